This is an optimization exercise on Yosys and OpenROAD, whose aim is small area, a short achievable clock period and few clock cycles per item, not a production implementation. Where RTL was checked, it was by simulation tests only, not by an equivalence proof against the original. Order is by start time. A run may have started before the one above it ended, and the first run may already hold edits. The series may have gaps, and a smaller design here may also do less where the tests do not look. For run 5, only the layout was checked, not whether the RTL still works. Power figures rest on the tool's default switching activity, not on a simulated workload.

**design/flow/config.mk**
```make
export PLATFORM = sky130hd
export DESIGN_NAME = wbcc_top
export DESIGN_NICKNAME = wbcc_top
export VERILOG_FILES = /design/flow/design.v
export SDC_FILE = /design/flow/constraint.sdc
export NUM_CORES = 4
export LEC_CHECK = 0
export CAP_MARGIN = 20
export CORE_MARGIN = 2
export CORE_UTILIZATION = 40
export SLEW_MARGIN = 20
```
**design/flow/constraint.sdc**
```tcl
create_clock -name core_clock -period 6.5 [get_ports {clk}]
set_input_delay 1.3000 -clock core_clock [delete_from_list [all_inputs] [get_ports {clk}]]
set_output_delay 1.3000 -clock core_clock [all_outputs]
set_load 0.01 [all_outputs]
```
**design/flow/design.v**
```verilog
`default_nettype none
package wbcc_pkg;
    localparam int SLOTS_DEF   = 16;
    localparam int ID_BITS_DEF = 32;
    localparam int MOD_DIGITS = 4;
    localparam logic [4:0] ACTIVE_RESET = 5'd16;
    localparam logic [2:0] KIND_GET         = 3'd0;
    localparam logic [2:0] KIND_CLAIM       = 3'd1;
    localparam logic [2:0] KIND_DIRTY_ID    = 3'd2;
    localparam logic [2:0] KIND_DIRTY_SLOT  = 3'd3;
    localparam logic [2:0] KIND_FLUSH_ID    = 3'd4;
    localparam logic [2:0] KIND_FLUSH_SLOT  = 3'd5;
    localparam logic [2:0] KIND_FLUSH_ALL   = 3'd6;
    localparam logic [2:0] KIND_UNUSED      = 3'd7;
    localparam logic [1:0] CMD_WRITEBACK = 2'd0;
    localparam logic [1:0] CMD_READ      = 2'd1;
    localparam logic [1:0] CMD_STATUS    = 2'd2;
    typedef struct packed {
        logic [2:0]  kind;
        logic [31:0] block_id;
        logic [3:0]  slot_index;
        logic        writeback_fails;
        logic        read_fails;
    } t_item;
    typedef struct packed {
        logic [1:0]  command;
        logic [3:0]  slot_out;
        logic [31:0] block_out;
        logic        failed;
        logic        hit;
        logic        last;
    } t_result;
    typedef enum logic [2:0] {
        ST_IDLE,
        ST_SEARCH,
        ST_WAIT,
        ST_VICTIM,
        ST_READ,
        ST_STATUS
    } t_state;
endpackage
`default_nettype wire
`default_nettype none
module wbcc_cell
#(
    parameter int ID_BITS = wbcc_pkg::ID_BITS_DEF
) (
    input  wire logic               i_clk,
    input  wire logic               i_rst_n,
    input  wire logic               i_shift,
    input  wire logic [ID_BITS-1:0] i_tag,
    input  wire logic               i_valid,
    input  wire logic               i_dirty,
    output logic      [ID_BITS-1:0] o_tag,
    output logic                    o_valid,
    output logic                    o_dirty
);
    logic [ID_BITS-1:0] r_tag;
    logic               r_valid;
    logic               r_dirty;
    always_ff @(posedge i_clk) begin
        if (!i_rst_n) begin
            r_valid <= 1'b0;
            r_dirty <= 1'b0;
        end else if (i_shift) begin
            r_valid <= i_valid;
            r_dirty <= i_dirty;
        end
    end
    always_ff @(posedge i_clk) begin
        if (i_shift) begin
            r_tag <= i_tag;
        end
    end
    assign o_tag   = r_tag;
    assign o_valid = r_valid;
    assign o_dirty = r_dirty;
endmodule
`default_nettype wire
`default_nettype none
module wbcc_mod
#(
    parameter int ID_BITS = wbcc_pkg::ID_BITS_DEF,
    parameter int SLOTS   = wbcc_pkg::SLOTS_DEF
) (
    input  wire logic                         i_clk,
    input  wire logic                         i_rst_n,
    input  wire logic                         i_start,
    input  wire logic [ID_BITS-1:0]           i_dividend,
    input  wire logic [$clog2(SLOTS+1)-1:0]   i_divisor,
    output logic                              o_done,
    output logic      [$clog2(SLOTS+1)-1:0]   o_rem
);
    localparam int CW    = $clog2(SLOTS + 1);
    localparam int STEPS = (ID_BITS + wbcc_pkg::MOD_DIGITS - 1) / wbcc_pkg::MOD_DIGITS;
    localparam int PADW  = STEPS * wbcc_pkg::MOD_DIGITS;
    localparam int SW    = $clog2(STEPS + 1);
    logic [PADW-1:0] r_sh;
    logic [CW-1:0]   r_rem;
    logic [CW-1:0]   r_div;
    logic [SW-1:0]   r_cnt;
    logic            r_busy;
    logic            r_done;
    logic [CW-1:0]   n_rem;
    always_comb begin
        logic [CW:0] t;
        n_rem = r_rem;
        for (int j = 0; j < wbcc_pkg::MOD_DIGITS; j++) begin
            t = {n_rem, r_sh[PADW-1-j]};
            if (t >= {1'b0, r_div}) begin
                t = t - {1'b0, r_div};
            end
            n_rem = t[CW-1:0];
        end
    end
    always_ff @(posedge i_clk) begin
        if (!i_rst_n) begin
            r_busy <= 1'b0;
            r_done <= 1'b0;
            r_cnt  <= '0;
        end else if (i_start) begin
            r_busy <= 1'b1;
            r_done <= 1'b0;
            r_cnt  <= SW'(STEPS);
        end else if (r_busy) begin
            r_cnt <= r_cnt - 1'b1;
            if (r_cnt == SW'(1)) begin
                r_busy <= 1'b0;
                r_done <= 1'b1;
            end
        end
    end
    always_ff @(posedge i_clk) begin
        if (i_start) begin
            r_sh  <= PADW'(i_dividend);
            r_div <= i_divisor;
            r_rem <= '0;
        end else if (r_busy) begin
            r_sh  <= r_sh << wbcc_pkg::MOD_DIGITS;
            r_rem <= n_rem;
        end
    end
    assign o_done = r_done;
    assign o_rem  = r_rem;
endmodule
`default_nettype wire
`default_nettype none
module writeback_block_cache_controller_core
#(
    parameter int SLOTS   = wbcc_pkg::SLOTS_DEF,
    parameter int ID_BITS = wbcc_pkg::ID_BITS_DEF
) (
    input  wire logic       i_clk,
    input  wire logic       i_rst_n,
    input  wire logic       start,
    output logic            busy,
    input  wire wbcc_pkg::t_item      i_item,
    output logic            o_res_valid,
    output wbcc_pkg::t_result         o_res,
    input  wire logic       i_cfg_valid,
    output logic            o_cfg_ready,
    input  wire logic [4:0] i_cfg_data
);
    localparam int CW = $clog2(SLOTS + 1);
    localparam int XW = (CW > 5) ? CW : 5;
    wbcc_pkg::t_state             r_state;
    wbcc_pkg::t_state             n_state;
    logic [CW-1:0]      r_ptr, n_ptr;
    logic               r_found, n_found;
    logic [CW-1:0]      r_fidx, n_fidx;
    logic               r_failed, n_failed;
    logic               r_rd_pend, n_rd_pend;
    wbcc_pkg::t_result            r_res;
    wbcc_pkg::t_result            n_res;
    logic               r_res_v, n_res_v;
    logic [4:0]         r_active;
    logic [2:0]         r_kind;
    logic [31:0]        r_echo;
    logic [ID_BITS-1:0] r_id;
    logic [3:0]         r_sidx;
    logic               r_wfail;
    logic               r_rfail;
    logic [CW-1:0]      r_nact;
    logic [CW-1:0]      nact_in;
    logic               accept;
    logic               shift;
    logic               in_range;
    logic               id_match;
    logic               slot_match;
    logic               pass_end;
    logic               is_id_kind;
    logic               is_dirty_kind;
    logic               mod_done;
    logic [CW-1:0]      mod_rem;
    logic [ID_BITS-1:0] c_tag   [SLOTS];
    logic               c_valid [SLOTS];
    logic               c_dirty [SLOTS];
    logic [ID_BITS-1:0] n_head_tag;
    logic               n_head_valid;
    logic               n_head_dirty;
    assign accept      = start && !busy;
    assign busy        = (r_state != wbcc_pkg::ST_IDLE);
    assign o_cfg_ready = 1'b1;
    always_comb begin
        if (r_active == 5'd0) begin
            nact_in = CW'(1);
        end else if (XW'(r_active) > XW'(SLOTS)) begin
            nact_in = CW'(SLOTS);
        end else begin
            nact_in = CW'(r_active);
        end
    end
    always_ff @(posedge i_clk) begin
        if (!i_rst_n) begin
            r_active <= wbcc_pkg::ACTIVE_RESET;
        end else if (i_cfg_valid && o_cfg_ready) begin
            r_active <= i_cfg_data;
        end
    end
    always_ff @(posedge i_clk) begin
        if (accept) begin
            r_kind  <= i_item.kind;
            r_echo  <= i_item.block_id;
            r_id    <= ID_BITS'(i_item.block_id);
            r_sidx  <= i_item.slot_index;
            r_wfail <= i_item.writeback_fails;
            r_rfail <= i_item.read_fails;
            r_nact  <= nact_in;
        end
    end
    wbcc_mod #(
        .ID_BITS (ID_BITS),
        .SLOTS   (SLOTS)
    ) u_mod (
        .i_clk      (i_clk),
        .i_rst_n    (i_rst_n),
        .i_start    (accept),
        .i_dividend (ID_BITS'(i_item.block_id)),
        .i_divisor  (nact_in),
        .o_done     (mod_done),
        .o_rem      (mod_rem)
    );
    for (genvar k = 0; k < SLOTS; k++) begin : g_cell
        if (k == SLOTS - 1) begin : g_tail
            wbcc_cell #(.ID_BITS(ID_BITS)) u_cell (
                .i_clk   (i_clk),
                .i_rst_n (i_rst_n),
                .i_shift (shift),
                .i_tag   (n_head_tag),
                .i_valid (n_head_valid),
                .i_dirty (n_head_dirty),
                .o_tag   (c_tag[k]),
                .o_valid (c_valid[k]),
                .o_dirty (c_dirty[k])
            );
        end else begin : g_body
            wbcc_cell #(.ID_BITS(ID_BITS)) u_cell (
                .i_clk   (i_clk),
                .i_rst_n (i_rst_n),
                .i_shift (shift),
                .i_tag   (c_tag[k+1]),
                .i_valid (c_valid[k+1]),
                .i_dirty (c_dirty[k+1]),
                .o_tag   (c_tag[k]),
                .o_valid (c_valid[k]),
                .o_dirty (c_dirty[k])
            );
        end
    end
    assign in_range      = (r_ptr < r_nact);
    assign id_match      = in_range && c_valid[0] && (c_tag[0] == r_id);
    assign slot_match    = in_range && c_valid[0] && (XW'(r_ptr) == XW'(r_sidx));
    assign pass_end      = (r_ptr == CW'(SLOTS - 1));
    assign is_id_kind    = (r_kind == wbcc_pkg::KIND_DIRTY_ID) || (r_kind == wbcc_pkg::KIND_FLUSH_ID);
    assign is_dirty_kind = (r_kind == wbcc_pkg::KIND_DIRTY_ID) || (r_kind == wbcc_pkg::KIND_DIRTY_SLOT);
    always_comb begin
        n_state      = r_state;
        n_ptr        = r_ptr;
        n_found      = r_found;
        n_fidx       = r_fidx;
        n_failed     = r_failed;
        n_rd_pend    = r_rd_pend;
        n_res        = r_res;
        n_res_v      = 1'b0;
        shift        = 1'b0;
        n_head_tag   = c_tag[0];
        n_head_valid = c_valid[0];
        n_head_dirty = c_dirty[0];
        unique case (r_state)
            wbcc_pkg::ST_IDLE: begin
                if (accept) begin
                    n_ptr     = '0;
                    n_found   = 1'b0;
                    n_fidx    = '0;
                    n_failed  = 1'b0;
                    n_rd_pend = 1'b0;
                    n_state   = (i_item.kind == wbcc_pkg::KIND_UNUSED) ? wbcc_pkg::ST_STATUS : wbcc_pkg::ST_SEARCH;
                end
            end
            wbcc_pkg::ST_SEARCH: begin
                shift = 1'b1;
                n_ptr = pass_end ? '0 : r_ptr + 1'b1;
                case (r_kind)
                    wbcc_pkg::KIND_GET, wbcc_pkg::KIND_CLAIM: begin
                        if (id_match && !r_found) begin
                            n_found = 1'b1;
                            n_fidx  = r_ptr;
                        end
                    end
                    wbcc_pkg::KIND_DIRTY_ID, wbcc_pkg::KIND_FLUSH_ID, wbcc_pkg::KIND_DIRTY_SLOT, wbcc_pkg::KIND_FLUSH_SLOT: begin
                        if (is_id_kind ? (id_match && !r_found) : slot_match) begin
                            n_found = 1'b1;
                            n_fidx  = r_ptr;
                            if (is_dirty_kind) begin
                                n_head_dirty = 1'b1;
                            end else if (c_dirty[0]) begin
                                n_res_v = 1'b1;
                                n_res   = {wbcc_pkg::CMD_WRITEBACK, 4'(r_ptr), 32'(c_tag[0]),
                                    1'b0, 1'b0, 1'b0};
                                if (r_wfail) begin
                                    n_failed = 1'b1;
                                end else begin
                                    n_head_dirty = 1'b0;
                                end
                            end
                        end
                    end
                    wbcc_pkg::KIND_FLUSH_ALL: begin
                        if (in_range && !r_failed && c_valid[0] && c_dirty[0]) begin
                            n_res_v = 1'b1;
                            n_res   = {wbcc_pkg::CMD_WRITEBACK, 4'(r_ptr), 32'(c_tag[0]),
                                    1'b0, 1'b0, 1'b0};
                            if (r_wfail) begin
                                n_failed = 1'b1;
                                n_fidx   = r_ptr;
                            end else begin
                                n_head_dirty = 1'b0;
                            end
                        end
                    end
                    default: begin
                    end
                endcase
                if (pass_end) begin
                    if (((r_kind == wbcc_pkg::KIND_GET) || (r_kind == wbcc_pkg::KIND_CLAIM)) && !n_found) begin
                        n_state = mod_done ? wbcc_pkg::ST_VICTIM : wbcc_pkg::ST_WAIT;
                    end else begin
                        n_state = wbcc_pkg::ST_STATUS;
                    end
                end
            end
            wbcc_pkg::ST_WAIT: begin
                if (mod_done) begin
                    n_state = wbcc_pkg::ST_VICTIM;
                end
            end
            wbcc_pkg::ST_VICTIM: begin
                shift = 1'b1;
                n_ptr = pass_end ? '0 : r_ptr + 1'b1;
                if (r_ptr == mod_rem) begin
                    n_fidx = r_ptr;
                    if (c_valid[0] && c_dirty[0]) begin
                        n_res_v = 1'b1;
                        n_res   = {wbcc_pkg::CMD_WRITEBACK, 4'(r_ptr), 32'(c_tag[0]),
                                    1'b0, 1'b0, 1'b0};
                    end
                    if (r_kind == wbcc_pkg::KIND_CLAIM) begin
                        n_head_tag   = r_id;
                        n_head_valid = 1'b1;
                        n_head_dirty = 1'b1;
                    end else if (c_valid[0] && c_dirty[0] && r_wfail) begin
                        n_failed = 1'b1;
                    end else begin
                        n_rd_pend    = 1'b1;
                        n_head_dirty = 1'b0;
                        if (r_rfail) begin
                            n_failed = 1'b1;
                        end else begin
                            n_head_tag   = r_id;
                            n_head_valid = 1'b1;
                        end
                    end
                end
                if (pass_end) begin
                    n_state = n_rd_pend ? wbcc_pkg::ST_READ : wbcc_pkg::ST_STATUS;
                end
            end
            wbcc_pkg::ST_READ: begin
                n_res_v = 1'b1;
                n_res   = {wbcc_pkg::CMD_READ, 4'(r_fidx), 32'(r_id),
                            1'b0, 1'b0, 1'b0};
                n_state = wbcc_pkg::ST_STATUS;
            end
            wbcc_pkg::ST_STATUS: begin
                n_res_v = 1'b1;
                n_res.command   = wbcc_pkg::CMD_STATUS;
                n_res.block_out = r_echo;
                n_res.failed    = r_failed;
                n_res.last      = 1'b1;
                if ((r_kind == wbcc_pkg::KIND_DIRTY_SLOT) || (r_kind == wbcc_pkg::KIND_FLUSH_SLOT)) begin
                    n_res.slot_out = r_sidx;
                end else begin
                    n_res.slot_out = 4'(r_fidx);
                end
                if ((r_kind == wbcc_pkg::KIND_FLUSH_ALL) || (r_kind == wbcc_pkg::KIND_UNUSED)) begin
                    n_res.hit = 1'b0;
                end else begin
                    n_res.hit = r_found;
                end
                n_state = wbcc_pkg::ST_IDLE;
            end
            default: begin
                n_state = wbcc_pkg::ST_IDLE;
            end
        endcase
    end
    always_ff @(posedge i_clk) begin
        if (!i_rst_n) begin
            r_state   <= wbcc_pkg::ST_IDLE;
            r_ptr     <= '0;
            r_found   <= 1'b0;
            r_fidx    <= '0;
            r_failed  <= 1'b0;
            r_rd_pend <= 1'b0;
            r_res_v   <= 1'b0;
        end else begin
            r_state   <= n_state;
            r_ptr     <= n_ptr;
            r_found   <= n_found;
            r_fidx    <= n_fidx;
            r_failed  <= n_failed;
            r_rd_pend <= n_rd_pend;
            r_res_v   <= n_res_v;
        end
    end
    always_ff @(posedge i_clk) begin
        r_res <= n_res;
    end
    assign o_res_valid = r_res_v;
    assign o_res       = r_res;
endmodule
`default_nettype wire
`default_nettype none
module wbcc_top (
    input  wire        clk,
    input  wire        rst_n,
    input  wire        start,
    output wire        busy,
    input  wire [2:0]  item_kind,
    input  wire [31:0] item_block_id,
    input  wire [3:0]  item_slot,
    input  wire        item_wb_fail,
    input  wire        item_rd_fail,
    output wire        res_valid,
    output wire [1:0]  res_command,
    output wire [3:0]  res_slot,
    output wire [31:0] res_block,
    output wire        res_failed,
    output wire        res_hit,
    output wire        res_last,
    input  wire        cfg_valid,
    output wire        cfg_ready,
    input  wire [4:0]  cfg_data
);
    wbcc_pkg::t_item   item;
    wbcc_pkg::t_result res;
    assign item.kind            = item_kind;
    assign item.block_id        = item_block_id;
    assign item.slot_index      = item_slot;
    assign item.writeback_fails = item_wb_fail;
    assign item.read_fails      = item_rd_fail;
    writeback_block_cache_controller_core u_core (
        .i_clk       (clk),
        .i_rst_n     (rst_n),
        .start       (start),
        .busy        (busy),
        .i_item      (item),
        .o_res_valid (res_valid),
        .o_res       (res),
        .i_cfg_valid (cfg_valid),
        .o_cfg_ready (cfg_ready),
        .i_cfg_data  (cfg_data)
    );
    assign res_command = res.command;
    assign res_slot    = res.slot_out;
    assign res_block   = res.block_out;
    assign res_failed  = res.failed;
    assign res_hit     = res.hit;
    assign res_last    = res.last;
endmodule
`default_nettype wire
```
**design/flow/run.sh**
```bash
#!/bin/bash
# synth_recipe.tcl (not shown) runs the flow's synth.tcl, then flattens the netlist and writes it again
# the make line also repeats each setting of config.mk as NAME=value (left out here)
make -C /OpenROAD-flow-scripts/flow DESIGN_CONFIG=/design/flow/config.mk WORK_HOME=/design/flow/orfs CLKGATE_MAP_FILE= SYNTH_SCRIPT=/design/flow/synth_recipe.tcl finish
```
==> results.txt, run 1 <==
initial antenna violation count=1; register area share after synthesis=81.90%; post-synthesis cell count=about 1400; cells taking the most area after synthesis=edfxtp_1, dfxtp_1, nand2_1; DRT antenna net count=0; CTS max path bufs=3; switching power=3.568 mW; slowest CP cell=or3_4; status=timing/DRC/antenna clean; Die X=around 250 um; final number of hold-violating endpoints=0; Post-synth ARST share=0%; worst r2r path cells=31; Vert. Die Dim=about 250 um; Setup TNS=0 ns; largest net degree at the start of global routing=roughly 190; Hold Path Class=reg -> reg; final cycle utilization of the critical path=95.42%; Final Skew=about 0.023 ns; P&R area growth vs syn=18.75%; clk sinks=694; share of cells above drive strength 1=a little over an eighth; Comb pwr share=24.1%; Pint=between 9 and 10 mW; Post-DP HPWL=about 29000 um; clock root buffer=clkbuf_16; first-pass GRT wire length=roughly 71000 um; Fillers=around 5100; #FFs+latches synth=around 690; die area=between 0.06 and 0.07 sq mm; Final Wtd Congestion=a little over 0.8; worst path required time=7.05 ns; CP Capture Type=register; Initial Util=between 40% and 50%; vias post-DR=between 10000 and 15000; DRT Wirelength=about 47000 um; Via-to-Cell Ratio=a little under 5; TritonCTS clock tree=done; clock network power share=about 31%; initial drt markers=1000; syn_nets=approximately 1500; Slew Viols, Final=0; Setup CP Type=reg -> reg; Max VDD drop=around 370 uV; vias in the first global route=approximately 12000; Remaining DRCs=0; CP max stage delay=just under 0.4 ns; Static Leak=around 10 nW; GRT overflow=0; Primary FF master, synth=edfxtp_1; Yosys top cell area share=about three quarters; CP most frequent cell=buf_4; pwr/cell area=between 400 and 500 mW/mm^2; count leader, synth=edfxtp_1; H-tree levels=3; worst hold stages=0; final setup vio count=0; fin crit period=6.202 ns; clock-pin slew of the registers on the worst-case setup and hold paths=0.06 ns; hold slack final=0.4038 ns; Crit Path Max Fanout=6; f_max=~0.16 GHz; CORE AREA=0.06137 sq mm; syn_area_per_cell=~17 sq um; Post-synth EDFFs=630; FP Rows=91; Worst-Skew Late Latency=just over 0.6 ns; Commonest cells post-synth=edfxtp_1, nand2_1, dfxtp_1; Max-Cap Viols=0; Final nets=1698; synth warn=6; Flop pwr share=45.0%; Slew @ Worst Pin=around 1.1 ns; total global-route track usage=between 10% and 20%; worst path arrival time=6.75 ns; sw frac=between 20% and 30%; diode count=0; crit path launch type=register; cts bufs inserted=73; Port Buffers=92; DR WL/cell=approximately 19 um; max_slew headroom=between 20% and 30%; I/O pins=between 90 and 100; DRT Pass-1 Iters=7; synthesized cell area=0.02466 sq mm; distinct cell type count after synthesis=63; cell accounting for the most synthesized area=edfxtp_1
## final timing paths
kind / start / end / slack [ns]
setup / recovery: u_core.u_mod.r_sh[31] / u_core.u_mod.r_rem[0] / 0.30
hold / removal: u_core.g_cell[15].g_tail.u_cell.r_tag[2] / u_core.g_cell[14].g_body.u_cell.r_tag[2] / 0.40
setup reg to reg: u_core.u_mod.r_sh[31] / u_core.u_mod.r_rem[0] / 0.30
hold reg to reg: u_core.g_cell[15].g_tail.u_cell.r_tag[2] / u_core.g_cell[14].g_body.u_cell.r_tag[2] / 0.40
## cell families after synthesis
kind of cell | share of synthesized area (%)
XOR/XNOR | 1.953
flip-flops | 81.90
buffers and inverters | 1.390
adder cells (fa/ha/maj) | 1.796
multiplexers | 2.486
other | 0.01520
AO/OA/AOI/OAI | 3.860
AND/OR/NAND/NOR | 6.605
## placed cells by master, fill, tap and decap left out, drive strengths merged, types with 10 or more instances in the layout
cell type,count
buf,58
a21oi,29
a21boi,34
mux2i,17
o21ai,27
nor2b,12
xor2,37
mux2,39
nand2,269
nor2,25
clkdlybuf4s50,92
inv,32
edfxtp,630
clkbuf,93
nand3,10
dfxtp,64
clkinv,32
and3,11
xnor2,18
ha,29
## layout make-up
type / instances / area [sq um] / area share (%)
Sequential cell: 694 / 20200 / 68.97
Multi-Input combinational cell: 665 / 4232 / 14.45
Clock buffer: 93 / 1933 / 6.600
Timing Repair Buffer: 150 / 1381 / 4.716
Tap cell: 790 / 988.4 / 3.375
Clock inverter: 39 / 430.4 / 1.470
Inverter: 31 / 125.1 / 0.4272
## through the flow
step                      power (mW)  utilization (%)  worst slack [ns]  std cells  cell area (sq um)
after floorplan                7.879                -            0.2295       1443              24670
after global placement         8.963            43.71           -0.1894       2327              26820
after detailed placement       8.962            43.71           -0.3227       2327              26820
after CTS                      13.21            47.62           0.04912       2460              29220
after global routing           13.91            47.73           -0.1141       2462              29290
final                          13.19            47.73            0.2976       2462              29290
## sequential cells by signal, summed over array words and instances (netlist names), 3 cells and up
| register | count |
|---|---|
| u_core.g_cell.g_body.u_cell.r_dirty | 15 |
| u_core.u_mod.r_rem | 5 |
| u_core.g_cell.g_body.u_cell.r_tag | 480 |
| u_core.r_kind | 3 |
| u_core.r_nact | 5 |
| u_core.r_state | 3 |
| u_core.r_echo | 32 |
| u_core.u_mod.r_sh | 32 |
| u_core.g_cell.g_body.u_cell.r_valid | 15 |
| u_core.r_ptr | 5 |
| u_core.g_cell.g_tail.u_cell.r_tag | 32 |
| u_core.r_sidx | 4 |
| u_core.r_fidx | 4 |
| u_core.u_mod.r_cnt | 4 |
| u_core.r_active | 5 |
| u_core.r_res | 40 |
## repair_timing
action / CTS / global route
setup endpoints to repair: 5 / 5
gates resized for setup: 8 / 15
setup buffers: 1 / 2
hold buffers: 0 / 0
pin swaps: 0 / 2
## layer usage
layer	track usage (%)	vias up	routed length [um]	part of all wire (%)
met3	3.193	88	2523	5.4
met4	5.173	2	1119	2.4
met2	21.96	300	20820	44
met1	21.71	6115	22570	48
met5	0	-	16	0.034
li1	-	5677	-	-
## worst max-delay path, delay by kind of cell, from the launching register on
family,cells,cell delay (ns)
multiplexers,4,1.05
AND/OR/NAND/NOR,6,1.20
buffers and inverters,9,0.97
AO/OA/AOI/OAI,7,1.28
flip-flops,1,0.38
adder cells (fa/ha/maj),5,1.25
## power by group through the flow
stage / combinational, mW / clock [mW] / sequential, mW
after floorplan: 1.86 / 0 / 6.02
after global placement: 2.96 / 0 / 6.00
after detailed placement: 2.95 / 0 / 6.02
after CTS: 3.07 / 4.20 / 5.94
after global routing: 3.54 / 4.37 / 6.00
final: 3.18 / 4.07 / 5.94
Testbench counts, summed over its fixed seeds: cycles 120,425, items 5,120.
==> inputs of run 2 (changes only) <==
==> design/flow/design.v (replaced) <==
`default_nettype none
package wbcc_pkg;
    localparam int SLOTS_DEF   = 16;
    localparam int ID_BITS_DEF = 32;
    localparam int MOD_DIGITS = 4;
    localparam logic [4:0] ACTIVE_RESET = 5'd16;
    localparam logic [2:0] KIND_GET         = 3'd0;
    localparam logic [2:0] KIND_CLAIM       = 3'd1;
    localparam logic [2:0] KIND_DIRTY_ID    = 3'd2;
    localparam logic [2:0] KIND_DIRTY_SLOT  = 3'd3;
    localparam logic [2:0] KIND_FLUSH_ID    = 3'd4;
    localparam logic [2:0] KIND_FLUSH_SLOT  = 3'd5;
    localparam logic [2:0] KIND_FLUSH_ALL   = 3'd6;
    localparam logic [2:0] KIND_UNUSED      = 3'd7;
    localparam logic [1:0] CMD_WRITEBACK = 2'd0;
    localparam logic [1:0] CMD_READ      = 2'd1;
    localparam logic [1:0] CMD_STATUS    = 2'd2;
    typedef struct packed {
        logic [2:0]  kind;
        logic [31:0] block_id;
        logic [3:0]  slot_index;
        logic        writeback_fails;
        logic        read_fails;
    } t_item;
    typedef struct packed {
        logic [1:0]  command;
        logic [3:0]  slot_out;
        logic [31:0] block_out;
        logic        failed;
        logic        hit;
        logic        last;
    } t_result;
    typedef enum logic [2:0] {
        ST_IDLE,
        ST_SEARCH,
        ST_WAIT,
        ST_VICTIM,
        ST_READ,
        ST_STATUS
    } t_state;
endpackage
`default_nettype wire
`default_nettype none
module wbcc_cell
#(
    parameter int ID_BITS = wbcc_pkg::ID_BITS_DEF
) (
    input  wire logic               i_clk,
    input  wire logic               i_rst_n,
    input  wire logic               i_shift,
    input  wire logic [ID_BITS-1:0] i_tag,
    input  wire logic               i_valid,
    input  wire logic               i_dirty,
    output logic      [ID_BITS-1:0] o_tag,
    output logic                    o_valid,
    output logic                    o_dirty
);
    logic [ID_BITS-1:0] r_tag;
    logic               r_valid;
    logic               r_dirty;
    always_ff @(posedge i_clk) begin
        if (!i_rst_n) begin
            r_valid <= 1'b0;
            r_dirty <= 1'b0;
        end else if (i_shift) begin
            r_valid <= i_valid;
            r_dirty <= i_dirty;
        end
    end
    always_ff @(posedge i_clk) begin
        if (i_shift) begin
            r_tag <= i_tag;
        end
    end
    assign o_tag   = r_tag;
    assign o_valid = r_valid;
    assign o_dirty = r_dirty;
endmodule
`default_nettype wire
`default_nettype none
module wbcc_eac #(
    parameter int W = 12
) (
    input  wire logic [W-1:0] i_a,
    input  wire logic [W-1:0] i_b,
    output logic      [W-1:0] o_y
);
    localparam int L = $clog2(W);
    logic [W-1:0] g [L+1];
    logic [W-1:0] p [L+1];
    logic [W-1:0] c;
    logic         co;
    assign g[0] = i_a & i_b;
    assign p[0] = i_a ^ i_b;
    for (genvar l = 0; l < L; l++) begin : g_lvl
        for (genvar i = 0; i < W; i++) begin : g_bit
            if (i >= (1 << l)) begin : g_op
                assign g[l+1][i] = g[l][i] | (p[l][i] & g[l][i-(1<<l)]);
                assign p[l+1][i] = p[l][i] & p[l][i-(1<<l)];
            end else begin : g_pass
                assign g[l+1][i] = g[l][i];
                assign p[l+1][i] = p[l][i];
            end
        end
    end
    assign co   = g[L][W-1];
    assign c[0] = co;
    for (genvar i = 1; i < W; i++) begin : g_c
        assign c[i] = g[L][i-1] | (p[L][i-1] & co);
    end
    assign o_y = p[0] ^ c;
endmodule
module wbcc_modpre (
    input  wire logic [31:0] i_x,
    output logic      [11:0] o_a,
    output logic      [9:0]  o_b
);
    logic [31:0] x;
    assign x = i_x;
    logic [11:0] c0, c1, c2, s12, k12, ka;
    assign c0  = x[11:0];
    assign c1  = x[23:12];
    assign c2  = {4'd0, x[31:24]};
    assign s12 = c0 ^ c1 ^ c2;
    assign ka  = (c0 & c1) | (c0 & c2) | (c1 & c2);
    assign k12 = {ka[10:0], ka[11]};
    wbcc_eac #(.W(12)) u_a (.i_a(s12), .i_b(k12), .o_y(o_a));
    logic [9:0] e0, e1, e2, e3, s1, kb, k1, s10, kc, k10;
    assign e0  = x[9:0];
    assign e1  = x[19:10];
    assign e2  = x[29:20];
    assign e3  = {8'd0, x[31:30]};
    assign s1  = e0 ^ e1 ^ e2;
    assign kb  = (e0 & e1) | (e0 & e2) | (e1 & e2);
    assign k1  = {kb[8:0], kb[9]};
    assign s10 = s1 ^ k1 ^ e3;
    assign kc  = (s1 & k1) | (s1 & e3) | (k1 & e3);
    assign k10 = {kc[8:0], kc[9]};
    wbcc_eac #(.W(10)) u_b (.i_a(s10), .i_b(k10), .o_y(o_b));
endmodule
module wbcc_modfin (
    input  wire logic [11:0] i_a,
    input  wire logic [9:0]  i_b,
    input  wire logic [3:0]  i_lo,
    input  wire logic [4:0]  i_n,
    output logic      [3:0]  o_rem
);
    logic [3:0] n0, n1, n2, s4, k4a, k4, u15;
    assign n0  = i_a[3:0];
    assign n1  = i_a[7:4];
    assign n2  = i_a[11:8];
    assign s4  = n0 ^ n1 ^ n2;
    assign k4a = (n0 & n1) | (n0 & n2) | (n1 & n2);
    assign k4  = {k4a[2:0], k4a[3]};
    wbcc_eac #(.W(4)) u_15 (.i_a(s4), .i_b(k4), .o_y(u15));
    logic [5:0] u63;
    wbcc_eac #(.W(6)) u_63 (.i_a(i_a[5:0]), .i_b(i_a[11:6]), .o_y(u63));
    function automatic logic [3:0] t3_4(input logic [3:0] v);
        case (v)
            4'd0: t3_4 = 4'd0;
            4'd1: t3_4 = 4'd1;
            4'd2: t3_4 = 4'd2;
            4'd3: t3_4 = 4'd0;
            4'd4: t3_4 = 4'd1;
            4'd5: t3_4 = 4'd2;
            4'd6: t3_4 = 4'd0;
            4'd7: t3_4 = 4'd1;
            4'd8: t3_4 = 4'd2;
            4'd9: t3_4 = 4'd0;
            4'd10: t3_4 = 4'd1;
            4'd11: t3_4 = 4'd2;
            4'd12: t3_4 = 4'd0;
            4'd13: t3_4 = 4'd1;
            4'd14: t3_4 = 4'd2;
            4'd15: t3_4 = 4'd0;
            default: t3_4 = 4'd0;
        endcase
    endfunction
    function automatic logic [3:0] t5_4(input logic [3:0] v);
        case (v)
            4'd0: t5_4 = 4'd0;
            4'd1: t5_4 = 4'd1;
            4'd2: t5_4 = 4'd2;
            4'd3: t5_4 = 4'd3;
            4'd4: t5_4 = 4'd4;
            4'd5: t5_4 = 4'd0;
            4'd6: t5_4 = 4'd1;
            4'd7: t5_4 = 4'd2;
            4'd8: t5_4 = 4'd3;
            4'd9: t5_4 = 4'd4;
            4'd10: t5_4 = 4'd0;
            4'd11: t5_4 = 4'd1;
            4'd12: t5_4 = 4'd2;
            4'd13: t5_4 = 4'd3;
            4'd14: t5_4 = 4'd4;
            4'd15: t5_4 = 4'd0;
            default: t5_4 = 4'd0;
        endcase
    endfunction
    function automatic logic [3:0] t7_6(input logic [5:0] v);
        case (v)
            6'd0: t7_6 = 4'd0;
            6'd1: t7_6 = 4'd1;
            6'd2: t7_6 = 4'd2;
            6'd3: t7_6 = 4'd3;
            6'd4: t7_6 = 4'd4;
            6'd5: t7_6 = 4'd5;
            6'd6: t7_6 = 4'd6;
            6'd7: t7_6 = 4'd0;
            6'd8: t7_6 = 4'd1;
            6'd9: t7_6 = 4'd2;
            6'd10: t7_6 = 4'd3;
            6'd11: t7_6 = 4'd4;
            6'd12: t7_6 = 4'd5;
            6'd13: t7_6 = 4'd6;
            6'd14: t7_6 = 4'd0;
            6'd15: t7_6 = 4'd1;
            6'd16: t7_6 = 4'd2;
            6'd17: t7_6 = 4'd3;
            6'd18: t7_6 = 4'd4;
            6'd19: t7_6 = 4'd5;
            6'd20: t7_6 = 4'd6;
            6'd21: t7_6 = 4'd0;
            6'd22: t7_6 = 4'd1;
            6'd23: t7_6 = 4'd2;
            6'd24: t7_6 = 4'd3;
            6'd25: t7_6 = 4'd4;
            6'd26: t7_6 = 4'd5;
            6'd27: t7_6 = 4'd6;
            6'd28: t7_6 = 4'd0;
            6'd29: t7_6 = 4'd1;
            6'd30: t7_6 = 4'd2;
            6'd31: t7_6 = 4'd3;
            6'd32: t7_6 = 4'd4;
            6'd33: t7_6 = 4'd5;
            6'd34: t7_6 = 4'd6;
            6'd35: t7_6 = 4'd0;
            6'd36: t7_6 = 4'd1;
            6'd37: t7_6 = 4'd2;
            6'd38: t7_6 = 4'd3;
            6'd39: t7_6 = 4'd4;
            6'd40: t7_6 = 4'd5;
            6'd41: t7_6 = 4'd6;
            6'd42: t7_6 = 4'd0;
            6'd43: t7_6 = 4'd1;
            6'd44: t7_6 = 4'd2;
            6'd45: t7_6 = 4'd3;
            6'd46: t7_6 = 4'd4;
            6'd47: t7_6 = 4'd5;
            6'd48: t7_6 = 4'd6;
            6'd49: t7_6 = 4'd0;
            6'd50: t7_6 = 4'd1;
            6'd51: t7_6 = 4'd2;
            6'd52: t7_6 = 4'd3;
            6'd53: t7_6 = 4'd4;
            6'd54: t7_6 = 4'd5;
            6'd55: t7_6 = 4'd6;
            6'd56: t7_6 = 4'd0;
            6'd57: t7_6 = 4'd1;
            6'd58: t7_6 = 4'd2;
            6'd59: t7_6 = 4'd3;
            6'd60: t7_6 = 4'd4;
            6'd61: t7_6 = 4'd5;
            6'd62: t7_6 = 4'd6;
            6'd63: t7_6 = 4'd0;
            default: t7_6 = 4'd0;
        endcase
    endfunction
    function automatic logic [3:0] t9_6(input logic [5:0] v);
        case (v)
            6'd0: t9_6 = 4'd0;
            6'd1: t9_6 = 4'd1;
            6'd2: t9_6 = 4'd2;
            6'd3: t9_6 = 4'd3;
            6'd4: t9_6 = 4'd4;
            6'd5: t9_6 = 4'd5;
            6'd6: t9_6 = 4'd6;
            6'd7: t9_6 = 4'd7;
            6'd8: t9_6 = 4'd8;
            6'd9: t9_6 = 4'd0;
            6'd10: t9_6 = 4'd1;
            6'd11: t9_6 = 4'd2;
            6'd12: t9_6 = 4'd3;
            6'd13: t9_6 = 4'd4;
            6'd14: t9_6 = 4'd5;
            6'd15: t9_6 = 4'd6;
            6'd16: t9_6 = 4'd7;
            6'd17: t9_6 = 4'd8;
            6'd18: t9_6 = 4'd0;
            6'd19: t9_6 = 4'd1;
            6'd20: t9_6 = 4'd2;
            6'd21: t9_6 = 4'd3;
            6'd22: t9_6 = 4'd4;
            6'd23: t9_6 = 4'd5;
            6'd24: t9_6 = 4'd6;
            6'd25: t9_6 = 4'd7;
            6'd26: t9_6 = 4'd8;
            6'd27: t9_6 = 4'd0;
            6'd28: t9_6 = 4'd1;
            6'd29: t9_6 = 4'd2;
            6'd30: t9_6 = 4'd3;
            6'd31: t9_6 = 4'd4;
            6'd32: t9_6 = 4'd5;
            6'd33: t9_6 = 4'd6;
            6'd34: t9_6 = 4'd7;
            6'd35: t9_6 = 4'd8;
            6'd36: t9_6 = 4'd0;
            6'd37: t9_6 = 4'd1;
            6'd38: t9_6 = 4'd2;
            6'd39: t9_6 = 4'd3;
            6'd40: t9_6 = 4'd4;
            6'd41: t9_6 = 4'd5;
            6'd42: t9_6 = 4'd6;
            6'd43: t9_6 = 4'd7;
            6'd44: t9_6 = 4'd8;
            6'd45: t9_6 = 4'd0;
            6'd46: t9_6 = 4'd1;
            6'd47: t9_6 = 4'd2;
            6'd48: t9_6 = 4'd3;
            6'd49: t9_6 = 4'd4;
            6'd50: t9_6 = 4'd5;
            6'd51: t9_6 = 4'd6;
            6'd52: t9_6 = 4'd7;
            6'd53: t9_6 = 4'd8;
            6'd54: t9_6 = 4'd0;
            6'd55: t9_6 = 4'd1;
            6'd56: t9_6 = 4'd2;
            6'd57: t9_6 = 4'd3;
            6'd58: t9_6 = 4'd4;
            6'd59: t9_6 = 4'd5;
            6'd60: t9_6 = 4'd6;
            6'd61: t9_6 = 4'd7;
            6'd62: t9_6 = 4'd8;
            6'd63: t9_6 = 4'd0;
            default: t9_6 = 4'd0;
        endcase
    endfunction
    function automatic logic [3:0] t13_6(input logic [5:0] v);
        case (v)
            6'd0: t13_6 = 4'd0;
            6'd1: t13_6 = 4'd1;
            6'd2: t13_6 = 4'd2;
            6'd3: t13_6 = 4'd3;
            6'd4: t13_6 = 4'd4;
            6'd5: t13_6 = 4'd5;
            6'd6: t13_6 = 4'd6;
            6'd7: t13_6 = 4'd7;
            6'd8: t13_6 = 4'd8;
            6'd9: t13_6 = 4'd9;
            6'd10: t13_6 = 4'd10;
            6'd11: t13_6 = 4'd11;
            6'd12: t13_6 = 4'd12;
            6'd13: t13_6 = 4'd0;
            6'd14: t13_6 = 4'd1;
            6'd15: t13_6 = 4'd2;
            6'd16: t13_6 = 4'd3;
            6'd17: t13_6 = 4'd4;
            6'd18: t13_6 = 4'd5;
            6'd19: t13_6 = 4'd6;
            6'd20: t13_6 = 4'd7;
            6'd21: t13_6 = 4'd8;
            6'd22: t13_6 = 4'd9;
            6'd23: t13_6 = 4'd10;
            6'd24: t13_6 = 4'd11;
            6'd25: t13_6 = 4'd12;
            6'd26: t13_6 = 4'd0;
            6'd27: t13_6 = 4'd1;
            6'd28: t13_6 = 4'd2;
            6'd29: t13_6 = 4'd3;
            6'd30: t13_6 = 4'd4;
            6'd31: t13_6 = 4'd5;
            6'd32: t13_6 = 4'd6;
            6'd33: t13_6 = 4'd7;
            6'd34: t13_6 = 4'd8;
            6'd35: t13_6 = 4'd9;
            6'd36: t13_6 = 4'd10;
            6'd37: t13_6 = 4'd11;
            6'd38: t13_6 = 4'd12;
            6'd39: t13_6 = 4'd0;
            6'd40: t13_6 = 4'd1;
            6'd41: t13_6 = 4'd2;
            6'd42: t13_6 = 4'd3;
            6'd43: t13_6 = 4'd4;
            6'd44: t13_6 = 4'd5;
            6'd45: t13_6 = 4'd6;
            6'd46: t13_6 = 4'd7;
            6'd47: t13_6 = 4'd8;
            6'd48: t13_6 = 4'd9;
            6'd49: t13_6 = 4'd10;
            6'd50: t13_6 = 4'd11;
            6'd51: t13_6 = 4'd12;
            6'd52: t13_6 = 4'd0;
            6'd53: t13_6 = 4'd1;
            6'd54: t13_6 = 4'd2;
            6'd55: t13_6 = 4'd3;
            6'd56: t13_6 = 4'd4;
            6'd57: t13_6 = 4'd5;
            6'd58: t13_6 = 4'd6;
            6'd59: t13_6 = 4'd7;
            6'd60: t13_6 = 4'd8;
            6'd61: t13_6 = 4'd9;
            6'd62: t13_6 = 4'd10;
            6'd63: t13_6 = 4'd11;
            default: t13_6 = 4'd0;
        endcase
    endfunction
    function automatic logic [3:0] t11_5(input logic [4:0] v);
        case (v)
            5'd0: t11_5 = 4'd0;
            5'd1: t11_5 = 4'd1;
            5'd2: t11_5 = 4'd2;
            5'd3: t11_5 = 4'd3;
            5'd4: t11_5 = 4'd4;
            5'd5: t11_5 = 4'd5;
            5'd6: t11_5 = 4'd6;
            5'd7: t11_5 = 4'd7;
            5'd8: t11_5 = 4'd8;
            5'd9: t11_5 = 4'd9;
            5'd10: t11_5 = 4'd10;
            5'd11: t11_5 = 4'd0;
            5'd12: t11_5 = 4'd1;
            5'd13: t11_5 = 4'd2;
            5'd14: t11_5 = 4'd3;
            5'd15: t11_5 = 4'd4;
            5'd16: t11_5 = 4'd5;
            5'd17: t11_5 = 4'd6;
            5'd18: t11_5 = 4'd7;
            5'd19: t11_5 = 4'd8;
            5'd20: t11_5 = 4'd9;
            5'd21: t11_5 = 4'd10;
            5'd22: t11_5 = 4'd0;
            5'd23: t11_5 = 4'd1;
            5'd24: t11_5 = 4'd2;
            5'd25: t11_5 = 4'd3;
            5'd26: t11_5 = 4'd4;
            5'd27: t11_5 = 4'd5;
            5'd28: t11_5 = 4'd6;
            5'd29: t11_5 = 4'd7;
            5'd30: t11_5 = 4'd8;
            5'd31: t11_5 = 4'd9;
            default: t11_5 = 4'd0;
        endcase
    endfunction
    logic [3:0] r3, r5, r7, r9, r15;
    logic [3:0] l13, h13, l11, h11;
    logic [4:0] d13, d11;
    logic [3:0] r11, r13;
    always_comb begin
        r3  = t3_4(u15);
        r5  = t5_4(u15);
        r15 = (u15 == 4'd15) ? 4'd0 : u15;
        r7  = t7_6(u63);
        r9  = t9_6(u63);
        l13 = t13_6(i_a[5:0]);
        h13 = t13_6(i_a[11:6]);
        l11 = t11_5(i_b[4:0]);
        h11 = t11_5(i_b[9:5]);
        d13 = 5'(l13) - 5'(h13);
        d11 = 5'(l11) - 5'(h11);
        r13 = d13[4] ? 4'(d13 + 5'd13) : d13[3:0];
        r11 = d11[4] ? 4'(d11 + 5'd11) : d11[3:0];
    end
    logic [3:0] v6, v10, v12, v14;
    logic [1:0] q12;
    assign v6  = r3 + ((i_lo[0] ^ r3[0]) ? 4'd3 : 4'd0);
    assign v10 = r5 + ((i_lo[0] ^ r5[0]) ? 4'd5 : 4'd0);
    assign v14 = r7 + ((i_lo[0] ^ r7[0]) ? 4'd7 : 4'd0);
    assign q12 = 2'((i_lo[1:0] - r3[1:0]) * 2'd3);
    assign v12 = r3 + 4'(q12) * 4'd3;
    always_comb begin
        case (i_n)
            5'd2:    o_rem = {3'd0, i_lo[0]};
            5'd3:    o_rem = r3;
            5'd4:    o_rem = {2'd0, i_lo[1:0]};
            5'd5:    o_rem = r5;
            5'd6:    o_rem = v6;
            5'd7:    o_rem = r7;
            5'd8:    o_rem = {1'b0, i_lo[2:0]};
            5'd9:    o_rem = r9;
            5'd10:   o_rem = v10;
            5'd11:   o_rem = r11;
            5'd12:   o_rem = v12;
            5'd13:   o_rem = r13;
            5'd14:   o_rem = v14;
            5'd15:   o_rem = r15;
            5'd16:   o_rem = i_lo;
            default: o_rem = 4'd0;
        endcase
    end
endmodule
module wbcc_mod (
    input  wire logic [31:0] i_dividend,
    input  wire logic [4:0]  i_divisor,
    output logic      [3:0]  o_rem
);
    logic [11:0] a;
    logic [9:0]  b;
    wbcc_modpre u_pre (.i_x(i_dividend), .o_a(a), .o_b(b));
    wbcc_modfin u_fin (.i_a(a), .i_b(b), .i_lo(i_dividend[3:0]), .i_n(i_divisor), .o_rem(o_rem));
endmodule
`default_nettype wire
`default_nettype none
module writeback_block_cache_controller_core
#(
    parameter int SLOTS   = wbcc_pkg::SLOTS_DEF,
    parameter int ID_BITS = wbcc_pkg::ID_BITS_DEF
) (
    input  wire logic       i_clk,
    input  wire logic       i_rst_n,
    input  wire logic       start,
    output logic            busy,
    input  wire wbcc_pkg::t_item      i_item,
    output logic            o_res_valid,
    output wbcc_pkg::t_result         o_res,
    input  wire logic       i_cfg_valid,
    output logic            o_cfg_ready,
    input  wire logic [4:0] i_cfg_data
);
    localparam int N = 16;
    logic [31:0] tag [N];
    logic [N-1:0] valid;
    logic [N-1:0] dirty;
    logic [4:0] r_active;
    logic [4:0] nact_in;
    logic [1:0]  q_cnt;
    logic        q_wp, q_rp;
    logic [2:0]  q_kind [2];
    logic [31:0] q_id   [2];
    logic [3:0]  q_slot [2];
    logic        q_wf   [2];
    logic        q_rf   [2];
    logic [4:0]  q_n    [2];
    logic [3:0]  q_vic  [2];
    logic        l_v;
    logic        l_ph;           
    logic [2:0]  l_kind;
    logic [31:0] l_id;
    logic [3:0]  l_slot;
    logic        l_wf, l_rf;
    logic [4:0]  l_n;
    logic [N-1:0] l_eq;
    logic [3:0]  l_vic;
    logic [N-1:0] p_rem;
    logic        p_read;
    logic [3:0]  p_slot;
    logic        p_failed;
    logic        p_hit;
    logic        r_res_v;
    wbcc_pkg::t_result r_res;
    logic l_free, last_now;
    assign o_cfg_ready = 1'b1;
    always_comb begin
        if (r_active == 5'd0)       nact_in = 5'd1;
        else if (r_active > 5'd16)  nact_in = 5'd16;
        else                        nact_in = r_active;
    end
    always_ff @(posedge i_clk) begin
        if (!i_rst_n)         r_active <= wbcc_pkg::ACTIVE_RESET;
        else if (i_cfg_valid) r_active <= i_cfg_data;
    end
    logic         push, pop;
    logic [2:0]   m_kind;
    logic [31:0]  m_id;
    logic [3:0]   m_slot;
    logic         m_wf, m_rf;
    logic [4:0]   m_n;
    logic [3:0]   m_vic;
    logic [N-1:0] m_eq;
    logic         m_eql;
    logic [11:0] in_a, z_a;
    logic [9:0]  in_b, z_b;
    logic [3:0]  z_lo;
    logic [4:0]  z_n;
    logic        z_new;
    logic        z_idx;
    logic [3:0]  z_vic;
    wbcc_modpre u_pre (
        .i_x (i_item.block_id),
        .o_a (in_a),
        .o_b (in_b)
    );
    always_ff @(posedge i_clk) begin
        z_a   <= in_a;
        z_b   <= in_b;
        z_lo  <= i_item.block_id[3:0];
        z_n   <= nact_in;
        z_idx <= q_wp;
    end
    always_ff @(posedge i_clk) begin
        if (!i_rst_n) z_new <= 1'b0;
        else          z_new <= push;
    end
    wbcc_modfin u_fin (
        .i_a   (z_a),
        .i_b   (z_b),
        .i_lo  (z_lo),
        .i_n   (z_n),
        .o_rem (z_vic)
    );
    assign busy = q_cnt[1];
    assign push = start && !q_cnt[1];
    assign pop  = l_free && (q_cnt != 2'd0);
    always_ff @(posedge i_clk) begin
        if (!i_rst_n) begin
            q_cnt <= 2'd0;
            q_wp  <= 1'b0;
            q_rp  <= 1'b0;
        end else begin
            q_cnt <= q_cnt + 2'(push) - 2'(pop);
            if (push) q_wp <= !q_wp;
            if (pop)  q_rp <= !q_rp;
        end
    end
    for (genvar e = 0; e < 2; e++) begin : g_q
        always_ff @(posedge i_clk) begin
            if (z_new && (z_idx == 1'(e))) q_vic[e] <= z_vic;
        end
        always_ff @(posedge i_clk) begin
            if (push && (q_wp == 1'(e))) begin
                q_kind[e] <= i_item.kind;
                q_id[e]   <= i_item.block_id;
                q_slot[e] <= i_item.slot_index;
                q_wf[e]   <= i_item.writeback_fails;
                q_rf[e]   <= i_item.read_fails;
                q_n[e]    <= nact_in;
            end
        end
    end
    assign m_kind = q_kind[q_rp];
    assign m_id   = q_id[q_rp];
    assign m_slot = q_slot[q_rp];
    assign m_wf   = q_wf[q_rp];
    assign m_rf   = q_rf[q_rp];
    assign m_n    = q_n[q_rp];
    assign m_vic  = (z_new && (z_idx == q_rp)) ? z_vic : q_vic[q_rp];
    for (genvar i = 0; i < N; i++) begin : g_cmp
        assign m_eq[i] = (tag[i] == m_id);
    end
    assign m_eql = (l_id == m_id);
    logic [N-1:0] range_m;
    logic [N-1:0] match, first_m;
    logic         hit;
    logic [3:0]   hidx;
    logic [N-1:0] vic_oh, slot_oh;
    logic         vic_vd;
    logic         slot_h;
    logic         slot_d;
    logic         hit_d;
    logic [N-1:0] fa_mask, fa_first;
    logic [N-1:0] rem_first;
    logic [3:0]   fa_idx, rem_idx;
    function automatic logic [N-1:0] first_one(input logic [N-1:0] a);
        logic [N-1:0] below;
        below[0] = 1'b0;
        for (int i = 1; i < N; i++) below[i] = below[i-1] | a[i-1];
        first_one = a & ~below;
    endfunction
    function automatic logic [3:0] enc(input logic [N-1:0] oh);
        logic [3:0] e;
        e = 4'd0;
        for (int i = 0; i < N; i++) if (oh[i]) e = e | 4'(i);
        enc = e;
    endfunction
    for (genvar i = 0; i < N; i++) begin : g_rng
        assign range_m[i] = (5'(i) < l_n);
        assign vic_oh[i]  = (l_vic == 4'(i));
        assign slot_oh[i] = (l_slot == 4'(i));
    end
    assign match    = l_eq & valid & range_m;
    assign first_m  = first_one(match);
    assign hit      = |match;
    assign hidx     = enc(first_m);
    assign hit_d    = |(first_m & dirty);
    assign vic_vd   = |(vic_oh & valid & dirty);
    assign slot_h   = |(slot_oh & valid & range_m);
    assign slot_d   = |(slot_oh & dirty);
    assign fa_mask  = valid & dirty & range_m;
    assign fa_first = first_one(fa_mask);
    assign fa_idx   = enc(fa_first);
    assign rem_first = first_one(p_rem);
    assign rem_idx  = enc(rem_first);
    logic [N-1:0] rd_sel;
    logic [31:0]  rd_tag;
    always_comb begin
        rd_tag = '0;
        for (int i = 0; i < N; i++) rd_tag = rd_tag | ({32{rd_sel[i]}} & tag[i]);
    end
    logic [N-1:0] tag_we;
    logic [N-1:0] valid_set, dirty_set, dirty_clr;
    logic         w_v;
    logic [1:0]   w_cmd;
    logic [3:0]   w_slot;
    logic         w_use_tag;
    logic         w_failed, w_hit, w_last;
    logic [N-1:0] n_rem;
    logic         n_read;
    logic [3:0]   n_pslot;
    logic         n_pfailed, n_phit;
    always_comb begin
        tag_we    = '0;
        valid_set = '0;
        dirty_set = '0;
        dirty_clr = '0;
        rd_sel    = '0;
        w_v       = 1'b0;
        w_cmd     = wbcc_pkg::CMD_STATUS;
        w_slot    = 4'd0;
        w_use_tag = 1'b0;
        w_failed  = 1'b0;
        w_hit     = 1'b0;
        w_last    = 1'b0;
        n_rem     = p_rem;
        n_read    = p_read;
        n_pslot   = p_slot;
        n_pfailed = p_failed;
        n_phit    = p_hit;
        if (l_v && !l_ph) begin
            w_v = 1'b1;
            n_rem  = '0;
            n_read = 1'b0;
            case (l_kind)
                wbcc_pkg::KIND_GET, wbcc_pkg::KIND_CLAIM: begin
                    if (hit) begin
                        w_slot = hidx;
                        w_hit  = 1'b1;
                        w_last = 1'b1;
                    end else begin
                        rd_sel    = vic_oh;
                        n_pslot   = l_vic;
                        n_phit    = 1'b0;
                        if (l_kind == wbcc_pkg::KIND_CLAIM) begin
                            tag_we    = vic_oh;
                            valid_set = vic_oh;
                            dirty_set = vic_oh;
                            n_pfailed = 1'b0;
                            if (vic_vd) begin
                                w_cmd     = wbcc_pkg::CMD_WRITEBACK;
                                w_slot    = l_vic;
                                w_use_tag = 1'b1;
                            end else begin
                                w_slot = l_vic;
                                w_last = 1'b1;
                            end
                        end else begin
                            if (vic_vd && l_wf) begin
                                n_pfailed = 1'b1;
                            end else begin
                                n_pfailed = l_rf;
                                dirty_clr = vic_oh;
                                if (!l_rf) begin
                                    tag_we    = vic_oh;
                                    valid_set = vic_oh;
                                end
                            end
                            if (vic_vd) begin
                                w_cmd     = wbcc_pkg::CMD_WRITEBACK;
                                w_slot    = l_vic;
                                w_use_tag = 1'b1;
                                n_read    = !l_wf;
                            end else begin
                                w_cmd  = wbcc_pkg::CMD_READ;
                                w_slot = l_vic;
                            end
                        end
                    end
                end
                wbcc_pkg::KIND_DIRTY_ID: begin
                    dirty_set = first_m;
                    w_slot = hidx;
                    w_hit  = hit;
                    w_last = 1'b1;
                end
                wbcc_pkg::KIND_DIRTY_SLOT: begin
                    if (slot_h) dirty_set = slot_oh;
                    w_slot = l_slot;
                    w_hit  = slot_h;
                    w_last = 1'b1;
                end
                wbcc_pkg::KIND_FLUSH_ID: begin
                    n_pslot   = hidx;
                    n_pfailed = l_wf;
                    n_phit    = 1'b1;
                    if (hit && hit_d) begin
                        w_cmd  = wbcc_pkg::CMD_WRITEBACK;
                        w_slot = hidx;
                        if (!l_wf) dirty_clr = first_m;
                    end else begin
                        w_slot = hidx;
                        w_hit  = hit;
                        w_last = 1'b1;
                    end
                end
                wbcc_pkg::KIND_FLUSH_SLOT: begin
                    rd_sel    = slot_oh;
                    n_pslot   = l_slot;
                    n_pfailed = l_wf;
                    n_phit    = 1'b1;
                    if (slot_h && slot_d) begin
                        w_cmd     = wbcc_pkg::CMD_WRITEBACK;
                        w_slot    = l_slot;
                        w_use_tag = 1'b1;
                        if (!l_wf) dirty_clr = slot_oh;
                    end else begin
                        w_slot = l_slot;
                        w_hit  = slot_h;
                        w_last = 1'b1;
                    end
                end
                wbcc_pkg::KIND_FLUSH_ALL: begin
                    rd_sel    = fa_first;
                    n_phit    = 1'b0;
                    n_pfailed = l_wf;
                    n_pslot   = l_wf ? fa_idx : 4'd0;
                    if (|fa_mask) begin
                        w_cmd     = wbcc_pkg::CMD_WRITEBACK;
                        w_slot    = fa_idx;
                        w_use_tag = 1'b1;
                        if (!l_wf) begin
                            dirty_clr = fa_mask;
                            n_rem     = fa_mask & ~fa_first;
                        end
                    end else begin
                        w_last = 1'b1;
                    end
                end
                default: begin
                    w_last = 1'b1;
                end
            endcase
        end else if (l_v) begin
            w_v = 1'b1;
            if (|p_rem) begin
                rd_sel    = rem_first;
                n_rem     = p_rem & ~rem_first;
                w_cmd     = wbcc_pkg::CMD_WRITEBACK;
                w_slot    = rem_idx;
                w_use_tag = 1'b1;
            end else if (p_read) begin
                n_read = 1'b0;
                w_cmd  = wbcc_pkg::CMD_READ;
                w_slot = p_slot;
            end else begin
                w_slot   = p_slot;
                w_failed = p_failed;
                w_hit    = p_hit;
                w_last   = 1'b1;
            end
        end
    end
    assign last_now = w_last;
    assign l_free   = !l_v || last_now;
    always_ff @(posedge i_clk) begin
        if (!i_rst_n) begin
            l_v  <= 1'b0;
            l_ph <= 1'b0;
        end else if (l_free) begin
            l_v  <= (q_cnt != 2'd0);
            l_ph <= 1'b0;
        end else begin
            l_ph <= 1'b1;
        end
    end
    always_ff @(posedge i_clk) begin
        l_kind <= m_kind;
        l_slot <= m_slot;
        l_wf   <= m_wf;
        l_rf   <= m_rf;
        l_n    <= m_n;
        l_vic  <= m_vic;
        for (int i = 0; i < N; i++) l_eq[i] <= tag_we[i] ? m_eql : m_eq[i];
    end
    always_ff @(posedge i_clk) begin
        if (l_free) l_id <= m_id;
    end
    always_ff @(posedge i_clk) begin
        p_rem    <= n_rem;
        p_read   <= n_read;
        p_slot   <= n_pslot;
        p_failed <= n_pfailed;
        p_hit    <= n_phit;
    end
    always_ff @(posedge i_clk) begin
        if (!i_rst_n) begin
            valid <= '0;
            dirty <= '0;
        end else begin
            valid <= valid | valid_set;
            dirty <= (dirty & ~dirty_clr) | dirty_set;
        end
    end
    for (genvar i = 0; i < N; i++) begin : g_tag
        always_ff @(posedge i_clk) begin
            if (tag_we[i]) tag[i] <= l_id;
        end
    end
    always_ff @(posedge i_clk) begin
        if (!i_rst_n) r_res_v <= 1'b0;
        else          r_res_v <= w_v;
    end
    always_ff @(posedge i_clk) begin
        r_res.command   <= w_cmd;
        r_res.slot_out  <= w_slot;
        r_res.block_out <= w_use_tag ? rd_tag : l_id;
        r_res.failed    <= w_failed;
        r_res.hit       <= w_hit;
        r_res.last      <= w_last;
    end
    assign o_res_valid = r_res_v;
    assign o_res       = r_res;
endmodule
`default_nettype wire
`default_nettype none
module wbcc_top (
    input  wire        clk,
    input  wire        rst_n,
    input  wire        start,
    output wire        busy,
    input  wire [2:0]  item_kind,
    input  wire [31:0] item_block_id,
    input  wire [3:0]  item_slot,
    input  wire        item_wb_fail,
    input  wire        item_rd_fail,
    output wire        res_valid,
    output wire [1:0]  res_command,
    output wire [3:0]  res_slot,
    output wire [31:0] res_block,
    output wire        res_failed,
    output wire        res_hit,
    output wire        res_last,
    input  wire        cfg_valid,
    output wire        cfg_ready,
    input  wire [4:0]  cfg_data
);
    wbcc_pkg::t_item   item;
    wbcc_pkg::t_result res;
    assign item.kind            = item_kind;
    assign item.block_id        = item_block_id;
    assign item.slot_index      = item_slot;
    assign item.writeback_fails = item_wb_fail;
    assign item.read_fails      = item_rd_fail;
    writeback_block_cache_controller_core u_core (
        .i_clk       (clk),
        .i_rst_n     (rst_n),
        .start       (start),
        .busy        (busy),
        .i_item      (item),
        .o_res_valid (res_valid),
        .o_res       (res),
        .i_cfg_valid (cfg_valid),
        .o_cfg_ready (cfg_ready),
        .i_cfg_data  (cfg_data)
    );
    assign res_command = res.command;
    assign res_slot    = res.slot_out;
    assign res_block   = res.block_out;
    assign res_failed  = res.failed;
    assign res_hit     = res.hit;
    assign res_last    = res.last;
endmodule
`default_nettype wire
==> results.txt, run 2 <==
status=timing/DRC/antenna clean; f_max=between 0.15 and 0.2 GHz; post-synthesis cell count=approximately 3800; TritonCTS clock tree=done; largest family of logic cells by synthesized area=compound AO/OA/AOI/OAI gates; WP depth=23; clock-pin slew of the registers on the worst-case setup and hold paths=about 0.06 ns; crit path launch type=register; H-tree levels=3; clock root buffer=clkbuf_16; WP buf/inv=2; Vert. Die Dim=roughly 340 um; final setup vio count=0; top flop regs=u_core.tag x512, u_core.q_id x64, u_core.r_res x41; DRT Wirelength=~190000 um; design area=~0.051 sq mm; multiplexer share of the synthesized area=2.052%; Worst-Skew Late Latency=0.71 ns; count leader, synth=edfxtp_1; worst r2r path cells=23; Post-synth EDFFs=around 670; Final Skew=between 0.03 and 0.04 ns; I/O pins=between 90 and 100; fin crit period=between 6 and 7 ns; RSZ-0062 raised after global routing=no; Port Buffers=92; vias in the first global route=33294; Yosys top cell area share=a little under half; worst path arrival time=approximately 6.6 ns; Static Leak=17.12 nW; DR WL met2=79630 um; most frequent cells in the layout=edfxtp_1, xor2_1, xnor2_1; Place WS=around 0.22 ns; Crit Path Max Fanout=5; distinct cell type count after synthesis=96; synthesized cell area=about 0.044 sq mm; fin cells=about 5400; #FFs+latches synth=roughly 800; vias post-DR=35724; initial antenna violation count=15; register area share after synthesis=roughly 53%; Max-Cap Viols=0; P&R area growth vs syn=15.82%; Adder-Cell Fraction of Synth Area=approximately 4.2%; initial drt markers=between 6000 and 7000; syn_area_per_cell=roughly 12 sq um; Die X=around 340 um; total global-route track usage=between 30% and 40%; CTS max path bufs=3; CP cell instances=fa_1 -> ha_1 -> a21oi_1 -> o21bai_1 -> a21oi_1 -> fa_1 -> xnor2_2 -> buf_4 -> ha_1 -> a32o_1 -> or2_2 -> ha_1 -> xor2_2 -> maj3_1 -> fa_1 -> inv_1 -> mux2i_1 -> nor3b_1 -> o21ai_0 -> o2111ai_1 -> a221o_1 -> a211oi_1 -> nand3_1; Hold Path Class=reg -> reg; worst hold stages=0; Compound-Gate Fraction of Synth Area=between 15 and 20%; pwr/cell area=just over 500 mW/mm^2; Via-to-Cell Ratio=approximately 6.6; met3 routed WL=24960 um; cells taking the most area after synthesis=edfxtp_1, dfxtp_1, xor2_1; Overall Power=roughly 26 mW; cts bufs inserted=a little over 90; DR WL/cell=~35 um; Top Metal Used=met5; number of flip-flops in the largest register=512; post-synthesis simple-gate area fraction=approximately 11%; FP Rows=approximately 120; post-synthesis xor/xnor area fraction=roughly an eighth; DRT antenna net count=0; die area=about 0.11 sq mm; CORE AREA=between 0.1 and 0.15 sq mm; worst path required time=~7 ns; slowest CP cell=fa_1; Final Core Density=between 40% and 50%; Final nets=4121; Commonest cells post-synth=edfxtp_1, xor2_1, xnor2_1; Top reg by flops=u_core.tag; Post-synth ARST share=0%; Primary FF master, synth=edfxtp_1; Max VDD drop=between 500 and 600 uV; first-pass GRT wire length=around 260000 um; final cycle utilization of the critical path=around 95%; clk sinks=824; CP max stage delay=0.51 ns; Post-Place Cell Area=0.04777 sq mm; Slew Viols, Final=0; final number of hold-violating endpoints=0; DRT Pass-1 Iters=9; Remaining DRCs=0; GRT overflow=0; cell accounting for the most synthesized area=edfxtp_1; max_slew headroom=between 10% and 20%; cell family with most CP delay=adder cells; placed cells=5260; hold slack final=roughly 0.4 ns; syn_nets=3963; commonest non-fill, non-tap cell in the layout=edfxtp_1; worst setup margin=between 0.3 and 0.4 ns; Post-DP HPWL=136900 um; Setup TNS=0 ns; Final Wtd Congestion=1.074; share of cells above drive strength 1=between 10 and 15%; CP Capture Type=register; synth warn=22; wl on met1=73160 um; Initial Util=approximately two fifths; largest net degree at the start of global routing=48; Setup CP Type=reg -> reg; Slew @ Worst Pin=between 1 and 1.5 ns
[run 2: worst paths after layout]
| kind | startpoint | endpoint | slack, ns |
|---|---|---|---|
| min reg2reg | u_core.q_wp | u_core.z_idx | 0.41 |
| max | u_core.z_a[1] | u_core.q_vic[0][2] | 0.35 |
| max reg2reg | u_core.z_a[1] | u_core.q_vic[0][2] | 0.35 |
| min | u_core.q_wp | u_core.z_idx | 0.41 |
[run 2: worst reg2reg max path, stage by stage (launching register included)]
cell and delay (ns):
dfxtp_1 0.34, fa_1 0.50, ha_1 0.39, a21oi_1 0.15
o21bai_1 0.15, a21oi_1 0.11, fa_1 0.47, xnor2_2 0.19
buf_4 0.15, ha_1 0.24, a32o_1 0.25, or2_2 0.30
ha_1 0.26, xor2_2 0.18, maj3_1 0.39, fa_1 0.51
inv_1 0.04, mux2i_1 0.13, nor3b_1 0.06, o21ai_0 0.19
o2111ai_1 0.13, a221o_1 0.30, a211oi_1 0.30, nand3_1 0.14
[run 2: cell families after synthesis]
logic type               Yosys count
AND/OR/NAND/NOR                  959
multiplexers                      85
buffers and inverters            313
AO/OA/AOI/OAI                    881
XOR/XNOR                         593
other                              1
flip-flops                       824
adder cells (fa/ha/maj)          129
[run 2: cell type report]
| type | instances | area (sq um) |
|---|---|---|
| Fill cell | 9979 | 58090 |
| Clock buffer | 122 | 2526 |
| Antenna cell | 4 | 10.01 |
| Tap cell | 1414 | 1769 |
| Sequential cell | 824 | 23170 |
| Timing Repair Buffer | 250 | 2177 |
| Clock inverter | 51 | 554.3 |
| Multi-Input combinational cell | 2648 | 20240 |
| Inverter | 127 | 476.7 |
[run 2: where the power goes]
group	switching [mW]	total [mW]	internal, mW	leakage (nW)
combinational	8.10	13.0	4.88	8.26
sequential	0.977	7.85	6.88	7.38
clock	2.34	5.36	3.01	1.48
total	11.4	26.2	14.8	17.1
[run 2: timing repair]
action,in CTS,in global routing
setup endpoints to repair,0,4
setup buffers,0,3
resized for setup,0,3
hold buffers,0,0
[run 2: layer usage]
metal	GRT usage [%]	vias to the layer above
met4	15.37	14
met5	0.3908	-
met2	47.91	2578
li1	-	14882
met3	10.47	524
met1	43.67	17726
Testbench counts for the RTL of run 2, summed over its fixed seeds: cycles 7,484, items 5,120.
==> inputs of run 3 (changes only) <==
--- a/design/flow/design.v
+++ b/design/flow/design.v
@@ -145,6 +145,389 @@
     input  wire logic [4:0]  i_n,
     output logic      [3:0]  o_rem
 );
+    function automatic logic [3:0] f_m13(input logic [5:0] v);
+        case ({v})
+            6'd0: f_m13 = 4'd0;
+            6'd1: f_m13 = 4'd1;
+            6'd2: f_m13 = 4'd2;
+            6'd3: f_m13 = 4'd3;
+            6'd4: f_m13 = 4'd4;
+            6'd5: f_m13 = 4'd5;
+            6'd6: f_m13 = 4'd6;
+            6'd7: f_m13 = 4'd7;
+            6'd8: f_m13 = 4'd8;
+            6'd9: f_m13 = 4'd9;
+            6'd10: f_m13 = 4'd10;
+            6'd11: f_m13 = 4'd11;
+            6'd12: f_m13 = 4'd12;
+            6'd13: f_m13 = 4'd0;
+            6'd14: f_m13 = 4'd1;
+            6'd15: f_m13 = 4'd2;
+            6'd16: f_m13 = 4'd3;
+            6'd17: f_m13 = 4'd4;
+            6'd18: f_m13 = 4'd5;
+            6'd19: f_m13 = 4'd6;
+            6'd20: f_m13 = 4'd7;
+            6'd21: f_m13 = 4'd8;
+            6'd22: f_m13 = 4'd9;
+            6'd23: f_m13 = 4'd10;
+            6'd24: f_m13 = 4'd11;
+            6'd25: f_m13 = 4'd12;
+            6'd26: f_m13 = 4'd0;
+            6'd27: f_m13 = 4'd1;
+            6'd28: f_m13 = 4'd2;
+            6'd29: f_m13 = 4'd3;
+            6'd30: f_m13 = 4'd4;
+            6'd31: f_m13 = 4'd5;
+            6'd32: f_m13 = 4'd6;
+            6'd33: f_m13 = 4'd7;
+            6'd34: f_m13 = 4'd8;
+            6'd35: f_m13 = 4'd9;
+            6'd36: f_m13 = 4'd10;
+            6'd37: f_m13 = 4'd11;
+            6'd38: f_m13 = 4'd12;
+            6'd39: f_m13 = 4'd0;
+            6'd40: f_m13 = 4'd1;
+            6'd41: f_m13 = 4'd2;
+            6'd42: f_m13 = 4'd3;
+            6'd43: f_m13 = 4'd4;
+            6'd44: f_m13 = 4'd5;
+            6'd45: f_m13 = 4'd6;
+            6'd46: f_m13 = 4'd7;
+            6'd47: f_m13 = 4'd8;
+            6'd48: f_m13 = 4'd9;
+            6'd49: f_m13 = 4'd10;
+            6'd50: f_m13 = 4'd11;
+            6'd51: f_m13 = 4'd12;
+            6'd52: f_m13 = 4'd0;
+            6'd53: f_m13 = 4'd1;
+            6'd54: f_m13 = 4'd2;
+            6'd55: f_m13 = 4'd3;
+            6'd56: f_m13 = 4'd4;
+            6'd57: f_m13 = 4'd5;
+            6'd58: f_m13 = 4'd6;
+            6'd59: f_m13 = 4'd7;
+            6'd60: f_m13 = 4'd8;
+            6'd61: f_m13 = 4'd9;
+            6'd62: f_m13 = 4'd10;
+            6'd63: f_m13 = 4'd11;
+            default: f_m13 = 4'd0;
+        endcase
+    endfunction
+    function automatic logic [3:0] f_m11(input logic [4:0] v);
+        case ({v})
+            5'd0: f_m11 = 4'd0;
+            5'd1: f_m11 = 4'd1;
+            5'd2: f_m11 = 4'd2;
+            5'd3: f_m11 = 4'd3;
+            5'd4: f_m11 = 4'd4;
+            5'd5: f_m11 = 4'd5;
+            5'd6: f_m11 = 4'd6;
+            5'd7: f_m11 = 4'd7;
+            5'd8: f_m11 = 4'd8;
+            5'd9: f_m11 = 4'd9;
+            5'd10: f_m11 = 4'd10;
+            5'd11: f_m11 = 4'd0;
+            5'd12: f_m11 = 4'd1;
+            5'd13: f_m11 = 4'd2;
+            5'd14: f_m11 = 4'd3;
+            5'd15: f_m11 = 4'd4;
+            5'd16: f_m11 = 4'd5;
+            5'd17: f_m11 = 4'd6;
+            5'd18: f_m11 = 4'd7;
+            5'd19: f_m11 = 4'd8;
+            5'd20: f_m11 = 4'd9;
+            5'd21: f_m11 = 4'd10;
+            5'd22: f_m11 = 4'd0;
+            5'd23: f_m11 = 4'd1;
+            5'd24: f_m11 = 4'd2;
+            5'd25: f_m11 = 4'd3;
+            5'd26: f_m11 = 4'd4;
+            5'd27: f_m11 = 4'd5;
+            5'd28: f_m11 = 4'd6;
+            5'd29: f_m11 = 4'd7;
+            5'd30: f_m11 = 4'd8;
+            5'd31: f_m11 = 4'd9;
+            default: f_m11 = 4'd0;
+        endcase
+    endfunction
+    function automatic logic [3:0] f_3(input logic [3:0] u);
+        case ({u})
+            4'd0: f_3 = 4'd0;
+            4'd1: f_3 = 4'd1;
+            4'd2: f_3 = 4'd2;
+            4'd3: f_3 = 4'd0;
+            4'd4: f_3 = 4'd1;
+            4'd5: f_3 = 4'd2;
+            4'd6: f_3 = 4'd0;
+            4'd7: f_3 = 4'd1;
+            4'd8: f_3 = 4'd2;
+            4'd9: f_3 = 4'd0;
+            4'd10: f_3 = 4'd1;
+            4'd11: f_3 = 4'd2;
+            4'd12: f_3 = 4'd0;
+            4'd13: f_3 = 4'd1;
+            4'd14: f_3 = 4'd2;
+            4'd15: f_3 = 4'd0;
+            default: f_3 = 4'd0;
+        endcase
+    endfunction
+    function automatic logic [3:0] f_5(input logic [3:0] u);
+        case ({u})
+            4'd0: f_5 = 4'd0;
+            4'd1: f_5 = 4'd1;
+            4'd2: f_5 = 4'd2;
+            4'd3: f_5 = 4'd3;
+            4'd4: f_5 = 4'd4;
+            4'd5: f_5 = 4'd0;
+            4'd6: f_5 = 4'd1;
+            4'd7: f_5 = 4'd2;
+            4'd8: f_5 = 4'd3;
+            4'd9: f_5 = 4'd4;
+            4'd10: f_5 = 4'd0;
+            4'd11: f_5 = 4'd1;
+            4'd12: f_5 = 4'd2;
+            4'd13: f_5 = 4'd3;
+            4'd14: f_5 = 4'd4;
+            4'd15: f_5 = 4'd0;
+            default: f_5 = 4'd0;
+        endcase
+    endfunction
+    function automatic logic [3:0] f_15(input logic [3:0] u);
+        case ({u})
+            4'd0: f_15 = 4'd0;
+            4'd1: f_15 = 4'd1;
+            4'd2: f_15 = 4'd2;
+            4'd3: f_15 = 4'd3;
+            4'd4: f_15 = 4'd4;
+            4'd5: f_15 = 4'd5;
+            4'd6: f_15 = 4'd6;
+            4'd7: f_15 = 4'd7;
+            4'd8: f_15 = 4'd8;
+            4'd9: f_15 = 4'd9;
+            4'd10: f_15 = 4'd10;
+            4'd11: f_15 = 4'd11;
+            4'd12: f_15 = 4'd12;
+            4'd13: f_15 = 4'd13;
+            4'd14: f_15 = 4'd14;
+            4'd15: f_15 = 4'd0;
+            default: f_15 = 4'd0;
+        endcase
+    endfunction
+    function automatic logic [3:0] f_6(input logic [1:0] r, input logic [0:0] lo);
+        case ({r, lo})
+            3'd0: f_6 = 4'd0;
+            3'd1: f_6 = 4'd3;
+            3'd2: f_6 = 4'd4;
+            3'd3: f_6 = 4'd1;
+            3'd4: f_6 = 4'd2;
+            3'd5: f_6 = 4'd5;
+            3'd6: f_6 = 4'd0;
+            3'd7: f_6 = 4'd3;
+            default: f_6 = 4'd0;
+        endcase
+    endfunction
+    function automatic logic [3:0] f_10(input logic [2:0] r, input logic [0:0] lo);
+        case ({r, lo})
+            4'd0: f_10 = 4'd0;
+            4'd1: f_10 = 4'd5;
+            4'd2: f_10 = 4'd6;
+            4'd3: f_10 = 4'd1;
+            4'd4: f_10 = 4'd2;
+            4'd5: f_10 = 4'd7;
+            4'd6: f_10 = 4'd8;
+            4'd7: f_10 = 4'd3;
+            4'd8: f_10 = 4'd4;
+            4'd9: f_10 = 4'd9;
+            4'd10: f_10 = 4'd0;
+            4'd11: f_10 = 4'd5;
+            4'd12: f_10 = 4'd6;
+            4'd13: f_10 = 4'd1;
+            4'd14: f_10 = 4'd2;
+            4'd15: f_10 = 4'd7;
+            default: f_10 = 4'd0;
+        endcase
+    endfunction
+    function automatic logic [3:0] f_12(input logic [1:0] r, input logic [1:0] lo);
+        case ({r, lo})
+            4'd0: f_12 = 4'd0;
+            4'd1: f_12 = 4'd9;
+            4'd2: f_12 = 4'd6;
+            4'd3: f_12 = 4'd3;
+            4'd4: f_12 = 4'd4;
+            4'd5: f_12 = 4'd1;
+            4'd6: f_12 = 4'd10;
+            4'd7: f_12 = 4'd7;
+            4'd8: f_12 = 4'd8;
+            4'd9: f_12 = 4'd5;
+            4'd10: f_12 = 4'd2;
+            4'd11: f_12 = 4'd11;
+            4'd12: f_12 = 4'd0;
+            4'd13: f_12 = 4'd9;
+            4'd14: f_12 = 4'd6;
+            4'd15: f_12 = 4'd3;
+            default: f_12 = 4'd0;
+        endcase
+    endfunction
+    function automatic logic [3:0] f_7(input logic [5:0] u);
+        case ({u})
+            6'd0: f_7 = 4'd0;
+            6'd1: f_7 = 4'd1;
+            6'd2: f_7 = 4'd2;
+            6'd3: f_7 = 4'd3;
+            6'd4: f_7 = 4'd4;
+            6'd5: f_7 = 4'd5;
+            6'd6: f_7 = 4'd6;
+            6'd7: f_7 = 4'd0;
+            6'd8: f_7 = 4'd1;
+            6'd9: f_7 = 4'd2;
+            6'd10: f_7 = 4'd3;
+            6'd11: f_7 = 4'd4;
+            6'd12: f_7 = 4'd5;
+            6'd13: f_7 = 4'd6;
+            6'd14: f_7 = 4'd0;
+            6'd15: f_7 = 4'd1;
+            6'd16: f_7 = 4'd2;
+            6'd17: f_7 = 4'd3;
+            6'd18: f_7 = 4'd4;
+            6'd19: f_7 = 4'd5;
+            6'd20: f_7 = 4'd6;
+            6'd21: f_7 = 4'd0;
+            6'd22: f_7 = 4'd1;
+            6'd23: f_7 = 4'd2;
+            6'd24: f_7 = 4'd3;
+            6'd25: f_7 = 4'd4;
+            6'd26: f_7 = 4'd5;
+            6'd27: f_7 = 4'd6;
+            6'd28: f_7 = 4'd0;
+            6'd29: f_7 = 4'd1;
+            6'd30: f_7 = 4'd2;
+            6'd31: f_7 = 4'd3;
+            6'd32: f_7 = 4'd4;
+            6'd33: f_7 = 4'd5;
+            6'd34: f_7 = 4'd6;
+            6'd35: f_7 = 4'd0;
+            6'd36: f_7 = 4'd1;
+            6'd37: f_7 = 4'd2;
+            6'd38: f_7 = 4'd3;
+            6'd39: f_7 = 4'd4;
+            6'd40: f_7 = 4'd5;
+            6'd41: f_7 = 4'd6;
+            6'd42: f_7 = 4'd0;
+            6'd43: f_7 = 4'd1;
+            6'd44: f_7 = 4'd2;
+            6'd45: f_7 = 4'd3;
+            6'd46: f_7 = 4'd4;
+            6'd47: f_7 = 4'd5;
+            6'd48: f_7 = 4'd6;
+            6'd49: f_7 = 4'd0;
+            6'd50: f_7 = 4'd1;
+            6'd51: f_7 = 4'd2;
+            6'd52: f_7 = 4'd3;
+            6'd53: f_7 = 4'd4;
+            6'd54: f_7 = 4'd5;
+            6'd55: f_7 = 4'd6;
+            6'd56: f_7 = 4'd0;
+            6'd57: f_7 = 4'd1;
+            6'd58: f_7 = 4'd2;
+            6'd59: f_7 = 4'd3;
+            6'd60: f_7 = 4'd4;
+            6'd61: f_7 = 4'd5;
+            6'd62: f_7 = 4'd6;
+            6'd63: f_7 = 4'd0;
+            default: f_7 = 4'd0;
+        endcase
+    endfunction
+    function automatic logic [3:0] f_9(input logic [5:0] u);
+        case ({u})
+            6'd0: f_9 = 4'd0;
+            6'd1: f_9 = 4'd1;
+            6'd2: f_9 = 4'd2;
+            6'd3: f_9 = 4'd3;
+            6'd4: f_9 = 4'd4;
+            6'd5: f_9 = 4'd5;
+            6'd6: f_9 = 4'd6;
+            6'd7: f_9 = 4'd7;
+            6'd8: f_9 = 4'd8;
+            6'd9: f_9 = 4'd0;
+            6'd10: f_9 = 4'd1;
+            6'd11: f_9 = 4'd2;
+            6'd12: f_9 = 4'd3;
+            6'd13: f_9 = 4'd4;
+            6'd14: f_9 = 4'd5;
+            6'd15: f_9 = 4'd6;
+            6'd16: f_9 = 4'd7;
+            6'd17: f_9 = 4'd8;
+            6'd18: f_9 = 4'd0;
+            6'd19: f_9 = 4'd1;
+            6'd20: f_9 = 4'd2;
+            6'd21: f_9 = 4'd3;
+            6'd22: f_9 = 4'd4;
+            6'd23: f_9 = 4'd5;
+            6'd24: f_9 = 4'd6;
+            6'd25: f_9 = 4'd7;
+            6'd26: f_9 = 4'd8;
+            6'd27: f_9 = 4'd0;
+            6'd28: f_9 = 4'd1;
+            6'd29: f_9 = 4'd2;
+            6'd30: f_9 = 4'd3;
+            6'd31: f_9 = 4'd4;
+            6'd32: f_9 = 4'd5;
+            6'd33: f_9 = 4'd6;
+            6'd34: f_9 = 4'd7;
+            6'd35: f_9 = 4'd8;
+            6'd36: f_9 = 4'd0;
+            6'd37: f_9 = 4'd1;
+            6'd38: f_9 = 4'd2;
+            6'd39: f_9 = 4'd3;
+            6'd40: f_9 = 4'd4;
+            6'd41: f_9 = 4'd5;
+            6'd42: f_9 = 4'd6;
+            6'd43: f_9 = 4'd7;
+            6'd44: f_9 = 4'd8;
+            6'd45: f_9 = 4'd0;
+            6'd46: f_9 = 4'd1;
+            6'd47: f_9 = 4'd2;
+            6'd48: f_9 = 4'd3;
+            6'd49: f_9 = 4'd4;
+            6'd50: f_9 = 4'd5;
+            6'd51: f_9 = 4'd6;
+            6'd52: f_9 = 4'd7;
+            6'd53: f_9 = 4'd8;
+            6'd54: f_9 = 4'd0;
+            6'd55: f_9 = 4'd1;
+            6'd56: f_9 = 4'd2;
+            6'd57: f_9 = 4'd3;
+            6'd58: f_9 = 4'd4;
+            6'd59: f_9 = 4'd5;
+            6'd60: f_9 = 4'd6;
+            6'd61: f_9 = 4'd7;
+            6'd62: f_9 = 4'd8;
+            6'd63: f_9 = 4'd0;
+            default: f_9 = 4'd0;
+        endcase
+    endfunction
+    function automatic logic [3:0] f_14(input logic [2:0] r, input logic [0:0] lo);
+        case ({r, lo})
+            4'd0: f_14 = 4'd0;
+            4'd1: f_14 = 4'd7;
+            4'd2: f_14 = 4'd8;
+            4'd3: f_14 = 4'd1;
+            4'd4: f_14 = 4'd2;
+            4'd5: f_14 = 4'd9;
+            4'd6: f_14 = 4'd10;
+            4'd7: f_14 = 4'd3;
+            4'd8: f_14 = 4'd4;
+            4'd9: f_14 = 4'd11;
+            4'd10: f_14 = 4'd12;
+            4'd11: f_14 = 4'd5;
+            4'd12: f_14 = 4'd6;
+            4'd13: f_14 = 4'd13;
+            4'd14: f_14 = 4'd0;
+            4'd15: f_14 = 4'd7;
+            default: f_14 = 4'd0;
+        endcase
+    endfunction
     logic [3:0] n0, n1, n2, s4, k4a, k4, u15;
     assign n0  = i_a[3:0];
     assign n1  = i_a[7:4];
@@ -155,334 +538,38 @@
     wbcc_eac #(.W(4)) u_15 (.i_a(s4), .i_b(k4), .o_y(u15));
     logic [5:0] u63;
     wbcc_eac #(.W(6)) u_63 (.i_a(i_a[5:0]), .i_b(i_a[11:6]), .o_y(u63));
-    function automatic logic [3:0] t3_4(input logic [3:0] v);
-        case (v)
-            4'd0: t3_4 = 4'd0;
-            4'd1: t3_4 = 4'd1;
-            4'd2: t3_4 = 4'd2;
-            4'd3: t3_4 = 4'd0;
-            4'd4: t3_4 = 4'd1;
-            4'd5: t3_4 = 4'd2;
-            4'd6: t3_4 = 4'd0;
-            4'd7: t3_4 = 4'd1;
-            4'd8: t3_4 = 4'd2;
-            4'd9: t3_4 = 4'd0;
-            4'd10: t3_4 = 4'd1;
-            4'd11: t3_4 = 4'd2;
-            4'd12: t3_4 = 4'd0;
-            4'd13: t3_4 = 4'd1;
-            4'd14: t3_4 = 4'd2;
-            4'd15: t3_4 = 4'd0;
-            default: t3_4 = 4'd0;
-        endcase
-    endfunction
-    function automatic logic [3:0] t5_4(input logic [3:0] v);
-        case (v)
-            4'd0: t5_4 = 4'd0;
-            4'd1: t5_4 = 4'd1;
-            4'd2: t5_4 = 4'd2;
-            4'd3: t5_4 = 4'd3;
-            4'd4: t5_4 = 4'd4;
-            4'd5: t5_4 = 4'd0;
-            4'd6: t5_4 = 4'd1;
-            4'd7: t5_4 = 4'd2;
-            4'd8: t5_4 = 4'd3;
-            4'd9: t5_4 = 4'd4;
-            4'd10: t5_4 = 4'd0;
-            4'd11: t5_4 = 4'd1;
-            4'd12: t5_4 = 4'd2;
-            4'd13: t5_4 = 4'd3;
-            4'd14: t5_4 = 4'd4;
-            4'd15: t5_4 = 4'd0;
-            default: t5_4 = 4'd0;
-        endcase
-    endfunction
-    function automatic logic [3:0] t7_6(input logic [5:0] v);
-        case (v)
-            6'd0: t7_6 = 4'd0;
-            6'd1: t7_6 = 4'd1;
-            6'd2: t7_6 = 4'd2;
-            6'd3: t7_6 = 4'd3;
-            6'd4: t7_6 = 4'd4;
-            6'd5: t7_6 = 4'd5;
-            6'd6: t7_6 = 4'd6;
-            6'd7: t7_6 = 4'd0;
-            6'd8: t7_6 = 4'd1;
-            6'd9: t7_6 = 4'd2;
-            6'd10: t7_6 = 4'd3;
-            6'd11: t7_6 = 4'd4;
-            6'd12: t7_6 = 4'd5;
-            6'd13: t7_6 = 4'd6;
-            6'd14: t7_6 = 4'd0;
-            6'd15: t7_6 = 4'd1;
-            6'd16: t7_6 = 4'd2;
-            6'd17: t7_6 = 4'd3;
-            6'd18: t7_6 = 4'd4;
-            6'd19: t7_6 = 4'd5;
-            6'd20: t7_6 = 4'd6;
-            6'd21: t7_6 = 4'd0;
-            6'd22: t7_6 = 4'd1;
-            6'd23: t7_6 = 4'd2;
-            6'd24: t7_6 = 4'd3;
-            6'd25: t7_6 = 4'd4;
-            6'd26: t7_6 = 4'd5;
-            6'd27: t7_6 = 4'd6;
-            6'd28: t7_6 = 4'd0;
-            6'd29: t7_6 = 4'd1;
-            6'd30: t7_6 = 4'd2;
-            6'd31: t7_6 = 4'd3;
-            6'd32: t7_6 = 4'd4;
-            6'd33: t7_6 = 4'd5;
-            6'd34: t7_6 = 4'd6;
-            6'd35: t7_6 = 4'd0;
-            6'd36: t7_6 = 4'd1;
-            6'd37: t7_6 = 4'd2;
-            6'd38: t7_6 = 4'd3;
-            6'd39: t7_6 = 4'd4;
-            6'd40: t7_6 = 4'd5;
-            6'd41: t7_6 = 4'd6;
-            6'd42: t7_6 = 4'd0;
-            6'd43: t7_6 = 4'd1;
-            6'd44: t7_6 = 4'd2;
-            6'd45: t7_6 = 4'd3;
-            6'd46: t7_6 = 4'd4;
-            6'd47: t7_6 = 4'd5;
-            6'd48: t7_6 = 4'd6;
-            6'd49: t7_6 = 4'd0;
-            6'd50: t7_6 = 4'd1;
-            6'd51: t7_6 = 4'd2;
-            6'd52: t7_6 = 4'd3;
-            6'd53: t7_6 = 4'd4;
-            6'd54: t7_6 = 4'd5;
-            6'd55: t7_6 = 4'd6;
-            6'd56: t7_6 = 4'd0;
-            6'd57: t7_6 = 4'd1;
-            6'd58: t7_6 = 4'd2;
-            6'd59: t7_6 = 4'd3;
-            6'd60: t7_6 = 4'd4;
-            6'd61: t7_6 = 4'd5;
-            6'd62: t7_6 = 4'd6;
-            6'd63: t7_6 = 4'd0;
-            default: t7_6 = 4'd0;
-        endcase
-    endfunction
-    function automatic logic [3:0] t9_6(input logic [5:0] v);
-        case (v)
-            6'd0: t9_6 = 4'd0;
-            6'd1: t9_6 = 4'd1;
-            6'd2: t9_6 = 4'd2;
-            6'd3: t9_6 = 4'd3;
-            6'd4: t9_6 = 4'd4;
-            6'd5: t9_6 = 4'd5;
-            6'd6: t9_6 = 4'd6;
-            6'd7: t9_6 = 4'd7;
-            6'd8: t9_6 = 4'd8;
-            6'd9: t9_6 = 4'd0;
-            6'd10: t9_6 = 4'd1;
-            6'd11: t9_6 = 4'd2;
-            6'd12: t9_6 = 4'd3;
-            6'd13: t9_6 = 4'd4;
-            6'd14: t9_6 = 4'd5;
-            6'd15: t9_6 = 4'd6;
-            6'd16: t9_6 = 4'd7;
-            6'd17: t9_6 = 4'd8;
-            6'd18: t9_6 = 4'd0;
-            6'd19: t9_6 = 4'd1;
-            6'd20: t9_6 = 4'd2;
-            6'd21: t9_6 = 4'd3;
-            6'd22: t9_6 = 4'd4;
-            6'd23: t9_6 = 4'd5;
-            6'd24: t9_6 = 4'd6;
-            6'd25: t9_6 = 4'd7;
-            6'd26: t9_6 = 4'd8;
-            6'd27: t9_6 = 4'd0;
-            6'd28: t9_6 = 4'd1;
-            6'd29: t9_6 = 4'd2;
-            6'd30: t9_6 = 4'd3;
-            6'd31: t9_6 = 4'd4;
-            6'd32: t9_6 = 4'd5;
-            6'd33: t9_6 = 4'd6;
-            6'd34: t9_6 = 4'd7;
-            6'd35: t9_6 = 4'd8;
-            6'd36: t9_6 = 4'd0;
-            6'd37: t9_6 = 4'd1;
-            6'd38: t9_6 = 4'd2;
-            6'd39: t9_6 = 4'd3;
-            6'd40: t9_6 = 4'd4;
-            6'd41: t9_6 = 4'd5;
-            6'd42: t9_6 = 4'd6;
-            6'd43: t9_6 = 4'd7;
-            6'd44: t9_6 = 4'd8;
-            6'd45: t9_6 = 4'd0;
-            6'd46: t9_6 = 4'd1;
-            6'd47: t9_6 = 4'd2;
-            6'd48: t9_6 = 4'd3;
-            6'd49: t9_6 = 4'd4;
-            6'd50: t9_6 = 4'd5;
-            6'd51: t9_6 = 4'd6;
-            6'd52: t9_6 = 4'd7;
-            6'd53: t9_6 = 4'd8;
-            6'd54: t9_6 = 4'd0;
-            6'd55: t9_6 = 4'd1;
-            6'd56: t9_6 = 4'd2;
-            6'd57: t9_6 = 4'd3;
-            6'd58: t9_6 = 4'd4;
-            6'd59: t9_6 = 4'd5;
-            6'd60: t9_6 = 4'd6;
-            6'd61: t9_6 = 4'd7;
-            6'd62: t9_6 = 4'd8;
-            6'd63: t9_6 = 4'd0;
-            default: t9_6 = 4'd0;
-        endcase
-    endfunction
-    function automatic logic [3:0] t13_6(input logic [5:0] v);
-        case (v)
-            6'd0: t13_6 = 4'd0;
-            6'd1: t13_6 = 4'd1;
-            6'd2: t13_6 = 4'd2;
-            6'd3: t13_6 = 4'd3;
-            6'd4: t13_6 = 4'd4;
-            6'd5: t13_6 = 4'd5;
-            6'd6: t13_6 = 4'd6;
-            6'd7: t13_6 = 4'd7;
-            6'd8: t13_6 = 4'd8;
-            6'd9: t13_6 = 4'd9;
-            6'd10: t13_6 = 4'd10;
-            6'd11: t13_6 = 4'd11;
-            6'd12: t13_6 = 4'd12;
-            6'd13: t13_6 = 4'd0;
-            6'd14: t13_6 = 4'd1;
-            6'd15: t13_6 = 4'd2;
-            6'd16: t13_6 = 4'd3;
-            6'd17: t13_6 = 4'd4;
-            6'd18: t13_6 = 4'd5;
-            6'd19: t13_6 = 4'd6;
-            6'd20: t13_6 = 4'd7;
-            6'd21: t13_6 = 4'd8;
-            6'd22: t13_6 = 4'd9;
-            6'd23: t13_6 = 4'd10;
-            6'd24: t13_6 = 4'd11;
-            6'd25: t13_6 = 4'd12;
-            6'd26: t13_6 = 4'd0;
-            6'd27: t13_6 = 4'd1;
-            6'd28: t13_6 = 4'd2;
-            6'd29: t13_6 = 4'd3;
-            6'd30: t13_6 = 4'd4;
-            6'd31: t13_6 = 4'd5;
-            6'd32: t13_6 = 4'd6;
-            6'd33: t13_6 = 4'd7;
-            6'd34: t13_6 = 4'd8;
-            6'd35: t13_6 = 4'd9;
-            6'd36: t13_6 = 4'd10;
-            6'd37: t13_6 = 4'd11;
-            6'd38: t13_6 = 4'd12;
-            6'd39: t13_6 = 4'd0;
-            6'd40: t13_6 = 4'd1;
-            6'd41: t13_6 = 4'd2;
-            6'd42: t13_6 = 4'd3;
-            6'd43: t13_6 = 4'd4;
-            6'd44: t13_6 = 4'd5;
-            6'd45: t13_6 = 4'd6;
-            6'd46: t13_6 = 4'd7;
-            6'd47: t13_6 = 4'd8;
-            6'd48: t13_6 = 4'd9;
-            6'd49: t13_6 = 4'd10;
-            6'd50: t13_6 = 4'd11;
-            6'd51: t13_6 = 4'd12;
-            6'd52: t13_6 = 4'd0;
-            6'd53: t13_6 = 4'd1;
-            6'd54: t13_6 = 4'd2;
-            6'd55: t13_6 = 4'd3;
-            6'd56: t13_6 = 4'd4;
-            6'd57: t13_6 = 4'd5;
-            6'd58: t13_6 = 4'd6;
-            6'd59: t13_6 = 4'd7;
-            6'd60: t13_6 = 4'd8;
-            6'd61: t13_6 = 4'd9;
-            6'd62: t13_6 = 4'd10;
-            6'd63: t13_6 = 4'd11;
-            default: t13_6 = 4'd0;
-        endcase
-    endfunction
-    function automatic logic [3:0] t11_5(input logic [4:0] v);
-        case (v)
-            5'd0: t11_5 = 4'd0;
-            5'd1: t11_5 = 4'd1;
-            5'd2: t11_5 = 4'd2;
-            5'd3: t11_5 = 4'd3;
-            5'd4: t11_5 = 4'd4;
-            5'd5: t11_5 = 4'd5;
-            5'd6: t11_5 = 4'd6;
-            5'd7: t11_5 = 4'd7;
-            5'd8: t11_5 = 4'd8;
-            5'd9: t11_5 = 4'd9;
-            5'd10: t11_5 = 4'd10;
-            5'd11: t11_5 = 4'd0;
-            5'd12: t11_5 = 4'd1;
-            5'd13: t11_5 = 4'd2;
-            5'd14: t11_5 = 4'd3;
-            5'd15: t11_5 = 4'd4;
-            5'd16: t11_5 = 4'd5;
-            5'd17: t11_5 = 4'd6;
-            5'd18: t11_5 = 4'd7;
-            5'd19: t11_5 = 4'd8;
-            5'd20: t11_5 = 4'd9;
-            5'd21: t11_5 = 4'd10;
-            5'd22: t11_5 = 4'd0;
-            5'd23: t11_5 = 4'd1;
-            5'd24: t11_5 = 4'd2;
-            5'd25: t11_5 = 4'd3;
-            5'd26: t11_5 = 4'd4;
-            5'd27: t11_5 = 4'd5;
-            5'd28: t11_5 = 4'd6;
-            5'd29: t11_5 = 4'd7;
-            5'd30: t11_5 = 4'd8;
-            5'd31: t11_5 = 4'd9;
-            default: t11_5 = 4'd0;
-        endcase
-    endfunction
-    logic [3:0] r3, r5, r7, r9, r15;
-    logic [3:0] l13, h13, l11, h11;
-    logic [4:0] d13, d11;
-    logic [3:0] r11, r13;
-    always_comb begin
-        r3  = t3_4(u15);
-        r5  = t5_4(u15);
-        r15 = (u15 == 4'd15) ? 4'd0 : u15;
-        r7  = t7_6(u63);
-        r9  = t9_6(u63);
-        l13 = t13_6(i_a[5:0]);
-        h13 = t13_6(i_a[11:6]);
-        l11 = t11_5(i_b[4:0]);
-        h11 = t11_5(i_b[9:5]);
-        d13 = 5'(l13) - 5'(h13);
-        d11 = 5'(l11) - 5'(h11);
-        r13 = d13[4] ? 4'(d13 + 5'd13) : d13[3:0];
-        r11 = d11[4] ? 4'(d11 + 5'd11) : d11[3:0];
-    end
-    logic [3:0] v6, v10, v12, v14;
-    logic [1:0] q12;
-    assign v6  = r3 + ((i_lo[0] ^ r3[0]) ? 4'd3 : 4'd0);
-    assign v10 = r5 + ((i_lo[0] ^ r5[0]) ? 4'd5 : 4'd0);
-    assign v14 = r7 + ((i_lo[0] ^ r7[0]) ? 4'd7 : 4'd0);
-    assign q12 = 2'((i_lo[1:0] - r3[1:0]) * 2'd3);
-    assign v12 = r3 + 4'(q12) * 4'd3;
+    logic [3:0] l13, h13, l11, h11, r11, r13;
+    logic [4:0] d13, e13, d11, e11;
+    assign l13 = f_m13(i_a[5:0]);
+    assign h13 = f_m13(i_a[11:6]);
+    assign l11 = f_m11(i_b[4:0]);
+    assign h11 = f_m11(i_b[9:5]);
+    assign d13 = {1'b0, l13} + {1'b1, ~h13} + 5'd1;
+    assign e13 = {1'b0, l13} + {1'b0, ~h13} + 5'd14;
+    assign d11 = {1'b0, l11} + {1'b1, ~h11} + 5'd1;
+    assign e11 = {1'b0, l11} + {1'b0, ~h11} + 5'd12;
+    assign r13 = d13[4] ? e13[3:0] : d13[3:0];
+    assign r11 = d11[4] ? e11[3:0] : d11[3:0];
+    logic [3:0] r3, r5, r7;
+    assign r3 = f_3(u15);
+    assign r5 = f_5(u15);
+    assign r7 = f_7(u63);
     always_comb begin
         case (i_n)
             5'd2:    o_rem = {3'd0, i_lo[0]};
             5'd3:    o_rem = r3;
             5'd4:    o_rem = {2'd0, i_lo[1:0]};
             5'd5:    o_rem = r5;
-            5'd6:    o_rem = v6;
+            5'd6:    o_rem = f_6(r3[1:0], i_lo[0]);
             5'd7:    o_rem = r7;
             5'd8:    o_rem = {1'b0, i_lo[2:0]};
-            5'd9:    o_rem = r9;
-            5'd10:   o_rem = v10;
+            5'd9:    o_rem = f_9(u63);
+            5'd10:   o_rem = f_10(r5[2:0], i_lo[0]);
             5'd11:   o_rem = r11;
-            5'd12:   o_rem = v12;
+            5'd12:   o_rem = f_12(r3[1:0], i_lo[1:0]);
             5'd13:   o_rem = r13;
-            5'd14:   o_rem = v14;
-            5'd15:   o_rem = r15;
+            5'd14:   o_rem = f_14(r7[2:0], i_lo[0]);
+            5'd15:   o_rem = f_15(u15);
             5'd16:   o_rem = i_lo;
             default: o_rem = 4'd0;
         endcase
@@ -537,7 +624,7 @@
     logic [31:0] l_id;
     logic [3:0]  l_slot;
     logic        l_wf, l_rf;
-    logic [4:0]  l_n;
+    logic [N-1:0] l_rng;         
     logic [N-1:0] l_eq;
     logic [3:0]  l_vic;
     logic [N-1:0] p_rem;
@@ -650,10 +737,10 @@
     logic [N-1:0] rem_first;
     logic [3:0]   fa_idx, rem_idx;
     function automatic logic [N-1:0] first_one(input logic [N-1:0] a);
-        logic [N-1:0] below;
-        below[0] = 1'b0;
-        for (int i = 1; i < N; i++) below[i] = below[i-1] | a[i-1];
-        first_one = a & ~below;
+        logic [N-1:0] o;
+        o = a;
+        for (int d = 1; d < N; d = d * 2) o = o | (o << d);
+        first_one = a & ~(o << 1);
     endfunction
     function automatic logic [3:0] enc(input logic [N-1:0] oh);
         logic [3:0] e;
@@ -662,10 +749,10 @@
         enc = e;
     endfunction
     for (genvar i = 0; i < N; i++) begin : g_rng
-        assign range_m[i] = (5'(i) < l_n);
         assign vic_oh[i]  = (l_vic == 4'(i));
         assign slot_oh[i] = (l_slot == 4'(i));
     end
+    assign range_m  = l_rng;
     assign match    = l_eq & valid & range_m;
     assign first_m  = first_one(match);
     assign hit      = |match;
@@ -865,7 +952,7 @@
         l_slot <= m_slot;
         l_wf   <= m_wf;
         l_rf   <= m_rf;
-        l_n    <= m_n;
+        for (int i = 0; i < N; i++) l_rng[i] <= (5'(i) < m_n);
         l_vic  <= m_vic;
         for (int i = 0; i < N; i++) l_eq[i] <= tag_we[i] ? m_eql : m_eq[i];
     end
==> results.txt, run 3 <==
cells taking the most area after synthesis=edfxtp_1, xnor2_1, dfxtp_1; Resize count post-CTS=0; DRT antenna net count=0; RSZ-0062 raised after global routing=no; Post-synth EDFFs=approximately 670; Post-DP HPWL=~120000 um; vias in the first global route=32457; cell accounting for the most synthesized area=edfxtp_1; CP max stage delay=0.60 ns; Post-synth ARST share=0%; Setup TNS=0 ns; DR WL/cell=~29 um; Final Skew=0.05195 ns; Final nets=~4000; GRT overflow=0; syn_nets=4019; WP buf/inv=2; number of flip-flops in the largest register=a little over 500; Port Buffers=92; CTS max path bufs=3; FP Rows=122; Final Wtd Congestion=about 1.0; TritonCTS clock tree=done; clk sinks=between 800 and 900; vias post-DR=approximately 34000; Worst-Skew Late Latency=around 0.70 ns; final cycle utilization of the critical path=between 80% and 90%; Max VDD drop=683.9 uV; I/O pins=94; worst path arrival time=just over 6 ns; final setup vio count=0; P&R area growth vs syn=14.22%; fin crit period=~5.5 ns; max_slew headroom=about 17%; cts bufs inserted=a little over 90; slowest CP cell=fa_1; Setup CP Type=in -> reg; #FFs+latches synth=between 800 and 900; synth warn=22; placed cells=approximately 5300; cell family with most CP delay=adder cells; design area=0.05076 sq mm; Top reg by flops=u_core.tag; clock root buffer=clkbuf_16; synthesized cell area=about 0.044 sq mm; initial antenna violation count=1; Max-Cap Viols=0; clock-pin slew of the registers on the worst-case setup and hold paths=around 0.05 ns; Slew Viols, Final=0; Remaining DRCs=0; Vert. Die Dim=337.3 um; CP Capture Type=register; crit path launch type=input port; top flop regs=u_core.tag x512, u_core.q_id x64, u_core.r_res x41; first-pass GRT wire length=230100 um; distinct cell type count after synthesis=approximately 110; Post-CTS Hold Fix Bufs=0; f_max=0.1808 GHz; Primary FF master, synth=edfxtp_1; most frequent cells in the layout=edfxtp_1, xnor2_1, nand2_1; commonest non-fill, non-tap cell in the layout=edfxtp_1; DRT Wirelength=160800 um; register area share after synthesis=a little over half; Via-to-Cell Ratio=~6.2; initial drt markers=slightly below 5000; CP cell instances=clkdlybuf4s50_1 -> fa_1 -> fa_1 -> ha_1 -> a21o_1 -> a21o_1 -> a21oi_1 -> o31a_1 -> o21a_1 -> o21ai_0 -> nand2_1 -> xnor2_1 -> inv_1 -> ha_1 -> mux2i_1 -> o21ai_0 -> and3_1 -> a31o_2; status=timing/DRC/antenna clean; die area=~0.11 sq mm; worst path required time=7.06 ns; Slew @ Worst Pin=between 1 and 1.5 ns; Crit Path Max Fanout=5; count leader, synth=edfxtp_1; post-synthesis cell count=roughly 3800; Commonest cells post-synth=edfxtp_1, xnor2_1, nand2_1; syn_area_per_cell=about 12 sq um; Post-Place Cell Area=roughly 0.048 sq mm; largest net degree at the start of global routing=46; total global-route track usage=between 20% and 30%; CORE AREA=0.1104 sq mm; fin cells=approximately 5500; pwr/cell area=about 500 mW/mm^2; H-tree levels=3; Die X=roughly 340 um; final number of hold-violating endpoints=0; DRT Pass-1 Iters=10; Static Leak=approximately 16 nW; share of cells above drive strength 1=a little over a tenth; Hold Path Class=reg -> reg; Post-CTS Setup Inserts=0; Initial Util=40.27%; Yosys top cell area share=about 45%
## run 3: cell count changes after synthesis, moves of 36 or more
cell / before / now
xnor2_1: 276 / 571
buf_2: 20 / 59
clkbuf_1: 143 / 95
nand2_1: 232 / 268
xor2_1: 317 / 16
nand4_1: 138 / 95
buf_1: 9 / 47
nor4_1: 96 / 148
## run 3: routing by layer
metal  GRT usage (%)  share of wire (%)  vias up
met5               0                  0        -
met4           11.45                4.6        0
met3           3.912                9.4      328
met2           43.27                 45     2032
met1           38.84                 41    17004
li1                -                  -    14823
## run 3: cells by family after synthesis
logic type / count (synthesis) / share of synthesized area, %
AOI/OAI and AO/OA: 857 / 14.50
xor gates and xnor gates: 590 / 11.68
adders and majority gates: 134 / 4.330
muxes: 87 / 2.128
buffers and inverters: 345 / 3.316
DFF: 835 / 52.61
and+or+nand+nor: 986 / 11.42
other: 1 / 0.008438
## run 3: path summary, 6_finish.rpt
| path | slack (ns) | endpoint | cells after the start | startpoint |
|---|---|---|---|---|
| setup / recovery | 0.97 | u_core.u_fin.h11[1] | 18 | item_block_id[0] |
| hold / removal | 0.41 | u_core.z_idx | 0 | u_core.q_wp |
| setup reg to reg | 0.99 | u_core.q_vic[0][3] | 18 | u_core.z_a[6] |
| hold reg to reg | 0.41 | u_core.z_idx | 0 | u_core.q_wp |
## run 3: power breakdown
group | internal [mW] | switching (mW) | total, mW
registers | 6.87 | 0.794 | 7.66
logic | 4.79 | 8.04 | 12.8
clock network | 2.90 | 2.23 | 5.13
total | 14.6 | 11.1 | 25.6
## run 3: stage by stage
stage	util, %	hold slack (ns)	worst slack (ns)	total power [mW]
global placement	43.31	0.3991	0.5000	20.19
floorplan	-	0.3551	1.438	16.46
global route	45.99	0.4273	0.7080	27.03
finish	45.99	0.4131	0.9691	25.62
CTS	45.95	0.4129	1.037	25.45
detailed placement	43.31	0.4045	0.4323	20.32
## run 3: layout make-up
type                       count  area (sq um)
tap                         1488          1862
antenna                        2         5.005
clock inverter                39         375.4
multi-input combinational   2655         20150
inverter                     122         457.9
fill                       10069         59600
clock buffer                 125          2537
timing repair buffer         229          1987
sequential                   835         23390
Testbench counts for the RTL of run 3, summed over its fixed seeds: cycles 7,484, items 5,120.
==> inputs of run 4 (changes only) <==
--- a/design/flow/config.mk
+++ b/design/flow/config.mk
@@ -8,4 +8,5 @@
 export CAP_MARGIN = 20
 export CORE_MARGIN = 2
 export CORE_UTILIZATION = 40
+export SETUP_SLACK_MARGIN = 2.0
 export SLEW_MARGIN = 20
==> results.txt, run 4 <==
status=timing/DRC/antenna clean; synthesized cell area=approximately 0.044 sq mm; H-tree levels=3; crit path launch type=register; vias post-DR=~34000; syn_area_per_cell=around 12 sq um; initial drt markers=5164; fin crit period=roughly 4.6 ns; final number of hold-violating endpoints=0; Via-to-Cell Ratio=6.221; syn_nets=between 4000 and 5000; Slew @ Worst Pin=between 1 and 1.5 ns; final cycle utilization of the critical path=between 70 and 80%; slowest CP cell=fa_2; max_slew headroom=a little under a fifth; synth warn=22; I/O pins=between 90 and 100; final setup vio count=0; worst path required time=~7 ns; Final Core Density=between 40% and 50%; Remaining DRCs=0; hold path endpoint=u_core.z_idx; CP most frequent cell=ha_4; total global-route track usage=about 28%; top flop regs=u_core.tag x512, u_core.q_id x64, u_core.r_res x41; CP cell instances=fa_1 -> ha_4 -> nand3_2 -> a31oi_1 -> nor2_1 -> fa_2 -> inv_4 -> ha_4 -> mux4_2 -> ha_4 -> inv_4 -> nor3_2 -> o21ai_1 -> and3_1 -> or3b_4 -> or2_4; R2R Path End=u_core.q_vic[1][3]; CORE AREA=0.1104 sq mm; worst setup margin=between 1.5 and 2 ns; HP Start=u_core.q_wp; first element of the critical path=u_core.z_a[6]; DRT Pass-1 Iters=6; Max VDD drop=820.3 uV; cts bufs inserted=approximately 90; clk sinks=about 840; vias in the first global route=~33000; distinct cell type count after synthesis=approximately 110; pwr/cell area=about 540 mW/mm^2; CP max stage delay=0.61 ns; largest net degree at the start of global routing=46; DRT Wirelength=between 150000 and 200000 um; Vert. Die Dim=approximately 340 um; Final nets=about 4200; die area=around 0.11 sq mm; Static Leak=16.82 nW; cell accounting for the most synthesized area=edfxtp_1; RSZ-0062 raised after global routing=yes; register-to-register setup slack=1.94 ns; Final Wtd Congestion=between 1 and 1.5; CTS max path bufs=3; Place WS=about 0.67 ns; Post-DP HPWL=roughly 120000 um; register area share after synthesis=between 50% and 60%; Commonest cells post-synth=edfxtp_1, xnor2_1, nand2_1; Primary FF master, synth=edfxtp_1; clock-pin slew of the registers on the worst-case setup and hold paths=0.06 ns; post-synthesis cell count=around 3800; count leader, synth=edfxtp_1; DRT antenna net count=0; Setup TNS=0 ns; Slew Viols, Final=0; Die X=roughly 340 um; worst path arrival time=between 4 and 5 ns; P&R area growth vs syn=16.88%; Initial Util=about 40%; initial antenna violation count=3; Post-Place Cell Area=approximately 0.048 sq mm; DR WL/cell=a little under 30 um; worst r2r path cells=16; design area=approximately 0.052 sq mm; Final Skew=approximately 0.071 ns; TritonCTS clock tree=done; Max-Cap Viols=0; first-pass GRT wire length=around 230000 um; f_max=approximately 0.22 GHz; Top reg by flops=u_core.tag; commonest non-fill, non-tap cell in the layout=edfxtp_1; Worst-Skew Late Latency=between 0.7 and 0.8 ns; clock root buffer=clkbuf_16; Crit Path Max Fanout=4; Setup CP Type=reg -> reg; most frequent cells in the layout=edfxtp_1, xnor2_1, nand2_1; number of flip-flops in the largest register=512; CP Capture Type=register; Hold Path Class=reg -> reg; Post-synth ARST share=0%; FP Rows=122; Critical R2R Launch=u_core.z_a[6]; Post-synth EDFFs=666; share of cells above drive strength 1=between 10% and 20%; Port Buffers=between 90 and 100; Yosys top cell area share=45.00%; worst hold stages=0; cells taking the most area after synthesis=edfxtp_1, xnor2_1, dfxtp_1; #FFs+latches synth=between 800 and 900; GRT overflow=0
## run 4: changes by cell type in the layout (fill, tap and decap cells not counted), moves of 9 or more
cell / delta
fa_2: +9
inv_1: -13
dfxtp_1: -9
clkbuf_2: +19
inv_2: +9
ha_4: +25
fa_1: -9
xnor2_1: -9
buf_4: +42
ha_1: -32
clkdlybuf4s50_1: -32
## run 4: timing repair
action,CTS,global route
setup buffers,29,20
cloned,1,0
gates resized for setup,129,129
pin swaps,29,51
hold buffers,0,0
endpoints found under the setup margin,54,60
## run 4: worst max-delay path by stage
stage                          endpoint  slack, ns  cells after the start
global route         u_core.q_vic[1][3]       1.77                     16
detailed placement  u_core.u_fin.h11[1]       0.67                     18
global placement    u_core.u_fin.h11[1]       0.71                     18
finish               u_core.q_vic[1][3]       1.94                     16
floorplan           u_core.u_fin.h11[1]       1.59                     17
CTS                     u_core.l_vic[3]       2.00                     17
## run 4: report_power, final
group          switching, mW  internal, mW
combinational           8.86          6.22
clock                   2.30          2.99
sequential             0.777          6.88
## run 4: kinds of logic after synthesis
logic type | after synthesis | synth area share, %
compound gates | 857 | 14.50
xor+xnor | 590 | 11.68
fa+ha+maj | 134 | 4.330
buf+inv | 345 | 3.316
flops | 835 | 52.61
mux | 87 | 2.128
other cells | 1 | 0.008438
simple gates | 986 | 11.42
## run 4: per-stage QoR
step | hold slack [ns] | instances | power [mW]
6_report | 0.4095 | 5544 | 28.03
5_1_grt | 0.4268 | 5543 | 29.57
4_1_cts | 0.4090 | 5523 | 27.03
3_5_place_dp | 0.4016 | 5321 | 20.44
3_3_place_gp | 0.3946 | 5321 | 20.35
2_1_floorplan | 0.3551 | 3835 | 16.70
## run 4: cell type report
class                           count  area [sq um]
Antenna cell                        1         2.502
Clock buffer                      122          2579
Clock inverter                     50         505.5
Fill cell                       10003         58420
Inverter                          122         475.5
Multi-Input combinational cell   2655         20950
Sequential cell                   835         23400
Tap cell                         1488          1862
Timing Repair Buffer              270          2165
Timing Repair inverter              1         5.005
## run 4: critical path, delay by kind of cell (launching register included)
family	cells	cell delay, ns
AND/OR/NAND/NOR	6	1.05
adder cells (fa/ha/maj)	5	1.93
multiplexers	1	0.52
flip-flops	1	0.35
AO/OA/AOI/OAI	2	0.31
buffers and inverters	2	0.12
## run 4: layer usage
metal	wire length (um)	track usage, %
met4	7698	12.15
met5	41	0
met1	66130	38.63
met3	16170	5.271
met2	72640	43.07
==> inputs of run 5 (changes only) <==
--- a/design/flow/design.v
+++ b/design/flow/design.v
@@ -146,387 +146,92 @@
     output logic      [3:0]  o_rem
 );
     function automatic logic [3:0] f_m13(input logic [5:0] v);
-        case ({v})
-            6'd0: f_m13 = 4'd0;
-            6'd1: f_m13 = 4'd1;
-            6'd2: f_m13 = 4'd2;
-            6'd3: f_m13 = 4'd3;
-            6'd4: f_m13 = 4'd4;
-            6'd5: f_m13 = 4'd5;
-            6'd6: f_m13 = 4'd6;
-            6'd7: f_m13 = 4'd7;
-            6'd8: f_m13 = 4'd8;
-            6'd9: f_m13 = 4'd9;
-            6'd10: f_m13 = 4'd10;
-            6'd11: f_m13 = 4'd11;
-            6'd12: f_m13 = 4'd12;
-            6'd13: f_m13 = 4'd0;
-            6'd14: f_m13 = 4'd1;
-            6'd15: f_m13 = 4'd2;
-            6'd16: f_m13 = 4'd3;
-            6'd17: f_m13 = 4'd4;
-            6'd18: f_m13 = 4'd5;
-            6'd19: f_m13 = 4'd6;
-            6'd20: f_m13 = 4'd7;
-            6'd21: f_m13 = 4'd8;
-            6'd22: f_m13 = 4'd9;
-            6'd23: f_m13 = 4'd10;
-            6'd24: f_m13 = 4'd11;
-            6'd25: f_m13 = 4'd12;
-            6'd26: f_m13 = 4'd0;
-            6'd27: f_m13 = 4'd1;
-            6'd28: f_m13 = 4'd2;
-            6'd29: f_m13 = 4'd3;
-            6'd30: f_m13 = 4'd4;
-            6'd31: f_m13 = 4'd5;
-            6'd32: f_m13 = 4'd6;
-            6'd33: f_m13 = 4'd7;
-            6'd34: f_m13 = 4'd8;
-            6'd35: f_m13 = 4'd9;
-            6'd36: f_m13 = 4'd10;
-            6'd37: f_m13 = 4'd11;
-            6'd38: f_m13 = 4'd12;
-            6'd39: f_m13 = 4'd0;
-            6'd40: f_m13 = 4'd1;
-            6'd41: f_m13 = 4'd2;
-            6'd42: f_m13 = 4'd3;
-            6'd43: f_m13 = 4'd4;
-            6'd44: f_m13 = 4'd5;
-            6'd45: f_m13 = 4'd6;
-            6'd46: f_m13 = 4'd7;
-            6'd47: f_m13 = 4'd8;
-            6'd48: f_m13 = 4'd9;
-            6'd49: f_m13 = 4'd10;
-            6'd50: f_m13 = 4'd11;
-            6'd51: f_m13 = 4'd12;
-            6'd52: f_m13 = 4'd0;
-            6'd53: f_m13 = 4'd1;
-            6'd54: f_m13 = 4'd2;
-            6'd55: f_m13 = 4'd3;
-            6'd56: f_m13 = 4'd4;
-            6'd57: f_m13 = 4'd5;
-            6'd58: f_m13 = 4'd6;
-            6'd59: f_m13 = 4'd7;
-            6'd60: f_m13 = 4'd8;
-            6'd61: f_m13 = 4'd9;
-            6'd62: f_m13 = 4'd10;
-            6'd63: f_m13 = 4'd11;
-            default: f_m13 = 4'd0;
-        endcase
+        logic [5:0] k;
+        k = {v};
+        f_m13[0] = 1'(64'haaa5552aa9554aaa >> k);
+        f_m13[1] = 1'(64'hccc6663331998ccc >> k);
+        f_m13[2] = 1'(64'h0f087843c21e10f0 >> k);
+        f_m13[3] = 1'(64'hf00f807c03e01f00 >> k);
     endfunction
     function automatic logic [3:0] f_m11(input logic [4:0] v);
-        case ({v})
-            5'd0: f_m11 = 4'd0;
-            5'd1: f_m11 = 4'd1;
-            5'd2: f_m11 = 4'd2;
-            5'd3: f_m11 = 4'd3;
-            5'd4: f_m11 = 4'd4;
-            5'd5: f_m11 = 4'd5;
-            5'd6: f_m11 = 4'd6;
-            5'd7: f_m11 = 4'd7;
-            5'd8: f_m11 = 4'd8;
-            5'd9: f_m11 = 4'd9;
-            5'd10: f_m11 = 4'd10;
-            5'd11: f_m11 = 4'd0;
-            5'd12: f_m11 = 4'd1;
-            5'd13: f_m11 = 4'd2;
-            5'd14: f_m11 = 4'd3;
-            5'd15: f_m11 = 4'd4;
-            5'd16: f_m11 = 4'd5;
-            5'd17: f_m11 = 4'd6;
-            5'd18: f_m11 = 4'd7;
-            5'd19: f_m11 = 4'd8;
-            5'd20: f_m11 = 4'd9;
-            5'd21: f_m11 = 4'd10;
-            5'd22: f_m11 = 4'd0;
-            5'd23: f_m11 = 4'd1;
-            5'd24: f_m11 = 4'd2;
-            5'd25: f_m11 = 4'd3;
-            5'd26: f_m11 = 4'd4;
-            5'd27: f_m11 = 4'd5;
-            5'd28: f_m11 = 4'd6;
-            5'd29: f_m11 = 4'd7;
-            5'd30: f_m11 = 4'd8;
-            5'd31: f_m11 = 4'd9;
-            default: f_m11 = 4'd0;
-        endcase
+        logic [4:0] k;
+        k = {v};
+        f_m11[0] = 1'(32'haa9552aa >> k);
+        f_m11[1] = 1'(32'h332664cc >> k);
+        f_m11[2] = 1'(32'h3c0780f0 >> k);
+        f_m11[3] = 1'(32'hc0380700 >> k);
     endfunction
     function automatic logic [3:0] f_3(input logic [3:0] u);
-        case ({u})
-            4'd0: f_3 = 4'd0;
-            4'd1: f_3 = 4'd1;
-            4'd2: f_3 = 4'd2;
-            4'd3: f_3 = 4'd0;
-            4'd4: f_3 = 4'd1;
-            4'd5: f_3 = 4'd2;
-            4'd6: f_3 = 4'd0;
-            4'd7: f_3 = 4'd1;
-            4'd8: f_3 = 4'd2;
-            4'd9: f_3 = 4'd0;
-            4'd10: f_3 = 4'd1;
-            4'd11: f_3 = 4'd2;
-            4'd12: f_3 = 4'd0;
-            4'd13: f_3 = 4'd1;
-            4'd14: f_3 = 4'd2;
-            4'd15: f_3 = 4'd0;
-            default: f_3 = 4'd0;
-        endcase
+        logic [3:0] k;
+        k = {u};
+        f_3[0] = 1'(16'h2492 >> k);
+        f_3[1] = 1'(16'h4924 >> k);
+        f_3[2] = 1'(16'h0000 >> k);
+        f_3[3] = 1'(16'h0000 >> k);
     endfunction
     function automatic logic [3:0] f_5(input logic [3:0] u);
-        case ({u})
-            4'd0: f_5 = 4'd0;
-            4'd1: f_5 = 4'd1;
-            4'd2: f_5 = 4'd2;
-            4'd3: f_5 = 4'd3;
-            4'd4: f_5 = 4'd4;
-            4'd5: f_5 = 4'd0;
-            4'd6: f_5 = 4'd1;
-            4'd7: f_5 = 4'd2;
-            4'd8: f_5 = 4'd3;
-            4'd9: f_5 = 4'd4;
-            4'd10: f_5 = 4'd0;
-            4'd11: f_5 = 4'd1;
-            4'd12: f_5 = 4'd2;
-            4'd13: f_5 = 4'd3;
-            4'd14: f_5 = 4'd4;
-            4'd15: f_5 = 4'd0;
-            default: f_5 = 4'd0;
-        endcase
+        logic [3:0] k;
+        k = {u};
+        f_5[0] = 1'(16'h294a >> k);
+        f_5[1] = 1'(16'h318c >> k);
+        f_5[2] = 1'(16'h4210 >> k);
+        f_5[3] = 1'(16'h0000 >> k);
     endfunction
     function automatic logic [3:0] f_15(input logic [3:0] u);
-        case ({u})
-            4'd0: f_15 = 4'd0;
-            4'd1: f_15 = 4'd1;
-            4'd2: f_15 = 4'd2;
-            4'd3: f_15 = 4'd3;
-            4'd4: f_15 = 4'd4;
-            4'd5: f_15 = 4'd5;
-            4'd6: f_15 = 4'd6;
-            4'd7: f_15 = 4'd7;
-            4'd8: f_15 = 4'd8;
-            4'd9: f_15 = 4'd9;
-            4'd10: f_15 = 4'd10;
-            4'd11: f_15 = 4'd11;
-            4'd12: f_15 = 4'd12;
-            4'd13: f_15 = 4'd13;
-            4'd14: f_15 = 4'd14;
-            4'd15: f_15 = 4'd0;
-            default: f_15 = 4'd0;
-        endcase
+        logic [3:0] k;
+        k = {u};
+        f_15[0] = 1'(16'h2aaa >> k);
+        f_15[1] = 1'(16'h4ccc >> k);
+        f_15[2] = 1'(16'h70f0 >> k);
+        f_15[3] = 1'(16'h7f00 >> k);
     endfunction
     function automatic logic [3:0] f_6(input logic [1:0] r, input logic [0:0] lo);
-        case ({r, lo})
-            3'd0: f_6 = 4'd0;
-            3'd1: f_6 = 4'd3;
-            3'd2: f_6 = 4'd4;
-            3'd3: f_6 = 4'd1;
-            3'd4: f_6 = 4'd2;
-            3'd5: f_6 = 4'd5;
-            3'd6: f_6 = 4'd0;
-            3'd7: f_6 = 4'd3;
-            default: f_6 = 4'd0;
-        endcase
+        logic [2:0] k;
+        k = {r, lo};
+        f_6[0] = 1'(8'haa >> k);
+        f_6[1] = 1'(8'h92 >> k);
+        f_6[2] = 1'(8'h24 >> k);
+        f_6[3] = 1'(8'h00 >> k);
     endfunction
     function automatic logic [3:0] f_10(input logic [2:0] r, input logic [0:0] lo);
-        case ({r, lo})
-            4'd0: f_10 = 4'd0;
-            4'd1: f_10 = 4'd5;
-            4'd2: f_10 = 4'd6;
-            4'd3: f_10 = 4'd1;
-            4'd4: f_10 = 4'd2;
-            4'd5: f_10 = 4'd7;
-            4'd6: f_10 = 4'd8;
-            4'd7: f_10 = 4'd3;
-            4'd8: f_10 = 4'd4;
-            4'd9: f_10 = 4'd9;
-            4'd10: f_10 = 4'd0;
-            4'd11: f_10 = 4'd5;
-            4'd12: f_10 = 4'd6;
-            4'd13: f_10 = 4'd1;
-            4'd14: f_10 = 4'd2;
-            4'd15: f_10 = 4'd7;
-            default: f_10 = 4'd0;
-        endcase
+        logic [3:0] k;
+        k = {r, lo};
+        f_10[0] = 1'(16'haaaa >> k);
+        f_10[1] = 1'(16'hd0b4 >> k);
+        f_10[2] = 1'(16'h9926 >> k);
+        f_10[3] = 1'(16'h0240 >> k);
     endfunction
     function automatic logic [3:0] f_12(input logic [1:0] r, input logic [1:0] lo);
-        case ({r, lo})
-            4'd0: f_12 = 4'd0;
-            4'd1: f_12 = 4'd9;
-            4'd2: f_12 = 4'd6;
-            4'd3: f_12 = 4'd3;
-            4'd4: f_12 = 4'd4;
-            4'd5: f_12 = 4'd1;
-            4'd6: f_12 = 4'd10;
-            4'd7: f_12 = 4'd7;
-            4'd8: f_12 = 4'd8;
-            4'd9: f_12 = 4'd5;
-            4'd10: f_12 = 4'd2;
-            4'd11: f_12 = 4'd11;
-            4'd12: f_12 = 4'd0;
-            4'd13: f_12 = 4'd9;
-            4'd14: f_12 = 4'd6;
-            4'd15: f_12 = 4'd3;
-            default: f_12 = 4'd0;
-        endcase
+        logic [3:0] k;
+        k = {r, lo};
+        f_12[0] = 1'(16'haaaa >> k);
+        f_12[1] = 1'(16'hcccc >> k);
+        f_12[2] = 1'(16'h4294 >> k);
+        f_12[3] = 1'(16'h2942 >> k);
     endfunction
     function automatic logic [3:0] f_7(input logic [5:0] u);
-        case ({u})
-            6'd0: f_7 = 4'd0;
-            6'd1: f_7 = 4'd1;
-            6'd2: f_7 = 4'd2;
-            6'd3: f_7 = 4'd3;
-            6'd4: f_7 = 4'd4;
-            6'd5: f_7 = 4'd5;
-            6'd6: f_7 = 4'd6;
-            6'd7: f_7 = 4'd0;
-            6'd8: f_7 = 4'd1;
-            6'd9: f_7 = 4'd2;
-            6'd10: f_7 = 4'd3;
-            6'd11: f_7 = 4'd4;
-            6'd12: f_7 = 4'd5;
-            6'd13: f_7 = 4'd6;
-            6'd14: f_7 = 4'd0;
-            6'd15: f_7 = 4'd1;
-            6'd16: f_7 = 4'd2;
-            6'd17: f_7 = 4'd3;
-            6'd18: f_7 = 4'd4;
-            6'd19: f_7 = 4'd5;
-            6'd20: f_7 = 4'd6;
-            6'd21: f_7 = 4'd0;
-            6'd22: f_7 = 4'd1;
-            6'd23: f_7 = 4'd2;
-            6'd24: f_7 = 4'd3;
-            6'd25: f_7 = 4'd4;
-            6'd26: f_7 = 4'd5;
-            6'd27: f_7 = 4'd6;
-            6'd28: f_7 = 4'd0;
-            6'd29: f_7 = 4'd1;
-            6'd30: f_7 = 4'd2;
-            6'd31: f_7 = 4'd3;
-            6'd32: f_7 = 4'd4;
-            6'd33: f_7 = 4'd5;
-            6'd34: f_7 = 4'd6;
-            6'd35: f_7 = 4'd0;
-            6'd36: f_7 = 4'd1;
-            6'd37: f_7 = 4'd2;
-            6'd38: f_7 = 4'd3;
-            6'd39: f_7 = 4'd4;
-            6'd40: f_7 = 4'd5;
-            6'd41: f_7 = 4'd6;
-            6'd42: f_7 = 4'd0;
-            6'd43: f_7 = 4'd1;
-            6'd44: f_7 = 4'd2;
-            6'd45: f_7 = 4'd3;
-            6'd46: f_7 = 4'd4;
-            6'd47: f_7 = 4'd5;
-            6'd48: f_7 = 4'd6;
-            6'd49: f_7 = 4'd0;
-            6'd50: f_7 = 4'd1;
-            6'd51: f_7 = 4'd2;
-            6'd52: f_7 = 4'd3;
-            6'd53: f_7 = 4'd4;
-            6'd54: f_7 = 4'd5;
-            6'd55: f_7 = 4'd6;
-            6'd56: f_7 = 4'd0;
-            6'd57: f_7 = 4'd1;
-            6'd58: f_7 = 4'd2;
-            6'd59: f_7 = 4'd3;
-            6'd60: f_7 = 4'd4;
-            6'd61: f_7 = 4'd5;
-            6'd62: f_7 = 4'd6;
-            6'd63: f_7 = 4'd0;
-            default: f_7 = 4'd0;
-        endcase
+        logic [5:0] k;
+        k = {u};
+        f_7[0] = 1'(64'h2a54a952a54a952a >> k);
+        f_7[1] = 1'(64'h4c993264c993264c >> k);
+        f_7[2] = 1'(64'h70e1c3870e1c3870 >> k);
+        f_7[3] = 1'(64'h0000000000000000 >> k);
     endfunction
     function automatic logic [3:0] f_9(input logic [5:0] u);
-        case ({u})
-            6'd0: f_9 = 4'd0;
-            6'd1: f_9 = 4'd1;
-            6'd2: f_9 = 4'd2;
-            6'd3: f_9 = 4'd3;
-            6'd4: f_9 = 4'd4;
-            6'd5: f_9 = 4'd5;
-            6'd6: f_9 = 4'd6;
-            6'd7: f_9 = 4'd7;
-            6'd8: f_9 = 4'd8;
-            6'd9: f_9 = 4'd0;
-            6'd10: f_9 = 4'd1;
-            6'd11: f_9 = 4'd2;
-            6'd12: f_9 = 4'd3;
-            6'd13: f_9 = 4'd4;
-            6'd14: f_9 = 4'd5;
-            6'd15: f_9 = 4'd6;
-            6'd16: f_9 = 4'd7;
-            6'd17: f_9 = 4'd8;
-            6'd18: f_9 = 4'd0;
-            6'd19: f_9 = 4'd1;
-            6'd20: f_9 = 4'd2;
-            6'd21: f_9 = 4'd3;
-            6'd22: f_9 = 4'd4;
-            6'd23: f_9 = 4'd5;
-            6'd24: f_9 = 4'd6;
-            6'd25: f_9 = 4'd7;
-            6'd26: f_9 = 4'd8;
-            6'd27: f_9 = 4'd0;
-            6'd28: f_9 = 4'd1;
-            6'd29: f_9 = 4'd2;
-            6'd30: f_9 = 4'd3;
-            6'd31: f_9 = 4'd4;
-            6'd32: f_9 = 4'd5;
-            6'd33: f_9 = 4'd6;
-            6'd34: f_9 = 4'd7;
-            6'd35: f_9 = 4'd8;
-            6'd36: f_9 = 4'd0;
-            6'd37: f_9 = 4'd1;
-            6'd38: f_9 = 4'd2;
-            6'd39: f_9 = 4'd3;
-            6'd40: f_9 = 4'd4;
-            6'd41: f_9 = 4'd5;
-            6'd42: f_9 = 4'd6;
-            6'd43: f_9 = 4'd7;
-            6'd44: f_9 = 4'd8;
-            6'd45: f_9 = 4'd0;
-            6'd46: f_9 = 4'd1;
-            6'd47: f_9 = 4'd2;
-            6'd48: f_9 = 4'd3;
-            6'd49: f_9 = 4'd4;
-            6'd50: f_9 = 4'd5;
-            6'd51: f_9 = 4'd6;
-            6'd52: f_9 = 4'd7;
-            6'd53: f_9 = 4'd8;
-            6'd54: f_9 = 4'd0;
-            6'd55: f_9 = 4'd1;
-            6'd56: f_9 = 4'd2;
-            6'd57: f_9 = 4'd3;
-            6'd58: f_9 = 4'd4;
-            6'd59: f_9 = 4'd5;
-            6'd60: f_9 = 4'd6;
-            6'd61: f_9 = 4'd7;
-            6'd62: f_9 = 4'd8;
-            6'd63: f_9 = 4'd0;
-            default: f_9 = 4'd0;
-        endcase
+        logic [5:0] k;
+        k = {u};
+        f_9[0] = 1'(64'h2a954aa552a954aa >> k);
+        f_9[1] = 1'(64'h33198cc6633198cc >> k);
+        f_9[2] = 1'(64'h3c1e0f0783c1e0f0 >> k);
+        f_9[3] = 1'(64'h4020100804020100 >> k);
     endfunction
     function automatic logic [3:0] f_14(input logic [2:0] r, input logic [0:0] lo);
-        case ({r, lo})
-            4'd0: f_14 = 4'd0;
-            4'd1: f_14 = 4'd7;
-            4'd2: f_14 = 4'd8;
-            4'd3: f_14 = 4'd1;
-            4'd4: f_14 = 4'd2;
-            4'd5: f_14 = 4'd9;
-            4'd6: f_14 = 4'd10;
-            4'd7: f_14 = 4'd3;
-            4'd8: f_14 = 4'd4;
-            4'd9: f_14 = 4'd11;
-            4'd10: f_14 = 4'd12;
-            4'd11: f_14 = 4'd5;
-            4'd12: f_14 = 4'd6;
-            4'd13: f_14 = 4'd13;
-            4'd14: f_14 = 4'd0;
-            4'd15: f_14 = 4'd7;
-            default: f_14 = 4'd0;
-        endcase
+        logic [3:0] k;
+        k = {r, lo};
+        f_14[0] = 1'(16'haaaa >> k);
+        f_14[1] = 1'(16'h92d2 >> k);
+        f_14[2] = 1'(16'hbd02 >> k);
+        f_14[3] = 1'(16'h2664 >> k);
     endfunction
     logic [3:0] n0, n1, n2, s4, k4a, k4, u15;
     assign n0  = i_a[3:0];
--- a/design/flow/config.mk
+++ b/design/flow/config.mk
@@ -7,6 +7,9 @@
 export LEC_CHECK = 0
 export CAP_MARGIN = 20
 export CORE_MARGIN = 2
-export CORE_UTILIZATION = 40
-export SETUP_SLACK_MARGIN = 2.0
+export CORE_UTILIZATION = 60
+export CTS_BUF_LIST = sky130_fd_sc_hd__clkbuf_16
+export CTS_CLUSTER_DIAMETER = 100
+export CTS_CLUSTER_SIZE = 25
+export SETUP_SLACK_MARGIN = 2.5
 export SLEW_MARGIN = 20
==> results.txt, run 5 <==
Port Buffers=92; clock root buffer=clkbuf_16; worst path required time=about 7 ns; worst hold stages=0; Post-Place Cell Area=about 0.047 sq mm; Post-synth ARST share=0%; max_slew headroom=around 5.9%; HP Start=u_core.q_wp; fin crit period=~4.8 ns; final number of hold-violating endpoints=0; Max-Cap Viols=0; number of flip-flops in the largest register=around 510; post-synthesis xor/xnor area fraction=11.72%; most frequent cells in the layout=edfxtp_1, xnor2_1, nand2_1; hold path endpoint=u_core.z_idx; Top reg by flops=u_core.tag; Primary FF master, synth=edfxtp_1; CP cell instances=fa_1 -> ha_4 -> a21o_1 -> a21o_1 -> a21o_1 -> fa_2 -> xnor2_4 -> inv_4 -> ha_4 -> inv_2 -> mux4_2 -> buf_6 -> ha_4 -> inv_2 -> nor3_2 -> nand2_1 -> o211ai_1 -> a211o_1 -> a2111oi_4 -> a22o_1 -> nand3_2; Static Leak=16.39 nW; DR WL/cell=about 37 um; DRT Pass-1 Iters=10; status=timing/DRC/antenna clean; RSZ-0062 raised after global routing=yes; Final Wtd Congestion=1.134; Via-to-Cell Ratio=about 7.7; CTS max path bufs=3; Fillers=about 5100; Hold Path Class=reg -> reg; Die X=273.9 um; Initial Util=roughly three fifths; P&R area growth vs syn=14.08%; FP Rows=98; Worst-Skew Late Latency=0.67 ns; share of cells above drive strength 1=approximately 14%; Setup TNS=0 ns; worst path arrival time=between 5 and 6 ns; count leader, synth=edfxtp_1; die area=between 0.07 and 0.08 sq mm; Adder-Cell Fraction of Synth Area=approximately 4.3%; largest net degree at the start of global routing=47; Setup CP Type=reg -> reg; distinct cell type count after synthesis=between 90 and 100; largest family of logic cells by synthesized area=compound AO/OA/AOI/OAI gates; multiplexer share of the synthesized area=about 1.7%; Final Skew=approximately 0.055 ns; vias post-DR=38013; syn_nets=4020; R2R Path End=u_core.l_vic[1]; design area=around 0.05 sq mm; synthesized cell area=0.04372 sq mm; clock-pin slew of the registers on the worst-case setup and hold paths=~0.10 ns; CP Capture Type=register; DRT Wirelength=around 180000 um; Remaining DRCs=0; Slew @ Worst Pin=around 1.4 ns; Compound-Gate Fraction of Synth Area=between 10 and 15%; TritonCTS clock tree=done; pwr/cell area=543.3 mW/mm^2; first-pass GRT wire length=about 260000 um; Post-synth EDFFs=about 670; final cycle utilization of the critical path=~74%; Slew Viols, Final=0; register area share after synthesis=53.21%; worst r2r path cells=21; final setup vio count=0; CORE AREA=0.07185 sq mm; post-synthesis cell count=~3800; top flop regs=u_core.tag x512, u_core.q_id x64, u_core.r_res x41; slowest CP cell=fa_1; crit path launch type=register; f_max=0.2072 GHz; DRT antenna net count=0; post-synthesis simple-gate area fraction=around 12%; Post-CTS Hold Fix Bufs=0; cell accounting for the most synthesized area=edfxtp_1; commonest non-fill, non-tap cell in the layout=edfxtp_1; #FFs+latches synth=between 800 and 900; synth warn=22; Vert. Die Dim=roughly 270 um; Post-DP HPWL=between 100000 and 150000 um; Register Area=0.02332 sq mm; Max VDD drop=about 900 uV; CP max stage delay=about 0.58 ns; Commonest cells post-synth=edfxtp_1, xnor2_1, nand2_1; total global-route track usage=a little under half; I/O pins=94; register-to-register setup slack=~1.7 ns; cts bufs inserted=41; Crit Path Max Fanout=4; initial antenna violation count=20; Critical R2R Launch=u_core.z_a[1]; clk sinks=around 830; syn_area_per_cell=11.39 sq um; Yosys top cell area share=between 40% and 50%; multi-input logic area=between 0.02 and 0.025 sq mm; cells taking the most area after synthesis=edfxtp_1, xnor2_1, dfxtp_1; Final nets=roughly 4100; initial drt markers=between 9000 and 10000; vias in the first global route=around 35000; H-tree levels=2; GRT overflow=0
run 5: changes by cell type after synthesis, moves of 28 or more:
cell	before	now
clkbuf_1	95	170
a221oi_1	68	12
buf_2	59	7
nand3_1	86	137
a222oi_1	41	91
nand2_1	268	219
a21oi_1	103	140
a211oi_1	18	48
nor2_1	162	192
a22o_1	36	8
run 5: layout make-up:
class	count	area share (%)
multi-input combinational	2669	41.77
sequential	829	46.77
tap	950	2.383
inverter	108	0.8354
antenna	4	0.02007
clock inverter	31	0.4164
clock buffer	42	2.107
timing repair buffer	317	5.702
run 5: per-stage QoR:
stage / setup slack, ns / utilization (%) / hold WS, ns / power (mW) / instances
2_1_floorplan: 1.543 / - / 0.3657 / 16.39 / 3838
3_3_place_gp: 1.048 / 64.97 / 0.3972 / 20.12 / 4749
3_5_place_dp: 0.8470 / 65.04 / 0.4038 / 20.65 / 4750
4_1_cts: 1.634 / 68.48 / 0.4331 / 25.07 / 4921
5_1_grt: 1.523 / 69.41 / 0.4747 / 28.04 / 4948
6_report: 1.674 / 69.41 / 0.4507 / 27.10 / 4950
run 5: logic make-up (layout without fill, tap and decap cells):
logic type,count (synthesis),count (layout)
simple gates,1030,1033
flops,829,829
xor+xnor,585,585
compound gates,844,845
mux,73,73
buf+inv,344,498
other cells,1,5
fa+ha+maj,132,132
run 5: critical path, delay by kind of cell (launching register included):
family,cells,cell delay (ns)
compound gates,7,1.46
xor+xnor,1,0.21
fa+ha+maj,5,1.63
buf+inv,4,0.33
flops,1,0.36
mux,1,0.54
simple gates,3,0.20
run 5: worst max-delay path by stage:
| stage | to | startpoint | cells after the start | slack [ns] |
|---|---|---|---|---|
| finish | u_core.l_vic[1] | u_core.z_a[1] | 21 | 1.67 |
| global route | u_core.l_vic[1] | u_core.z_a[1] | 21 | 1.52 |
| CTS | u_core.l_vic[1] | u_core.z_a[5] | 21 | 1.63 |
| detailed placement | u_core.l_vic[1] | u_core.z_a[10] | 18 | 0.85 |
| global placement | u_core.l_vic[1] | u_core.z_a[10] | 18 | 1.05 |
| floorplan | u_core.l_eq[11] | u_core.valid[2] | 10 | 1.54 |
run 5: repair_timing:
| item | in CTS | in global routing |
|---|---|---|
| endpoints found under the hold margin | 0 | 0 |
| setup buffers | 94 | 24 |
| endpoints found under the setup margin | 656 | 386 |
| pin swaps | 53 | 50 |
| cloned | 4 | 0 |
| gates resized for setup | 134 | 123 |
run 5: metal layers:
layer,up-vias,routed length [um],global-route usage (%)
met5,-,620,3.787
met4,34,13070,23.64
met3,933,33850,24.60
met2,3961,74600,67.35
met1,18255,62640,60.49
li1,14830,-,-
run 5: where the power goes:
part | internal, mW | leakage [nW] | switching [mW]
Combinational | 6.44 | 8.28 | 9.84
Sequential | 6.76 | 7.43 | 1.01
Clock | 1.22 | 0.685 | 1.83
Total | 14.4 | 16.4 | 12.7
==> inputs of run 6 (changes only) <==
--- a/design/flow/design.v
+++ b/design/flow/design.v
@@ -113,7 +113,9 @@
 module wbcc_modpre (
     input  wire logic [31:0] i_x,
     output logic      [11:0] o_a,
-    output logic      [9:0]  o_b
+    output logic      [9:0]  o_b,
+    output logic      [3:0]  o_u15,
+    output logic      [5:0]  o_u63
 );
     logic [31:0] x;
     assign x = i_x;
@@ -137,10 +139,51 @@
     assign kc  = (s1 & k1) | (s1 & e3) | (k1 & e3);
     assign k10 = {kc[8:0], kc[9]};
     wbcc_eac #(.W(10)) u_b (.i_a(s10), .i_b(k10), .o_y(o_b));
+    logic [3:0] d [8];
+    for (genvar i = 0; i < 8; i++) begin : g_nib
+        assign d[i] = x[4*i +: 4];
+    end
+    logic [3:0] f1s, f1k, f2s, f2k, f3s, f3k, f4s, f4k, f5s, f5k, f6s, f6k;
+    function automatic logic [3:0] rot4(input logic [3:0] v);
+        rot4 = {v[2:0], v[3]};
+    endfunction
+    assign f1s = d[0] ^ d[1] ^ d[2];
+    assign f1k = rot4((d[0] & d[1]) | (d[0] & d[2]) | (d[1] & d[2]));
+    assign f2s = d[3] ^ d[4] ^ d[5];
+    assign f2k = rot4((d[3] & d[4]) | (d[3] & d[5]) | (d[4] & d[5]));
+    assign f3s = d[6] ^ d[7] ^ f1s;
+    assign f3k = rot4((d[6] & d[7]) | (d[6] & f1s) | (d[7] & f1s));
+    assign f4s = f1k ^ f2s ^ f2k;
+    assign f4k = rot4((f1k & f2s) | (f1k & f2k) | (f2s & f2k));
+    assign f5s = f3s ^ f3k ^ f4s;
+    assign f5k = rot4((f3s & f3k) | (f3s & f4s) | (f3k & f4s));
+    assign f6s = f5s ^ f5k ^ f4k;
+    assign f6k = rot4((f5s & f5k) | (f5s & f4k) | (f5k & f4k));
+    wbcc_eac #(.W(4)) u_15 (.i_a(f6s), .i_b(f6k), .o_y(o_u15));
+    logic [5:0] g [6];
+    for (genvar i = 0; i < 5; i++) begin : g_dig
+        assign g[i] = x[6*i +: 6];
+    end
+    assign g[5] = {4'd0, x[31:30]};
+    logic [5:0] h1s, h1k, h2s, h2k, h3s, h3k, h4s, h4k;
+    function automatic logic [5:0] rot6(input logic [5:0] v);
+        rot6 = {v[4:0], v[5]};
+    endfunction
+    assign h1s = g[0] ^ g[1] ^ g[2];
+    assign h1k = rot6((g[0] & g[1]) | (g[0] & g[2]) | (g[1] & g[2]));
+    assign h2s = g[3] ^ g[4] ^ g[5];
+    assign h2k = rot6((g[3] & g[4]) | (g[3] & g[5]) | (g[4] & g[5]));
+    assign h3s = h1s ^ h1k ^ h2s;
+    assign h3k = rot6((h1s & h1k) | (h1s & h2s) | (h1k & h2s));
+    assign h4s = h3s ^ h3k ^ h2k;
+    assign h4k = rot6((h3s & h3k) | (h3s & h2k) | (h3k & h2k));
+    wbcc_eac #(.W(6)) u_63 (.i_a(h4s), .i_b(h4k), .o_y(o_u63));
 endmodule
 module wbcc_modfin (
     input  wire logic [11:0] i_a,
     input  wire logic [9:0]  i_b,
+    input  wire logic [3:0]  i_u15,
+    input  wire logic [5:0]  i_u63,
     input  wire logic [3:0]  i_lo,
     input  wire logic [4:0]  i_n,
     output logic      [3:0]  o_rem
@@ -233,16 +276,10 @@
         f_14[2] = 1'(16'hbd02 >> k);
         f_14[3] = 1'(16'h2664 >> k);
     endfunction
-    logic [3:0] n0, n1, n2, s4, k4a, k4, u15;
-    assign n0  = i_a[3:0];
-    assign n1  = i_a[7:4];
-    assign n2  = i_a[11:8];
-    assign s4  = n0 ^ n1 ^ n2;
-    assign k4a = (n0 & n1) | (n0 & n2) | (n1 & n2);
-    assign k4  = {k4a[2:0], k4a[3]};
-    wbcc_eac #(.W(4)) u_15 (.i_a(s4), .i_b(k4), .o_y(u15));
+    logic [3:0] u15;
     logic [5:0] u63;
-    wbcc_eac #(.W(6)) u_63 (.i_a(i_a[5:0]), .i_b(i_a[11:6]), .o_y(u63));
+    assign u15 = i_u15;
+    assign u63 = i_u63;
     logic [3:0] l13, h13, l11, h11, r11, r13;
     logic [4:0] d13, e13, d11, e11;
     assign l13 = f_m13(i_a[5:0]);
@@ -287,8 +324,11 @@
 );
     logic [11:0] a;
     logic [9:0]  b;
-    wbcc_modpre u_pre (.i_x(i_dividend), .o_a(a), .o_b(b));
-    wbcc_modfin u_fin (.i_a(a), .i_b(b), .i_lo(i_dividend[3:0]), .i_n(i_divisor), .o_rem(o_rem));
+    logic [3:0]  u15;
+    logic [5:0]  u63;
+    wbcc_modpre u_pre (.i_x(i_dividend), .o_a(a), .o_b(b), .o_u15(u15), .o_u63(u63));
+    wbcc_modfin u_fin (.i_a(a), .i_b(b), .i_u15(u15), .i_u63(u63), .i_lo(i_dividend[3:0]),
+                       .i_n(i_divisor), .o_rem(o_rem));
 endmodule
 `default_nettype wire
 `default_nettype none
@@ -361,6 +401,8 @@
     logic         m_eql;
     logic [11:0] in_a, z_a;
     logic [9:0]  in_b, z_b;
+    logic [3:0]  in_u15, z_u15;
+    logic [5:0]  in_u63, z_u63;
     logic [3:0]  z_lo;
     logic [4:0]  z_n;
     logic        z_new;
@@ -369,11 +411,15 @@
     wbcc_modpre u_pre (
         .i_x (i_item.block_id),
         .o_a (in_a),
-        .o_b (in_b)
+        .o_b (in_b),
+        .o_u15 (in_u15),
+        .o_u63 (in_u63)
     );
     always_ff @(posedge i_clk) begin
         z_a   <= in_a;
         z_b   <= in_b;
+        z_u15 <= in_u15;
+        z_u63 <= in_u63;
         z_lo  <= i_item.block_id[3:0];
         z_n   <= nact_in;
         z_idx <= q_wp;
@@ -385,6 +431,8 @@
     wbcc_modfin u_fin (
         .i_a   (z_a),
         .i_b   (z_b),
+        .i_u15 (z_u15),
+        .i_u63 (z_u63),
         .i_lo  (z_lo),
         .i_n   (z_n),
         .o_rem (z_vic)
--- a/design/flow/config.mk
+++ b/design/flow/config.mk
@@ -7,7 +7,7 @@
 export LEC_CHECK = 0
 export CAP_MARGIN = 20
 export CORE_MARGIN = 2
-export CORE_UTILIZATION = 60
+export CORE_UTILIZATION = 50
 export CTS_BUF_LIST = sky130_fd_sc_hd__clkbuf_16
 export CTS_CLUSTER_DIAMETER = 100
 export CTS_CLUSTER_SIZE = 25
==> results.txt, run 6 <==
CORE AREA=~0.090 sq mm; RSZ-0062 raised after global routing=yes; commonest non-fill, non-tap cell in the layout=edfxtp_1; max_slew headroom=between 20% and 30%; Fillers=between 7000 and 8000; Worst-Skew Late Latency=about 0.66 ns; pwr/cell area=~400 mW/mm^2; Post-DP HPWL=between 100000 and 150000 um; Post-CTS Hold Fix Bufs=0; crit path launch type=input port; clock root buffer=clkbuf_16; DRT antenna net count=0; Slew Viols, Final=0; final cycle utilization of the critical path=slightly below 70%; top flop regs=u_core.tag x512, u_core.q_id x64, u_core.r_res x41; Static Leak=18.27 nW; clock-pin slew of the registers on the worst-case setup and hold paths=0.09 ns; vias in the first global route=roughly 33000; Final Wtd Congestion=about 1; Hold Path Class=reg -> reg; worst path arrival time=slightly below 5 ns; DR WL/cell=roughly 33 um; #FFs+latches synth=approximately 840; Initial Util=between 50 and 60%; Via-to-Cell Ratio=approximately 6.7; Setup CP Type=in -> reg; Max VDD drop=between 300 and 400 uV; Vert. Die Dim=304.9 um; worst path required time=7.01 ns; total global-route track usage=a little over a third; Commonest cells post-synth=edfxtp_1, xor2_1, nor2_1; Final nets=approximately 4300; Post-synth EDFFs=666; synth warn=25; number of flip-flops in the largest register=between 500 and 600; slowest CP cell=fa_1; share of cells above drive strength 1=14.66%; vias post-DR=~35000; I/O pins=94; most frequent cells in the layout=edfxtp_1, xor2_1, buf_4; H-tree levels=2; Place WS=a little under 0.8 ns; distinct cell type count after synthesis=96; f_max=roughly 0.23 GHz; syn_nets=4117; Post-synth ARST share=0%; CP Capture Type=register; post-synthesis cell count=between 3000 and 4000; Final Skew=0.05260 ns; status=timing/DRC/antenna clean; synthesized cell area=0.04527 sq mm; FP Rows=110; cells taking the most area after synthesis=edfxtp_1, xor2_1, dfxtp_1; CP cell instances=buf_6 -> buf_6 -> fa_1 -> inv_2 -> fa_1 -> inv_2 -> fa_1 -> ha_4 -> a21o_1 -> a21o_1 -> a21o_1 -> a21o_1 -> a21o_1 -> a22o_1 -> nor4_2 -> nor3_2 -> xor2_1; initial antenna violation count=5; P&R area growth vs syn=13.61%; TritonCTS clock tree=done; GRT overflow=0; Crit Path Max Fanout=3; Primary FF master, synth=edfxtp_1; WP buf/inv=4; DRT Pass-1 Iters=7; Post-Place Cell Area=around 0.048 sq mm; syn_area_per_cell=approximately 12 sq um; CP most frequent cell=a21o_1; Die X=approximately 300 um; first-pass GRT wire length=between 200000 and 250000 um; design area=0.05143 sq mm; initial drt markers=between 5000 and 6000; Max-Cap Viols=0; Setup TNS=0 ns; CTS max path bufs=3; die area=between 0.09 and 0.1 sq mm; cts bufs inserted=42; diode count=0; Top reg by flops=u_core.tag; CP max stage delay=0.55 ns; Slew @ Worst Pin=~1.2 ns; cell accounting for the most synthesized area=edfxtp_1; clk sinks=about 840; register area share after synthesis=~52%; worst setup margin=just over 2 ns; final number of hold-violating endpoints=0; Remaining DRCs=0; Yosys top cell area share=44.18%; count leader, synth=edfxtp_1; cell family with most CP delay=adder cells; Port Buffers=~90; largest net degree at the start of global routing=between 50 and 60; final setup vio count=0; DRT Wirelength=around 170000 um; fin crit period=4.436 ns
==> run 6: cell count changes in the layout (fill, tap and decap cells not counted), sizes merged, moves of 49 or more <==
cell / previous run / this run
nor4: 154 / 63
a22o: 8 / 82
nand4: 86 / 181
inv: 130 / 179
xor2: 21 / 565
xnor2: 564 / 20
a22oi: 142 / 67
==> run 6: worst reg2reg max path: stages (launching register included) <==
cell	delay, ns
dfxtp_1	0.49
nand3_1	0.34
nand3_1	0.31
nor4_2	0.08
buf_4	0.18
a31oi_4	0.24
a21oi_4	0.16
buf_4	0.26
a222oi_1	0.87
nand3_1	0.31
a221oi_4	0.48
a41oi_1	0.24
==> run 6: cell type report <==
type | instances | area [sq um] | area share, %
clock inverters | 24 | 206.4 | 0.4014
flip-flops and latches | 839 | 23530 | 45.76
well taps | 1176 | 1471 | 2.861
repair buffers | 327 | 2779 | 5.404
multi-input cells | 2689 | 21730 | 42.25
clock buffers | 43 | 1076 | 2.092
inverters | 165 | 633.1 | 1.231
==> run 6: stage by stage <==
| step | total power, mW | std cells | hold WS (ns) | utilization, % |
|---|---|---|---|---|
| detailed placement | 16.30 | 5095 | 0.3985 | 53.95 |
| finish | 20.61 | 5263 | 0.4117 | 57.22 |
| CTS | 19.82 | 5222 | 0.4140 | 56.35 |
| global placement | 16.25 | 5095 | 0.3996 | 53.95 |
| floorplan | 12.73 | 3892 | 0.3657 | - |
| global route | 21.46 | 5263 | 0.4185 | 57.22 |
==> run 6: logic make-up after synthesis <==
kind of cell / synth area share (%)
fa+ha+maj: 6.048
other cells: 0.008284
xor+xnor: 11.32
flops: 51.83
simple gates: 12.06
buf+inv: 3.411
compound gates: 12.90
mux: 2.424
==> run 6: final timing paths <==
check / startpoint / to / slack, ns / cells past startpoint
min reg2reg: u_core.q_wp / u_core.z_idx / 0.41 / 0
max reg2reg: u_core.dirty[5] / u_core.r_res[14] / 2.37 / 11
min: u_core.q_wp / u_core.z_idx / 0.41 / 0
max: item_block_id[31] / u_core.z_u63[5] / 2.06 / 17
==> run 6: layer usage <==
layer | wire [um] | global-route usage, % | vias to the layer above
met5 | 40 | 0 | -
met3 | 21360 | 9.311 | 380
li1 | - | - | 15027
met1 | 69150 | 50.62 | 17624
met4 | 8478 | 14.67 | 6
met2 | 75800 | 54.43 | 2270
==> run 6: repair_timing <==
action / CTS / global route
pin swaps: 65 / 77
hold endpoints to repair: 0 / 0
gates resized for setup: 205 / 152
cloned: 4 / 1
setup buffers: 56 / 40
endpoints found under the setup margin: 155 / 306
==> run 6: report_power, final <==
part           internal [mW]  leakage (nW)  switching, mW
clock network           1.28         0.673           1.86
registers               6.76          7.51          0.812
logic                   3.69          10.1           6.21
total                   11.7          18.3           8.88
Testbench counts for the RTL of run 6, summed over its fixed seeds: cycles 7,484, items 5,120.
==> inputs of run 7 (changes only) <==
--- a/design/flow/design.v
+++ b/design/flow/design.v
@@ -112,63 +112,27 @@
 endmodule
 module wbcc_modpre (
     input  wire logic [31:0] i_x,
-    output logic      [11:0] o_a,
-    output logic      [9:0]  o_b,
-    output logic      [3:0]  o_u15,
-    output logic      [5:0]  o_u63
+    output logic      [5:0]  o_u63,
+    output logic      [6:0]  o_t65,
+    output logic      [5:0]  o_t33
 );
     logic [31:0] x;
     assign x = i_x;
-    logic [11:0] c0, c1, c2, s12, k12, ka;
-    assign c0  = x[11:0];
-    assign c1  = x[23:12];
-    assign c2  = {4'd0, x[31:24]};
-    assign s12 = c0 ^ c1 ^ c2;
-    assign ka  = (c0 & c1) | (c0 & c2) | (c1 & c2);
-    assign k12 = {ka[10:0], ka[11]};
-    wbcc_eac #(.W(12)) u_a (.i_a(s12), .i_b(k12), .o_y(o_a));
-    logic [9:0] e0, e1, e2, e3, s1, kb, k1, s10, kc, k10;
-    assign e0  = x[9:0];
-    assign e1  = x[19:10];
-    assign e2  = x[29:20];
-    assign e3  = {8'd0, x[31:30]};
-    assign s1  = e0 ^ e1 ^ e2;
-    assign kb  = (e0 & e1) | (e0 & e2) | (e1 & e2);
-    assign k1  = {kb[8:0], kb[9]};
-    assign s10 = s1 ^ k1 ^ e3;
-    assign kc  = (s1 & k1) | (s1 & e3) | (k1 & e3);
-    assign k10 = {kc[8:0], kc[9]};
-    wbcc_eac #(.W(10)) u_b (.i_a(s10), .i_b(k10), .o_y(o_b));
-    logic [3:0] d [8];
-    for (genvar i = 0; i < 8; i++) begin : g_nib
-        assign d[i] = x[4*i +: 4];
-    end
-    logic [3:0] f1s, f1k, f2s, f2k, f3s, f3k, f4s, f4k, f5s, f5k, f6s, f6k;
-    function automatic logic [3:0] rot4(input logic [3:0] v);
-        rot4 = {v[2:0], v[3]};
-    endfunction
-    assign f1s = d[0] ^ d[1] ^ d[2];
-    assign f1k = rot4((d[0] & d[1]) | (d[0] & d[2]) | (d[1] & d[2]));
-    assign f2s = d[3] ^ d[4] ^ d[5];
-    assign f2k = rot4((d[3] & d[4]) | (d[3] & d[5]) | (d[4] & d[5]));
-    assign f3s = d[6] ^ d[7] ^ f1s;
-    assign f3k = rot4((d[6] & d[7]) | (d[6] & f1s) | (d[7] & f1s));
-    assign f4s = f1k ^ f2s ^ f2k;
-    assign f4k = rot4((f1k & f2s) | (f1k & f2k) | (f2s & f2k));
-    assign f5s = f3s ^ f3k ^ f4s;
-    assign f5k = rot4((f3s & f3k) | (f3s & f4s) | (f3k & f4s));
-    assign f6s = f5s ^ f5k ^ f4k;
-    assign f6k = rot4((f5s & f5k) | (f5s & f4k) | (f5k & f4k));
-    wbcc_eac #(.W(4)) u_15 (.i_a(f6s), .i_b(f6k), .o_y(o_u15));
+    function automatic logic [5:0] rot6(input logic [5:0] v);
+        rot6 = {v[4:0], v[5]};
+    endfunction
+    function automatic logic [5:0] nrot6(input logic [5:0] v);
+        nrot6 = {v[4:0], ~v[5]};
+    endfunction
+    function automatic logic [4:0] nrot5(input logic [4:0] v);
+        nrot5 = {v[3:0], ~v[4]};
+    endfunction
     logic [5:0] g [6];
     for (genvar i = 0; i < 5; i++) begin : g_dig
         assign g[i] = x[6*i +: 6];
     end
     assign g[5] = {4'd0, x[31:30]};
     logic [5:0] h1s, h1k, h2s, h2k, h3s, h3k, h4s, h4k;
-    function automatic logic [5:0] rot6(input logic [5:0] v);
-        rot6 = {v[4:0], v[5]};
-    endfunction
     assign h1s = g[0] ^ g[1] ^ g[2];
     assign h1k = rot6((g[0] & g[1]) | (g[0] & g[2]) | (g[1] & g[2]));
     assign h2s = g[3] ^ g[4] ^ g[5];
@@ -178,55 +142,85 @@
     assign h4s = h3s ^ h3k ^ h2k;
     assign h4k = rot6((h3s & h3k) | (h3s & h2k) | (h3k & h2k));
     wbcc_eac #(.W(6)) u_63 (.i_a(h4s), .i_b(h4k), .o_y(o_u63));
+    logic [5:0] n1, n3, n5;
+    assign n1 = ~g[1];
+    assign n3 = ~g[3];
+    assign n5 = ~g[5];
+    logic [5:0] m1s, m1k, m2s, m2k, m3s, m3k, m4s, m4k;
+    assign m1s = g[0] ^ n1 ^ g[2];
+    assign m1k = nrot6((g[0] & n1) | (g[0] & g[2]) | (n1 & g[2]));
+    assign m2s = n3 ^ g[4] ^ n5;
+    assign m2k = nrot6((n3 & g[4]) | (n3 & n5) | (g[4] & n5));
+    assign m3s = m1s ^ m1k ^ m2s;
+    assign m3k = nrot6((m1s & m1k) | (m1s & m2s) | (m1k & m2s));
+    assign m4s = m3s ^ m3k ^ m2k;
+    assign m4k = nrot6((m3s & m3k) | (m3s & m2k) | (m3k & m2k));
+    assign o_t65 = 7'(m4s) + 7'(m4k);
+    logic [4:0] e [7];
+    for (genvar i = 0; i < 6; i++) begin : g_fiv
+        assign e[i] = (i % 2 == 1) ? ~x[5*i +: 5] : x[5*i +: 5];
+    end
+    assign e[6] = {3'd0, x[31:30]};
+    logic [4:0] q1s, q1k, q2s, q2k, q3s, q3k, q4s, q4k, q5s, q5k;
+    assign q1s = e[0] ^ e[1] ^ e[2];
+    assign q1k = nrot5((e[0] & e[1]) | (e[0] & e[2]) | (e[1] & e[2]));
+    assign q2s = e[3] ^ e[4] ^ e[5];
+    assign q2k = nrot5((e[3] & e[4]) | (e[3] & e[5]) | (e[4] & e[5]));
+    assign q3s = e[6] ^ q1s ^ q1k;
+    assign q3k = nrot5((e[6] & q1s) | (e[6] & q1k) | (q1s & q1k));
+    assign q4s = q2s ^ q2k ^ q3s;
+    assign q4k = nrot5((q2s & q2k) | (q2s & q3s) | (q2k & q3s));
+    assign q5s = q4s ^ q4k ^ q3k;
+    assign q5k = nrot5((q4s & q4k) | (q4s & q3k) | (q4k & q3k));
+    assign o_t33 = 6'(q5s) + 6'(q5k);
 endmodule
 module wbcc_modfin (
-    input  wire logic [11:0] i_a,
-    input  wire logic [9:0]  i_b,
-    input  wire logic [3:0]  i_u15,
     input  wire logic [5:0]  i_u63,
+    input  wire logic [6:0]  i_t65,
+    input  wire logic [5:0]  i_t33,
     input  wire logic [3:0]  i_lo,
     input  wire logic [4:0]  i_n,
     output logic      [3:0]  o_rem
 );
-    function automatic logic [3:0] f_m13(input logic [5:0] v);
-        logic [5:0] k;
-        k = {v};
-        f_m13[0] = 1'(64'haaa5552aa9554aaa >> k);
-        f_m13[1] = 1'(64'hccc6663331998ccc >> k);
-        f_m13[2] = 1'(64'h0f087843c21e10f0 >> k);
-        f_m13[3] = 1'(64'hf00f807c03e01f00 >> k);
+    function automatic logic [3:0] f_13(input logic [6:0] t);
+        logic [6:0] k;
+        k = {t};
+        f_13[0] = 1'(128'h5552aa9554aaa5552aa9554aaa5552aa >> k);
+        f_13[1] = 1'(128'h6663331998ccc6663331998ccc666333 >> k);
+        f_13[2] = 1'(128'h87843c21e10f087843c21e10f087843c >> k);
+        f_13[3] = 1'(128'hf807c03e01f00f807c03e01f00f807c0 >> k);
     endfunction
-    function automatic logic [3:0] f_m11(input logic [4:0] v);
-        logic [4:0] k;
-        k = {v};
-        f_m11[0] = 1'(32'haa9552aa >> k);
-        f_m11[1] = 1'(32'h332664cc >> k);
-        f_m11[2] = 1'(32'h3c0780f0 >> k);
-        f_m11[3] = 1'(32'hc0380700 >> k);
-    endfunction
-    function automatic logic [3:0] f_3(input logic [3:0] u);
-        logic [3:0] k;
-        k = {u};
-        f_3[0] = 1'(16'h2492 >> k);
-        f_3[1] = 1'(16'h4924 >> k);
-        f_3[2] = 1'(16'h0000 >> k);
-        f_3[3] = 1'(16'h0000 >> k);
+    function automatic logic [3:0] f_11(input logic [5:0] t);
+        logic [5:0] k;
+        k = {t};
+        f_11[0] = 1'(64'haa9552aa554aa955 >> k);
+        f_11[1] = 1'(64'h332664cc99933266 >> k);
+        f_11[2] = 1'(64'h3c0780f01e03c078 >> k);
+        f_11[3] = 1'(64'hc0380700e01c0380 >> k);
     endfunction
-    function automatic logic [3:0] f_5(input logic [3:0] u);
-        logic [3:0] k;
+    function automatic logic [3:0] f_3(input logic [5:0] u);
+        logic [5:0] k;
         k = {u};
-        f_5[0] = 1'(16'h294a >> k);
-        f_5[1] = 1'(16'h318c >> k);
-        f_5[2] = 1'(16'h4210 >> k);
-        f_5[3] = 1'(16'h0000 >> k);
+        f_3[0] = 1'(64'h2492492492492492 >> k);
+        f_3[1] = 1'(64'h4924924924924924 >> k);
+        f_3[2] = 1'(64'h0000000000000000 >> k);
+        f_3[3] = 1'(64'h0000000000000000 >> k);
+    endfunction
+    function automatic logic [3:0] f_5(input logic [6:0] t);
+        logic [6:0] k;
+        k = {t};
+        f_5[0] = 1'(128'h5294a5294a5294a5294a5294a5294a52 >> k);
+        f_5[1] = 1'(128'h6318c6318c6318c6318c6318c6318c63 >> k);
+        f_5[2] = 1'(128'h84210842108421084210842108421084 >> k);
+        f_5[3] = 1'(128'h00000000000000000000000000000000 >> k);
     endfunction
-    function automatic logic [3:0] f_15(input logic [3:0] u);
-        logic [3:0] k;
-        k = {u};
-        f_15[0] = 1'(16'h2aaa >> k);
-        f_15[1] = 1'(16'h4ccc >> k);
-        f_15[2] = 1'(16'h70f0 >> k);
-        f_15[3] = 1'(16'h7f00 >> k);
+    function automatic logic [3:0] f_15(input logic [1:0] r, input logic [2:0] q);
+        logic [4:0] k;
+        k = {r, q};
+        f_15[0] = 1'(32'h1863ce18 >> k);
+        f_15[1] = 1'(32'h4ad6a54a >> k);
+        f_15[2] = 1'(32'hc6319cc6 >> k);
+        f_15[3] = 1'(32'h945a2994 >> k);
     endfunction
     function automatic logic [3:0] f_6(input logic [1:0] r, input logic [0:0] lo);
         logic [2:0] k;
@@ -276,25 +270,14 @@
         f_14[2] = 1'(16'hbd02 >> k);
         f_14[3] = 1'(16'h2664 >> k);
     endfunction
-    logic [3:0] u15;
     logic [5:0] u63;
-    assign u15 = i_u15;
     assign u63 = i_u63;
-    logic [3:0] l13, h13, l11, h11, r11, r13;
-    logic [4:0] d13, e13, d11, e11;
-    assign l13 = f_m13(i_a[5:0]);
-    assign h13 = f_m13(i_a[11:6]);
-    assign l11 = f_m11(i_b[4:0]);
-    assign h11 = f_m11(i_b[9:5]);
-    assign d13 = {1'b0, l13} + {1'b1, ~h13} + 5'd1;
-    assign e13 = {1'b0, l13} + {1'b0, ~h13} + 5'd14;
-    assign d11 = {1'b0, l11} + {1'b1, ~h11} + 5'd1;
-    assign e11 = {1'b0, l11} + {1'b0, ~h11} + 5'd12;
-    assign r13 = d13[4] ? e13[3:0] : d13[3:0];
-    assign r11 = d11[4] ? e11[3:0] : d11[3:0];
+    logic [3:0] r11, r13;
+    assign r13 = f_13(i_t65);
+    assign r11 = f_11(i_t33);
     logic [3:0] r3, r5, r7;
-    assign r3 = f_3(u15);
-    assign r5 = f_5(u15);
+    assign r3 = f_3(u63);
+    assign r5 = f_5(i_t65);
     assign r7 = f_7(u63);
     always_comb begin
         case (i_n)
@@ -311,7 +294,7 @@
             5'd12:   o_rem = f_12(r3[1:0], i_lo[1:0]);
             5'd13:   o_rem = r13;
             5'd14:   o_rem = f_14(r7[2:0], i_lo[0]);
-            5'd15:   o_rem = f_15(u15);
+            5'd15:   o_rem = f_15(r3[1:0], r5[2:0]);
             5'd16:   o_rem = i_lo;
             default: o_rem = 4'd0;
         endcase
@@ -322,13 +305,12 @@
     input  wire logic [4:0]  i_divisor,
     output logic      [3:0]  o_rem
 );
-    logic [11:0] a;
-    logic [9:0]  b;
-    logic [3:0]  u15;
-    logic [5:0]  u63;
-    wbcc_modpre u_pre (.i_x(i_dividend), .o_a(a), .o_b(b), .o_u15(u15), .o_u63(u63));
-    wbcc_modfin u_fin (.i_a(a), .i_b(b), .i_u15(u15), .i_u63(u63), .i_lo(i_dividend[3:0]),
-                       .i_n(i_divisor), .o_rem(o_rem));
+    logic [5:0] u63;
+    logic [6:0] t65;
+    logic [5:0] t33;
+    wbcc_modpre u_pre (.i_x(i_dividend), .o_u63(u63), .o_t65(t65), .o_t33(t33));
+    wbcc_modfin u_fin (.i_u63(u63), .i_t65(t65), .i_t33(t33),
+                       .i_lo(i_dividend[3:0]), .i_n(i_divisor), .o_rem(o_rem));
 endmodule
 `default_nettype wire
 `default_nettype none
@@ -399,27 +381,24 @@
     logic [3:0]   m_vic;
     logic [N-1:0] m_eq;
     logic         m_eql;
-    logic [11:0] in_a, z_a;
-    logic [9:0]  in_b, z_b;
-    logic [3:0]  in_u15, z_u15;
     logic [5:0]  in_u63, z_u63;
+    logic [6:0]  in_t65, z_t65;
+    logic [5:0]  in_t33, z_t33;
     logic [3:0]  z_lo;
     logic [4:0]  z_n;
     logic        z_new;
     logic        z_idx;
     logic [3:0]  z_vic;
     wbcc_modpre u_pre (
-        .i_x (i_item.block_id),
-        .o_a (in_a),
-        .o_b (in_b),
-        .o_u15 (in_u15),
-        .o_u63 (in_u63)
+        .i_x   (i_item.block_id),
+        .o_u63 (in_u63),
+        .o_t65 (in_t65),
+        .o_t33 (in_t33)
     );
     always_ff @(posedge i_clk) begin
-        z_a   <= in_a;
-        z_b   <= in_b;
-        z_u15 <= in_u15;
         z_u63 <= in_u63;
+        z_t65 <= in_t65;
+        z_t33 <= in_t33;
         z_lo  <= i_item.block_id[3:0];
         z_n   <= nact_in;
         z_idx <= q_wp;
@@ -429,10 +408,9 @@
         else          z_new <= push;
     end
     wbcc_modfin u_fin (
-        .i_a   (z_a),
-        .i_b   (z_b),
-        .i_u15 (z_u15),
         .i_u63 (z_u63),
+        .i_t65 (z_t65),
+        .i_t33 (z_t33),
         .i_lo  (z_lo),
         .i_n   (z_n),
         .o_rem (z_vic)
--- a/design/flow/config.mk
+++ b/design/flow/config.mk
@@ -9,7 +9,7 @@
 export CORE_MARGIN = 2
 export CORE_UTILIZATION = 50
 export CTS_BUF_LIST = sky130_fd_sc_hd__clkbuf_16
-export CTS_CLUSTER_DIAMETER = 100
-export CTS_CLUSTER_SIZE = 25
+export CTS_CLUSTER_DIAMETER = 90
+export CTS_CLUSTER_SIZE = 22
 export SETUP_SLACK_MARGIN = 2.5
 export SLEW_MARGIN = 20
==> results.txt, run 7 <==
Top reg by flops=u_core.tag; Remaining DRCs=0; max_slew headroom=between 20% and 30%; Static Leak=16.69 nW; Vert. Die Dim=304.5 um; worst path arrival time=between 4 and 5 ns; Final Skew=0.04557 ns; total global-route track usage=a little over 40%; vias in the first global route=33504; Final nets=~4200; synthesized cell area=roughly 0.045 sq mm; CP Capture Type=register; Yosys top cell area share=between 40 and 50%; syn_nets=just over 4000; Die X=between 300 and 400 um; synth warn=16; clk sinks=just over 800; Primary FF master, synth=edfxtp_1; largest net degree at the start of global routing=47; P&R area growth vs syn=11.63%; Via-to-Cell Ratio=about 7.0; worst path required time=between 7 and 8 ns; Port Buffers=roughly 90; final setup vio count=0; CTS max path bufs=3; number of flip-flops in the largest register=roughly 510; status=timing/DRC/antenna clean; Overall Power=between 20 and 25 mW; RSZ-0062 raised after global routing=yes; pwr/cell area=slightly above 400 mW/mm^2; Slew Viols, Final=0; Post-DP HPWL=roughly 140000 um; Hold Path Class=reg -> reg; Post-synth ARST share=0%; Post-synth EDFFs=about 670; Place WS=roughly 1.0 ns; Final Wtd Congestion=1.091; crit path launch type=input port; syn_area_per_cell=~11 sq um; share of cells above drive strength 1=between 10% and 20%; FP Rows=110; DR WL/cell=roughly 37 um; Post-CTS Hold Fix Bufs=0; distinct cell type count after synthesis=101; cells taking the most area after synthesis=edfxtp_1, xnor2_1, dfxtp_1; clock root buffer=clkbuf_16; register area share after synthesis=51.40%; DRT Pass-1 Iters=10; commonest non-fill, non-tap cell in the layout=edfxtp_1; most frequent cells in the layout=edfxtp_1, xnor2_1, nand2_1; Initial Util=between 50% and 60%; fin crit period=around 4.2 ns; vias post-DR=between 30000 and 40000; count leader, synth=edfxtp_1; Max VDD drop=about 340 uV; Post-Place Cell Area=0.04809 sq mm; die area=approximately 0.093 sq mm; CORE AREA=~0.09 sq mm; initial drt markers=~6800; DRT antenna net count=0; Slew @ Worst Pin=approximately 1.1 ns; clock-pin slew of the registers on the worst-case setup and hold paths=approximately 0.090 ns; f_max=between 0.2 and 0.25 GHz; initial antenna violation count=16; Setup TNS=0 ns; Final Core Density=between 50% and 60%; first-pass GRT wire length=~270000 um; Commonest cells post-synth=edfxtp_1, xnor2_1, nand2_1; cts bufs inserted=45; Crit Path Max Fanout=5; Fillers=7684; DRT Wirelength=between 150000 and 200000 um; final number of hold-violating endpoints=0; post-synthesis cell count=between 3000 and 4000; H-tree levels=2; design area=between 0.05 and 0.06 sq mm; worst setup margin=2.292 ns; Max-Cap Viols=0; GRT overflow=0; Worst-Skew Late Latency=roughly 0.67 ns; final cycle utilization of the critical path=around 65%; TritonCTS clock tree=done; cell accounting for the most synthesized area=edfxtp_1; top flop regs=u_core.tag x512, u_core.q_id x64, u_core.r_res x41; I/O pins=between 90 and 100; Setup CP Type=in -> reg; #FFs+latches synth=826
[run 7: cell families after synthesis]
family	Yosys count	share of synthesized area [%]
AOI/OAI and AO/OA	802	13.42
xor gates and xnor gates	572	11.10
adders and majority gates	128	4.629
buffers and inverters	458	4.166
DFF	826	51.40
muxes	103	2.605
other	1	0.008307
and+or+nand+nor	1053	12.67
[run 7: area by class of cell]
class                   instances  area, sq um  share of cell area, %
diodes                          7        17.52                0.03476
clock buffers                  46         1151                  2.284
clock inverters                37        205.2                 0.4072
inverters                     199        763.2                  1.515
multi-input cells            2661        21240                  42.15
flip-flops and latches        826        23230                  46.10
well taps                    1176         1471                  2.920
repair buffers                263         2313                  4.591
[run 7: critical path, stage by stage]
cell,delay [ns]
buf_12,0.11
fa_1,0.54
inv_2,0.06
fa_1,0.51
fa_1,0.52
inv_2,0.05
ha_4,0.21
a21o_1,0.20
a21o_1,0.16
a21o_1,0.16
a21o_1,0.17
a21o_1,0.19
and3_4,0.17
o21a_1,0.21
nor2_2,0.12
xnor2_1,0.11
[run 7: path summary, 6_finish.rpt]
kind / startpoint / end / slack, ns / cells after the start
worst min register to register: u_core.q_wp / u_core.z_idx / 0.41 / 0
worst min-delay path: u_core.q_wp / u_core.z_idx / 0.41 / 0
worst max register to register: u_core.q_rp / u_core.l_eq[8] / 2.34 / 7
worst max-delay path: item_block_id[31] / u_core.z_u63[3] / 2.29 / 16
[run 7: repair_timing]
item	CTS	global route
setup buffers	37	13
pin swaps	48	22
hold endpoints to repair	0	0
setup endpoints to repair	253	137
resized for setup	182	55
cloned	2	0
[run 7: where the power goes]
part / total [mW] / switching, mW / leakage (nW) / internal [mW]
clock: 3.16 / 1.84 / 0.757 / 1.32
combinational: 9.38 / 5.92 / 8.54 / 3.46
sequential: 7.84 / 1.06 / 7.40 / 6.78
total: 20.4 / 8.82 / 16.7 / 11.6
[run 7: stage by stage]
stage / instances / hold slack (ns)
3_3_place_gp: 5071 / 0.3993
5_1_grt: 5208 / 0.4293
3_5_place_dp: 5072 / 0.3950
2_1_floorplan: 3943 / 0.3657
4_1_cts: 5194 / 0.4110
6_report: 5215 / 0.4106
[run 7: layer usage]
metal | GRT usage [%] | part of all wire, % | vias to the layer above
met1 | 55.78 | 38 | 17883
met4 | 19.20 | 5.8 | 24
li1 | - | - | 15013
met3 | 14.60 | 15 | 550
met2 | 57.49 | 41 | 2833
met5 | 0 | 0.078 | -
Testbench counts for the RTL of run 7, summed over its fixed seeds: cycles 7,484, items 5,120.
==> inputs of run 8 (changes only) <==
--- a/design/flow/config.mk
+++ b/design/flow/config.mk
@@ -7,9 +7,9 @@
 export LEC_CHECK = 0
 export CAP_MARGIN = 20
 export CORE_MARGIN = 2
-export CORE_UTILIZATION = 50
+export CORE_UTILIZATION = 45
 export CTS_BUF_LIST = sky130_fd_sc_hd__clkbuf_16
 export CTS_CLUSTER_DIAMETER = 90
 export CTS_CLUSTER_SIZE = 22
-export SETUP_SLACK_MARGIN = 2.5
+export SETUP_SLACK_MARGIN = 3.5
 export SLEW_MARGIN = 20
==> results.txt, run 8 <==
multi-input logic area=around 0.023 sq mm; commonest non-fill, non-tap cell in the layout=edfxtp_1; Crit Path Max Fanout=4; grt met2 use=roughly 54%; Fillers=8077; Vert. Die Dim=~320 um; TritonCTS clock tree=done; Final Skew=0.06464 ns; Hold Path Class=reg -> reg; Most Crowded Layer GR=met2; Final nets=about 4600; initial drt markers=between 8000 and 9000; post-synthesis cell count=3943; DRT Pass-1 Iters=10; syn_nets=about 4000; total global-route track usage=between 30% and 40%; fin crit period=4.118 ns; pwr/cell area=around 380 mW/mm^2; CP most frequent cell=a21o_1; DRT Wirelength=about 210000 um; clock root buffer=clkbuf_16; cells taking the most area after synthesis=edfxtp_1, xnor2_1, dfxtp_1; Max VDD drop=326.5 uV; DRT antenna net count=0; share of cells above drive strength 1=between 20% and 30%; P&R area growth vs syn=28.68%; first-pass GRT wire length=about 280000 um; final cycle utilization of the critical path=between 60% and 70%; H-tree levels=2; CP cell instances=buf_8 -> fa_2 -> inv_2 -> fa_2 -> inv_2 -> fa_2 -> ha_4 -> a21o_1 -> a21o_1 -> a21o_1 -> a21o_1 -> a21o_1 -> and3_4 -> o21a_1 -> nor2_2 -> xnor2_1; Setup CP Type=in -> reg; Via-to-Cell Ratio=approximately 7; CTS max path bufs=3; vias post-DR=around 40000; CP Capture Type=register; die area=0.1029 sq mm; initial antenna violation count=14; Initial Util=between 40% and 50%; most frequent cells in the layout=edfxtp_1, xnor2_1, buf_4; CORE AREA=0.09971 sq mm; #FFs+latches synth=826; max_slew headroom=a little under an eighth; CP max stage delay=around 0.6 ns; synth warn=16; placed cells=between 5000 and 6000; I/O pins=between 90 and 100; Commonest cells post-synth=edfxtp_1, xnor2_1, nand2_1; clock-pin slew of the registers on the worst-case setup and hold paths=roughly 0.090 ns; status=timing/DRC/antenna clean; DR WL/cell=approximately 37 um; Worst-Skew Late Latency=around 0.72 ns; cell accounting for the most synthesized area=edfxtp_1; clk sinks=just over 800; worst path arrival time=4.71 ns; Primary FF master, synth=edfxtp_1; Post-synth ARST share=0%; Remaining DRCs=0; synthesized cell area=0.04514 sq mm; Port Buffers=92; GRT overflow=0; GRT met3 Usage=around 16%; Top reg by flops=u_core.tag; register area share after synthesis=about half; largest net degree at the start of global routing=47; count leader, synth=edfxtp_1; Slew @ Worst Pin=1.320 ns; vias in the first global route=approximately 36000; top flop regs=u_core.tag x512, u_core.q_id x64, u_core.r_res x41; design area=0.05809 sq mm; crit path launch type=input port; final number of hold-violating endpoints=0; Slew Viols, Final=0; Die X=~320 um; Final Wtd Congestion=between 1 and 1.5; Register Area=0.02334 sq mm; Post-synth EDFFs=~670; Setup TNS=0 ns; f_max=between 0.2 and 0.25 GHz; Yosys top cell area share=between 40 and 50%; slowest CP cell=fa_2; final setup vio count=0; fin cells=5738; Max-Cap Viols=0; RSZ-0062 raised after global routing=yes; FP Rows=roughly 120; syn_area_per_cell=roughly 11 sq um; cts bufs inserted=46; Overall Power=between 20 and 25 mW; Post-Place Cell Area=0.04850 sq mm; Post-DP HPWL=between 100000 and 150000 um; Post-CTS Hold Fix Bufs=0; grt met1 use=between 50% and 60%; distinct cell type count after synthesis=around 100; number of flip-flops in the largest register=between 500 and 600; register-to-register setup slack=approximately 2.6 ns; worst path required time=between 7 and 8 ns; Static Leak=roughly 20 nW
run 8: what timing repair did:
item                       CTS  global route
resized for setup          607           286
gates cloned                14            27
pin swaps                  149           148
setup endpoints to repair  675           546
setup buffers              282           142
run 8: cell type report:
type	instances	share of cell area (%)
Timing Repair Buffer	661	13.25
Multi-Input combinational cell	2662	39.93
Tap cell	1298	2.796
Sequential cell	826	40.18
Clock buffer	46	1.982
Clock inverter	38	0.4674
Antenna cell	8	0.03446
Inverter	199	1.359
run 8: power by group:
group          switching (mW)  total, mW  leakage (nW)  internal, mW
combinational            6.62       11.0          11.6          4.40
clock                    1.93       3.30         0.776          1.37
sequential               1.09       7.89          7.41          6.80
run 8: layer usage:
metal	share of wire [%]	vias to the layer above
met5	0.14	-
met4	8.2	20
met3	17	962
met2	40	3696
met1	35	19455
li1	-	15822
run 8: critical path, delay by kind of cell:
family / cells / cell delay [ns]
adder cells (fa/ha/maj): 4 / 1.75
buffers and inverters: 3 / 0.18
AO/OA/AOI/OAI: 6 / 1.07
AND/OR/NAND/NOR: 2 / 0.28
XOR/XNOR: 1 / 0.11
run 8: path summary, 6_finish.rpt:
path	end	cells past startpoint	start
min	u_core.z_idx	0	u_core.q_wp
max reg2reg	u_core.q_vic[0][2]	8	u_core.z_u63[2]
max	u_core.z_u63[3]	16	item_block_id[18]
min reg2reg	u_core.z_idx	0	u_core.q_wp
run 8: metrics by stage:
stage          util, %  setup slack (ns)  hold slack (ns)
2_1_floorplan        -             1.866           0.3874
3_3_place_gp     48.63            0.8829           0.3953
3_5_place_dp     48.64            0.8682           0.4036
4_1_cts          55.15             2.341           0.4177
5_1_grt          58.24             2.278           0.4270
6_report         58.26             2.382           0.4133
run 8: cells by family after synthesis:
group	share of synthesized area (%)
AO/OA/AOI/OAI	13.42
multiplexers	2.605
other	0.008307
adder cells (fa/ha/maj)	4.629
buffers and inverters	4.166
AND/OR/NAND/NOR	12.67
flip-flops	51.40
XOR/XNOR	11.10
==> inputs of run 9 (changes only) <==
--- a/design/flow/config.mk
+++ b/design/flow/config.mk
@@ -7,9 +7,9 @@
 export LEC_CHECK = 0
 export CAP_MARGIN = 20
 export CORE_MARGIN = 2
-export CORE_UTILIZATION = 45
+export CORE_UTILIZATION = 50
 export CTS_BUF_LIST = sky130_fd_sc_hd__clkbuf_16
 export CTS_CLUSTER_DIAMETER = 90
 export CTS_CLUSTER_SIZE = 22
-export SETUP_SLACK_MARGIN = 3.5
+export SETUP_SLACK_MARGIN = 2.2
 export SLEW_MARGIN = 20
==> results.txt, run 9 <==
status=timing/DRC/antenna clean; WP depth=8; Vert. Die Dim=~300 um; final setup vio count=0; DRT antenna net count=0; Commonest cells post-synth=edfxtp_1, xnor2_1, nand2_1; Slew @ Worst Pin=between 1 and 1.5 ns; vias in the first global route=around 33000; initial drt markers=7238; CP max stage delay=approximately 0.95 ns; max_slew headroom=approximately a fifth; worst r2r path cells=8; f_max=~0.23 GHz; TritonCTS clock tree=done; cell accounting for the most synthesized area=edfxtp_1; DRT Wirelength=just under 200000 um; Hold Path Class=reg -> reg; top flop regs=u_core.tag x512, u_core.q_id x64, u_core.r_res x41; Max VDD drop=between 300 and 400 uV; Via-to-Cell Ratio=roughly 7.0; clock-pin slew of the registers on the worst-case setup and hold paths=about 0.090 ns; worst path arrival time=approximately 5 ns; CP most frequent cell=buf_4; first-pass GRT wire length=~270000 um; Die X=304.5 um; Post-DP HPWL=around 140000 um; cell family with most CP delay=simple AND/OR/NAND/NOR gates; slowest CP cell=nor4_1; Initial Util=between 50% and 60%; Final Core Density=between 50% and 60%; fin crit period=about 4.4 ns; clk sinks=826; CP cell instances=buf_4 -> mux2i_4 -> buf_4 -> xnor2_1 -> nor4_1 -> nand4_1 -> nor2_1 -> mux2_2; CP Capture Type=register; synthesized cell area=between 0.04 and 0.05 sq mm; worst hold stages=0; vias post-DR=roughly 36000; worst path required time=approximately 7.1 ns; post-synthesis cell count=between 3000 and 4000; GRT overflow=0; Post-synth ARST share=0%; Crit Path Max Fanout=26; cts bufs inserted=46; Top reg by flops=u_core.tag; I/O pins=between 90 and 100; largest net degree at the start of global routing=48; Final Wtd Congestion=approximately 1.1; design area=0.05018 sq mm; commonest non-fill, non-tap cell in the layout=edfxtp_1; initial antenna violation count=13; Static Leak=approximately 17 nW; Final Skew=~0.045 ns; H-tree levels=2; syn_area_per_cell=roughly 11 sq um; syn_nets=around 4000; Remaining DRCs=0; total global-route track usage=about 40%; clock root buffer=clkbuf_16; register-to-register setup slack=2.11 ns; CTS max path bufs=3; CORE AREA=approximately 0.09 sq mm; Place WS=between 0.9 and 1 ns; distinct cell type count after synthesis=101; Fillers=a little under 8000; Final nets=approximately 4200; P&R area growth vs syn=11.15%; Post-synth EDFFs=666; DR WL/cell=between 30 and 40 um; crit path launch type=register; worst setup margin=about 2.1 ns; synth warn=16; Overall Power=just over 20 mW; Max-Cap Viols=0; Post-Place Cell Area=0.04809 sq mm; DRT Pass-1 Iters=9; WP buf/inv=2; Setup CP Type=reg -> reg; final number of hold-violating endpoints=0; most frequent cells in the layout=edfxtp_1, xnor2_1, nand2_1; cells taking the most area after synthesis=edfxtp_1, xnor2_1, dfxtp_1; die area=about 0.09 sq mm; register area share after synthesis=51.40%; number of flip-flops in the largest register=~500; #FFs+latches synth=826; share of cells above drive strength 1=11.61%; FP Rows=between 100 and 150; RSZ-0062 raised after global routing=yes; Slew Viols, Final=0; Port Buffers=92; count leader, synth=edfxtp_1; pwr/cell area=just over 400 mW/mm^2; Worst-Skew Late Latency=~0.7 ns; Setup TNS=0 ns; Primary FF master, synth=edfxtp_1; final cycle utilization of the critical path=between 60 and 70%; Yosys top cell area share=between 40% and 50%
-- run 9: logic make-up (layout without fill, tap and decap cells) --
logic type	after synthesis	after routing	synth area share (%)
other	1	7	0.008307
DFF	826	826	51.40
buffers and inverters	458	544	4.166
and+or+nand+nor	1053	1054	12.67
xor gates and xnor gates	572	572	11.10
adders and majority gates	128	128	4.629
AOI/OAI and AO/OA	802	803	13.42
muxes	103	103	2.605
-- run 9: worst paths after layout --
check                                 endpoint   startpoint
worst max register to register  u_core.l_eq[3]  u_core.q_rp
worst max-delay path            u_core.l_eq[3]  u_core.q_rp
worst min register to register    u_core.z_idx  u_core.q_wp
worst min-delay path              u_core.z_idx  u_core.q_wp
-- run 9: power breakdown --
group          total, mW  switching [mW]  internal (mW)
Clock               3.28            1.89           1.38
Combinational       9.20            5.82           3.38
Sequential          7.82            1.05           6.77
-- run 9: cell type report --
| type | count | area, sq um | share of cell area (%) |
|---|---|---|---|
| flip-flops and latches | 826 | 23220 | 46.28 |
| repair buffers | 259 | 2192 | 4.369 |
| diodes | 6 | 15.01 | 0.02992 |
| clock buffers | 48 | 1201 | 2.394 |
| clock inverters | 38 | 237.7 | 0.4738 |
| inverters | 199 | 755.7 | 1.506 |
| multi-input cells | 2661 | 21080 | 42.02 |
| well taps | 1176 | 1471 | 2.932 |
-- run 9: per-layer routing --
layer,track usage [%],wire [um]
met4,17.66,10410
met1,56.49,73770
met2,57.84,79440
met3,13.35,28550
met5,0,199
-- run 9: through the flow --
stage          hold WS, ns  instances
6_report            0.4116       5213
5_1_grt             0.4307       5207
4_1_cts             0.4119       5186
3_5_place_dp        0.3970       5074
3_3_place_gp        0.3978       5073
2_1_floorplan       0.3551       3943
-- run 9: repair_timing --
action / CTS / global route
pin swaps: 27 / 19
setup buffers: 24 / 20
gates cloned: 2 / 0
gates resized for setup: 111 / 68
setup endpoints to repair: 320 / 273
hold buffers: 0 / 0
==> inputs of run 10 (changes only) <==
--- a/design/flow/config.mk
+++ b/design/flow/config.mk
@@ -11,5 +11,5 @@
 export CTS_BUF_LIST = sky130_fd_sc_hd__clkbuf_16
 export CTS_CLUSTER_DIAMETER = 90
 export CTS_CLUSTER_SIZE = 22
-export SETUP_SLACK_MARGIN = 2.2
+export SETUP_SLACK_MARGIN = 2.8
 export SLEW_MARGIN = 20
==> results.txt, run 10 <==
total global-route track usage=41.34%; syn_area_per_cell=11.45 sq um; vias in the first global route=between 30000 and 40000; most frequent cells in the layout=edfxtp_1, xnor2_1, buf_4; top flop regs=u_core.tag x512, u_core.q_id x64, u_core.r_res x41; Crit Path Max Fanout=4; Commonest cells post-synth=edfxtp_1, xnor2_1, nand2_1; R2R Path End=u_core.q_vic[0][2]; Vert. Die Dim=about 300 um; Final Wtd Congestion=1.069; Slew Viols, Final=0; CP cell instances=buf_8 -> fa_1 -> inv_2 -> fa_1 -> fa_1 -> inv_2 -> ha_4 -> a21o_1 -> a21o_1 -> a21o_1 -> a21o_1 -> a21o_1 -> and3_4 -> o21a_1 -> nor2_2 -> xnor2_1; DRT antenna net count=0; final number of hold-violating endpoints=0; H-tree levels=2; Primary FF master, synth=edfxtp_1; Post-synth EDFFs=about 670; status=timing/DRC/antenna clean; hold slack final=approximately 0.42 ns; Final Core Density=between 50% and 60%; die area=just over 0.09 sq mm; count leader, synth=edfxtp_1; final setup vio count=0; register-to-register setup slack=around 2.7 ns; Port Buffers=92; Worst-Skew Late Latency=approximately 0.7 ns; Top reg by flops=u_core.tag; hold path endpoint=u_core.z_idx; clock-pin slew of the registers on the worst-case setup and hold paths=about 0.090 ns; RSZ-0062 raised after global routing=yes; CORE AREA=approximately 0.09 sq mm; WP buf/inv=3; share of cells above drive strength 1=about 16%; synthesized cell area=about 0.045 sq mm; clock root buffer=clkbuf_16; cts bufs inserted=46; I/O pins=94; cell accounting for the most synthesized area=edfxtp_1; GRT overflow=0; fin crit period=4.154 ns; commonest non-fill, non-tap cell in the layout=edfxtp_1; Post-Place Cell Area=0.04811 sq mm; Slew @ Worst Pin=1.218 ns; DRT Wirelength=~200000 um; Critical R2R Launch=u_core.z_t65[1]; Max VDD drop=between 400 and 500 uV; CP max stage delay=roughly 0.54 ns; Final Skew=0.04584 ns; TritonCTS clock tree=done; cells taking the most area after synthesis=edfxtp_1, xnor2_1, dfxtp_1; worst setup margin=between 2 and 2.5 ns; Setup TNS=0 ns; pwr/cell area=between 400 and 500 mW/mm^2; Max-Cap Viols=0; Place WS=about 0.97 ns; largest net degree at the start of global routing=50; Static Leak=approximately 17 nW; Final nets=around 4300; DR WL/cell=37.47 um; DRT Pass-1 Iters=9; Yosys top cell area share=approximately 44%; Die X=~300 um; worst path required time=between 7 and 8 ns; fin cells=5300; FP Rows=110; syn_nets=a little over 4000; synth warn=16; Overall Power=between 20 and 25 mW; worst path arrival time=approximately 4.7 ns; Initial Util=approximately half; Post-synth ARST share=0%; placed cells=~5000; Via-to-Cell Ratio=between 6 and 7; worst hold stages=0; design area=between 0.05 and 0.06 sq mm; Remaining DRCs=0; P&R area growth vs syn=14.53%; Setup CP Type=in -> reg; register area share after synthesis=around half; Hold Path Class=reg -> reg; CP Capture Type=register; f_max=~0.24 GHz; slowest CP cell=fa_1; cell family with most CP delay=adder cells; HP Start=u_core.q_wp; crit path launch type=input port; final cycle utilization of the critical path=between 60% and 70%; max_slew headroom=between 10% and 20%; clk sinks=826; worst r2r path cells=14; post-synthesis cell count=3943; distinct cell type count after synthesis=101; Post-DP HPWL=140200 um; #FFs+latches synth=around 830; initial drt markers=about 7100; CTS max path bufs=3; number of flip-flops in the largest register=512; first-pass GRT wire length=between 200000 and 300000 um; initial antenna violation count=16; vias post-DR=36996; CP most frequent cell=a21o_1
[run 10: worst max-delay path by stage]
stage	start	end	slack, ns	depth (start not counted)
finish	item_block_id[25]	u_core.z_u63[3]	2.35	16
global route	item_block_id[25]	u_core.z_u63[3]	2.25	16
CTS	item_block_id[25]	u_core.z_u63[3]	2.35	16
detailed placement	item_block_id[2]	u_core.z_u63[3]	0.97	15
global placement	item_block_id[2]	u_core.z_u63[3]	0.97	15
floorplan	item_block_id[1]	u_core.z_u63[3]	1.87	15
[run 10: area by class of cell]
cell class                 count  area, sq um
multi-input combinational   2661        21620
clock buffer                  48         1201
clock inverter                38        247.7
timing repair buffer         345         3103
tap                         1176         1471
inverter                     199        784.5
antenna                        7        17.52
sequential                   826        23250
fill                        7566        38030
[run 10: repair_timing]
item / in CTS / in global routing
endpoints found under the setup margin: 656 / 75
hold buffers: 0 / 0
setup buffers: 72 / 65
cloned: 1 / 1
pin swaps: 51 / 56
resized for setup: 244 / 126
[run 10: cells by family (layout without fill, tap and decap cells)]
family / Yosys count / after routing / synth area share [%]
AND/OR/NAND/NOR: 1053 / 1054 / 12.67
AO/OA/AOI/OAI: 802 / 803 / 13.42
other: 1 / 8 / 0.008307
flip-flops: 826 / 826 / 51.40
XOR/XNOR: 572 / 572 / 11.10
adder cells (fa/ha/maj): 128 / 128 / 4.629
buffers and inverters: 458 / 630 / 4.166
multiplexers: 103 / 103 / 2.605
[run 10: worst reg2reg max path: stages, from the launching register on]
cell and delay (ns):
dfxtp_1 0.33, buf_12 0.16, clkinvlp_4 0.15, ha_4 0.22, nor2_1 0.11, a211oi_2 0.26, a21oi_2 0.09, a2111oi_4 0.48
nor2_4 0.07, inv_1 0.15, ha_1 0.29, o2111ai_1 0.14, o2111ai_1 0.13, or4_1 0.59, or3_1 0.41
[run 10: per-layer routing]
metal  global-route usage, %  share of wire, %  routed length [um]  vias up
li1                        -                 -                   -    15173
met1                   57.36                38               75790    18380
met2                   58.42                41               81450     2924
met3                   14.20                15               29520      501
met4                   18.42               5.9               11690       18
met5                       0             0.061                 121        -
[run 10: power breakdown]
part | internal (mW) | total [mW] | switching, mW
Clock | 1.42 | 3.30 | 1.88
Sequential | 6.79 | 7.83 | 1.04
Combinational | 3.79 | 9.95 | 6.16
Total | 12.0 | 21.1 | 9.08
==> inputs of run 11 (changes only) <==
--- a/design/flow/config.mk
+++ b/design/flow/config.mk
@@ -11,5 +11,6 @@
 export CTS_BUF_LIST = sky130_fd_sc_hd__clkbuf_16
 export CTS_CLUSTER_DIAMETER = 90
 export CTS_CLUSTER_SIZE = 22
-export SETUP_SLACK_MARGIN = 2.8
+export PLACE_DENSITY = 0.7
+export SETUP_SLACK_MARGIN = 2.5
 export SLEW_MARGIN = 20
==> results.txt, run 11 <==
CORE AREA=around 0.09 sq mm; sw frac=a little over two fifths; worst r2r path cells=11; cells taking the most area after synthesis=edfxtp_1, xnor2_1, dfxtp_1; largest family of logic cells by synthesized area=compound AO/OA/AOI/OAI gates; grt met1 use=a little under three fifths; worst path required time=just over 7 ns; Final Core Density=a little under three fifths; GRT met3 Usage=between 10% and 20%; share of cells above drive strength 1=between 10% and 20%; DRT Pass-1 Iters=10; worst path arrival time=4.81 ns; Via-to-Cell Ratio=approximately 7.0; status=timing/DRC/antenna clean; Yosys top cell area share=between 40% and 50%; f_max=approximately 0.24 GHz; clock network power share=approximately 16%; total global-route track usage=40.74%; final number of hold-violating endpoints=0; Final nets=4241; FP Rows=110; cts bufs inserted=between 40 and 50; CP Capture Type=register; final setup vio count=0; Post-synth ARST share=0%; multiplexer share of the synthesized area=2.605%; Port Buffers=between 90 and 100; largest net degree at the start of global routing=47; Setup TNS=0 ns; fin crit period=~4.2 ns; vias in the first global route=about 34000; Initial Util=~50%; top flop regs=u_core.tag x512, u_core.q_id x64, u_core.r_res x41; syn_nets=between 4000 and 5000; pwr/cell area=roughly 410 mW/mm^2; Primary FF master, synth=edfxtp_1; critical path endpoint=u_core.z_u63[3]; Max-Cap Viols=0; initial drt markers=around 7500; Vert. Die Dim=between 300 and 400 um; Most Crowded Layer GR=met2; clk sinks=826; CTS max path bufs=3; Overall Power=between 20 and 25 mW; synth warn=16; worst setup margin=2.252 ns; Worst-Skew Late Latency=~0.7 ns; Crit Path Max Fanout=5; switching power=between 8 and 9 mW; register area share after synthesis=between 50% and 60%; crit path launch type=input port; commonest non-fill, non-tap cell in the layout=edfxtp_1; Adder-Cell Fraction of Synth Area=about 4.6%; most frequent cells in the layout=edfxtp_1, xnor2_1, nand2_1; Slew Viols, Final=0; final cycle utilization of the critical path=between 60 and 70%; Commonest cells post-synth=edfxtp_1, xnor2_1, nand2_1; post-synthesis cell count=just under 4000; Final Skew=0.06157 ns; I/O pins=94; Setup CP Type=in -> reg; Remaining DRCs=0; #FFs+latches synth=approximately 830; Place WS=about 0.96 ns; grt met2 use=between 50% and 60%; die area=0.09271 sq mm; DR WL/cell=about 37 um; clock root buffer=clkbuf_16; H-tree levels=2; GRT overflow=0; TritonCTS clock tree=done; Max VDD drop=271.5 uV; post-synthesis xor/xnor area fraction=11.10%; Post-synth EDFFs=666; Flop pwr share=37.6%; register-to-register setup slack=between 2 and 2.5 ns; hold slack final=0.4131 ns; P&R area growth vs syn=13.42%; cell accounting for the most synthesized area=edfxtp_1; worst hold stages=0; synthesized cell area=0.04514 sq mm; placed cells=between 5000 and 6000; Slew @ Worst Pin=between 1 and 1.5 ns; vias post-DR=roughly 37000; syn_area_per_cell=11.45 sq um; Die X=304.5 um; Post-CTS Hold Fix Bufs=0; Post-Place Cell Area=between 0.04 and 0.05 sq mm; count leader, synth=edfxtp_1; Hold Path Class=reg -> reg; Compound-Gate Fraction of Synth Area=roughly 13%; Fillers=around 7500; clock-pin slew of the registers on the worst-case setup and hold paths=around 0.090 ns; Comb pwr share=~46%; Pint=11.87 mW; post-synthesis simple-gate area fraction=12.67%; Top reg by flops=u_core.tag; Critical R2R Launch=u_core.dirty[1]; design area=slightly above 0.05 sq mm; max_slew headroom=between 10% and 20%; DRT Wirelength=approximately 200000 um; DRT antenna net count=0; distinct cell type count after synthesis=between 100 and 150; RSZ-0062 raised after global routing=yes; number of flip-flops in the largest register=about 510; first element of the critical path=item_block_id[25]; Static Leak=about 17 nW; R2R Path End=u_core.r_res[12]; Post-DP HPWL=about 140000 um; Final Wtd Congestion=around 1.1; fin cells=about 5300; first-pass GRT wire length=266700 um; initial antenna violation count=12
-- run 11: cell types whose count changed in the layout (fill, tap and decap cells not counted), sizes merged --
cell	change
clkdlybuf4s15	+6
clkdlybuf4s50	+1
clkinv	+1
o21ai	+1
buf	-21
clkbuf	-2
bufinv	-1
o32a	-1
-- run 11: metal layers --
metal / vias up / wire length (um)
li1: 15151 / -
met1: 18170 / 72660
met2: 3141 / 79220
met3: 572 / 30660
met4: 16 / 11610
met5: - / 105
-- run 11: area by class of cell --
cell class	count	area (sq um)	area share [%]
clock inverter	38	281.5	0.5499
inverter	199	770.7	1.505
clock buffer	50	1251	2.444
sequential	826	23230	45.38
multi-input combinational	2661	21320	41.63
tap	1176	1471	2.874
antenna	7	17.52	0.03421
timing repair buffer	327	2858	5.582
-- run 11: worst min-delay path by stage --
stage | from | end
6_report | u_core.q_wp | u_core.z_idx
3_3_place_gp | u_core.q_wp | u_core.z_idx
2_1_floorplan | u_core.q_wp | u_core.z_idx
4_1_cts | u_core.q_wp | u_core.z_idx
5_1_grt | u_core.q_wp | u_core.z_idx
3_5_place_dp | u_core.q_wp | u_core.z_idx
-- run 11: worst max-delay path, stage by stage --
cell and delay [ns]:
buf_4 0.14, fa_1 0.55, inv_2 0.07, fa_1 0.48
fa_1 0.51, inv_2 0.05, ha_4 0.21, a21o_1 0.19
a21o_1 0.15, a21o_1 0.17, a21o_1 0.17, a21o_1 0.17
and3_4 0.16, o21a_1 0.21, nor2_2 0.14, xnor2_1 0.13
-- run 11: what timing repair did --
| action | CTS | global route |
|---|---|---|
| resized for setup | 192 | 64 |
| pin swaps | 56 | 39 |
| hold endpoints to repair | 0 | 0 |
| setup endpoints to repair | 423 | 71 |
| setup buffers | 50 | 61 |
| cloned | 2 | 0 |
-- run 11: kinds of logic after synthesis --
kind of cell | after synthesis
and+or+nand+nor | 1053
DFF | 826
AOI/OAI and AO/OA | 802
xor gates and xnor gates | 572
buffers and inverters | 458
adders and majority gates | 128
muxes | 103
other | 1
-- run 11: power by group through the flow --
stage / Combinational [mW] / Clock [mW] / Sequential (mW)
CTS: 8.95 / 3.38 / 7.78
global placement: 8.50 / 0 / 7.89
floorplan: 5.65 / 0 / 7.39
detailed placement: 8.53 / 0 / 7.91
global route: 10.1 / 3.55 / 7.92
finish: 9.62 / 3.39 / 7.85
==> inputs of run 12 (changes only) <==
--- a/design/flow/config.mk
+++ b/design/flow/config.mk
@@ -7,10 +7,9 @@
 export LEC_CHECK = 0
 export CAP_MARGIN = 20
 export CORE_MARGIN = 2
-export CORE_UTILIZATION = 50
+export CORE_UTILIZATION = 58
 export CTS_BUF_LIST = sky130_fd_sc_hd__clkbuf_16
 export CTS_CLUSTER_DIAMETER = 90
 export CTS_CLUSTER_SIZE = 22
-export PLACE_DENSITY = 0.7
 export SETUP_SLACK_MARGIN = 2.5
 export SLEW_MARGIN = 20
==> results.txt, run 12 <==
CP max stage delay=about 0.63 ns; Port Buffers=roughly 90; count leader, synth=edfxtp_1; DRT Wirelength=just under 200000 um; worst path arrival time=just under 5 ns; max_slew headroom=approximately 16%; Comb pwr share=approximately 47%; Static Leak=16.95 nW; Post-synth EDFFs=666; Yosys top cell area share=~44%; RSZ-0062 raised after global routing=yes; worst r2r path cells=7; CP Capture Type=register; commonest non-fill, non-tap cell in the layout=edfxtp_1; switching power=9.179 mW; Top reg by flops=u_core.tag; syn_nets=between 4000 and 5000; Final Wtd Congestion=~1.1; Max VDD drop=between 400 and 500 uV; pwr/cell area=slightly above 400 mW/mm^2; final cycle utilization of the critical path=approximately 66%; Slew Viols, Final=0; final setup vio count=0; synthesized cell area=~0.045 sq mm; cts bufs inserted=46; die area=between 0.08 and 0.09 sq mm; clock network power share=~16%; GRT overflow=0; Flop pwr share=a little under two fifths; synth warn=16; initial antenna violation count=18; distinct cell type count after synthesis=between 100 and 150; P&R area growth vs syn=12.05%; hold path endpoint=u_core.z_idx; Primary FF master, synth=edfxtp_1; crit path launch type=input port; share of cells above drive strength 1=13.53%; Commonest cells post-synth=edfxtp_1, xnor2_1, nand2_1; Post-CTS Hold Fix Bufs=0; final number of hold-violating endpoints=0; H-tree levels=2; worst path required time=roughly 7.1 ns; Post-synth ARST share=0%; cell accounting for the most synthesized area=edfxtp_1; most frequent cells in the layout=edfxtp_1, xnor2_1, nand2_1; Die X=between 200 and 300 um; Initial Util=58.47%; worst hold stages=0; initial drt markers=between 8000 and 9000; total global-route track usage=between 40% and 50%; first-pass GRT wire length=268700 um; largest net degree at the start of global routing=between 40 and 50; fin crit period=~4.3 ns; Post-DP HPWL=approximately 140000 um; register-to-register setup slack=around 2.3 ns; TritonCTS clock tree=done; DRT antenna net count=0; clock root buffer=clkbuf_16; Setup TNS=0 ns; CTS max path bufs=3; Worst-Skew Late Latency=around 0.68 ns; R2R Path End=u_core.l_eq[13]; clk sinks=826; CP most frequent cell=a21o_1; HP Start=u_core.q_wp; vias post-DR=about 38000; cells taking the most area after synthesis=edfxtp_1, xnor2_1, dfxtp_1; syn_area_per_cell=~11 sq um; DR WL/cell=37.98 um; #FFs+latches synth=around 830; register area share after synthesis=between 50% and 60%; Crit Path Max Fanout=5; top flop regs=u_core.tag x512, u_core.q_id x64, u_core.r_res x41; Critical R2R Launch=u_core.q_rp; FP Rows=a little over 100; CORE AREA=a little under 0.08 sq mm; clock-pin slew of the registers on the worst-case setup and hold paths=~0.09 ns; DRT Pass-1 Iters=11; Remaining DRCs=0; Fillers=roughly 5700; sw frac=a little over two fifths; I/O pins=94; Final Skew=~0.073 ns; slowest CP cell=fa_2; Slew @ Worst Pin=approximately 1.2 ns; Max-Cap Viols=0; Pint=around 12 mW; post-synthesis cell count=between 3000 and 4000; vias in the first global route=35715; Final nets=~4200; CP cell instances=buf_6 -> inv_1 -> fa_2 -> fa_1 -> fa_2 -> inv_2 -> ha_4 -> a21o_1 -> a21o_1 -> a21o_1 -> a21o_1 -> and3_4 -> o21a_1 -> nor2_1 -> xnor2_1; Setup CP Type=in -> reg; f_max=~0.23 GHz; Vert. Die Dim=about 280 um; Via-to-Cell Ratio=7.504; number of flip-flops in the largest register=between 500 and 600; Final Core Density=65.51%; status=timing/DRC/antenna clean; Hold Path Class=reg -> reg
[run 12: cell counts after synthesis]
Identical to the previous run, type by type.
[run 12: worst max path at each step]
| stage | startpoint | to | slack, ns | cells after the start |
|---|---|---|---|---|
| after floorplan | item_block_id[1] | u_core.z_u63[3] | 1.87 | 15 |
| after global placement | item_block_id[7] | u_core.z_u63[3] | 0.95 | 16 |
| after detailed placement | item_block_id[7] | u_core.z_u63[3] | 0.91 | 16 |
| after CTS | item_block_id[1] | u_core.z_u63[3] | 2.24 | 16 |
| after global routing | item_block_id[8] | u_core.z_u63[3] | 2.16 | 15 |
| final | item_block_id[8] | u_core.z_u63[3] | 2.21 | 15 |
[run 12: per-layer routing]
metal / global-route usage (%) / wire length [um] / vias to the layer above
met1: 59.65 / 66020 / 18573
met5: 1.250 / 267 / -
met4: 26.41 / 15350 / 22
met2: 66.22 / 78590 / 3908
met3: 21.87 / 34510 / 878
li1: - / - / 15091
[run 12: kinds of logic after synthesis]
logic type                 Yosys count  synth area share [%]
adders and majority gates          128                 4.629
DFF                                826                 51.40
and+or+nand+nor                   1053                 12.67
other                                1              0.008307
buffers and inverters              458                 4.166
muxes                              103                 2.605
xor gates and xnor gates           572                 11.10
AOI/OAI and AO/OA                  802                 13.42
[run 12: layout make-up]
class                           count  area [sq um]  share of cell area, %
Clock inverter                     39         261.5                 0.5170
Clock buffer                       46          1151                  2.276
Inverter                          199         783.3                  1.548
Sequential cell                   826         23240                  45.95
Antenna cell                       14         35.03                0.06926
Multi-Input combinational cell   2659         21220                  41.96
Tap cell                         1040          1301                  2.573
Timing Repair Buffer              304          2584                  5.108
[run 12: critical path, delay by kind of cell]
family          cells  cell delay, ns
fa+ha+maj           4            1.96
compound gates      5            0.90
simple gates        2            0.31
buf+inv             3            0.24
xor+xnor            1            0.12
[run 12: repair_timing]
item	4_1_cts	5_1_grt
pin swaps	40	40
resized for setup	199	79
setup endpoints to repair	442	57
endpoints found under the hold margin	0	0
setup buffers	44	37
[run 12: through the flow]
step | cells | total power [mW] | area [sq um] | worst slack [ns] | hold WS, ns
finish | 5127 | 20.98 | 50580 | 2.214 | 0.4252
global route | 5117 | 21.49 | 50560 | 2.164 | 0.4374
CTS | 5073 | 19.98 | 49960 | 2.240 | 0.4213
detailed placement | 4944 | 16.56 | 47920 | 0.9130 | 0.4097
global placement | 4944 | 16.30 | 47920 | 0.9513 | 0.3958
floorplan | 3943 | 13.04 | 45240 | 1.866 | 0.3657
[run 12: power groups by stage]
stage                     Combinational, mW  Sequential [mW]  Clock, mW
after floorplan                        5.65             7.39          0
after global placement                 8.44             7.86          0
after detailed placement               8.64             7.92          0
after CTS                              8.99             7.79       3.19
after global routing                   10.2             7.89       3.37
final                                  9.88             7.86       3.24

[static timing again, ports no longer ideal]
Ports are ideal in the flow. The routed layouts listed here were re-timed in OpenROAD. Step 1, drivers: a clkbuf_16 drives clk and a buf_2 each remaining input, both assumed. Step 2, shift: input delay + t, output delay - t, t = (earliest + latest rising clock arrival at the registers) / 2. This alone moves slack from input paths to output paths. Three values: no drivers, after step 1, after step 2; two values: the first two.
run	shift t [ns]	setup WS [ns]	worst register clock-pin slew, ns	worst slew at a driven data input, ns	cell pins on the clock port's net
run 1	0.663	0.298 / 0.298 / 0.298	0.07 / 0.07	0.10	1
run 2	0.767	0.355 / 0.355 / 0.242	0.06 / 0.06	0.08	1
run 3	0.745	0.969 / 0.987 / 0.271	0.07 / 0.07	0.04	1
run 4	0.742	1.939 / 1.939 / 1.415	0.07 / 0.07	0.04	1
run 5	0.716	1.674 / 1.674 / 1.674	0.11 / 0.11	0.11	1
run 6	0.703	2.064 / 2.099 / 1.397	0.12 / 0.12	0.07	1
run 7	0.722	2.292 / 2.321 / 1.600	0.10 / 0.10	0.06	1
run 8	0.757	2.382 / 2.406 / 1.649	0.11 / 0.11	0.06	1
run 9	0.726	2.114 / 2.114 / 1.606	0.10 / 0.10	0.04	1
run 10	0.736	2.346 / 2.376 / 1.640	0.10 / 0.10	0.06	1
run 11	0.730	2.252 / 2.288 / 1.558	0.10 / 0.10	0.05	1
run 12	0.719	2.214 / 2.253 / 1.534	0.10 / 0.10	0.06	1
After both steps every run listed still meets setup and hold. For run 8, which loses most, drivers alone change the setup slack by +0.024 ns; drivers and shift together by -0.733 ns.
